Context: an optimization exercise on an open-source flow, tuned for small area, a short achievable clock period and few clock cycles per item. The choices shown serve that exercise and are no tape-out recipe. RTL that was checked went through simulation tests only; none was proved equivalent to the original. Runs are listed by start time; runs that overlapped did not see each other's results, and the first one shown may already differ from the original design. The series may have gaps, and a smaller design here may also do less where the tests do not look. Only the layout flow was run in run 2; the RTL was not checked for function there. Power is estimated from default activity; no workload was simulated.

### flow/run.sh
#!/bin/bash
# synth_recipe.tcl (not shown) runs the flow's synth.tcl, then flattens the netlist and writes it again
# the make line also repeats each setting of config.mk as NAME=value (left out here)
make -C /OpenROAD-flow-scripts/flow DESIGN_CONFIG=/design/flow/config.mk WORK_HOME=/design/flow/orfs CLKGATE_MAP_FILE= SYNTH_SCRIPT=/design/flow/synth_recipe.tcl finish
### flow/config.mk
export PLATFORM = sky130hd
export DESIGN_NAME = keyed_rate_throttle_table_top
export DESIGN_NICKNAME = keyed_rate_throttle_table_top
export VERILOG_FILES = /design/flow/design.v
export SDC_FILE = /design/flow/constraint.sdc
export NUM_CORES = 4
export LEC_CHECK = 0
export CAP_MARGIN = 20
export CORE_MARGIN = 2
export CORE_UTILIZATION = 40
export SLEW_MARGIN = 20
### flow/constraint.sdc
create_clock -name core_clock -period 8.4 [get_ports {clk_i}]
set_input_delay 1.6800 -clock core_clock [delete_from_list [all_inputs] [get_ports {clk_i}]]
set_output_delay 1.6800 -clock core_clock [all_outputs]
set_load 0.01 [all_outputs]
### flow/design.v
package krtt_pkg;
  localparam int unsigned SlotsDefault   = 8;
  localparam int unsigned KeyBitsDefault = 64;
  localparam int unsigned StreamKeyBits = 64;
  localparam int unsigned TimeBits      = 63;
  localparam int unsigned PeriodBits    = 16;
  localparam logic [PeriodBits-1:0] PeriodReset = 16'd15;
  typedef struct packed {
    logic allow;
    logic untracked;
  } verdict_t;
endpackage
module krtt_table #(
  parameter int unsigned SLOTS    = krtt_pkg::SlotsDefault,
  parameter int unsigned KEY_BITS = krtt_pkg::KeyBitsDefault
) (
  input  logic                              clk_i,
  input  logic                              rst_ni,
  input  logic                              req_valid_i,
  input  logic [KEY_BITS-1:0]               req_key_i,
  input  logic [krtt_pkg::TimeBits-1:0]     req_time_i,
  input  logic [krtt_pkg::PeriodBits-1:0]   min_period_i,
  output krtt_pkg::verdict_t                verdict_o
);
  localparam int unsigned TB = krtt_pkg::TimeBits;
  localparam int unsigned PB = krtt_pkg::PeriodBits;
  logic [SLOTS-1:0]    slot_valid_q;
  logic [KEY_BITS-1:0] slot_key_q  [SLOTS];
  logic [TB-1:0]       slot_time_q [SLOTS];
  logic [SLOTS-1:0] hit_vec;
  logic [SLOTS-1:0] empty_vec;
  logic [SLOTS-1:0] hit_first;
  logic [SLOTS-1:0] empty_first;
  logic             any_hit;
  logic             any_empty;
  logic             key_zero;
  logic [TB-1:0]    hit_time;
  logic [TB:0]      diff;
  logic             pass;
  logic [SLOTS-1:0] wr_time;
  logic [SLOTS-1:0] wr_key;
  always_comb begin
    for (int i = 0; i < SLOTS; i++) begin
      hit_vec[i]   = slot_valid_q[i] && (slot_key_q[i] == req_key_i);
      empty_vec[i] = !slot_valid_q[i];
    end
  end
  assign hit_first   = hit_vec & (~hit_vec + SLOTS'(1));
  assign empty_first = empty_vec & (~empty_vec + SLOTS'(1));
  assign any_hit     = |hit_vec;
  assign any_empty   = |empty_vec;
  assign key_zero    = (req_key_i == '0);
  always_comb begin
    hit_time = '0;
    for (int i = 0; i < SLOTS; i++) begin
      hit_time = hit_time | (slot_time_q[i] & {TB{hit_first[i]}});
    end
  end
  assign diff = {1'b0, req_time_i} - {1'b0, hit_time};
  assign pass = !diff[TB] && (diff[TB-1:0] >= {{(TB-PB){1'b0}}, min_period_i});
  always_comb begin
    verdict_o.allow     = 1'b1;
    verdict_o.untracked = 1'b0;
    if (key_zero) begin
      verdict_o.untracked = 1'b1;
    end else if (any_hit) begin
      verdict_o.allow = pass;
    end else if (!any_empty) begin
      verdict_o.untracked = 1'b1;
    end
  end
  always_comb begin
    for (int i = 0; i < SLOTS; i++) begin
      wr_key[i]  = req_valid_i && !key_zero && !any_hit && empty_first[i];
      wr_time[i] = wr_key[i] || (req_valid_i && !key_zero && hit_first[i] && pass);
    end
  end
  always_ff @(posedge clk_i or negedge rst_ni) begin
    if (!rst_ni) begin
      slot_valid_q <= '0;
    end else begin
      slot_valid_q <= slot_valid_q | wr_key;
    end
  end
  always_ff @(posedge clk_i) begin
    for (int i = 0; i < SLOTS; i++) begin
      if (wr_key[i]) begin
        slot_key_q[i] <= req_key_i;
      end
      if (wr_time[i]) begin
        slot_time_q[i] <= req_time_i;
      end
    end
  end
endmodule
module keyed_rate_throttle_table_top #(
  parameter int unsigned SLOTS    = krtt_pkg::SlotsDefault,
  parameter int unsigned KEY_BITS = krtt_pkg::KeyBitsDefault
) (
  input  logic                                 clk_i,
  input  logic                                 rst_ni,
  input  logic                                 start,
  output logic                                 busy,
  input  logic [krtt_pkg::StreamKeyBits-1:0]   stream_key_i,
  input  logic [krtt_pkg::TimeBits-1:0]        time_ms_i,
  output logic                                 done_o,
  output logic                                 allow_o,
  output logic                                 untracked_o,
  input  logic                                 cfg_valid_i,
  output logic                                 cfg_ready_o,
  input  logic [krtt_pkg::PeriodBits-1:0]      cfg_data_i
);
  logic                              req_valid_q;
  logic [KEY_BITS-1:0]               req_key_q;
  logic [krtt_pkg::TimeBits-1:0]     req_time_q;
  logic [krtt_pkg::PeriodBits-1:0]   period_q;
  logic                              done_q;
  krtt_pkg::verdict_t                verdict;
  krtt_pkg::verdict_t                verdict_q;
  assign busy        = 1'b0;
  assign cfg_ready_o = 1'b1;
  always_ff @(posedge clk_i or negedge rst_ni) begin
    if (!rst_ni) begin
      req_valid_q <= 1'b0;
      done_q      <= 1'b0;
      period_q    <= krtt_pkg::PeriodReset;
    end else begin
      req_valid_q <= start && !busy;
      done_q      <= req_valid_q;
      if (cfg_valid_i && cfg_ready_o) begin
        period_q <= cfg_data_i;
      end
    end
  end
  always_ff @(posedge clk_i) begin
    if (start && !busy) begin
      req_key_q  <= stream_key_i[KEY_BITS-1:0];
      req_time_q <= time_ms_i;
    end
    if (req_valid_q) begin
      verdict_q <= verdict;
    end
  end
  krtt_table #(
    .SLOTS    (SLOTS),
    .KEY_BITS (KEY_BITS)
  ) u_table (
    .clk_i        (clk_i),
    .rst_ni       (rst_ni),
    .req_valid_i  (req_valid_q),
    .req_key_i    (req_key_q),
    .req_time_i   (req_time_q),
    .min_period_i (period_q),
    .verdict_o    (verdict)
  );
  assign done_o      = done_q;
  assign allow_o     = verdict_q.allow;
  assign untracked_o = verdict_q.untracked;
endmodule
==> results of run 1 <==
[cells by family after synthesis]
family          after synthesis
xor+xnor                    448
buf+inv                     332
mux                           7
flops                      1171
simple gates                766
compound gates              680
fa+ha+maj                    80
other cells                   2
[final cells by class]
class                           instances  area share [%]
Antenna cell                            1         0.00410
Clock inverter                         65            1.24
Tap cell                             1650            3.38
Sequential cell                      1171            57.4
Timing Repair Buffer                  537            7.98
Clock buffer                          160            5.38
Inverter                              157           0.965
Multi-Input combinational cell       1983            23.7
[Yosys cell counts, types with 6 or more instances]
| library cell | count | area (µm²) |
|---|---|---|
| a211oi_1 | 8 | 60.1 |
| a21o_1 | 12 | 90.1 |
| a21oi_1 | 169 | 846 |
| a221o_1 | 69 | 691 |
| a221oi_1 | 21 | 184 |
| a221oi_2 | 54 | 811 |
| a22o_1 | 14 | 123 |
| buf_1 | 12 | 45.0 |
| buf_2 | 101 | 505 |
| buf_4 | 10 | 75.1 |
| clkbuf_1 | 50 | 188 |
| dfrtp_1 | 22 | 551 |
| edfxtp_1 | 1145 | 34400 |
| ha_1 | 79 | 988 |
| inv_1 | 152 | 571 |
| mux2i_1 | 6 | 60.1 |
| nand2_1 | 256 | 961 |
| nand2b_1 | 25 | 156 |
| nand3_1 | 33 | 165 |
| nand4_1 | 132 | 826 |
| nor2_1 | 159 | 597 |
| nor3_1 | 32 | 160 |
| nor4_1 | 85 | 532 |
| o2111ai_1 | 8 | 70.1 |
| o211ai_1 | 8 | 60.1 |
| o21a_1 | 16 | 120 |
| o21ai_0 | 97 | 485 |
| o21ai_1 | 13 | 65.1 |
| o21bai_1 | 15 | 113 |
| o221ai_1 | 72 | 631 |
| o22ai_1 | 30 | 188 |
| o2bb2ai_1 | 15 | 131 |
| o31ai_1 | 7 | 52.6 |
| or3_1 | 6 | 37.5 |
| xnor2_1 | 292 | 2560 |
| xor2_1 | 156 | 1370 |
[power groups by stage]
stage	Combinational (mW)	Clock [mW]	Sequential, mW
after CTS	1.06	5.53	6.64
after floorplan	0.532	0	6.71
final	1.12	5.42	6.63
after global routing	1.20	5.76	6.64
after detailed placement	1.04	0	6.77
after global placement	1.04	0	6.77
[path summary, 6_finish.rpt]
check	cells after the start	end	slack [ns]
worst max-delay path	30	u_table.slot_time_q[2][30]	0.33
worst min-delay path	0	u_table.slot_key_q[4][31]	0.49
worst max register to register	30	u_table.slot_time_q[2][30]	0.33
worst min register to register	0	u_table.slot_key_q[4][31]	0.49
max in group asynchronous	2	u_table.slot_valid_q[5]	6.74
min in group asynchronous	2	done_q	1.29
[state kept, by name (all words and copies together) (netlist names)]
signal,cells
done_q,1
period_q,16
req_key_q,64
req_time_q,63
req_valid_q,1
u_table.slot_key_q,512
u_table.slot_time_q,504
u_table.slot_valid_q,8
verdict_q,2
[layer usage]
layer | part of all wire, % | global-route usage (%) | up-vias
met5 | 0 | 0 | -
met4 | 2.6 | 6.02 | 0
met3 | 6.7 | 3.96 | 188
met2 | 44 | 33.0 | 1069
met1 | 46 | 32.9 | 15984
li1 | - | - | 14382
[what timing repair did]
| item | in CTS | in global routing |
|---|---|---|
| gates cloned | 0 | 1 |
| resized for setup | 5 | 41 |
| pin swaps | 1 | 27 |
| setup buffers | 15 | 40 |
| endpoints found under the setup margin | 505 | 505 |
[metrics by stage]
step | TNS, ns | worst slack [ns] | utilization, % | power [mW] | hold slack (ns)
final | 0 | 0.334 | 48.7 | 13.2 | 0.487
after floorplan | -202.81 | -0.487 | - | 7.24 | 0.403
after global placement | -152.44 | -0.336 | 44.9 | 7.82 | 0.468
after global routing | 0 | 0.0257 | 48.7 | 13.6 | 0.522
after CTS | 0 | 0.00297 | 48.2 | 13.2 | 0.494
after detailed placement | -206.70 | -0.448 | 44.9 | 7.81 | 0.479
==> results.ini, run 1 <==
[synth]
synth_area_per_cell_um2 = 14.5
synth_seq_cells = 1171
yosysWarnings = 4
synth_comb_area_leader = compound AO/OA/AOI/OAI gates
syn-num-nets = 3713
synthAdderAreaFrac_pct = 2.00
synth_compound_area_share_pct = 10.4
yosys.area_share.simple_pct = 7.48
synth_ff_type = edfxtp_1
synthArstFlopShare_pct = 2.22
ys_seq_area_share_pct = 69.4
muxShareOfSynthArea_pct = 0.141
syn_area_um2 = 50500
netlist_instances = 3486
synth_edf_count = 1145
synth_xor_area_share_pct = 7.77
synthDistinctLibCells = 85

[routing]
wl_mm = 144
vias = 31623
drt-initial-drc-count = 3156
drc_errors = 0
postRouteAntennaNets = 0
viasPerCell = 5.52
wl_per_cell_um = 25.2
first_pass_iters = 6

[critical_path]
critical_path.slowest_cell = edfxtp_1
cp_top_family = simple AND/OR/NAND/NOR gates
critPathBufInv = 11
worst_path_largest_cell_delay_ns = 0.50
critical_path_class = reg2reg
crit_fanout = 35
critPathMostFrequentCell = buf_4
reg2reg_from = req_key_q[20]
crit_path_start = req_key_q[20]
critPathArrivalTime_ns = 8.49
critPathRequiredTime_ns = 8.82
cp-start-kind = flip-flop
end_kind = flip-flop

[die]
io_pins = 152
rows = 130
core_um2 = 125000
initial_utilization_pct = 40.2
die_w_um = 359
dieArea_um2 = 129000
die_y_um = 359

[pwr]
p_int_mw = 10.1
clock_power_share_pct = 41.2
p_comb_share_pct = 8.5
peakVddDrop_mv = 0.194
p_per_area_nw_per_um2 = 216
switching_share_pct = 23.4
switching_power_mw = 3.09
seqPwrFrac_pct = 50.3
power_leakage_nw = 20.5

[clock_network]
clk-insertion-delay-late_ns = 0.80
htree_levels = 3
numCtsBuffers = 121
cts.path.max_buffers = 3
root_buffer = clkbuf_16
ctsHoldBuffers = 0
cts.sinks = 1171
cts_tree = built
clk_pin_slew_ns = 0.06

[grt]
grt_pass1_wl_mm = 211
grt_pass1_vias = 30834
grt_max_degree = 66
track_usage_pct = 22.0
overflow = 0
antenna_found_initial = 5

[job]
max_cap_violations = 0

[run_status]
status = timing/DRC/antenna clean

[sta]
slew_headroom_pct = 25.9
post-route-period-util_pct = 96.0
clock_skew_ns = 0.0922
rsz0062_at_grt = false
worstMarginPinSlew_ns = 1.11
fmax_ghz = 0.124
final-setup-viol-count = 0
hold_viol = 0
slew_violations = 0
period_needed_ns = 8.07

[cells_and_area]
regArea_um2 = 35000
drive_gt1_share_pct = 17.3
multiInputGateArea_um2 = 14500
area.growth.synth_to_final_pct = 21.0
final_common_cell = edfxtp_1
final_area_um2 = 61100
final.fill_count = 10664
fin_cells = 5724
final_cell_mix = edfxtp_1 (1145), buf_4 (346), xnor2_1 (285), nand2_1 (256), a21oi_1 (168)
nets = 4198

[min_path]
hold_path_class = reg2reg
holdCritStartpoint = req_key_q[31]

[placed_design]
placed_area_um2 = 56300
portBuffers = 149
placed_cells = 5442
gp_congestion = 0.939
hpwl_mm = 102

Testbench counts, summed over its fixed seeds: cycles 24,008, items 24,000.
==> inputs of run 2 (changes only) <==
==> flow/design.v (replaced) <==
package krtt_pkg;
  localparam int unsigned SlotsDefault   = 8;
  localparam int unsigned KeyBitsDefault = 64;
  localparam int unsigned StreamKeyBits = 64;
  localparam int unsigned TimeBits      = 63;
  localparam int unsigned PeriodBits    = 16;
  localparam logic [PeriodBits-1:0] PeriodReset = 16'd15;
  typedef struct packed {
    logic allow;
    logic untracked;
  } verdict_t;
endpackage
module krtt_table #(
  parameter int unsigned SLOTS    = krtt_pkg::SlotsDefault,
  parameter int unsigned KEY_BITS = krtt_pkg::KeyBitsDefault
) (
  input  logic                              clk_i,
  input  logic                              rst_ni,
  input  logic                              req_valid_i,
  input  logic [KEY_BITS-1:0]               req_key_i,
  output logic                              key_zero_o,
  output logic                              hit_o,
  output logic                              full_o,
  output logic [SLOTS-1:0]                  slot_o
);
  logic [SLOTS-1:0]    slot_valid_q;
  logic [KEY_BITS-1:0] slot_key_q [SLOTS];
  logic [SLOTS-1:0] hit_vec;
  logic [SLOTS-1:0] empty_first;
  logic             ins;
  always_comb begin
    for (int i = 0; i < SLOTS; i++) begin
      hit_vec[i]     = slot_valid_q[i] && (slot_key_q[i] == req_key_i);
      empty_first[i] = !slot_valid_q[i] && (i == 0 || slot_valid_q[(i == 0) ? 0 : i-1]);
    end
  end
  assign key_zero_o = (req_key_i == '0);
  assign hit_o      = |hit_vec;
  assign full_o     = slot_valid_q[SLOTS-1];
  assign slot_o     = hit_o ? hit_vec : empty_first;
  assign ins        = req_valid_i && !key_zero_o && !hit_o && !full_o;
  always_ff @(posedge clk_i or negedge rst_ni) begin
    if (!rst_ni) begin
      slot_valid_q <= '0;
    end else if (ins) begin
      slot_valid_q <= slot_valid_q | empty_first;
    end
  end
  always_ff @(posedge clk_i) begin
    for (int i = 0; i < SLOTS; i++) begin
      if (!slot_valid_q[i]) begin
        slot_key_q[i] <= req_key_i;
      end
    end
  end
endmodule
module keyed_rate_throttle_table_top #(
  parameter int unsigned SLOTS    = krtt_pkg::SlotsDefault,
  parameter int unsigned KEY_BITS = krtt_pkg::KeyBitsDefault
) (
  input  logic                                 clk_i,
  input  logic                                 rst_ni,
  input  logic                                 start,
  output logic                                 busy,
  input  logic [krtt_pkg::StreamKeyBits-1:0]   stream_key_i,
  input  logic [krtt_pkg::TimeBits-1:0]        time_ms_i,
  output logic                                 done_o,
  output logic                                 allow_o,
  output logic                                 untracked_o,
  input  logic                                 cfg_valid_i,
  output logic                                 cfg_ready_o,
  input  logic [krtt_pkg::PeriodBits-1:0]      cfg_data_i
);
  localparam int unsigned TB = krtt_pkg::TimeBits;
  localparam int unsigned PB = krtt_pkg::PeriodBits;
  function automatic logic time_ok(input logic [TB-1:0] x, input logic [TB-1:0] y,
                                   input logic [PB-1:0] p);
    logic [TB-1:0] s, k;
    logic [63:0]   g, t;
    for (int i = 0; i < TB; i++) begin
      if (i < PB) begin
        s[i] = x[i] ^ ~y[i] ^ ~p[i];
        k[i] = (x[i] & ~y[i]) | (x[i] & ~p[i]) | (~y[i] & ~p[i]);
      end else begin
        s[i] = x[i] ^ y[i];
        k[i] = x[i] | ~y[i];
      end
    end
    g[0] = 1'b1;
    t[0] = 1'b0;
    for (int i = 1; i < 64; i++) begin
      g[i] = (i < TB ? s[i] : 1'b0) & k[i-1];
      t[i] = (i < TB ? s[i] : 1'b0) | k[i-1];
    end
    for (int w = 1; w < 64; w = w * 2) begin
      for (int i = 2 * w - 1; i < 64; i = i + 2 * w) begin
        g[i] = g[i] | (t[i] & g[i-w]);
        t[i] = t[i] & t[i-w];
      end
    end
    time_ok = g[63];
  endfunction
  logic [PB-1:0]       period_q;
  logic                a_kz, a_hit, a_full;
  logic [SLOTS-1:0]    a_slot;
  logic                b_valid_q, b_hit_q, b_untr_q, b_trk_q;
  logic [SLOTS-1:0]    b_slot_q;
  logic [TB-1:0]       b_time_q;
  logic [TB-1:0]       slot_time_q [SLOTS];
  logic [TB-1:0]       b_hit_time;
  logic                b_allow;
  logic                c_valid_q, c_allow_q, c_untr_q;
  assign busy        = 1'b0;
  assign cfg_ready_o = 1'b1;
  always_ff @(posedge clk_i or negedge rst_ni) begin
    if (!rst_ni) begin
      period_q  <= krtt_pkg::PeriodReset;
      b_valid_q <= 1'b0;
      c_valid_q <= 1'b0;
    end else begin
      if (cfg_valid_i && cfg_ready_o) begin
        period_q <= cfg_data_i;
      end
      b_valid_q <= start && !busy;
      c_valid_q <= b_valid_q;
    end
  end
  krtt_table #(
    .SLOTS    (SLOTS),
    .KEY_BITS (KEY_BITS)
  ) u_table (
    .clk_i       (clk_i),
    .rst_ni      (rst_ni),
    .req_valid_i (start && !busy),
    .req_key_i   (stream_key_i[KEY_BITS-1:0]),
    .key_zero_o  (a_kz),
    .hit_o       (a_hit),
    .full_o      (a_full),
    .slot_o      (a_slot)
  );
  always_ff @(posedge clk_i) begin
    b_hit_q  <= !a_kz && a_hit;
    b_untr_q <= a_kz || (!a_hit && a_full);
    b_trk_q  <= !a_kz && (a_hit || !a_full);
    b_slot_q <= a_slot;
    b_time_q <= time_ms_i;
  end
  always_comb begin
    b_hit_time = '0;
    for (int i = 0; i < SLOTS; i++) begin
      b_hit_time = b_hit_time | (slot_time_q[i] & {TB{b_slot_q[i]}});
    end
  end
  assign b_allow = !b_hit_q || time_ok(b_time_q, b_hit_time, period_q);
  always_ff @(posedge clk_i) begin
    for (int i = 0; i < SLOTS; i++) begin
      if (b_valid_q && b_trk_q && b_slot_q[i] && b_allow) begin
        slot_time_q[i] <= b_time_q;
      end
    end
  end
  always_ff @(posedge clk_i) begin
    c_allow_q <= b_allow;
    c_untr_q  <= b_untr_q;
  end
  assign done_o      = c_valid_q;
  assign allow_o     = c_allow_q;
  assign untracked_o = c_untr_q;
endmodule
--- a/flow/config.mk
+++ b/flow/config.mk
@@ -6,6 +6,8 @@
 export NUM_CORES = 4
 export LEC_CHECK = 0
+export ABC_CLOCK_PERIOD_IN_PS = 3000
 export CAP_MARGIN = 20
 export CORE_MARGIN = 2
 export CORE_UTILIZATION = 40
+export SETUP_SLACK_MARGIN = 5
 export SLEW_MARGIN = 20
==> results.ini, run 2 <==
[run_status]
status = timing/DRC/antenna clean

[clock_network]
ctsHoldBuffers = 0  ; unchanged
cts.sinks = 1118  ; -4.5%
clk_pin_slew_ns = 0.06  ; about the same
cts_tree = built
cts.path.max_buffers = 3  ; unchanged
root_buffer = clkbuf_16
clk-insertion-delay-late_ns = 0.74  ; -0.06 ns
htree_levels = 3  ; unchanged
numCtsBuffers = 117  ; -3.3%

[critical_path]
critical_path_class = reg2reg
crit_fanout = 10  ; -71%
cp-start-kind = flip-flop
critPathArrivalTime_ns = 4.80  ; -3.69 ns
end_kind = flip-flop
r2r-end = slot_time_q[7][57]
reg2reg_from = b_slot_q[2]
critPathRequiredTime_ns = 8.80  ; -0.02 ns
ff2ff_path_depth = 19  ; -37%
reg2reg_slack_ns = 4.00  ; +3.67 ns

[min_path]
worstHoldEndpoint = c_untr_q
hold_path_class = reg2reg
holdCritStartpoint = b_untr_q
hold-path-cell-count = 0  ; unchanged

[placed_design]
gp_congestion = 0.907  ; -3.4%
hpwl_mm = 80.7  ; -21%
portBuffers = 149  ; unchanged
placed_area_um2 = 50000  ; -11%
placed_cells = 4710  ; -13%

[synth]
syn_area_um2 = 46400  ; -8.1%
synth_seq_cells = 1118  ; -4.5%
syn-num-nets = 3286  ; -12%
synthTopCellsByArea = edfxtp_1 (66%), xnor2_1 (5.6%), a22oi_1 (4.3%)
yosysMostFrequentCell = edfxtp_1
synth_area_per_cell_um2 = 15.1  ; +4.1%
yosys.area.top_type = edfxtp_1
synthDistinctLibCells = 72  ; -15%
yosysWarnings = 4  ; unchanged
ys_seq_area_share_pct = 70.5  ; +1.1 points
synth_edf_count = 1016  ; -11%
yosysTopAreaCellShare_pct = 65.8  ; -2.3 points
synthArstFlopShare_pct = 2.33  ; +0.11 points
synth_ff_type = edfxtp_1
netlist_instances = 3077  ; -12%
synthTopCellsByCount = edfxtp_1 (1016), xnor2_1 (296), a22oi_1 (267), nand4_1 (240), nand2b_1 (201)

[routing]
first_pass_iters = 6  ; unchanged
vias = 33071  ; +4.6%
postRouteAntennaNets = 0  ; unchanged
wl_per_cell_um = 33.1  ; +31%
wl_mm = 177  ; +22%
drt-initial-drc-count = 5567  ; +76%
drc_errors = 0  ; unchanged
viasPerCell = 6.19  ; +12%

[pwr]
clock_power_share_pct = 43.6  ; +2.4 points
peakVddDrop_mv = 0.190  ; -2.1%
switching_share_pct = 22.7  ; -0.77 points
power_leakage_nw = 21.5  ; +5.0%
switching_power_mw = 2.81  ; -9.0%
seqPwrFrac_pct = 49.5  ; -0.8 points
p_comb_share_pct = 6.8  ; -1.7 points
p_per_area_nw_per_um2 = 199  ; -7.7%
p_int_mw = 9.58  ; -4.9%

[cells_and_area]
fin_cells = 5343  ; -6.7%
final_cell_mix = edfxtp_1 (1016), xnor2_1 (258), a22oi_1 (254), nand4_1 (240), nand2b_1 (200)
drive_gt1_share_pct = 24.3  ; +6.9 points
largest-register = u_table.slot_key_q
nets = 3936  ; -6.2%
reg_top3 = u_table.slot_key_q: 512 flops, slot_time_q: 504 flops, b_time_q: 63 flops
final_area_um2 = 62300  ; +2.0%
area.growth.synth_to_final_pct = 34.3
largest_reg_flops = 512  ; unchanged
final_common_cell = edfxtp_1

[sta]
fin_setup_tns_ns = 0  ; unchanged
slew_violations = 0  ; unchanged
rsz0062_at_grt = true
worstMarginPinSlew_ns = 1.01  ; -0.0995 ns
slew_headroom_pct = 32.5  ; +6.6 points
fmax_ghz = 0.227  ; +83%
clock_skew_ns = 0.0641  ; -0.0282 ns
final-setup-viol-count = 0  ; unchanged
hold_viol = 0  ; unchanged
period_needed_ns = 4.40  ; -3.67 ns
post-route-period-util_pct = 52.4  ; -44 points

[die]
die_y_um = 345  ; -4.1%
rows = 124  ; -4.6%
die_w_um = 345  ; -4.1%
io_pins = 152  ; unchanged
initial_utilization_pct = 40.5  ; +0.21 points
core_um2 = 115000  ; -8.6%
dieArea_um2 = 119000  ; -8.0%

[grt]
grt_pass1_vias = 31313  ; +1.6%
overflow = 0  ; unchanged
grt_pass1_wl_mm = 237  ; +12%
grt_max_degree = 68  ; +3.0%
antenna_found_initial = 19  ; +14
track_usage_pct = 28.5  ; +6.5 points

[job]
max_cap_violations = 0  ; unchanged

-- run 2: area by class of cell --
cell class	count	area, µm²
diodes	3	7.51
flip-flops and latches	1118	32700
clock inverters	61	757
well taps	1512	1890
fillers	8846	52400
clock buffers	159	3210
repair buffers	653	9360
multi-input cells	1718	13900
inverters	119	450
-- run 2: through the flow --
stage / utilization (%) / power (mW) / setup slack, ns / hold slack [ns]
after floorplan: - / 6.51 / 3.90 / 0.310
after global placement: 43.6 / 6.82 / 2.93 / 0.491
after detailed placement: 43.6 / 6.83 / 2.86 / 0.472
after CTS: 52.8 / 12.3 / 4.27 / 0.504
after global routing: 54.3 / 12.6 / 3.92 / 0.543
final: 54.3 / 12.4 / 4.00 / 0.530
-- run 2: worst max path at each step --
stage,from,endpoint,depth (start not counted)
CTS,b_slot_q[2],slot_time_q[4][35],18
finish,b_slot_q[2],slot_time_q[7][57],19
global placement,b_slot_q[2],slot_time_q[4][57],13
floorplan,b_slot_q[0],slot_time_q[0][0],13
detailed placement,b_slot_q[2],slot_time_q[3][54],13
global route,b_slot_q[2],slot_time_q[7][49],19
-- run 2: power by group through the flow --
stage	Combinational, mW	Sequential (mW)	Clock, mW
after floorplan	0.278	6.23	0
after global placement	0.567	6.26	0
after detailed placement	0.568	6.26	0
after CTS	0.764	6.14	5.42
after global routing	0.863	6.14	5.64
final	0.849	6.14	5.41
-- run 2: what timing repair did --
action	in CTS	in global routing
resized for setup	581	168
gates cloned	78	15
setup buffers	254	63
endpoints found under the setup margin	525	524
pin swaps	82	73
-- run 2: worst max-delay path, stage by stage (launching register included) --
cell	delay [ns]
dfxtp_4	0.39
buf_12	0.16
bufbuf_16	0.29
a22oi_2	0.21
nand4_1	0.20
ha_1	0.37
a222oi_1	0.37
nand3_1	0.14
nor2_2	0.22
buf_4	0.16
o2111ai_4	0.14
o31ai_4	0.10
nor2_4	0.08
a311o_2	0.37
buf_12	0.17
a21boi_4	0.16
buf_6	0.13
buf_12	0.10
buf_12	0.14
buf_16	0.15
-- run 2: logic make-up (layout without fill, tap and decap cells) --
family	Yosys count	count (layout)	share of synthesized area, %
AO/OA/AOI/OAI	404	406	6.56
XOR/XNOR	394	394	7.44
adder cells (fa/ha/maj)	73	73	2.16
buffers and inverters	244	992	2.46
flip-flops	1118	1118	70.5
multiplexers	12	12	0.291
other	2	5	0.0162
AND/OR/NAND/NOR	830	831	10.6
-- run 2: routing by layer --
metal | up-vias | share of wire [%] | global-route usage, %
met1 | 16548 | 37 | 38.7
met5 | - | 0.041 | 0
met4 | 12 | 6.3 | 14.6
met3 | 580 | 13 | 6.44
met2 | 2620 | 44 | 43.0
li1 | 13311 | - | -
==> inputs of run 3 (changes only) <==
--- a/flow/design.v
+++ b/flow/design.v
@@ -22,4 +22,5 @@
   output logic                              hit_o,
   output logic                              full_o,
+  output logic [SLOTS-1:0]                  hit_vec_o,
   output logic [SLOTS-1:0]                  slot_o
 );
@@ -37,4 +38,5 @@
   assign key_zero_o = (req_key_i == '0);
   assign hit_o      = |hit_vec;
+  assign hit_vec_o  = hit_vec;
   assign full_o     = slot_valid_q[SLOTS-1];
   assign slot_o     = hit_o ? hit_vec : empty_first;
@@ -75,11 +77,11 @@
   localparam int unsigned PB = krtt_pkg::PeriodBits;
   function automatic logic time_ok(input logic [TB-1:0] x, input logic [TB-1:0] y,
-                                   input logic [PB-1:0] p);
+                                   input logic [PB-1:0] a);
     logic [TB-1:0] s, k;
     logic [63:0]   g, t;
     for (int i = 0; i < TB; i++) begin
       if (i < PB) begin
-        s[i] = x[i] ^ ~y[i] ^ ~p[i];
-        k[i] = (x[i] & ~y[i]) | (x[i] & ~p[i]) | (~y[i] & ~p[i]);
+        s[i] = a[i] ^ ~y[i];
+        k[i] = a[i] ? ~y[i] : x[i];
       end else begin
         s[i] = x[i] ^ y[i];
@@ -102,13 +104,19 @@
   endfunction
   logic [PB-1:0]       period_q;
+  logic                r_valid_q;
+  logic [KEY_BITS-1:0] r_key_q;
+  logic [TB-1:0]       r_time_q;
   logic                a_kz, a_hit, a_full;
-  logic [SLOTS-1:0]    a_slot;
-  logic                b_valid_q, b_hit_q, b_untr_q, b_trk_q;
+  logic [SLOTS-1:0]    a_hit_vec, a_slot;
+  logic [TB-1:0]       a_hit_time;
+  logic                b_valid_q, b_hit_q, b_untr_q, b_trk_q, b_same_q, b_prev_ok_q;
   logic [SLOTS-1:0]    b_slot_q;
-  logic [TB-1:0]       b_time_q;
+  logic [TB-1:0]       b_time_q, b_hit_time_q;
+  logic [PB-1:0]       b_lo_q;
   logic [TB-1:0]       slot_time_q [SLOTS];
-  logic [TB-1:0]       b_hit_time;
-  logic                b_allow;
-  logic                c_valid_q, c_allow_q, c_untr_q;
+  logic                b_pass, b_allow, b_wr;
+  logic                c_valid_q, c_allow_q, c_untr_q, c_wr_q;
+  logic [SLOTS-1:0]    c_we_q;
+  logic [TB-1:0]       c_time_q;
   assign busy        = 1'b0;
   assign cfg_ready_o = 1'b1;
@@ -116,13 +124,23 @@
     if (!rst_ni) begin
       period_q  <= krtt_pkg::PeriodReset;
+      r_valid_q <= 1'b0;
       b_valid_q <= 1'b0;
       c_valid_q <= 1'b0;
+      c_wr_q    <= 1'b0;
+      c_we_q    <= '0;
     end else begin
       if (cfg_valid_i && cfg_ready_o) begin
         period_q <= cfg_data_i;
       end
-      b_valid_q <= start && !busy;
+      r_valid_q <= start && !busy;
+      b_valid_q <= r_valid_q;
       c_valid_q <= b_valid_q;
+      c_wr_q    <= b_wr;
+      c_we_q    <= b_wr ? b_slot_q : '0;
     end
+  end
+  always_ff @(posedge clk_i) begin
+    r_key_q  <= stream_key_i[KEY_BITS-1:0];
+    r_time_q <= time_ms_i;
   end
   krtt_table #(
@@ -132,29 +150,41 @@
     .clk_i       (clk_i),
     .rst_ni      (rst_ni),
-    .req_valid_i (start && !busy),
-    .req_key_i   (stream_key_i[KEY_BITS-1:0]),
+    .req_valid_i (r_valid_q),
+    .req_key_i   (r_key_q),
     .key_zero_o  (a_kz),
     .hit_o       (a_hit),
     .full_o      (a_full),
+    .hit_vec_o   (a_hit_vec),
     .slot_o      (a_slot)
   );
-  always_ff @(posedge clk_i) begin
-    b_hit_q  <= !a_kz && a_hit;
-    b_untr_q <= a_kz || (!a_hit && a_full);
-    b_trk_q  <= !a_kz && (a_hit || !a_full);
-    b_slot_q <= a_slot;
-    b_time_q <= time_ms_i;
-  end
   always_comb begin
-    b_hit_time = '0;
+    a_hit_time = '0;
     for (int i = 0; i < SLOTS; i++) begin
-      b_hit_time = b_hit_time | (slot_time_q[i] & {TB{b_slot_q[i]}});
+      a_hit_time = a_hit_time | (slot_time_q[i] & {TB{a_hit_vec[i]}});
+    end
+    if (|(a_hit_vec & c_we_q)) begin
+      a_hit_time = c_time_q;
     end
   end
-  assign b_allow = !b_hit_q || time_ok(b_time_q, b_hit_time, period_q);
   always_ff @(posedge clk_i) begin
+    b_hit_q      <= !a_kz && a_hit;
+    b_untr_q     <= a_kz || (!a_hit && a_full);
+    b_trk_q      <= !a_kz && (a_hit || !a_full);
+    b_same_q     <= b_valid_q && b_trk_q && |(a_hit_vec & b_slot_q);
+    b_prev_ok_q  <= time_ok(r_time_q, b_time_q, r_time_q[PB-1:0] ^ ~period_q);
+    b_lo_q       <= r_time_q[PB-1:0] ^ ~period_q;
+    b_slot_q     <= a_slot;
+    b_time_q     <= r_time_q;
+    b_hit_time_q <= a_hit_time;
+  end
+  assign b_pass  = (b_same_q && c_wr_q) ? b_prev_ok_q
+                                        : time_ok(b_time_q, b_hit_time_q, b_lo_q);
+  assign b_allow = !b_hit_q || b_pass;
+  assign b_wr    = b_valid_q && b_trk_q && b_allow;
+  always_ff @(posedge clk_i) begin
+    c_time_q <= b_time_q;
     for (int i = 0; i < SLOTS; i++) begin
-      if (b_valid_q && b_trk_q && b_slot_q[i] && b_allow) begin
-        slot_time_q[i] <= b_time_q;
+      if (c_we_q[i]) begin
+        slot_time_q[i] <= c_time_q;
       end
     end
==> results.ini, run 3 <==
[synth]
syn-num-nets = 3898  ; +19%
synth_comb_area_leader = simple AND/OR/NAND/NOR gates
yosys.area_share.simple_pct = 7.68  ; -2.9 points
synth_edf_count = 1016  ; unchanged
synth_ff_type = edfxtp_1
netlist_instances = 3657  ; +19%
synth_seq_cells = 1399  ; +25%
synth_xor_area_share_pct = 6.73  ; -0.71 points
synthDistinctLibCells = 79  ; +9.7%
synth_area_per_cell_um2 = 14.8  ; -1.5%
synthArstFlopShare_pct = 2.57  ; +0.25 points
yosys.area.top_type = edfxtp_1
synthTopCellsByArea = edfxtp_1 (56%), dfxtp_1 (13%), xor2_1 (3.6%)
yosysMostFrequentCell = edfxtp_1
synthTopCellsByCount = edfxtp_1 (1016), dfxtp_1 (347), inv_1 (241), xor2_1 (221), xnor2_1 (196)
synthAdderAreaFrac_pct = 2.65  ; +0.49 points
yosysTopAreaCellShare_pct = 56.2  ; -9.6 points
muxShareOfSynthArea_pct = 1.98  ; +1.7 points
ys_seq_area_share_pct = 70.7  ; +0.20 points
synth_compound_area_share_pct = 7.17  ; +0.61 points
syn_area_um2 = 54300  ; +17%
yosysWarnings = 4  ; unchanged

[sta]
worstMarginPinSlew_ns = 1.06  ; +0.0463 ns
setup_ws_ns = 4.97  ; +0.970 ns
clock_skew_ns = 0.0438  ; -0.0203 ns
final-setup-viol-count = 0  ; unchanged
fin_setup_tns_ns = 0  ; unchanged
slew_headroom_pct = 29.0  ; -3.5 points
period_needed_ns = 3.43  ; -0.970 ns
hold_viol = 0  ; unchanged
fmax_ghz = 0.292  ; +28%
post-route-period-util_pct = 40.8  ; -12 points
rsz0062_at_grt = true
slew_violations = 0  ; unchanged

[grt]
antenna_found_initial = 4  ; -15
grt_pass1_vias = 32105  ; +2.5%
grt_max_degree = 67  ; -1.5%
grt_pass1_wl_mm = 232  ; -2.2%
track_usage_pct = 23.3  ; -5.2 points
overflow = 0  ; unchanged

[cells_and_area]
nets = 4277  ; +8.7%
largest_reg_flops = 512  ; unchanged
final_common_cell = edfxtp_1
final_cell_mix = edfxtp_1 (1016), dfxtp_1 (319), inv_1 (224), xor2_1 (210), xnor2_1 (192)
largest-register = u_table.slot_key_q
reg_top3 = u_table.slot_key_q: 512 flops, slot_time_q: 504 flops, r_key_q: 64 flops
drive_gt1_share_pct = 16.6  ; -7.7 points
area.growth.synth_to_final_pct = 21.4
diodes = 0  ; -3
fin_cells = 5941  ; +11%

[pwr]
p_per_area_nw_per_um2 = 230  ; +16%
power_leakage_nw = 23.4  ; +8.7%
peakVddDrop_mv = 0.165  ; -13%
power.total_mw = 15.2  ; +22%

[routing]
viasPerCell = 5.70  ; -8.0%
drt-initial-drc-count = 4234  ; -24%
wl_per_cell_um = 28.0  ; -15%
first_pass_iters = 6  ; unchanged
drc_errors = 0  ; unchanged
wl_mm = 166  ; -5.9%
postRouteAntennaNets = 0  ; unchanged
vias = 33842  ; +2.3%

[placed_design]
hpwl_mm = 96.8  ; +20%
portBuffers = 149  ; unchanged
placed_cells = 5523  ; +17%
gp_congestion = 0.921  ; +1.5%
preCtsSetupSlack_ns = 3.19  ; +0.331 ns

[min_path]
hold_path_class = reg2reg

[clock_network]
htree_levels = 4  ; +1
cts.path.max_buffers = 3  ; unchanged
clk-insertion-delay-late_ns = 0.80  ; +0.06 ns
ctsHoldBuffers = 0  ; unchanged
cts.sinks = 1399  ; +25%
clk_pin_slew_ns = 0.06  ; about the same
cts_tree = built
numCtsBuffers = 150  ; +28%
root_buffer = clkbuf_16

[critical_path]
crit_path_cell_trace = buf_12 -> xor2_2 -> nor4_4 -> nand4_1 -> nor4_4 -> buf_12 -> nand4_1 -> o2111ai_4 -> nor3_4 -> clkbuf_16 -> clkbuf_16 -> mux2_4
worst_path_largest_cell_delay_ns = 0.52  ; +0.13 ns
crit_fanout = 18  ; +8
critPathRequiredTime_ns = 9.07  ; +0.27 ns
critical_path_class = reg2reg
cp-start-kind = flip-flop
critPathArrivalTime_ns = 4.10  ; -0.70 ns
end_kind = flip-flop
critical_path.slowest_cell = nand4_1

[die]
dieArea_um2 = 139000  ; +17%
core_um2 = 135000  ; +18%
initial_utilization_pct = 40.2  ; -0.28 points
die_y_um = 372  ; +8.1%
io_pins = 152  ; unchanged
die_w_um = 372  ; +8.1%
rows = 135  ; +8.9%

[run_status]
status = timing/DRC/antenna clean

[job]
max_cap_violations = 0  ; unchanged

==> run 3: repair_timing <==
action,CTS,global route
pin swaps,37,26
gates resized for setup,264,62
setup buffers,70,48
cloned,13,11
setup endpoints to repair,86,80
==> run 3: worst paths after layout <==
kind / from / end / slack (ns) / depth (start not counted)
min reg2reg: r_time_q[30] / b_time_q[30] / 0.34 / 0
max in group asynchronous: rst_ni / c_we_q[1] / 6.98 / 1
max: r_key_q[0] / b_hit_time_q[61] / 4.97 / 12
max reg2reg: r_key_q[0] / b_hit_time_q[61] / 4.97 / 12
min: r_time_q[30] / b_time_q[30] / 0.34 / 0
min in group asynchronous: rst_ni / period_q[15] / 0.87 / 1
==> run 3: logic make-up (layout without fill, tap and decap cells) <==
group,count (synthesis),in the layout
xor gates and xnor gates,417,417
buffers and inverters,405,906
adders and majority gates,120,120
AOI/OAI and AO/OA,508,508
DFF,1399,1399
other,2,2
muxes,76,76
and+or+nand+nor,730,732
==> run 3: cell type report <==
cell class                      count  area, µm²
Fill cell                       11556      69300
Timing Repair Buffer              382       4330
Clock buffer                      211       4270
Inverter                          247        977
Clock inverter                     65        617
Multi-Input combinational cell   1855      15000
Sequential cell                  1399      38500
Timing Repair inverter              1       5.00
Tap cell                         1781       2230
==> run 3: stage by stage <==
stage | instance area [µm²] | utilization, % | hold WS, ns
6_report | 65900 | 48.7 | 0.343
5_1_grt | 65900 | 48.7 | 0.352
3_3_place_gp | 58100 | 43.0 | 0.337
2_1_floorplan | 54300 | - | 0.310
3_5_place_dp | 58100 | 43.0 | 0.336
4_1_cts | 64900 | 48.0 | 0.343
==> run 3: report_power, final <==
part	total, mW	switching [mW]	internal (mW)	leakage [nW]
Sequential	7.75	0.166	7.58	12.5
Combinational	0.858	0.508	0.350	8.51
Clock	6.57	2.74	3.83	2.39
Total	15.2	3.41	11.8	23.4
==> run 3: layer usage <==
layer	part of all wire (%)	GRT usage (%)
met5	0	0
met4	3.4	8.29
met3	9.5	4.83
met2	44	34.7
met1	43	33.8
==> run 3: worst max-delay path: cells and delay by family (launching register included) <==
| family | cells | cell delay [ns] |
|---|---|---|
| multiplexers | 1 | 0.30 |
| XOR/XNOR | 1 | 0.25 |
| AND/OR/NAND/NOR | 5 | 1.45 |
| flip-flops | 1 | 0.32 |
| AO/OA/AOI/OAI | 1 | 0.18 |
| buffers and inverters | 4 | 0.74 |
Testbench counts for the RTL of run 3, summed over its fixed seeds: cycles 24,016, items 24,000.
==> inputs of run 4 (changes only) <==
--- a/flow/config.mk
+++ b/flow/config.mk
@@ -9,5 +9,7 @@
 export CAP_MARGIN = 20
 export CORE_MARGIN = 2
-export CORE_UTILIZATION = 40
+export CORE_UTILIZATION = 70
+export CTS_CLUSTER_DIAMETER = 60
+export CTS_CLUSTER_SIZE = 20
 export SETUP_SLACK_MARGIN = 5
 export SLEW_MARGIN = 20
==> results.ini, run 4 <==
[run_status]
status = timing/DRC/antenna clean

[synth]
yosys.area_share.simple_pct = 7.68  ; unchanged
synthArstFlopShare_pct = 2.57  ; unchanged
syn-num-nets = 3898  ; unchanged
synthTopCellsByCount = edfxtp_1 (1016), dfxtp_1 (347), inv_1 (241), xor2_1 (221), xnor2_1 (196)
synth_seq_cells = 1399  ; unchanged
netlist_instances = 3657  ; unchanged
synth_xor_area_share_pct = 6.73  ; unchanged
synthAdderAreaFrac_pct = 2.65  ; unchanged
synthDistinctLibCells = 79  ; unchanged
muxShareOfSynthArea_pct = 1.98  ; unchanged
synth_ff_type = edfxtp_1
synthTopCellsByArea = edfxtp_1 (56%), dfxtp_1 (13%), xor2_1 (3.6%)
yosysMostFrequentCell = edfxtp_1
ys_seq_area_share_pct = 70.7  ; unchanged
syn_area_um2 = 54300  ; unchanged
synth_comb_area_leader = simple AND/OR/NAND/NOR gates
yosysWarnings = 4  ; unchanged
yosys.area.top_type = edfxtp_1
yosysTopAreaCellShare_pct = 56.2  ; unchanged
synth_compound_area_share_pct = 7.17  ; unchanged
synth_edf_count = 1016  ; unchanged
synth_area_per_cell_um2 = 14.8  ; unchanged

[pwr]
peakVddDrop_mv = 0.247  ; +50%
power_leakage_nw = 22.1  ; -5.5%
p_per_area_nw_per_um2 = 213  ; -7.4%

[routing]
first_pass_iters = 7  ; +1
vias = 35186  ; +4.0%
drt-initial-drc-count = 5413  ; +28%
postRouteAntennaNets = 0  ; unchanged
viasPerCell = 6.93  ; +22%
wl_per_cell_um = 32.6  ; +17%
drc_errors = 0  ; unchanged
wl_mm = 166  ; -0.32%

[clock_network]
cts.path.max_buffers = 3  ; unchanged
root_buffer = clkbuf_16
cts_tree = built
clk_pin_slew_ns = 0.08  ; +0.02 ns
cts.sinks = 1399  ; unchanged
clk-insertion-delay-late_ns = 0.70  ; -0.10 ns
numCtsBuffers = 92  ; -39%
htree_levels = 3  ; -1

[min_path]
hold-path-cell-count = 0  ; unchanged
holdCritStartpoint = r_time_q[19]
worstHoldEndpoint = b_time_q[19]
hold_path_class = reg2reg

[grt]
grt_pass1_vias = 34014  ; +5.9%
overflow = 0  ; unchanged
grt_max_degree = 69  ; +3.0%
antenna_found_initial = 6  ; +2
track_usage_pct = 40.1  ; +17 points
grt_pass1_wl_mm = 228  ; -1.9%

[critical_path]
ff2ff_path_depth = 11  ; -1
critical_path_class = reg2reg
critPathRequiredTime_ns = 8.97  ; -0.10 ns
cp-start-kind = flip-flop
crit_fanout = 18  ; unchanged
end_kind = flip-flop
critPathArrivalTime_ns = 4.13  ; +0.03 ns
reg2reg_slack_ns = 4.83  ; -0.14 ns
r2r-end = b_hit_time_q[35]
reg2reg_from = r_key_q[39]

[sta]
clock_skew_ns = 0.0403  ; -0.00347 ns
worstMarginPinSlew_ns = 1.22  ; +0.158 ns
post-route-period-util_pct = 42.5  ; +1.7 points
fin_setup_tns_ns = 0  ; unchanged
slew_headroom_pct = 18.9  ; -10 points
final-setup-viol-count = 0  ; unchanged
period_needed_ns = 3.57  ; +0.140 ns
slew_violations = 0  ; unchanged
fmax_ghz = 0.280  ; -3.9%
hold_viol = 0  ; unchanged
rsz0062_at_grt = false

[cells_and_area]
final_util_pct = 80.7  ; +32 points
multiInputGateArea_um2 = 14900  ; -0.75%
largest_reg_flops = 512  ; unchanged
reg_top3 = u_table.slot_key_q: 512 flops, slot_time_q: 504 flops, r_key_q: 64 flops
nets = 4191  ; -2.0%
regArea_um2 = 38400  ; -0.17%
final_common_cell = edfxtp_1
drive_gt1_share_pct = 13.9  ; -2.7 points
area.growth.synth_to_final_pct = 14.7
final.fill_count = 4027  ; -65%
final_cell_mix = edfxtp_1 (1016), dfxtp_1 (329), inv_1 (225), xor2_1 (220), xnor2_1 (191)
largest-register = u_table.slot_key_q

[job]
max_cap_violations = 0  ; unchanged

[die]
core_um2 = 77100  ; -43%
die_y_um = 282  ; -24%
io_pins = 152  ; unchanged
rows = 102  ; -24%
dieArea_um2 = 79800  ; -42%
initial_utilization_pct = 70.4  ; +30 points
die_w_um = 282  ; -24%

[placed_design]
hpwl_mm = 96.6  ; -0.22%
gp_congestion = 0.960  ; +4.3%
portBuffers = 149  ; unchanged

## run 4: cell counts after synthesis
No cell type changed its count.
## run 4: routing by layer
metal  track usage (%)  up-vias  part of all wire [%]
li1                  -    14433                     -
met1              54.0    17326                    36
met2              62.6     2795                    46
met3              8.42      632                    12
met4              20.0        0                   6.1
met5                 0        -                     0
## run 4: stage by stage
stage          cells  hold slack (ns)  setup WS [ns]  instance area (µm²)  power (mW)
6_report        5074            0.350           4.83                62200        13.3
4_1_cts         4991            0.354           5.01                61100        13.2
3_3_place_gp    4784            0.335           3.56                57100        8.61
2_1_floorplan   3657            0.310           5.02                54300        8.27
5_1_grt         5072            0.356           4.90                62200        13.6
3_5_place_dp    4784            0.341           3.38                57100        8.64
## run 4: timing repair
action,CTS,global route
gates resized for setup,145,87
setup buffers,27,73
cloned,6,5
pin swaps,14,16
setup endpoints to repair,87,92
hold buffers,0,0
## run 4: worst max-delay path by stage
| stage | slack [ns] | endpoint | cells past startpoint | start |
|---|---|---|---|---|
| floorplan | 5.02 | b_hit_time_q[10] | 8 | u_table.slot_valid_q[0] |
| global placement | 3.56 | u_table.slot_valid_q[2] | 10 | r_key_q[31] |
| detailed placement | 3.38 | u_table.slot_valid_q[2] | 10 | r_key_q[46] |
| CTS | 5.01 | u_table.slot_valid_q[2] | 12 | r_key_q[3] |
| global route | 4.90 | b_hit_time_q[54] | 13 | r_key_q[22] |
| finish | 4.83 | b_hit_time_q[35] | 11 | r_key_q[39] |
## run 4: final cells by class
cell class | instances | area share [%]
sequential | 1399 | 61.7
multi-input combinational | 1854 | 23.9
timing repair buffer | 356 | 5.93
clock buffer | 134 | 4.17
tap | 1040 | 2.09
inverter | 247 | 1.56
clock inverter | 40 | 0.627
antenna | 4 | 0.0161
## run 4: logic make-up after synthesis
family          Yosys count
flops                  1399
simple gates            730
compound gates          508
xor+xnor                417
buf+inv                 405
fa+ha+maj               120
mux                      76
other cells               2
## run 4: where the power goes
| group | total (mW) | switching [mW] | internal, mW |
|---|---|---|---|
| clock | 4.69 | 2.43 | 2.26 |
| combinational | 0.849 | 0.516 | 0.333 |
| sequential | 7.74 | 0.169 | 7.57 |
## run 4: worst max-delay path, cell delays in order (launching register included)
cell and delay (ns):
dfxtp_4 0.53, xor2_1 0.21, nor4_1 0.48, nand3_1 0.44, nor4_4 0.44, clkbuf_16 0.27, nand3_1 0.11, o2111ai_2 0.13
nor3_4 0.09, buf_12 0.16, buf_6 0.21, mux2_4 0.35
==> inputs of run 5 (changes only) <==
--- a/flow/design.v
+++ b/flow/design.v
@@ -159,10 +159,7 @@
   );
   always_comb begin
-    a_hit_time = '0;
+    a_hit_time = c_time_q & {TB{|(a_hit_vec & c_we_q)}};
     for (int i = 0; i < SLOTS; i++) begin
-      a_hit_time = a_hit_time | (slot_time_q[i] & {TB{a_hit_vec[i]}});
-    end
-    if (|(a_hit_vec & c_we_q)) begin
-      a_hit_time = c_time_q;
+      a_hit_time = a_hit_time | (slot_time_q[i] & {TB{a_hit_vec[i] && !c_we_q[i]}});
     end
   end
==> results.ini, run 5 <==
[grt]
overflow = 0  ; unchanged
grt_pass1_vias = 31486  ; -7.4%
antenna_found_initial = 0  ; -6
grt_max_degree = 69  ; unchanged
track_usage_pct = 34.3  ; -5.8 points
grt_pass1_wl_mm = 198  ; -13%

[routing]
postRouteAntennaNets = 0  ; unchanged
first_pass_iters = 6  ; -1
wl_met1_mm = 49.6  ; -16%
wl_mm = 136  ; -18%
maxUsedRoutingLayer = met4
wl_met3_mm = 10.4  ; -50%
wl_met2_mm = 66.8  ; -12%
viasPerCell = 6.59  ; -4.9%
vias = 31331  ; -11%
wl_per_cell_um = 28.5  ; -13%
drt-initial-drc-count = 3574  ; -34%
drc_errors = 0  ; unchanged

[placed_design]
hpwl_mm = 80.4  ; -17%
gp_congestion = 0.934  ; -2.7%
portBuffers = 149  ; unchanged
placed_area_um2 = 56400  ; -1.3%
preCtsSetupSlack_ns = 3.86  ; +0.479 ns
placed_cells = 4578  ; -4.3%

[synth]
netlist_instances = 3450  ; -5.7%
synth_ff_type = edfxtp_1
synthArstFlopShare_pct = 2.57  ; unchanged
synth_edf_count = 1016  ; unchanged
synth_area_per_cell_um2 = 15.6  ; +5.0%
synthDistinctLibCells = 88  ; +11%
synth_seq_cells = 1399  ; unchanged
ys_seq_area_share_pct = 71.3  ; +0.64 points
syn-num-nets = 3691  ; -5.3%
synthTopCellsByCount = edfxtp_1 (1016), dfxtp_1 (347), xnor2_1 (299), inv_1 (234), xor2_1 (157)
yosysWarnings = 4  ; unchanged
synthTopCellsByArea = edfxtp_1 (57%), dfxtp_1 (13%), xnor2_1 (4.9%)
yosysTopAreaCellShare_pct = 56.7  ; +0.51 points
syn_area_um2 = 53800  ; -0.90%
yosys.area.top_type = edfxtp_1
yosysMostFrequentCell = edfxtp_1

[critical_path]
ff2ff_path_depth = 10  ; -1
reg2reg_from = r_key_q[40]
critical_path.slowest_cell = nor4_1
critPathArrivalTime_ns = 4.07  ; -0.06 ns
reg2reg_slack_ns = 4.90  ; +0.07 ns
cp-start-kind = flip-flop
crit_path_cell_trace = buf_4 -> xnor2_1 -> nand4_1 -> nor4_1 -> nand3_1 -> nor3_1 -> a2111oi_1 -> and3_4 -> buf_12 -> o2111ai_1
critPathBufInv = 2  ; -1
worst_path_largest_cell_delay_ns = 0.56  ; +0.03 ns
r2r-end = b_hit_time_q[0]
critPathRequiredTime_ns = 8.97  ; about the same
end_kind = flip-flop
cp_top_family = simple AND/OR/NAND/NOR gates
critical_path_class = reg2reg
crit_fanout = 47  ; +29

[pwr]
peakVddDrop_mv = 0.248  ; +0.41%
power_leakage_nw = 20.6  ; -6.8%
p_per_area_nw_per_um2 = 217  ; +1.9%

[min_path]
hold-path-cell-count = 0  ; unchanged
hold_path_class = reg2reg
holdCritStartpoint = r_time_q[58]
worstHoldEndpoint = b_time_q[58]

[clock_network]
ctsHoldBuffers = 0  ; unchanged
htree_levels = 3  ; unchanged
clk-insertion-delay-late_ns = 0.67  ; -0.03 ns
cts.sinks = 1399  ; unchanged
root_buffer = clkbuf_16
numCtsBuffers = 88  ; -4.3%
cts_tree = built
cts.path.max_buffers = 3  ; unchanged
clk_pin_slew_ns = 0.08  ; about the same

[cells_and_area]
final_common_cell = edfxtp_1
final.fill_count = 4175  ; +3.7%
largest_reg_flops = 512  ; unchanged
reg_top3 = u_table.slot_key_q: 512 flops, slot_time_q: 504 flops, r_key_q: 64 flops
drive_gt1_share_pct = 10.7  ; -3.2 points
fin_cells = 4752  ; -6.3%
final_area_um2 = 59700  ; -4.1%
area.growth.synth_to_final_pct = 11.0
largest-register = u_table.slot_key_q
final_cell_mix = edfxtp_1 (1016), dfxtp_1 (320), xnor2_1 (298), inv_1 (224), xor2_1 (157)
nets = 3887  ; -7.3%

[sta]
fin_setup_tns_ns = 0  ; unchanged
setup_ws_ns = 4.90  ; +0.0670 ns
slew_headroom_pct = 23.0  ; +4.2 points
rsz0062_at_grt = true
period_needed_ns = 3.50  ; -0.0670 ns
fmax_ghz = 0.286  ; +1.9%
slew_violations = 0  ; unchanged
post-route-period-util_pct = 41.7  ; -0.80 points
final-setup-viol-count = 0  ; unchanged
worstMarginPinSlew_ns = 1.15  ; -0.0627 ns
clock_skew_ns = 0.0363  ; -0.00401 ns
hold_viol = 0  ; unchanged

[run_status]
status = timing/DRC/antenna clean

[die]
core_um2 = 75900  ; -1.5%
initial_utilization_pct = 70.8  ; +0.41 points
die_w_um = 281  ; -0.44%
io_pins = 152  ; unchanged
die_y_um = 281  ; -0.44%
rows = 101  ; -0.98%
dieArea_um2 = 79100  ; -0.88%

[job]
max_cap_violations = 0  ; unchanged

==> run 5: worst max-delay path by stage <==
stage	from	end	slack, ns	cells after the start
final	r_key_q[40]	b_hit_time_q[0]	4.90	10
after detailed placement	r_key_q[25]	b_hit_time_q[0]	3.86	9
after global placement	r_key_q[25]	b_hit_time_q[0]	3.91	9
after global routing	r_key_q[58]	u_table.slot_valid_q[6]	4.85	9
after CTS	r_key_q[26]	b_hit_time_q[0]	4.98	9
after floorplan	u_table.slot_valid_q[7]	b_hit_time_q[11]	5.06	10
==> run 5: what timing repair did <==
item	CTS	global route
setup buffers	2	3
pin swaps	7	15
hold endpoints to repair	0	0
gates cloned	1	1
setup endpoints to repair	92	79
resized for setup	52	54
==> run 5: report_power, final <==
| group | internal [mW] | switching (mW) | total, mW |
|---|---|---|---|
| logic | 0.324 | 0.467 | 0.790 |
| clock network | 2.21 | 2.25 | 4.46 |
| registers | 7.57 | 0.164 | 7.74 |
==> run 5: kinds of logic (layout without fill, tap and decap cells) <==
logic type	after synthesis	count (layout)	share of synthesized area, %
and+or+nand+nor	454	454	5.01
other	2	3	0.0140
adders and majority gates	116	116	2.60
muxes	19	19	0.391
DFF	1399	1399	71.3
buffers and inverters	369	639	3.27
AOI/OAI and AO/OA	635	636	9.98
xor gates and xnor gates	456	456	7.42
==> run 5: metal layers <==
layer	GRT usage [%]	vias to the layer above
li1	-	13533
met1	44.1	15666
met2	57.4	1731
met3	3.80	401
met4	19.1	0
met5	0	-
==> run 5: stage by stage <==
step           util [%]  power (mW)  hold slack, ns
4_1_cts            78.2        13.0           0.338
3_5_place_dp       74.2        8.65           0.320
6_report           78.6        13.0           0.333
2_1_floorplan         -        8.31           0.310
5_1_grt            78.6        13.3           0.338
3_3_place_gp       74.2        8.61           0.318
==> run 5: cell type report <==
cell class / instances / area, µm² / share of cell area (%)
Clock inverter: 25 / 228 / 0.381
Clock buffer: 140 / 2610 / 4.37
Sequential cell: 1399 / 38500 / 64.4
Antenna cell: 1 / 2.50 / 0.00419
Inverter: 239 / 897 / 1.50
Timing Repair Buffer: 235 / 2280 / 3.83
Tap cell: 1030 / 1290 / 2.16
Multi-Input combinational cell: 1683 / 13900 / 23.3
Testbench counts for the RTL of run 5, summed over its fixed seeds: cycles 24,016, items 24,000.
==> inputs of run 6 (changes only) <==
==> flow/flow/run.sh (new file) <==
#!/bin/bash
set -uo pipefail
bash standard.sh "BUFFER_PORTS_ARGS=-buffer_cell sky130_fd_sc_hd__buf_1" finish > standard_flow.log 2>&1
status=$?
# keep each ORFS step's own log in this folder too
if [[ -d orfs/logs ]]; then
  cp -r orfs/logs step_logs 2>/dev/null || true
fi
exit $status
==> flow/standard.sh (new file) <==
#!/bin/bash
# synth_recipe.tcl (not shown) runs the flow's synth.tcl, then flattens the netlist and writes it again
# the make line also repeats each setting of config.mk as NAME=value (left out here)
make -C /OpenROAD-flow-scripts/flow DESIGN_CONFIG=/design/flow/config.mk WORK_HOME=/design/flow/orfs CLKGATE_MAP_FILE= SYNTH_SCRIPT=/design/flow/synth_recipe.tcl "${@:-finish}"
removed: flow/run.sh
==> results.ini, run 6 <==
[grt]
grt_pass1_wl_mm = 196  ; -0.68%
antenna_found_initial = 2  ; +2
track_usage_pct = 34.1  ; -0.18 points
overflow = 0  ; unchanged
grt_pass1_vias = 31168  ; -1.0%
grt_max_degree = 69  ; unchanged

[synth]
synth_area_per_cell_um2 = 15.6  ; unchanged
syn_area_um2 = 53800  ; unchanged
netlist_instances = 3450  ; unchanged
synth_compound_area_share_pct = 9.98  ; unchanged
synthTopCellsByArea = edfxtp_1 (57%), dfxtp_1 (13%), xnor2_1 (4.9%)
synth_ff_type = edfxtp_1
synth_comb_area_leader = compound AO/OA/AOI/OAI gates
synthDistinctLibCells = 88  ; unchanged
synth_edf_count = 1016  ; unchanged
yosys.area_share.simple_pct = 5.01  ; unchanged
ys_seq_area_share_pct = 71.3  ; unchanged
yosysTopAreaCellShare_pct = 56.7  ; unchanged
synthAdderAreaFrac_pct = 2.60  ; unchanged
synth_seq_cells = 1399  ; unchanged
synth_xor_area_share_pct = 7.42  ; unchanged
muxShareOfSynthArea_pct = 0.391  ; unchanged
yosys.area.top_type = edfxtp_1
yosysWarnings = 4  ; unchanged
synthTopCellsByCount = edfxtp_1 (1016), dfxtp_1 (347), xnor2_1 (299), inv_1 (234), xor2_1 (157)
syn-num-nets = 3691  ; unchanged
yosysMostFrequentCell = edfxtp_1
synthArstFlopShare_pct = 2.57  ; unchanged

[pwr]
power_leakage_nw = 20.2  ; -1.7%
p_per_area_nw_per_um2 = 221  ; +1.6%
switching_share_pct = 22.6  ; +0.43 points
p_int_mw = 10.1  ; -0.48%
p_comb_share_pct = 5.7  ; -0.4 points
seqPwrFrac_pct = 59.6  ; about the same
clock_power_share_pct = 34.7  ; +0.4 points
switching_power_mw = 2.94  ; +2.0%
peakVddDrop_mv = 0.189  ; -24%

[min_path]
holdCritStartpoint = r_time_q[36]
hold_path_class = reg2reg

[sta]
clock_skew_ns = 0.0296  ; -0.00667 ns
fin_setup_tns_ns = 0  ; unchanged
slew_headroom_pct = 23.3  ; +0.30 points
worstMarginPinSlew_ns = 1.15  ; -0.00454 ns
period_needed_ns = 3.47  ; -0.0331 ns
hold_viol = 0  ; unchanged
slew_violations = 0  ; unchanged
final-setup-viol-count = 0  ; unchanged
fmax_ghz = 0.288  ; +0.95%
rsz0062_at_grt = false
whs_ns = 0.347  ; +0.0142 ns
post-route-period-util_pct = 41.3  ; -0.39 points
setup_ws_ns = 4.93  ; +0.0331 ns

[clock_network]
numCtsBuffers = 91  ; +3.4%
clk_pin_slew_ns = 0.08  ; about the same
cts.path.max_buffers = 3  ; unchanged
cts_tree = built
clk-insertion-delay-late_ns = 0.66  ; about the same
htree_levels = 3  ; unchanged
root_buffer = clkbuf_16
cts.sinks = 1399  ; unchanged

[cells_and_area]
area.growth.synth_to_final_pct = 9.29
reg_top3 = u_table.slot_key_q: 512 flops, slot_time_q: 504 flops, r_key_q: 64 flops
largest_reg_flops = 512  ; unchanged
final.fill_count = 4427  ; +6.0%
final_common_cell = edfxtp_1
multiInputGateArea_um2 = 14000  ; +0.18%
final_cell_mix = edfxtp_1 (1016), dfxtp_1 (320), xnor2_1 (299), inv_1 (226), xor2_1 (157)
drive_gt1_share_pct = 10.9  ; +0.16 points
nets = 3889  ; +0.051%
final_area_um2 = 58800  ; -1.5%
largest-register = u_table.slot_key_q
regArea_um2 = 38500  ; about the same

[routing]
drt-initial-drc-count = 3581  ; +0.20%
wl_per_cell_um = 28.3  ; -0.79%
wl_mm = 135  ; -0.77%
first_pass_iters = 6  ; unchanged
postRouteAntennaNets = 0  ; unchanged
drc_errors = 0  ; unchanged
viasPerCell = 6.53  ; -0.97%
vias = 31033  ; -0.95%

[job]
max_cap_violations = 0  ; unchanged

[critical_path]
critPathRequiredTime_ns = 8.96  ; about the same
crit_path_start = r_key_q[28]
crit_fanout = 48  ; +2.1%
critPathArrivalTime_ns = 4.03  ; -0.04 ns
critical_path_class = reg2reg
cp-start-kind = flip-flop
reg2reg_from = r_key_q[28]
end_kind = flip-flop

[placed_design]
hpwl_mm = 80.3  ; about the same
gp_congestion = 0.928  ; -0.69%
portBuffers = 149  ; unchanged
placed_area_um2 = 55400  ; -1.7%
preCtsSetupSlack_ns = 3.86  ; +0.00456 ns

[die]
initial_utilization_pct = 70.8  ; unchanged
dieArea_um2 = 79100  ; unchanged
die_y_um = 281  ; unchanged
io_pins = 152  ; unchanged
core_um2 = 75900  ; unchanged
die_w_um = 281  ; unchanged
rows = 101  ; unchanged

[run_status]
status = timing/DRC/antenna clean

run 6: cell counts after synthesis:
No cell type changed its count.
run 6: power by group through the flow:
stage | sequential [mW] | clock, mW | combinational, mW
after floorplan | 7.83 | 0 | 0.477
after global placement | 7.88 | 0 | 0.688
after detailed placement | 7.89 | 0 | 0.713
after CTS | 7.74 | 4.54 | 0.724
after global routing | 7.76 | 4.78 | 0.789
final | 7.74 | 4.51 | 0.738
run 6: path summary, 6_finish.rpt:
path                                        end  slack, ns  cells past startpoint
min in group asynchronous          period_q[14]       1.15                      1
worst max register to register  b_hit_time_q[1]       4.93                      9
worst min-delay path               b_time_q[36]       0.35                      0
worst min register to register     b_time_q[36]       0.35                      0
max in group asynchronous             c_we_q[3]       6.52                      1
worst max-delay path            b_hit_time_q[1]       4.93                      9
run 6: timing repair:
action | 4_1_cts | 5_1_grt
setup buffers | 6 | 2
gates resized for setup | 59 | 41
endpoints found under the setup margin | 93 | 90
pin swaps | 12 | 13
cloned | 2 | 0
hold buffers | 0 | 0
run 6: kinds of logic after synthesis:
logic type / after synthesis
adder cells (fa/ha/maj): 116
flip-flops: 1399
buffers and inverters: 369
AO/OA/AOI/OAI: 635
other: 2
XOR/XNOR: 456
AND/OR/NAND/NOR: 454
multiplexers: 19
run 6: cell type report:
type                       instances  area share, %
antenna                            1        0.00426
clock buffer                     133           4.36
clock inverter                    34          0.543
inverter                         239           1.53
multi-input combinational       1684           23.7
sequential                      1399           65.4
tap                             1030           2.19
timing repair buffer             233           2.23
run 6: worst max-delay path: stages (launching register included):
cell	delay (ns)
dfxtp_1	0.32
buf_4	0.38
xor2_1	0.15
nor4_1	0.77
nand4_1	0.48
nor3_4	0.36
a22oi_1	0.14
and3_4	0.22
buf_12	0.22
o2111ai_1	0.26
run 6: metal layers:
layer | share of wire [%] | up-vias | GRT usage, % | routed length [µm]
met5 | 0.011 | - | 0 | 15
met4 | 5.6 | 2 | 16.7 | 7530
met3 | 7.1 | 336 | 4.24 | 9540
met2 | 50 | 1519 | 58.1 | 66900
met1 | 38 | 15622 | 43.7 | 50600
li1 | - | 13554 | - | -
run 6: through the flow:
step / total power [mW] / instances / util, %
3_5_place_dp: 8.61 / 4575 / 73.0
2_1_floorplan: 8.31 / 3450 / -
4_1_cts: 13.0 / 4750 / 77.1
6_report: 13.0 / 4753 / 77.4
3_3_place_gp: 8.57 / 4575 / 73.0
5_1_grt: 13.3 / 4752 / 77.4
==> inputs of run 7 (changes only) <==
==> flow/run.sh (new file) <==
#!/bin/bash
# synth_recipe.tcl (not shown) runs the flow's synth.tcl, then flattens the netlist and writes it again
# the make line also repeats each setting of config.mk as NAME=value (left out here)
make -C /OpenROAD-flow-scripts/flow DESIGN_CONFIG=/design/flow/config.mk WORK_HOME=/design/flow/orfs CLKGATE_MAP_FILE= SYNTH_SCRIPT=/design/flow/synth_recipe.tcl finish
--- a/flow/config.mk
+++ b/flow/config.mk
@@ -10,6 +10,6 @@
 export CORE_MARGIN = 2
 export CORE_UTILIZATION = 70
-export CTS_CLUSTER_DIAMETER = 60
-export CTS_CLUSTER_SIZE = 20
+export CTS_CLUSTER_DIAMETER = 75
+export CTS_CLUSTER_SIZE = 25
 export SETUP_SLACK_MARGIN = 5
 export SLEW_MARGIN = 20
removed: flow/flow/run.sh
removed: flow/standard.sh
==> results.ini, run 7 <==
[grt]
grt_pass1_wl_mm = 195  ; -0.68%
grt_max_degree = 69  ; unchanged
overflow = 0  ; unchanged
track_usage_pct = 33.8  ; -0.24 points
antenna_found_initial = 0  ; -2
grt_pass1_vias = 31023  ; -0.47%

[clock_network]
cts.path.max_buffers = 3  ; unchanged
clk-insertion-delay-late_ns = 0.66  ; about the same
ctsHoldBuffers = 0  ; unchanged
root_buffer = clkbuf_16
cts.sinks = 1399  ; unchanged
cts_tree = built
htree_levels = 3  ; unchanged
numCtsBuffers = 67  ; -26%
clk_pin_slew_ns = 0.09  ; about the same

[sta]
post-route-period-util_pct = 40.2  ; -1.1 points
fmax_ghz = 0.296  ; +2.8%
setup_ws_ns = 5.03  ; +0.0929 ns
final-setup-viol-count = 0  ; unchanged
slew_headroom_pct = 27.7  ; +4.3 points
rsz0062_at_grt = true
period_needed_ns = 3.37  ; -0.0929 ns
slew_violations = 0  ; unchanged
hold_viol = 0  ; unchanged
clock_skew_ns = 0.0392  ; +0.00960 ns
fin_setup_tns_ns = 0  ; unchanged
worstMarginPinSlew_ns = 1.08  ; -0.0648 ns

[routing]
drt-initial-drc-count = 3503  ; -2.2%
viasPerCell = 6.53  ; about the same
wl_per_cell_um = 28.1  ; -0.68%
drc_errors = 0  ; unchanged
vias = 30763  ; -0.87%
wl_mm = 132  ; -1.6%
postRouteAntennaNets = 0  ; unchanged
first_pass_iters = 6  ; unchanged

[die]
rows = 101  ; unchanged
dieArea_um2 = 79100  ; unchanged
die_w_um = 281  ; unchanged
initial_utilization_pct = 70.8  ; unchanged
io_pins = 152  ; unchanged
core_um2 = 75900  ; unchanged
die_y_um = 281  ; unchanged

[pwr]
power_leakage_nw = 20.2  ; -0.29%
peakVddDrop_mv = 0.204  ; +7.7%
p_per_area_nw_per_um2 = 207  ; -6.1%

[cells_and_area]
multiInputGateArea_um2 = 13900  ; -0.68%
regArea_um2 = 38400  ; about the same
reg_top3 = u_table.slot_key_q: 512 flops, slot_time_q: 504 flops, r_key_q: 64 flops
final_common_cell = edfxtp_1
largest-register = u_table.slot_key_q
largest_reg_flops = 512  ; unchanged
nets = 3869  ; -0.51%
fin_cells = 4709  ; -0.93%
final_cell_mix = edfxtp_1 (1016), dfxtp_1 (327), xnor2_1 (298), inv_1 (226), xor2_1 (157)
final.fill_count = 4324  ; -2.3%
area.growth.synth_to_final_pct = 9.22  ; about the same
diodes = 0  ; -1
drive_gt1_share_pct = 9.21  ; -1.6 points

[critical_path]
crit_path_cell_trace = buf_4 -> xor2_1 -> nor4_1 -> nand4_1 -> or4_4 -> nor3_1 -> a2111oi_1 -> and3_4 -> buf_12 -> o2111ai_1
critPathArrivalTime_ns = 3.92  ; -0.11 ns
worst_path_largest_cell_delay_ns = 0.55  ; -0.22 ns
cp_top_family = simple AND/OR/NAND/NOR gates
crit_fanout = 47  ; -2.1%
ff2ff_path_depth = 10  ; +1
end_kind = flip-flop
critical_path.slowest_cell = or4_4
critical_path_class = reg2reg
critPathBufInv = 2  ; unchanged
cp_num_cells = 10  ; +1
critPathRequiredTime_ns = 8.95  ; about the same
reg2reg_slack_ns = 5.03  ; +0.09 ns
cp-start-kind = flip-flop

[synth]
synthTopCellsByCount = edfxtp_1 (1016), dfxtp_1 (347), xnor2_1 (299), inv_1 (234), xor2_1 (157)
netlist_instances = 3450  ; unchanged
yosysMostFrequentCell = edfxtp_1
yosys.area.top_type = edfxtp_1
synth_area_per_cell_um2 = 15.6  ; unchanged
yosysWarnings = 4  ; unchanged
synth_edf_count = 1016  ; unchanged
syn-num-nets = 3691  ; unchanged
ys_seq_area_share_pct = 71.3  ; unchanged
synthArstFlopShare_pct = 2.57  ; unchanged
synth_seq_cells = 1399  ; unchanged
synthDistinctLibCells = 88  ; unchanged
yosysTopAreaCellShare_pct = 56.7  ; unchanged
syn_area_um2 = 53800  ; unchanged
synthTopCellsByArea = edfxtp_1 (57%), dfxtp_1 (13%), xnor2_1 (4.9%)
synth_ff_type = edfxtp_1

[job]
max_cap_violations = 0  ; unchanged

[placed_design]
gp_congestion = 0.934  ; +0.69%
placed_cells = 4578  ; +0.066%
portBuffers = 149  ; unchanged
hpwl_mm = 80.4  ; about the same
preCtsSetupSlack_ns = 3.86  ; -0.00456 ns

[min_path]
hold-path-cell-count = 0  ; unchanged
hold_path_class = reg2reg

[run_status]
status = timing/DRC/antenna clean

==> run 7: changes by cell type in the layout (fill, tap and decap cells not counted), moves of 6 or more <==
cell             change
buf_1              -147
dfxtp_2              -7
nor4_2               +6
dfxtp_1              +7
clkdlybuf4s50_1    +148
clkbuf_16           -27
inv_6               -10
clkbuf_1             +7
==> run 7: power breakdown <==
part           internal (mW)  switching, mW
clock network           1.60           2.07
logic                  0.322          0.462
registers               7.57          0.164
==> run 7: kinds of logic after synthesis <==
kind of cell / synth area share [%]
flops: 71.3
other cells: 0.0140
xor+xnor: 7.42
mux: 0.391
fa+ha+maj: 2.60
buf+inv: 3.27
simple gates: 5.01
compound gates: 9.98
==> run 7: stage by stage <==
step	power, mW	util [%]	hold WS, ns	cell area, µm²
5_1_grt	12.5	77.4	0.344	58800
2_1_floorplan	8.31	-	0.310	53800
6_report	12.2	77.4	0.340	58800
3_5_place_dp	8.65	74.2	0.320	56400
3_3_place_gp	8.61	74.2	0.318	56400
4_1_cts	12.2	77.1	0.341	58600
==> run 7: worst reg2reg max path, cell delays in order, from the launching register on <==
cell       delay (ns)
dfxtp_1          0.32
buf_4            0.34
xor2_1           0.12
nor4_1           0.48
nand4_1          0.35
or4_4            0.56
nor3_1           0.17
a2111oi_1        0.09
and3_4           0.27
buf_12           0.25
o2111ai_1        0.34
==> run 7: repair_timing <==
action                                 4_1_cts  5_1_grt
pin swaps                                    7       11
endpoints found under the hold margin        0        0
setup buffers                                2        5
setup endpoints to repair                   92       79
resized for setup                           51       33
cloned                                       1        0
==> run 7: final timing paths <==
| check | to | startpoint |
|---|---|---|
| max | b_hit_time_q[0] | r_key_q[13] |
| min | c_untr_q | b_untr_q |
| max reg2reg | b_hit_time_q[0] | r_key_q[13] |
| min reg2reg | c_untr_q | b_untr_q |
| max in group asynchronous | c_we_q[7] | rst_ni |
| min in group asynchronous | period_q[14] | rst_ni |
==> run 7: cell type report <==
class,count,area share (%)
Sequential cell,1399,65.4
Multi-Input combinational cell,1683,23.6
Timing Repair Buffer,238,3.87
Clock buffer,113,3.27
Tap cell,1030,2.19
Inverter,239,1.53
Clock inverter,7,0.126
==> run 7: per-layer routing <==
layer	share of wire (%)	track usage, %	vias up
li1	-	-	13460
met1	37	43.3	15437
met2	50	57.2	1512
met3	7.0	3.91	354
met4	5.9	18.2	0
met5	0	0	-
==> inputs of run 8 (changes only) <==
==> flow/flow/run.sh (new file) <==
#!/bin/bash
set -uo pipefail
bash standard.sh SETUP_SLACK_MARGIN=5.2 "BUFFER_PORTS_ARGS=-buffer_cell sky130_fd_sc_hd__buf_1" finish > standard_flow.log 2>&1
status=$?
# keep each ORFS step's own log in this folder too
if [[ -d orfs/logs ]]; then
  cp -r orfs/logs step_logs 2>/dev/null || true
fi
exit $status
==> flow/standard.sh (new file) <==
#!/bin/bash
# synth_recipe.tcl (not shown) runs the flow's synth.tcl, then flattens the netlist and writes it again
# the make line also repeats each setting of config.mk as NAME=value (left out here)
make -C /OpenROAD-flow-scripts/flow DESIGN_CONFIG=/design/flow/config.mk WORK_HOME=/design/flow/orfs CLKGATE_MAP_FILE= SYNTH_SCRIPT=/design/flow/synth_recipe.tcl "${@:-finish}"
--- a/flow/config.mk
+++ b/flow/config.mk
@@ -9,7 +9,7 @@
 export CAP_MARGIN = 20
 export CORE_MARGIN = 2
-export CORE_UTILIZATION = 70
-export CTS_CLUSTER_DIAMETER = 75
-export CTS_CLUSTER_SIZE = 25
+export CORE_UTILIZATION = 60
+export CTS_CLUSTER_DIAMETER = 60
+export CTS_CLUSTER_SIZE = 20
 export SETUP_SLACK_MARGIN = 5
 export SLEW_MARGIN = 20
removed: flow/run.sh
==> results.ini, run 8 <==
[critical_path]
crit_path_start = b_time_q[58]
crit_fanout = 5  ; -89%
worst_path_largest_cell_delay_ns = 0.48  ; -0.07 ns
cp-start-kind = flip-flop
end_kind = flip-flop
critPathArrivalTime_ns = 3.87  ; -0.05 ns
crit_path_cell_trace = inv_2 -> ha_4 -> a22oi_2 -> nand2_2 -> nor4b_4 -> nand4_1 -> or3_4 -> a2111o_1 -> o211ai_4 -> buf_12 -> buf_16 -> and4_1
critical_path.slowest_cell = or3_4
critical_path_class = reg2reg
reg2reg_from = b_time_q[58]
critPathRequiredTime_ns = 9.03  ; +0.08 ns

[sta]
clock_skew_ns = 0.0292  ; -0.0100 ns
fmax_ghz = 0.309  ; +4.2%
fin_setup_tns_ns = 0  ; unchanged
period_needed_ns = 3.24  ; -0.135 ns
rsz0062_at_grt = true
post-route-period-util_pct = 38.6  ; -1.6 points
slew_headroom_pct = 31.0  ; +3.3 points
worstMarginPinSlew_ns = 1.04  ; -0.0496 ns
slew_violations = 0  ; unchanged
hold_viol = 0  ; unchanged
final-setup-viol-count = 0  ; unchanged

[grt]
grt_use_met1_pct = 39.9  ; -3.4 points
busiest_layer = met2
grt_use_met2_pct = 50.9  ; -6.3 points
use_met3_pct = 3.93  ; +0.027 points
overflow = 0  ; unchanged
grt_pass1_vias = 30794  ; -0.74%
grt_max_degree = 69  ; unchanged
grt_pass1_wl_mm = 201  ; +3.1%
antenna_found_initial = 1  ; +1
track_usage_pct = 30.1  ; -3.7 points

[cells_and_area]
nets = 3940  ; +1.8%
final_common_cell = edfxtp_1
multiInputGateArea_um2 = 14200  ; +2.4%
drive_gt1_share_pct = 13.5  ; +4.3 points
largest-register = u_table.slot_key_q
final_cell_mix = edfxtp_1 (1016), dfxtp_1 (323), xnor2_1 (297), inv_1 (221), xor2_1 (156)
reg_top3 = u_table.slot_key_q: 512 flops, slot_time_q: 504 flops, r_key_q: 64 flops
regArea_um2 = 38500  ; about the same
final_util_pct = 68.2  ; -9.2 points
final.fill_count = 6097  ; +41%
diodes = 0  ; unchanged
area.growth.synth_to_final_pct = 12.4
largest_reg_flops = 512  ; unchanged
fin_cells = 4955  ; +5.2%
final_area_um2 = 60400  ; +2.9%

[synth]
syn_area_um2 = 53800  ; unchanged
synthArstFlopShare_pct = 2.57  ; unchanged
synthTopCellsByCount = edfxtp_1 (1016), dfxtp_1 (347), xnor2_1 (299), inv_1 (234), xor2_1 (157)
synth_edf_count = 1016  ; unchanged
netlist_instances = 3450  ; unchanged
synth_area_per_cell_um2 = 15.6  ; unchanged
synth_ff_type = edfxtp_1
yosysTopAreaCellShare_pct = 56.7  ; unchanged
yosysWarnings = 4  ; unchanged
yosysMostFrequentCell = edfxtp_1
synthDistinctLibCells = 88  ; unchanged
yosys.area.top_type = edfxtp_1
synth_seq_cells = 1399  ; unchanged
synthTopCellsByArea = edfxtp_1 (57%), dfxtp_1 (13%), xnor2_1 (4.9%)
syn-num-nets = 3691  ; unchanged
ys_seq_area_share_pct = 71.3  ; unchanged

[routing]
vias = 30776  ; +0.042%
wl_mm = 139  ; +5.2%
first_pass_iters = 6  ; unchanged
viasPerCell = 6.21  ; -4.9%
wl_per_cell_um = 28.1  ; about the same
drt-initial-drc-count = 2772  ; -21%
drc_errors = 0  ; unchanged
postRouteAntennaNets = 0  ; unchanged

[pwr]
power_leakage_nw = 20.8  ; +3.1%
peakVddDrop_mv = 0.181  ; -11%
p_per_area_nw_per_um2 = 226  ; +8.9%

[min_path]
hold_path_class = reg2reg
holdCritStartpoint = r_time_q[52]

[clock_network]
root_buffer = clkbuf_16
clk_pin_slew_ns = 0.08  ; about the same
numCtsBuffers = 103  ; +54%
clk-insertion-delay-late_ns = 0.70  ; +0.04 ns
cts.path.max_buffers = 3  ; unchanged
cts.sinks = 1399  ; unchanged
cts_tree = built
htree_levels = 3  ; unchanged

[placed_design]
portBuffers = 149  ; unchanged
hpwl_mm = 80.1  ; -0.27%
gp_congestion = 0.896  ; -4.1%
placed_area_um2 = 55700  ; -1.2%
placed_cells = 4718  ; +3.1%

[die]
core_um2 = 88600  ; +17%
initial_utilization_pct = 60.7  ; -10 points
rows = 109  ; +7.9%
dieArea_um2 = 92100  ; +16%
die_y_um = 303  ; +7.9%
die_w_um = 303  ; +7.9%
io_pins = 152  ; unchanged

[run_status]
status = timing/DRC/antenna clean

[job]
max_cap_violations = 0  ; unchanged

[run 8: cell counts after synthesis]
No cell type changed its count.
[run 8: cells by family (layout without fill, tap and decap cells)]
family / Yosys count / after routing / share of synthesized area, %
flops: 1399 / 1399 / 71.3
other cells: 2 / 2 / 0.0140
mux: 19 / 19 / 0.391
xor+xnor: 456 / 456 / 7.42
compound gates: 635 / 635 / 9.98
simple gates: 454 / 455 / 5.01
buf+inv: 369 / 708 / 3.27
fa+ha+maj: 116 / 116 / 2.60
[run 8: routing by layer]
layer  wire (µm)  vias to the layer above
met1       56000                    15678
met2       69100                     1148
met3        8320                      259
li1            -                    13689
met4        5890                        2
met5          13                        -
[run 8: final timing paths]
path | slack [ns] | cells past startpoint | to
max reg2reg | 5.16 | 12 | c_we_q[3]
min in group asynchronous | 1.12 | 1 | period_q[15]
min reg2reg | 0.34 | 0 | b_time_q[52]
max in group asynchronous | 6.55 | 1 | c_we_q[2]
min | 0.34 | 0 | b_time_q[52]
max | 5.16 | 12 | c_we_q[3]
[run 8: per-stage QoR]
step / setup slack [ns] / hold slack [ns] / power, mW
2_1_floorplan: 5.21 / 0.310 / 8.31
3_3_place_gp: 3.96 / 0.316 / 8.58
3_5_place_dp: 3.89 / 0.333 / 8.61
4_1_cts: 5.15 / 0.335 / 13.7
5_1_grt: 5.08 / 0.353 / 14.0
6_report: 5.16 / 0.338 / 13.7
[run 8: final cells by class]
type,count,area share (%)
clock buffers,135,4.73
clock inverters,61,1.12
inverters,239,1.51
multi-input cells,1683,23.5
flip-flops and latches,1399,63.6
well taps,1165,2.41
repair buffers,273,3.14
[run 8: worst max-delay path: cells and delay by family, from the launching register on]
family	cells	cell delay, ns
AND/OR/NAND/NOR	5	1.42
AO/OA/AOI/OAI	3	0.85
flip-flops	1	0.37
buffers and inverters	3	0.31
adder cells (fa/ha/maj)	1	0.22
[run 8: what timing repair did]
| action | 4_1_cts | 5_1_grt |
|---|---|---|
| setup endpoints to repair | 93 | 74 |
| resized for setup | 125 | 44 |
| cloned | 5 | 2 |
| setup buffers | 21 | 13 |
| hold endpoints to repair | 0 | 0 |
| hold buffers | 0 | 0 |
| pin swaps | 28 | 18 |
[run 8: report_power, final]
group / switching (mW) / leakage, nW / internal, mW
logic: 0.483 / 6.65 / 0.291
clock network: 2.58 / 1.70 / 2.58
registers: 0.146 / 12.5 / 7.57
==> inputs of run 9 (changes only) <==
==> flow/flow/run.sh (replaced) <==
#!/bin/bash
set -uo pipefail
bash standard.sh "BUFFER_PORTS_ARGS=-buffer_cell sky130_fd_sc_hd__buf_1" finish > standard_flow.log 2>&1
status=$?
# keep each ORFS step's own log in this folder too
if [[ -d orfs/logs ]]; then
  cp -r orfs/logs step_logs 2>/dev/null || true
fi
exit $status
--- a/flow/config.mk
+++ b/flow/config.mk
@@ -9,7 +9,7 @@
 export CAP_MARGIN = 20
 export CORE_MARGIN = 2
-export CORE_UTILIZATION = 60
-export CTS_CLUSTER_DIAMETER = 60
-export CTS_CLUSTER_SIZE = 20
+export CORE_UTILIZATION = 70
+export CTS_CLUSTER_DIAMETER = 75
+export CTS_CLUSTER_SIZE = 25
 export SETUP_SLACK_MARGIN = 5
 export SLEW_MARGIN = 20
==> results.ini, run 9 <==
[sta]
hold_viol = 0  ; unchanged
fin_setup_tns_ns = 0  ; unchanged
period_needed_ns = 3.39  ; +0.149 ns
final-setup-viol-count = 0  ; unchanged
slew_violations = 0  ; unchanged
post-route-period-util_pct = 40.3  ; +1.8 points
fmax_ghz = 0.295  ; -4.4%
whs_ns = 0.349  ; +0.0111 ns
slew_headroom_pct = 23.1  ; -7.9 points
clock_skew_ns = 0.0323  ; +0.00311 ns
rsz0062_at_grt = false
setup_ws_ns = 5.01  ; -0.149 ns
worstMarginPinSlew_ns = 1.15  ; +0.119 ns

[routing]
wl_mm = 133  ; -4.4%
postRouteAntennaNets = 0  ; unchanged
drc_errors = 0  ; unchanged
vias = 30777  ; +0.0032%
wl_per_cell_um = 28.3  ; +0.58%
viasPerCell = 6.54  ; +5.2%
first_pass_iters = 6  ; unchanged
drt-initial-drc-count = 3399  ; +23%

[synth]
syn_area_um2 = 53800  ; unchanged
yosysMostFrequentCell = edfxtp_1
synth_area_per_cell_um2 = 15.6  ; unchanged
yosysWarnings = 4  ; unchanged
synthTopCellsByArea = edfxtp_1 (57%), dfxtp_1 (13%), xnor2_1 (4.9%)
synth_ff_type = edfxtp_1
yosys.area.top_type = edfxtp_1
synthTopCellsByCount = edfxtp_1 (1016), dfxtp_1 (347), xnor2_1 (299), inv_1 (234), xor2_1 (157)
yosysTopAreaCellShare_pct = 56.7  ; unchanged
ys_seq_area_share_pct = 71.3  ; unchanged
synthDistinctLibCells = 88  ; unchanged
synthArstFlopShare_pct = 2.57  ; unchanged
synth_seq_cells = 1399  ; unchanged
syn-num-nets = 3691  ; unchanged
netlist_instances = 3450  ; unchanged
synth_edf_count = 1016  ; unchanged

[min_path]
holdCritStartpoint = r_time_q[58]
hold_path_class = reg2reg

[placed_design]
placed_cells = 4575  ; -3.0%
hpwl_mm = 80.3  ; +0.19%
placed_area_um2 = 55400  ; -0.44%
preCtsSetupSlack_ns = 3.86  ; -0.0320 ns
portBuffers = 149  ; unchanged
gp_congestion = 0.928  ; +3.5%

[cells_and_area]
fin_cells = 4708  ; -5.0%
final_area_um2 = 57800  ; -4.3%
reg_top3 = u_table.slot_key_q: 512 flops, slot_time_q: 504 flops, r_key_q: 64 flops
nets = 3867  ; -1.9%
diodes = 0  ; unchanged
final_common_cell = edfxtp_1
drive_gt1_share_pct = 9.33  ; -4.2 points
area.growth.synth_to_final_pct = 7.50
final_cell_mix = edfxtp_1 (1016), dfxtp_1 (323), xnor2_1 (299), inv_1 (226), xor2_1 (157)
largest-register = u_table.slot_key_q
largest_reg_flops = 512  ; unchanged

[critical_path]
critPathRequiredTime_ns = 8.95  ; -0.08 ns
reg2reg_from = r_key_q[28]
critical_path_class = reg2reg
crit_path_start = r_key_q[28]
end_kind = flip-flop
crit_fanout = 48  ; +43
cp-start-kind = flip-flop
critPathArrivalTime_ns = 3.94  ; +0.07 ns

[die]
initial_utilization_pct = 70.8  ; +10 points
die_w_um = 281  ; -7.3%
core_um2 = 75900  ; -14%
die_y_um = 281  ; -7.3%
io_pins = 152  ; unchanged
dieArea_um2 = 79100  ; -14%
rows = 101  ; -7.3%

[clock_network]
clk_pin_slew_ns = 0.09  ; about the same
numCtsBuffers = 66  ; -36%
htree_levels = 3  ; unchanged
cts.path.max_buffers = 3  ; unchanged
cts.sinks = 1399  ; unchanged
cts_tree = built
clk-insertion-delay-late_ns = 0.65  ; -0.05 ns
ctsHoldBuffers = 0  ; unchanged
root_buffer = clkbuf_16

[grt]
grt_pass1_wl_mm = 195  ; -2.8%
grt_pass1_vias = 30954  ; +0.52%
antenna_found_initial = 0  ; -1
track_usage_pct = 33.9  ; +3.8 points
overflow = 0  ; unchanged
grt_max_degree = 69  ; unchanged

[pwr]
p_per_area_nw_per_um2 = 209  ; -7.3%
power_leakage_nw = 19.8  ; -4.9%
peakVddDrop_mv = 0.197  ; +8.5%

[run_status]
status = timing/DRC/antenna clean

[job]
max_cap_violations = 0  ; unchanged

==> run 9: cell counts after synthesis <==
Identical to the previous run, type by type.
==> run 9: worst paths after layout <==
path / to / slack (ns) / cells after the start
worst min register to register: b_time_q[58] / 0.35 / 0
worst max-delay path: b_hit_time_q[1] / 5.01 / 10
max in group asynchronous: c_we_q[5] / 6.49 / 1
min in group asynchronous: period_q[11] / 1.18 / 1
worst min-delay path: b_time_q[58] / 0.35 / 0
worst max register to register: b_hit_time_q[1] / 5.01 / 10
==> run 9: logic make-up (layout without fill, tap and decap cells) <==
family	after synthesis	after routing	synth area share, %
flip-flops	1399	1399	71.3
AO/OA/AOI/OAI	635	636	9.98
XOR/XNOR	456	456	7.42
AND/OR/NAND/NOR	454	455	5.01
buffers and inverters	369	595	3.27
adder cells (fa/ha/maj)	116	116	2.60
multiplexers	19	19	0.391
other	2	2	0.0140
==> run 9: cell type report <==
class / instances / area, µm²
clock buffer: 112 / 1890
clock inverter: 8 / 77.6
fill: 4550 / 18100
inverter: 239 / 897
multi-input combinational: 1684 / 13900
sequential: 1399 / 38400
tap: 1030 / 1290
timing repair buffer: 236 / 1320
==> run 9: where the power goes <==
part	switching, mW	internal (mW)	total [mW]
registers	0.166	7.57	7.74
logic	0.460	0.277	0.738
clock network	2.04	1.60	3.63
==> run 9: worst max-delay path: stages, from the launching register on <==
cell       delay (ns)
dfxtp_1          0.33
buf_4            0.37
xnor2_1          0.17
nand4_1          0.19
nor4_4           0.51
nand4_1          0.38
nor2_1           0.42
a22oi_2          0.13
and3_4           0.25
buf_12           0.21
o2111ai_1        0.26
==> run 9: per-stage QoR <==
stage / total power [mW] / utilization, %
detailed placement: 8.61 / 73.0
global placement: 8.57 / 73.0
finish: 12.1 / 76.1
floorplan: 8.31 / -
global route: 12.4 / 76.1
CTS: 12.1 / 76.0
==> run 9: timing repair <==
action                     in CTS  in global routing
resized for setup              60                 27
setup buffers                   7                  4
cloned                          2                  0
pin swaps                      13                 10
setup endpoints to repair      93                 84
==> run 9: routing by layer <==
layer  wire length, µm  vias to the layer above  track usage [%]
met5                 0                        -                0
met4              7140                        0             16.8
met3              9430                      294             3.72
met2             66200                     1485             58.0
met1             50300                    15526             43.7
li1                  -                    13472                -
==> inputs of run 10 (changes only) <==
==> flow/flow/run.sh (replaced) <==
#!/bin/bash
set -uo pipefail
bash standard.sh SETUP_SLACK_MARGIN=5.4 "BUFFER_PORTS_ARGS=-buffer_cell sky130_fd_sc_hd__buf_1" finish > standard_flow.log 2>&1
status=$?
# keep each ORFS step's own log in this folder too
if [[ -d orfs/logs ]]; then
  cp -r orfs/logs step_logs 2>/dev/null || true
fi
exit $status
--- a/flow/config.mk
+++ b/flow/config.mk
@@ -9,5 +9,5 @@
 export CAP_MARGIN = 20
 export CORE_MARGIN = 2
-export CORE_UTILIZATION = 70
+export CORE_UTILIZATION = 55
 export CTS_CLUSTER_DIAMETER = 75
 export CTS_CLUSTER_SIZE = 25
==> results.ini, run 10 <==
[run_status]
status = timing/DRC/antenna clean

[synth]
netlist_instances = 3450  ; unchanged
synthDistinctLibCells = 88  ; unchanged
yosysMostFrequentCell = edfxtp_1
synth_edf_count = 1016  ; unchanged
synthTopCellsByCount = edfxtp_1 (1016), dfxtp_1 (347), xnor2_1 (299), inv_1 (234), xor2_1 (157)
ys_seq_area_share_pct = 71.3  ; unchanged
synth_area_per_cell_um2 = 15.6  ; unchanged
syn_area_um2 = 53800  ; unchanged
yosys.area.top_type = edfxtp_1
synthArstFlopShare_pct = 2.57  ; unchanged
yosysTopAreaCellShare_pct = 56.7  ; unchanged
synth_ff_type = edfxtp_1
synth_seq_cells = 1399  ; unchanged
synthTopCellsByArea = edfxtp_1 (57%), dfxtp_1 (13%), xnor2_1 (4.9%)
syn-num-nets = 3691  ; unchanged
yosysWarnings = 4  ; unchanged

[placed_design]
gp_congestion = 0.872  ; -6.0%
placed_area_um2 = 55800  ; +0.72%
portBuffers = 149  ; unchanged
preCtsSetupSlack_ns = 3.77  ; -0.0955 ns
hpwl_mm = 81.0  ; +0.92%
placed_cells = 4829  ; +5.6%

[min_path]
hold_path_class = reg2reg

[clock_network]
clk_pin_slew_ns = 0.10  ; about the same
numCtsBuffers = 68  ; +3.0%
clk-insertion-delay-late_ns = 0.68  ; +0.03 ns
cts.sinks = 1399  ; unchanged
htree_levels = 3  ; unchanged
cts_tree = built
ctsHoldBuffers = 0  ; unchanged
cts.path.max_buffers = 3  ; unchanged
root_buffer = clkbuf_16

[die]
core_um2 = 96900  ; +28%
rows = 114  ; +13%
initial_utilization_pct = 55.5  ; -15 points
die_y_um = 317  ; +13%
die_w_um = 317  ; +13%
io_pins = 152  ; unchanged
dieArea_um2 = 100000  ; +27%

[critical_path]
critical_path.slowest_cell = or3_4
cp-start-kind = flip-flop
reg2reg_slack_ns = 5.14  ; +0.13 ns
worst_path_largest_cell_delay_ns = 0.49  ; -0.02 ns
end_kind = flip-flop
critPathArrivalTime_ns = 3.87  ; -0.07 ns
crit_path_cell_trace = inv_2 -> ha_4 -> a222oi_1 -> nor4b_4 -> nand4_1 -> or3_4 -> a2111o_1 -> o211ai_4 -> and4_1
crit_fanout = 6  ; -88%
critical_path_class = reg2reg
critPathRequiredTime_ns = 9.01  ; +0.06 ns

[grt]
grt_pass1_vias = 30336  ; -2.0%
antenna_found_initial = 1  ; +1
overflow = 0  ; unchanged
track_usage_pct = 28.7  ; -5.2 points
grt_max_degree = 68  ; -1.4%
grt_pass1_wl_mm = 207  ; +5.8%

[sta]
hold_viol = 0  ; unchanged
slew_headroom_pct = 31.0  ; +7.9 points
setup_ws_ns = 5.14  ; +0.128 ns
final-setup-viol-count = 0  ; unchanged
slew_violations = 0  ; unchanged
fmax_ghz = 0.307  ; +3.9%
post-route-period-util_pct = 38.8  ; -1.5 points
period_needed_ns = 3.26  ; -0.128 ns
rsz0062_at_grt = true
clock_skew_ns = 0.0334  ; +0.00113 ns
worstMarginPinSlew_ns = 1.04  ; -0.118 ns
whs_ns = 0.335  ; -0.0139 ns
fin_setup_tns_ns = 0  ; unchanged

[routing]
wl_met1_mm = 60.2  ; +20%
vias = 31007  ; +0.75%
wl_met2_mm = 73.8  ; +12%
first_pass_iters = 6  ; unchanged
drc_errors = 0  ; unchanged
drt-initial-drc-count = 3136  ; -7.7%
postRouteAntennaNets = 0  ; unchanged
wl_met3_mm = 8.10  ; -14%
viasPerCell = 6.12  ; -6.4%
wl_per_cell_um = 29.2  ; +3.2%
maxUsedRoutingLayer = met4
wl_mm = 148  ; +11%

[pwr]
peakVddDrop_mv = 0.168  ; -15%
power.total_mw = 12.3  ; +1.8%
p_per_area_nw_per_um2 = 202  ; -3.3%
power_leakage_nw = 20.8  ; +5.4%

[cells_and_area]
reg_top3 = u_table.slot_key_q: 512 flops, slot_time_q: 504 flops, r_key_q: 64 flops
final_area_um2 = 60900  ; +5.3%
regArea_um2 = 38500  ; +0.10%
multiInputGateArea_um2 = 14500  ; +4.0%
largest_reg_flops = 512  ; unchanged
final_common_cell = edfxtp_1
fin_cells = 5069  ; +7.7%
nets = 3980  ; +2.9%
largest-register = u_table.slot_key_q
area.growth.synth_to_final_pct = 13.2
drive_gt1_share_pct = 14.7  ; +5.4 points
final_util_pct = 62.9  ; -13 points
final_cell_mix = edfxtp_1 (1016), dfxtp_1 (315), xnor2_1 (295), inv_1 (220), xor2_1 (155)
final.fill_count = 7096  ; +56%

[job]
max_cap_violations = 0  ; unchanged

[run 10: path summary, 6_finish.rpt]
kind                            depth (start not counted)           end          from
worst min-delay path                                    0      c_untr_q      b_untr_q
max in group asynchronous                               2     c_we_q[3]        rst_ni
worst max register to register                          9     c_we_q[6]  b_time_q[54]
worst min register to register                          0      c_untr_q      b_untr_q
min in group asynchronous                               2  period_q[14]        rst_ni
worst max-delay path                                    9     c_we_q[6]  b_time_q[54]
[run 10: critical path, delay by kind of cell, from the launching register on]
kind	cells	cell delay [ns]
simple gates	4	1.44
compound gates	3	1.13
flops	1	0.37
fa+ha+maj	1	0.21
buf+inv	1	0.05
[run 10: cell type report]
| class | count | share of cell area, % |
|---|---|---|
| clock inverter | 11 | 0.148 |
| antenna | 1 | 0.00411 |
| timing repair inverter | 1 | 0.00822 |
| sequential | 1399 | 63.2 |
| tap | 1276 | 2.62 |
| multi-input combinational | 1684 | 23.8 |
| clock buffer | 112 | 3.24 |
| timing repair buffer | 346 | 5.48 |
| inverter | 239 | 1.51 |
[run 10: kinds of logic (layout without fill, tap and decap cells)]
group / Yosys count / count (layout) / share of synthesized area, %
multiplexers: 19 / 19 / 0.391
flip-flops: 1399 / 1399 / 71.3
AND/OR/NAND/NOR: 454 / 455 / 5.01
adder cells (fa/ha/maj): 116 / 116 / 2.60
other: 2 / 3 / 0.0140
XOR/XNOR: 456 / 456 / 7.42
buffers and inverters: 369 / 709 / 3.27
AO/OA/AOI/OAI: 635 / 636 / 9.98
[run 10: timing repair]
action	4_1_cts	5_1_grt
setup buffers	50	33
gates resized for setup	234	94
pin swaps	67	53
cloned	23	10
setup endpoints to repair	97	86
[run 10: metal layers]
layer	GRT usage, %	up-vias
met1	37.9	15949
li1	-	13704
met3	3.14	235
met4	9.95	0
met5	0	-
met2	49.7	1119
[run 10: power breakdown]
group | total, mW | internal (mW) | switching, mW
Clock | 3.80 | 1.65 | 2.15
Combinational | 0.801 | 0.316 | 0.485
Sequential | 7.72 | 7.57 | 0.152
==> inputs of run 11 (changes only) <==
==> flow/flow/run.sh (replaced) <==
#!/bin/bash
set -uo pipefail
bash standard.sh SETUP_SLACK_MARGIN=5.6 "BUFFER_PORTS_ARGS=-buffer_cell sky130_fd_sc_hd__buf_1" finish > standard_flow.log 2>&1
status=$?
# keep each ORFS step's own log in this folder too
if [[ -d orfs/logs ]]; then
  cp -r orfs/logs step_logs 2>/dev/null || true
fi
exit $status
--- a/flow/config.mk
+++ b/flow/config.mk
@@ -9,5 +9,5 @@
 export CAP_MARGIN = 20
 export CORE_MARGIN = 2
-export CORE_UTILIZATION = 55
+export CORE_UTILIZATION = 50
 export CTS_CLUSTER_DIAMETER = 75
 export CTS_CLUSTER_SIZE = 25
==> results.ini, run 11 <==
[run_status]
status = timing/DRC/antenna clean

[routing]
postRouteAntennaNets = 0  ; unchanged
first_pass_iters = 6  ; unchanged
vias = 31927  ; +3.0%
viasPerCell = 6.00  ; -2.0%
wl_per_cell_um = 29.5  ; +1.0%
drt-initial-drc-count = 3155  ; +0.61%
drc_errors = 0  ; unchanged
wl_mm = 157  ; +6.1%

[pwr]
p_per_area_nw_per_um2 = 199  ; -1.5%
peakVddDrop_mv = 0.194  ; +15%
power_leakage_nw = 22.0  ; +5.6%
power.total_mw = 12.7  ; +2.9%

[sta]
rsz0062_at_grt = true
fmax_ghz = 0.310  ; +1.2%
slew_headroom_pct = 24.4  ; -6.6 points
fin_setup_tns_ns = 0  ; unchanged
post-route-period-util_pct = 38.4  ; -0.45 points
whs_ns = 0.338  ; +0.00310 ns
slew_violations = 0  ; unchanged
final-setup-viol-count = 0  ; unchanged
period_needed_ns = 3.22  ; -0.0376 ns
clock_skew_ns = 0.0243  ; -0.00909 ns
hold_viol = 0  ; unchanged
worstMarginPinSlew_ns = 1.13  ; +0.0988 ns

[clock_network]
ctsHoldBuffers = 0  ; unchanged
cts.sinks = 1399  ; unchanged
clk-insertion-delay-late_ns = 0.68  ; about the same
htree_levels = 3  ; unchanged
clk_pin_slew_ns = 0.10  ; about the same
numCtsBuffers = 73  ; +7.4%
cts_tree = built
root_buffer = clkbuf_16
cts.path.max_buffers = 3  ; unchanged

[synth]
syn-num-nets = 3691  ; unchanged
synth_edf_count = 1016  ; unchanged
synthTopCellsByCount = edfxtp_1 (1016), dfxtp_1 (347), xnor2_1 (299), inv_1 (234), xor2_1 (157)
yosys.area.top_type = edfxtp_1
synthDistinctLibCells = 88  ; unchanged
ys_seq_area_share_pct = 71.3  ; unchanged
synth_area_per_cell_um2 = 15.6  ; unchanged
synth_ff_type = edfxtp_1
yosysWarnings = 4  ; unchanged
yosysTopAreaCellShare_pct = 56.7  ; unchanged
syn_area_um2 = 53800  ; unchanged
synthArstFlopShare_pct = 2.57  ; unchanged
synth_seq_cells = 1399  ; unchanged
netlist_instances = 3450  ; unchanged
synthTopCellsByArea = edfxtp_1 (57%), dfxtp_1 (13%), xnor2_1 (4.9%)
yosysMostFrequentCell = edfxtp_1

[placed_design]
placed_area_um2 = 55900  ; +0.23%
portBuffers = 149  ; unchanged
gp_congestion = 0.876  ; +0.42%
hpwl_mm = 82.9  ; +2.3%
placed_cells = 4950  ; +2.5%

[cells_and_area]
final_cell_mix = edfxtp_1 (1016), dfxtp_1 (295), xnor2_1 (284), inv_1 (215), buf_4 (153)
nets = 4103  ; +3.1%
final_area_um2 = 63600  ; +4.5%
drive_gt1_share_pct = 20.5  ; +5.7 points
final.fill_count = 8112  ; +14%
reg_top3 = u_table.slot_key_q: 512 flops, slot_time_q: 504 flops, r_key_q: 64 flops
fin_cells = 5325  ; +5.1%
area.growth.synth_to_final_pct = 18.3
largest-register = u_table.slot_key_q
largest_reg_flops = 512  ; unchanged
final_common_cell = edfxtp_1

[die]
core_um2 = 107000  ; +10%
rows = 120  ; +5.3%
die_y_um = 332  ; +4.8%
io_pins = 152  ; unchanged
initial_utilization_pct = 50.3  ; -5.2 points
die_w_um = 332  ; +4.8%
dieArea_um2 = 110000  ; +9.9%

[grt]
overflow = 0  ; unchanged
grt_max_degree = 68  ; unchanged
grt_pass1_wl_mm = 222  ; +7.2%
antenna_found_initial = 2  ; +1
track_usage_pct = 27.6  ; -1.1 points
grt_pass1_vias = 31659  ; +4.4%

[min_path]
hold_path_class = reg2reg

[critical_path]
critPathRequiredTime_ns = 9.01  ; about the same
critPathArrivalTime_ns = 3.83  ; -0.04 ns
crit_path_cell_trace = inv_4 -> ha_4 -> a222oi_1 -> nor4b_4 -> nand4_1 -> or3_4 -> a2111o_1 -> o211ai_4 -> and4_1
crit_fanout = 5  ; -1
end_kind = flip-flop
critical_path.slowest_cell = a2111o_1
cp-start-kind = flip-flop
critical_path_class = reg2reg
worst_path_largest_cell_delay_ns = 0.50  ; about the same

[job]
max_cap_violations = 0  ; unchanged

[run 11: cell counts after synthesis]
No cell type changed its count.
[run 11: repair_timing]
item | CTS | global route
pin swaps | 98 | 102
setup buffers | 141 | 56
endpoints found under the setup margin | 97 | 95
cloned | 37 | 6
resized for setup | 400 | 147
[run 11: cell families (layout without fill, tap and decap cells)]
family | after synthesis | in the layout | share of synthesized area (%)
DFF | 1399 | 1399 | 71.3
AOI/OAI and AO/OA | 635 | 636 | 9.98
xor gates and xnor gates | 456 | 456 | 7.42
and+or+nand+nor | 454 | 458 | 5.01
buffers and inverters | 369 | 834 | 3.27
adders and majority gates | 116 | 116 | 2.60
muxes | 19 | 19 | 0.391
other | 2 | 4 | 0.0140
[run 11: power breakdown]
part / internal [mW] / switching, mW
combinational: 0.371 / 0.525
clock: 1.78 / 2.28
sequential: 7.57 / 0.161
total: 9.72 / 2.96
[run 11: layout make-up]
type	instances	area [µm²]	area share [%]
Sequential cell	1399	38600	60.6
Multi-Input combinational cell	1687	15200	23.9
Timing Repair Buffer	462	4860	7.64
Clock buffer	109	2060	3.23
Tap cell	1403	1760	2.76
Inverter	239	930	1.46
Clock inverter	24	258	0.405
Antenna cell	2	5.00	0.00787
[run 11: worst max-delay path, delay by kind of cell, from the launching register on]
kind,cells,cell delay [ns]
AO/OA/AOI/OAI,3,1.11
flip-flops,1,0.39
buffers and inverters,1,0.04
adder cells (fa/ha/maj),1,0.21
AND/OR/NAND/NOR,4,1.38
[run 11: worst paths after layout]
| check | from | endpoint | slack, ns | cells after the start |
|---|---|---|---|---|
| worst max-delay path | b_time_q[54] | c_we_q[2] | 5.18 | 9 |
| worst min-delay path | b_untr_q | c_untr_q | 0.34 | 0 |
| worst max register to register | b_time_q[54] | c_we_q[2] | 5.18 | 9 |
| worst min register to register | b_untr_q | c_untr_q | 0.34 | 0 |
| max in group asynchronous | rst_ni | c_we_q[1] | 6.58 | 1 |
| min in group asynchronous | rst_ni | period_q[12] | 1.11 | 1 |
[run 11: metal layers]
| metal | GRT usage [%] | routed length [µm] | up-vias |
|---|---|---|---|
| met1 | 35.8 | 62100 | 16481 |
| met2 | 47.4 | 78200 | 1190 |
| met5 | 0 | 0 | - |
| li1 | - | - | 13978 |
| met3 | 3.36 | 9160 | 278 |
| met4 | 11.1 | 7670 | 0 |
[run 11: per-stage QoR]
step | setup slack [ns] | utilization (%)
after floorplan | 5.32 | -
final | 5.18 | 59.5
after detailed placement | 3.61 | 52.3
after CTS | 5.15 | 58.2
after global routing | 5.15 | 59.5
after global placement | 3.59 | 52.3
==> inputs of run 12 (changes only) <==
--- a/flow/design.v
+++ b/flow/design.v
@@ -117,5 +117,5 @@
   logic                b_pass, b_allow, b_wr;
   logic                c_valid_q, c_allow_q, c_untr_q, c_wr_q;
-  logic [SLOTS-1:0]    c_we_q;
+  logic [SLOTS-1:0]    c_slot_q, c_we;
   logic [TB-1:0]       c_time_q;
   assign busy        = 1'b0;
@@ -128,5 +128,4 @@
       c_valid_q <= 1'b0;
       c_wr_q    <= 1'b0;
-      c_we_q    <= '0;
     end else begin
       if (cfg_valid_i && cfg_ready_o) begin
@@ -137,5 +136,4 @@
       c_valid_q <= b_valid_q;
       c_wr_q    <= b_wr;
-      c_we_q    <= b_wr ? b_slot_q : '0;
     end
   end
@@ -158,8 +156,9 @@
     .slot_o      (a_slot)
   );
+  assign c_we = c_wr_q ? c_slot_q : '0;
   always_comb begin
-    a_hit_time = c_time_q & {TB{|(a_hit_vec & c_we_q)}};
+    a_hit_time = c_time_q & {TB{|(a_hit_vec & c_we)}};
     for (int i = 0; i < SLOTS; i++) begin
-      a_hit_time = a_hit_time | (slot_time_q[i] & {TB{a_hit_vec[i] && !c_we_q[i]}});
+      a_hit_time = a_hit_time | (slot_time_q[i] & {TB{a_hit_vec[i] && !c_we[i]}});
     end
   end
@@ -181,6 +180,7 @@
   always_ff @(posedge clk_i) begin
     c_time_q <= b_time_q;
+    c_slot_q <= b_slot_q;
     for (int i = 0; i < SLOTS; i++) begin
-      if (c_we_q[i]) begin
+      if (c_we[i]) begin
         slot_time_q[i] <= c_time_q;
       end
==> flow/flow/run.sh (replaced) <==
#!/bin/bash
set -uo pipefail
bash standard.sh SETUP_SLACK_MARGIN=5.3 "BUFFER_PORTS_ARGS=-buffer_cell sky130_fd_sc_hd__buf_1" finish > standard_flow.log 2>&1
status=$?
# keep each ORFS step's own log in this folder too
if [[ -d orfs/logs ]]; then
  cp -r orfs/logs step_logs 2>/dev/null || true
fi
exit $status
--- a/flow/config.mk
+++ b/flow/config.mk
@@ -9,5 +9,5 @@
 export CAP_MARGIN = 20
 export CORE_MARGIN = 2
-export CORE_UTILIZATION = 50
+export CORE_UTILIZATION = 60
 export CTS_CLUSTER_DIAMETER = 75
 export CTS_CLUSTER_SIZE = 25
==> results.ini, run 12 <==
[die]
io_pins = 152  ; unchanged
initial_utilization_pct = 60.3  ; +10 points
dieArea_um2 = 90800  ; -18%
die_y_um = 301  ; -9.3%
core_um2 = 88000  ; -18%
die_w_um = 301  ; -9.3%
rows = 109  ; -9.2%

[synth]
synth_ff_type = edfxtp_1
yosysWarnings = 4  ; unchanged
synthDistinctLibCells = 76  ; -14%
yosysMostFrequentCell = edfxtp_1
yosys.area.top_type = edfxtp_1
synth_area_per_cell_um2 = 15.2  ; -2.7%
synth_seq_cells = 1399  ; unchanged
yosysTopAreaCellShare_pct = 57.5  ; +0.82 points
netlist_instances = 3495  ; +1.3%
syn-num-nets = 3736  ; +1.2%
synthTopCellsByCount = edfxtp_1 (1016), dfxtp_1 (355), xnor2_1 (309), a22oi_1 (233), inv_1 (186)
synthTopCellsByArea = edfxtp_1 (58%), dfxtp_1 (13%), xnor2_1 (5.1%)
syn_area_um2 = 53000  ; -1.4%
ys_seq_area_share_pct = 72.3  ; +0.95 points
synthArstFlopShare_pct = 2.00  ; -0.57 points
synth_edf_count = 1016  ; unchanged

[grt]
grt_use_met1_pct = 41.1  ; +5.3 points
use_met3_pct = 4.50  ; +1.1 points
grt_max_degree = 72  ; +5.9%
antenna_found_initial = 2  ; unchanged
busiest_layer = met2
overflow = 0  ; unchanged
grt_use_met2_pct = 56.7  ; +9.4 points
grt_pass1_wl_mm = 213  ; -3.7%
grt_pass1_vias = 31504  ; -0.49%
track_usage_pct = 32.7  ; +5.0 points

[sta]
slew_headroom_pct = 24.8  ; +0.45 points
hold_viol = 0  ; unchanged
final-setup-viol-count = 0  ; unchanged
clock_skew_ns = 0.0441  ; +0.0198 ns
period_needed_ns = 3.24  ; +0.0126 ns
slew_violations = 0  ; unchanged
worstMarginPinSlew_ns = 1.13  ; -0.00677 ns
fin_setup_tns_ns = 0  ; unchanged
rsz0062_at_grt = true
fmax_ghz = 0.309  ; -0.39%
post-route-period-util_pct = 38.5  ; +0.15 points

[cells_and_area]
reg_top3 = u_table.slot_key_q: 512 flops, slot_time_q: 504 flops, r_key_q: 64 flops
nets = 4009  ; -2.3%
fin_cells = 4985  ; -6.4%
largest_reg_flops = 512  ; unchanged
final_area_um2 = 59600  ; -6.4%
drive_gt1_share_pct = 11.9  ; -8.5 points
final_common_cell = edfxtp_1
final_cell_mix = edfxtp_1 (1016), dfxtp_1 (317), xnor2_1 (304), a22oi_1 (222), inv_1 (168)
diodes = 0  ; -2
area.growth.synth_to_final_pct = 12.3
largest-register = u_table.slot_key_q

[clock_network]
cts_tree = built
root_buffer = clkbuf_16
clk-insertion-delay-late_ns = 0.67  ; about the same
clk_pin_slew_ns = 0.09  ; about the same
cts.path.max_buffers = 3  ; unchanged
htree_levels = 3  ; unchanged
numCtsBuffers = 68  ; -6.8%
cts.sinks = 1399  ; unchanged

[routing]
postRouteAntennaNets = 0  ; unchanged
vias = 31507  ; -1.3%
viasPerCell = 6.32  ; +5.4%
wl_mm = 149  ; -5.2%
drc_errors = 0  ; unchanged
drt-initial-drc-count = 3267  ; +3.5%
wl_per_cell_um = 29.9  ; +1.2%
first_pass_iters = 8  ; +2

[critical_path]
end_kind = flip-flop
critPathArrivalTime_ns = 3.82  ; about the same
critical_path_class = reg2reg
cp-start-kind = flip-flop
critPathRequiredTime_ns = 8.99  ; -0.02 ns
crit_fanout = 8  ; +3

[placed_design]
portBuffers = 149  ; unchanged
gp_congestion = 0.923  ; +5.3%
placed_area_um2 = 55200  ; -1.3%
placed_cells = 4773  ; -3.6%
hpwl_mm = 86.7  ; +4.6%

[min_path]
hold_path_class = reg2reg

[pwr]
power_leakage_nw = 21.0  ; -4.8%
peakVddDrop_mv = 0.197  ; +1.7%
p_per_area_nw_per_um2 = 205  ; +3.1%

[job]
max_cap_violations = 0  ; unchanged

[run_status]
status = timing/DRC/antenna clean

## run 12: per-layer routing
metal | vias to the layer above | wire length [µm]
met3 | 305 | 9740
met5 | - | 26
li1 | 13784 | -
met2 | 1298 | 74500
met1 | 16116 | 57200
met4 | 4 | 7420
## run 12: path summary, 6_finish.rpt
check / start / endpoint / slack, ns / cells past startpoint
max: r_key_q[7] / b_hit_time_q[43] / 5.16 / 12
min: r_time_q[54] / b_time_q[54] / 0.35 / 0
max reg2reg: r_key_q[7] / b_hit_time_q[43] / 5.16 / 12
min reg2reg: r_time_q[54] / b_time_q[54] / 0.35 / 0
max in group asynchronous: rst_ni / period_q[6] / 6.72 / 1
min in group asynchronous: rst_ni / period_q[13] / 1.13 / 1
## run 12: worst max-delay path, stage by stage (launching register included)
cell	delay, ns
dfxtp_2	0.37
buf_12	0.13
inv_4	0.03
a222oi_1	0.62
nand4_1	0.29
or4_4	0.61
nor3_4	0.17
a222oi_1	0.13
buf_4	0.21
nand4_4	0.20
buf_12	0.15
buf_16	0.14
a21o_1	0.12
## run 12: timing repair
item,CTS,global route
setup buffers,58,14
gates resized for setup,195,72
pin swaps,69,50
endpoints found under the setup margin,86,85
cloned,16,2
hold buffers,0,0
## run 12: cell families after synthesis
group | count (synthesis) | share of synthesized area (%)
other | 2 | 0.0142
adder cells (fa/ha/maj) | 123 | 2.77
AND/OR/NAND/NOR | 591 | 6.10
flip-flops | 1399 | 72.3
AO/OA/AOI/OAI | 625 | 9.03
buffers and inverters | 313 | 2.45
multiplexers | 17 | 0.356
XOR/XNOR | 425 | 7.02
## run 12: power by group
group | total, mW | internal (mW) | leakage (nW) | switching, mW
sequential | 7.72 | 7.57 | 12.4 | 0.149
clock | 3.74 | 1.60 | 0.964 | 2.14
combinational | 0.779 | 0.296 | 7.57 | 0.483
## run 12: area by class of cell
cell class                 instances  area (µm²)
tap                             1165        1460
inverter                         187         726
fill                            6099       28400
clock inverter                    13         108
multi-input combinational       1784       14200
clock buffer                     109        1900
sequential                      1399       38400
timing repair buffer             328        2780
## run 12: per-stage QoR
stage / util, % / total power, mW / hold WS, ns / setup slack, ns
2_1_floorplan: - / 8.29 / 0.310 / 5.18
3_3_place_gp: 62.8 / 8.58 / 0.315 / 3.26
3_5_place_dp: 62.8 / 8.60 / 0.341 / 3.14
4_1_cts: 67.2 / 12.3 / 0.351 / 5.21
5_1_grt: 67.7 / 12.6 / 0.360 / 5.15
6_report: 67.7 / 12.2 / 0.351 / 5.16
Testbench counts for the RTL of run 12, summed over its fixed seeds: cycles 24,016, items 24,000.
==> inputs of run 13 (changes only) <==
==> flow/flow/run.sh (replaced) <==
#!/bin/bash
set -uo pipefail
bash standard.sh SETUP_SLACK_MARGIN=5.2 "BUFFER_PORTS_ARGS=-buffer_cell sky130_fd_sc_hd__buf_1" finish > standard_flow.log 2>&1
status=$?
# keep each ORFS step's own log in this folder too
if [[ -d orfs/logs ]]; then
  cp -r orfs/logs step_logs 2>/dev/null || true
fi
exit $status
==> results.ini, run 13 <==
[run_status]
status = timing/DRC/antenna clean

[critical_path]
critPathRequiredTime_ns = 8.95  ; -0.04 ns
critPathArrivalTime_ns = 3.80  ; -0.02 ns
critPathBufInv = 3  ; -2
crit_path_cell_trace = inv_1 -> ha_1 -> a222oi_1 -> buf_4 -> nand3_4 -> a2111oi_4 -> buf_6 -> nand3_4 -> or3_4 -> o2111ai_4 -> nor4b_4 -> nor2_2
crit_fanout = 3  ; -5
critPathMostFrequentCell = nand3_4
cp_top_family = simple AND/OR/NAND/NOR gates
critical_path_class = reg2reg
end_kind = flip-flop
worst_path_largest_cell_delay_ns = 0.43  ; -0.19 ns
critical_path.slowest_cell = or3_4
reg2reg_from = b_time_q[26]
cp-start-kind = flip-flop
crit_path_start = b_time_q[26]

[routing]
first_pass_iters = 8  ; unchanged
postRouteAntennaNets = 0  ; unchanged
vias = 31128  ; -1.2%
wl_mm = 145  ; -2.3%
viasPerCell = 6.24  ; -1.3%
drc_errors = 0  ; unchanged
drt-initial-drc-count = 3274  ; +0.21%
wl_per_cell_um = 29.1  ; -2.4%

[synth]
yosys.area.top_type = edfxtp_1
yosys.area_share.simple_pct = 6.10  ; unchanged
syn_area_um2 = 53000  ; unchanged
yosysTopAreaCellShare_pct = 57.5  ; unchanged
synth_xor_area_share_pct = 7.02  ; unchanged
synth_seq_cells = 1399  ; unchanged
yosysMostFrequentCell = edfxtp_1
synth_area_per_cell_um2 = 15.2  ; unchanged
synthTopCellsByArea = edfxtp_1 (58%), dfxtp_1 (13%), xnor2_1 (5.1%)
synthTopCellsByCount = edfxtp_1 (1016), dfxtp_1 (355), xnor2_1 (309), a22oi_1 (233), inv_1 (186)
synth_compound_area_share_pct = 9.03  ; unchanged
synthAdderAreaFrac_pct = 2.77  ; unchanged
synth_edf_count = 1016  ; unchanged
syn-num-nets = 3736  ; unchanged
synthDistinctLibCells = 76  ; unchanged
synth_comb_area_leader = compound AO/OA/AOI/OAI gates
ys_seq_area_share_pct = 72.3  ; unchanged
muxShareOfSynthArea_pct = 0.356  ; unchanged
netlist_instances = 3495  ; unchanged
yosysWarnings = 4  ; unchanged
synth_ff_type = edfxtp_1
synthArstFlopShare_pct = 2.00  ; unchanged

[grt]
track_usage_pct = 31.3  ; -1.4 points
overflow = 0  ; unchanged
grt_pass1_vias = 30706  ; -2.5%
antenna_found_initial = 0  ; -2
grt_max_degree = 72  ; unchanged
grt_pass1_wl_mm = 206  ; -3.5%

[clock_network]
htree_levels = 3  ; unchanged
cts.path.max_buffers = 3  ; unchanged
root_buffer = clkbuf_16
ctsHoldBuffers = 0  ; unchanged
cts_tree = built
cts.sinks = 1399  ; unchanged
clk-insertion-delay-late_ns = 0.68  ; about the same
numCtsBuffers = 67  ; -1.5%
clk_pin_slew_ns = 0.10  ; about the same

[die]
rows = 109  ; unchanged
dieArea_um2 = 90800  ; unchanged
die_w_um = 301  ; unchanged
io_pins = 152  ; unchanged
core_um2 = 88000  ; unchanged
initial_utilization_pct = 60.3  ; unchanged
die_y_um = 301  ; unchanged

[pwr]
p_int_mw = 9.52  ; +0.62%
switching_power_mw = 2.76  ; -0.51%
p_comb_share_pct = 6.3  ; about the same
seqPwrFrac_pct = 62.9  ; -0.2 points
peakVddDrop_mv = 0.222  ; +13%
p_per_area_nw_per_um2 = 207  ; +0.71%
clock_power_share_pct = 30.9  ; +0.3 points
power_leakage_nw = 20.9  ; -0.37%
switching_share_pct = 22.5  ; -0.20 points

[sta]
worstMarginPinSlew_ns = 1.05  ; -0.0812 ns
slew_headroom_pct = 30.2  ; +5.4 points
fin_setup_tns_ns = 0  ; unchanged
slew_violations = 0  ; unchanged
rsz0062_at_grt = true
final-setup-viol-count = 0  ; unchanged
hold_viol = 0  ; unchanged
period_needed_ns = 3.24  ; +0.00820 ns
clock_skew_ns = 0.0365  ; -0.00761 ns
post-route-period-util_pct = 38.6  ; +0.098 points
fmax_ghz = 0.308  ; -0.25%

[cells_and_area]
final.fill_count = 6079  ; -0.33%
final_cell_mix = edfxtp_1 (1016), dfxtp_1 (325), xnor2_1 (306), a22oi_1 (221), inv_1 (170)
drive_gt1_share_pct = 11.5  ; -0.40 points
largest_reg_flops = 512  ; unchanged
area.growth.synth_to_final_pct = 12.0
reg_top3 = u_table.slot_key_q: 512 flops, slot_time_q: 504 flops, r_key_q: 64 flops
final_area_um2 = 59400  ; -0.34%
final_common_cell = edfxtp_1
largest-register = u_table.slot_key_q
nets = 4009  ; unchanged
fin_cells = 4989  ; +0.080%

[placed_design]
placed_cells = 4771  ; -0.042%
portBuffers = 149  ; unchanged
hpwl_mm = 85.2  ; -1.8%
gp_congestion = 0.915  ; -0.83%
placed_area_um2 = 55200  ; about the same

[min_path]
hold_path_class = reg2reg
holdCritStartpoint = b_slot_q[2]

[job]
max_cap_violations = 0  ; unchanged

[run 13: cell counts after synthesis]
No cell type changed its count.
[run 13: power groups by stage]
stage          logic [mW]  clock network, mW  registers, mW
6_report            0.768               3.79           7.73
5_1_grt             0.825               4.07           7.75
4_1_cts             0.745               3.83           7.73
3_5_place_dp        0.711                  0           7.88
3_3_place_gp        0.696                  0           7.87
2_1_floorplan       0.454                  0           7.83
[run 13: layout make-up]
class,count,area [µm²],share of cell area (%)
timing repair inverter,1,5.00,0.00843
sequential,1399,38400,64.7
clock buffer,110,1920,3.23
antenna,1,2.50,0.00421
inverter,187,738,1.24
clock inverter,14,151,0.255
multi-input combinational,1783,14100,23.8
tap,1165,1460,2.46
timing repair buffer,329,2610,4.39
[run 13: through the flow]
step / total power, mW / setup slack [ns] / utilization (%) / hold WS, ns
finish: 12.3 / 5.16 / 67.5 / 0.336
global route: 12.6 / 5.08 / 67.5 / 0.343
CTS: 12.3 / 5.15 / 66.4 / 0.337
detailed placement: 8.60 / 3.27 / 62.7 / 0.335
global placement: 8.57 / 3.31 / 62.7 / 0.318
floorplan: 8.29 / 5.17 / - / 0.310
[run 13: per-layer routing]
metal	GRT usage [%]	up-vias	share of wire, %
met5	0	-	0
met4	13.0	0	4.6
met1	40.5	15855	39
met2	53.9	1250	50
li1	-	13761	-
met3	3.56	262	6.2
[run 13: final timing paths]
path | end | slack [ns] | cells past startpoint
worst max-delay path | c_allow_q | 5.16 | 12
worst min-delay path | c_slot_q[2] | 0.34 | 0
worst max register to register | c_allow_q | 5.16 | 12
worst min register to register | c_slot_q[2] | 0.34 | 0
max in group asynchronous | c_valid_q | 6.74 | 1
min in group asynchronous | u_table.slot_valid_q[6] | 1.11 | 1
[run 13: repair_timing]
| item | CTS | global route |
|---|---|---|
| pin swaps | 31 | 80 |
| gates resized for setup | 134 | 97 |
| endpoints found under the setup margin | 86 | 83 |
| hold endpoints to repair | 0 | 0 |
| gates cloned | 8 | 12 |
| setup buffers | 41 | 32 |
[run 13: cell families after synthesis]
logic type / Yosys count
DFF: 1399
AOI/OAI and AO/OA: 625
and+or+nand+nor: 591
xor gates and xnor gates: 425
buffers and inverters: 313
adders and majority gates: 123
muxes: 17
other: 2
==> inputs of run 14 (changes only) <==
==> flow/flow/run.sh (replaced) <==
#!/bin/bash
set -uo pipefail
bash standard.sh SETUP_SLACK_MARGIN=5.3 "BUFFER_PORTS_ARGS=-buffer_cell sky130_fd_sc_hd__buf_1" finish > standard_flow.log 2>&1
status=$?
# keep each ORFS step's own log in this folder too
if [[ -d orfs/logs ]]; then
  cp -r orfs/logs step_logs 2>/dev/null || true
fi
exit $status
--- a/flow/config.mk
+++ b/flow/config.mk
@@ -12,4 +12,5 @@
 export CTS_CLUSTER_DIAMETER = 75
 export CTS_CLUSTER_SIZE = 25
+export PLACE_DENSITY = 0.8
 export SETUP_SLACK_MARGIN = 5
 export SLEW_MARGIN = 20
==> results.ini, run 14 <==
[routing]
drc_errors = 0  ; unchanged
wl_mm = 142  ; -2.1%
drt-initial-drc-count = 4629  ; +41%
vias = 32096  ; +3.1%
viasPerCell = 6.44  ; +3.2%
first_pass_iters = 9  ; +1
postRouteAntennaNets = 0  ; unchanged
wl_per_cell_um = 28.6  ; -2.0%

[critical_path]
reg2reg_slack_ns = 5.22  ; +0.06 ns
critical_path_class = reg2reg
end_kind = flip-flop
reg2reg_from = r_key_q[25]
critPathArrivalTime_ns = 3.79  ; about the same
r2r-end = b_hit_time_q[54]
crit_fanout = 19  ; +16
cp-start-kind = flip-flop
ff2ff_path_depth = 11  ; -1
critPathRequiredTime_ns = 9.01  ; +0.06 ns

[run_status]
status = timing/DRC/antenna clean

[synth]
yosysTopAreaCellShare_pct = 57.5  ; unchanged
syn-num-nets = 3736  ; unchanged
ys_seq_area_share_pct = 72.3  ; unchanged
netlist_instances = 3495  ; unchanged
synth_area_per_cell_um2 = 15.2  ; unchanged
syn_area_um2 = 53000  ; unchanged
synthTopCellsByArea = edfxtp_1 (58%), dfxtp_1 (13%), xnor2_1 (5.1%)
synthDistinctLibCells = 76  ; unchanged
yosysMostFrequentCell = edfxtp_1
synth_edf_count = 1016  ; unchanged
yosys.area.top_type = edfxtp_1
synthArstFlopShare_pct = 2.00  ; unchanged
yosysWarnings = 4  ; unchanged
synthTopCellsByCount = edfxtp_1 (1016), dfxtp_1 (355), xnor2_1 (309), a22oi_1 (233), inv_1 (186)
synth_seq_cells = 1399  ; unchanged
synth_ff_type = edfxtp_1

[sta]
slew_violations = 0  ; unchanged
final-setup-viol-count = 0  ; unchanged
fmax_ghz = 0.314  ; +2.0%
rsz0062_at_grt = true
worstMarginPinSlew_ns = 1.16  ; +0.115 ns
post-route-period-util_pct = 37.9  ; -0.75 points
slew_headroom_pct = 22.6  ; -7.6 points
fin_setup_tns_ns = 0  ; unchanged
hold_viol = 0  ; unchanged
clock_skew_ns = 0.0541  ; +0.0176 ns
period_needed_ns = 3.18  ; -0.0626 ns

[placed_design]
placed_area_um2 = 55200  ; about the same
portBuffers = 149  ; unchanged
hpwl_mm = 78.6  ; -7.7%
gp_congestion = 0.923  ; +0.93%
placed_cells = 4770  ; -0.021%

[grt]
overflow = 0  ; unchanged
antenna_found_initial = 7  ; +7
grt_pass1_wl_mm = 199  ; -3.3%
grt_pass1_vias = 30598  ; -0.35%
track_usage_pct = 30.0  ; -1.2 points
grt_max_degree = 67  ; -6.9%

[clock_network]
numCtsBuffers = 69  ; +3.0%
cts_tree = built
cts.path.max_buffers = 3  ; unchanged
clk-insertion-delay-late_ns = 0.67  ; about the same
clk_pin_slew_ns = 0.09  ; about the same
cts.sinks = 1399  ; unchanged
root_buffer = clkbuf_16
htree_levels = 3  ; unchanged

[pwr]
p_per_area_nw_per_um2 = 208  ; +0.71%
peakVddDrop_mv = 0.209  ; -5.7%
power_leakage_nw = 21.0  ; +0.58%

[cells_and_area]
drive_gt1_share_pct = 10.6  ; -0.95 points
nets = 4002  ; -0.17%
final_util_pct = 67.5  ; about the same
final.fill_count = 5719  ; -5.9%
fin_cells = 4983  ; -0.12%
reg_top3 = u_table.slot_key_q: 512 flops, slot_time_q: 504 flops, r_key_q: 64 flops
area.growth.synth_to_final_pct = 12.0  ; about the same
largest_reg_flops = 512  ; unchanged
final_area_um2 = 59400  ; about the same
final_common_cell = edfxtp_1
largest-register = u_table.slot_key_q
final_cell_mix = edfxtp_1 (1016), dfxtp_1 (332), xnor2_1 (308), a22oi_1 (232), inv_1 (176)

[min_path]
hold-path-cell-count = 0  ; unchanged
holdCritStartpoint = r_time_q[56]
worstHoldEndpoint = b_time_q[56]
hold_path_class = reg2reg

[die]
die_w_um = 301  ; unchanged
initial_utilization_pct = 60.3  ; unchanged
io_pins = 152  ; unchanged
dieArea_um2 = 90800  ; unchanged
core_um2 = 88000  ; unchanged
die_y_um = 301  ; unchanged
rows = 109  ; unchanged

[job]
max_cap_violations = 0  ; unchanged

## run 14: cell count changes in the layout (fill, tap and decap cells not counted), sizes merged
| cell | delta |
|---|---|
| diode | +1 |
| clkinvlp | -4 |
| clkbuf | -2 |
| nor3 | +1 |
| buf | -7 |
| clkinv | +1 |
| inv | +4 |
## run 14: timing repair
action,CTS,global route
setup buffers,27,38
endpoints found under the setup margin,86,84
pin swaps,28,34
resized for setup,116,91
gates cloned,10,9
hold buffers,0,0
## run 14: metrics by stage
stage / setup WS (ns) / total power, mW / hold WS [ns]
6_report: 5.22 / 12.4 / 0.322
5_1_grt: 5.23 / 12.7 / 0.327
4_1_cts: 5.30 / 12.4 / 0.333
3_5_place_dp: 3.89 / 8.58 / 0.315
3_3_place_gp: 3.90 / 8.55 / 0.312
2_1_floorplan: 5.18 / 8.29 / 0.310
## run 14: where the power goes
group          switching, mW  internal, mW
registers              0.153          7.57
clock network           2.19          1.70
logic                  0.471         0.296
## run 14: logic make-up (layout without fill, tap and decap cells)
kind of cell / count (synthesis) / after routing / share of synthesized area [%]
flip-flops: 1399 / 1399 / 72.3
AO/OA/AOI/OAI: 625 / 625 / 9.03
AND/OR/NAND/NOR: 591 / 592 / 6.10
XOR/XNOR: 425 / 425 / 7.02
buffers and inverters: 313 / 633 / 2.45
adder cells (fa/ha/maj): 123 / 123 / 2.77
multiplexers: 17 / 17 / 0.356
other: 2 / 4 / 0.0142
## run 14: final cells by class
type	instances	area (µm²)	area share, %
clock inverter	15	270	0.455
timing repair inverter	1	5.00	0.00842
tap	1165	1460	2.45
clock buffer	111	1920	3.23
antenna	2	5.00	0.00842
multi-input combinational	1784	14000	23.6
sequential	1399	38400	64.6
timing repair buffer	319	2650	4.46
inverter	187	721	1.21
## run 14: critical path, cell delays in order (launching register included)
cell,delay [ns]
dfxtp_1,0.33
buf_6,0.26
xnor2_1,0.17
nand4_1,0.23
nor4_4,0.52
nand4_1,0.25
nor4_4,0.28
buf_4,0.28
buf_16,0.22
a222oi_1,0.14
and4_1,0.22
a21bo_1,0.18
## run 14: metal layers
| layer | track usage (%) | routed length [µm] | up-vias |
|---|---|---|---|
| li1 | - | - | 13755 |
| met1 | 40.8 | 51400 | 15743 |
| met2 | 48.2 | 67100 | 2214 |
| met3 | 4.86 | 17000 | 380 |
| met4 | 13.5 | 6840 | 4 |
| met5 | 0 | 28 | - |
## run 14: how the worst max path moves through the flow
stage	start	endpoint	slack, ns	cells after the start
floorplan	u_table.slot_valid_q[5]	b_hit_time_q[35]	5.18	9
global placement	r_key_q[12]	b_hit_time_q[26]	3.90	9
detailed placement	r_key_q[10]	b_hit_time_q[30]	3.89	9
CTS	r_key_q[30]	b_hit_time_q[18]	5.30	10
global route	b_time_q[21]	c_wr_q	5.23	12
finish	r_key_q[25]	b_hit_time_q[54]	5.22	11
==> inputs of run 15 (changes only) <==
==> flow/flow/run.sh (replaced) <==
#!/bin/bash
set -uo pipefail
bash standard.sh SETUP_SLACK_MARGIN=5.2 "BUFFER_PORTS_ARGS=-buffer_cell sky130_fd_sc_hd__buf_1" finish > standard_flow.log 2>&1
status=$?
# keep each ORFS step's own log in this folder too
if [[ -d orfs/logs ]]; then
  cp -r orfs/logs step_logs 2>/dev/null || true
fi
exit $status
--- a/flow/config.mk
+++ b/flow/config.mk
@@ -9,8 +9,7 @@
 export CAP_MARGIN = 20
 export CORE_MARGIN = 2
-export CORE_UTILIZATION = 60
+export CORE_UTILIZATION = 70
 export CTS_CLUSTER_DIAMETER = 75
 export CTS_CLUSTER_SIZE = 25
-export PLACE_DENSITY = 0.8
 export SETUP_SLACK_MARGIN = 5
 export SLEW_MARGIN = 20
==> results.ini, run 15 <==
[placed_design]
gp_congestion = 0.916  ; -0.80%
placed_area_um2 = 54900  ; -0.51%
portBuffers = 149  ; unchanged
hpwl_mm = 80.7  ; +2.6%
preCtsSetupSlack_ns = 3.26  ; -0.635 ns

[synth]
synth_edf_count = 1016  ; unchanged
synthTopCellsByCount = edfxtp_1 (1016), dfxtp_1 (355), xnor2_1 (309), a22oi_1 (233), inv_1 (186)
yosysTopAreaCellShare_pct = 57.5  ; unchanged
yosysMostFrequentCell = edfxtp_1
synth_comb_area_leader = compound AO/OA/AOI/OAI gates
synth_ff_type = edfxtp_1
synthTopCellsByArea = edfxtp_1 (58%), dfxtp_1 (13%), xnor2_1 (5.1%)
yosysWarnings = 4  ; unchanged
muxShareOfSynthArea_pct = 0.356  ; unchanged
syn_area_um2 = 53000  ; unchanged
yosys.area.top_type = edfxtp_1
synthDistinctLibCells = 76  ; unchanged
synthAdderAreaFrac_pct = 2.77  ; unchanged
synthArstFlopShare_pct = 2.00  ; unchanged
synth_compound_area_share_pct = 9.03  ; unchanged
yosys.area_share.simple_pct = 6.10  ; unchanged
synth_area_per_cell_um2 = 15.2  ; unchanged
ys_seq_area_share_pct = 72.3  ; unchanged
synth_xor_area_share_pct = 7.02  ; unchanged
synth_seq_cells = 1399  ; unchanged
syn-num-nets = 3736  ; unchanged
netlist_instances = 3495  ; unchanged

[critical_path]
end_kind = flip-flop
critical_path_class = reg2reg
reg2reg_slack_ns = 5.12  ; -0.09 ns
cp-start-kind = flip-flop
critPathArrivalTime_ns = 3.86  ; +0.07 ns
critPathRequiredTime_ns = 8.98  ; -0.03 ns
crit_fanout = 17  ; -2

[sta]
setup_ws_ns = 5.12  ; -0.0940 ns
fin_setup_tns_ns = 0  ; unchanged
slew_headroom_pct = 28.4  ; +5.8 points
slew_violations = 0  ; unchanged
fmax_ghz = 0.305  ; -2.9%
rsz0062_at_grt = true
hold_viol = 0  ; unchanged
post-route-period-util_pct = 39.0  ; +1.1 points
worstMarginPinSlew_ns = 1.07  ; -0.0866 ns
period_needed_ns = 3.28  ; +0.0940 ns
clock_skew_ns = 0.0392  ; -0.0150 ns
final-setup-viol-count = 0  ; unchanged
whs_ns = 0.336  ; +0.0143 ns

[clock_network]
clk-insertion-delay-late_ns = 0.65  ; -0.02 ns
htree_levels = 3  ; unchanged
cts.sinks = 1399  ; unchanged
cts.path.max_buffers = 3  ; unchanged
ctsHoldBuffers = 0  ; unchanged
root_buffer = clkbuf_16
clk_pin_slew_ns = 0.09  ; about the same
numCtsBuffers = 66  ; -4.3%
cts_tree = built

[grt]
overflow = 0  ; unchanged
antenna_found_initial = 1  ; -6
grt_max_degree = 72  ; +7.5%
grt_pass1_vias = 31582  ; +3.2%
grt_pass1_wl_mm = 203  ; +2.2%
track_usage_pct = 35.9  ; +5.8 points

[routing]
viasPerCell = 6.71  ; +4.2%
drc_errors = 0  ; unchanged
postRouteAntennaNets = 0  ; unchanged
drt-initial-drc-count = 4183  ; -9.6%
first_pass_iters = 6  ; -3
vias = 31963  ; -0.41%
wl_per_cell_um = 30.1  ; +5.2%
wl_mm = 143  ; +0.50%

[die]
rows = 100  ; -8.3%
initial_utilization_pct = 71.0  ; +11 points
io_pins = 152  ; unchanged
die_w_um = 279  ; -7.3%
dieArea_um2 = 78000  ; -14%
core_um2 = 74700  ; -15%
die_y_um = 279  ; -7.3%

[cells_and_area]
area.growth.synth_to_final_pct = 10.4
nets = 3981  ; -0.52%
final_cell_mix = edfxtp_1 (1016), dfxtp_1 (331), xnor2_1 (308), a22oi_1 (232), inv_1 (175)
final.fill_count = 4257  ; -26%
regArea_um2 = 38400  ; about the same
final_common_cell = edfxtp_1
largest_reg_flops = 512  ; unchanged
diodes = 0  ; -2
multiInputGateArea_um2 = 13900  ; -0.82%
drive_gt1_share_pct = 9.70  ; -0.88 points
final_area_um2 = 58600  ; -1.5%
largest-register = u_table.slot_key_q
reg_top3 = u_table.slot_key_q: 512 flops, slot_time_q: 504 flops, r_key_q: 64 flops

[min_path]
hold_path_class = reg2reg

[pwr]
peakVddDrop_mv = 0.195  ; -6.6%
power_leakage_nw = 20.7  ; -1.3%
p_per_area_nw_per_um2 = 208  ; about the same

[run_status]
status = timing/DRC/antenna clean

[job]
max_cap_violations = 0  ; unchanged

[run 15: logic make-up after synthesis]
logic type,count (synthesis)
AO/OA/AOI/OAI,625
XOR/XNOR,425
buffers and inverters,313
multiplexers,17
flip-flops,1399
other,2
adder cells (fa/ha/maj),123
AND/OR/NAND/NOR,591
[run 15: worst paths after layout]
path	start	endpoint	cells past startpoint
setup / recovery	r_key_q[61]	b_hit_time_q[28]	10
hold / removal	b_untr_q	c_untr_q	0
setup reg to reg	r_key_q[61]	b_hit_time_q[28]	10
hold reg to reg	b_untr_q	c_untr_q	0
max in group asynchronous	rst_ni	c_wr_q	1
min in group asynchronous	rst_ni	period_q[14]	1
[run 15: what timing repair did]
item,CTS,global route
setup endpoints to repair,86,84
setup buffers,32,20
gates resized for setup,109,57
pin swaps,29,66
gates cloned,11,9
hold endpoints to repair,0,0
[run 15: per-layer routing]
metal	track usage [%]	share of wire (%)
met1	46.0	36
met2	60.9	49
met3	4.95	9.0
met4	17.5	5.6
met5	0	0.0056
[run 15: where the power goes]
part           total [mW]  internal (mW)  switching [mW]
sequential           7.73           7.57           0.152
combinational       0.754          0.288           0.466
clock                3.72           1.64            2.09
[run 15: stage by stage]
stage               total power, mW  utilization (%)  cells
floorplan                      8.29                -   3495
global placement               8.54             73.5   4569
detailed placement             8.58             73.5   4569
CTS                            12.2             77.6   4733
global route                   12.5             78.4   4762
finish                         12.2             78.4   4762
[run 15: final cells by class]
type                       instances  share of cell area (%)
multi-input combinational       1783                    23.7
timing repair buffer             303                    3.98
tap                              969                    2.07
inverter                         187                    1.24
clock buffer                     114                    3.31
clock inverter                     7                   0.126
sequential                      1399                    65.5
[run 15: worst max-delay path, cell delays in order (launching register included)]
cell       delay (ns)
dfxtp_1          0.34
buf_4            0.31
xnor2_1          0.17
nand3_1          0.39
nor3_4           0.51
nand3_2          0.22
nor2_1           0.35
a22oi_1          0.17
nand4_4          0.31
clkbuf_16        0.29
a21o_1           0.14

==> separate check: timing with driven ports <==
The flow's constraints put no driver on any port. The routed layouts listed below were extracted and timed again, unchanged, in two steps.
Step 1 sets driving cells, clkbuf_16 on the clock port and buf_2 on the other inputs (assumed; they add their load-dependent delay and slew).
Step 2 adds t to the input delays and takes it off the output delays; t is the mean of the earliest and latest rising clock arrival at the registers after step 1. Input paths then give back, and output paths get back, about the clock's delay inside the block.
a / b / c = ideal / step 1 / step 2; a / b = the first two.
run	t, ns	slack for setup (ns)	worst register clock-pin slew, ns
run 1	0.831	0.334 / 0.334 / 0.334	0.07 / 0.07
run 2	0.790	4.001 / 4.001 / 4.001	0.07 / 0.07
run 3	0.855	4.972 / 4.972 / 4.972	0.07 / 0.07
run 4	0.750	4.832 / 4.832 / 4.832	0.09 / 0.09
run 5	0.722	4.899 / 4.899 / 4.899	0.09 / 0.09
run 6	0.714	4.932 / 4.932 / 4.932	0.09 / 0.09
run 7	0.711	5.025 / 4.975 / 5.025	0.10 / 0.10
run 8	0.758	5.160 / 5.160 / 5.160	0.09 / 0.09
run 9	0.700	5.011 / 5.011 / 5.011	0.11 / 0.11
run 10	0.732	5.139 / 5.139 / 5.139	0.10 / 0.10
run 11	0.736	5.177 / 5.177 / 5.177	0.10 / 0.10
run 12	0.714	5.164 / 5.164 / 5.164	0.11 / 0.11
run 13	0.730	5.156 / 5.156 / 5.156	0.11 / 0.11
run 14	0.718	5.219 / 5.219 / 5.219	0.12 / 0.12
run 15	0.708	5.125 / 5.125 / 5.125	0.11 / 0.11
After both steps every run listed still meets setup and hold.
